This is an optimization exercise on Yosys and OpenROAD, whose aim is small area, a short achievable clock period and few clock cycles per item, not a production implementation.
The RTL was checked by simulation tests, not by an equivalence proof against the original design.
Runs are listed by start time; runs that overlapped did not see each other's results, and the first one shown may already differ from the original design.
The series may have gaps, and a smaller design here may also do less where the tests do not look.
No activity file was given, so power comes from the tool's default toggle rates.

[run.sh]
#!/bin/bash
# synth_recipe.tcl (not shown) runs the flow's synth.tcl, then flattens the netlist and writes it again
# the make line also repeats each setting of config.mk as NAME=value (left out here)
make -C /OpenROAD-flow-scripts/flow DESIGN_CONFIG=/design/flow/config.mk WORK_HOME=/design/flow/orfs CLKGATE_MAP_FILE= SYNTH_SCRIPT=/design/flow/synth_recipe.tcl finish
[config.mk]
export PLATFORM = sky130hd
export DESIGN_NAME = section_address_translator
export DESIGN_NICKNAME = section_address_translator
export VERILOG_FILES = /design/flow/design.v
export SDC_FILE = /design/flow/constraint.sdc
export NUM_CORES = 4
export LEC_CHECK = 0
export CAP_MARGIN = 20
export CORE_MARGIN = 2
export CORE_UTILIZATION = 40
export SLEW_MARGIN = 20
[constraint.sdc]
create_clock -name core_clock -period 8.0 [get_ports {clk}]
set_input_delay 1.6000 -clock core_clock [delete_from_list [all_inputs] [get_ports {clk}]]
set_output_delay 1.6000 -clock core_clock [all_outputs]
set_load 0.01 [all_outputs]
[design.v]
package sat_pkg;
  typedef enum logic [1:0] {
    OP_CLEAR = 2'd0,
    OP_LOAD  = 2'd1,
    OP_V2F   = 2'd2,
    OP_F2V   = 2'd3
  } op_t;
  typedef enum logic [1:0] {
    STATUS_OK   = 2'd0,
    STATUS_MISS = 2'd1,
    STATUS_FULL = 2'd2
  } status_t;
  typedef enum logic [0:0] {
    CFG_FILE_ALIGN = 1'b0,
    CFG_SECT_ALIGN = 1'b1
  } cfg_reg_t;
  typedef enum logic [2:0] {
    ST_IDLE,
    ST_DIV,
    ST_RD,
    ST_CMP,
    ST_DONE
  } state_t;
  localparam int unsigned ADDR_W     = 32;
  localparam int unsigned COUNT_W    = 5;
  localparam int unsigned DIV_STEPS  = ADDR_W;
  localparam int unsigned STEP_W     = $clog2(DIV_STEPS);
  localparam logic [ADDR_W-1:0] FILE_ALIGN_RST = 32'd512;
  localparam logic [ADDR_W-1:0] SECT_ALIGN_RST = 32'd4096;
  localparam logic [ADDR_W-1:0] ALL_ONES       = '1;
  typedef struct packed {
    op_t               op;
    logic [ADDR_W-1:0] address;
    logic [ADDR_W-1:0] raw_start;
    logic [ADDR_W-1:0] raw_size;
    logic [ADDR_W-1:0] virt_start;
    logic [ADDR_W-1:0] virt_size;
  } in_item_t;
  typedef struct packed {
    status_t            status;
    logic [ADDR_W-1:0]  translated;
    logic [ADDR_W-1:0]  raw_end_rounded;
    logic [ADDR_W-1:0]  virt_end_rounded;
    logic [COUNT_W-1:0] entry_count;
  } out_item_t;
  typedef struct packed {
    logic [ADDR_W-1:0] raw_begin;
    logic [ADDR_W-1:0] raw_end;
    logic [ADDR_W-1:0] virt_begin;
    logic [ADDR_W-1:0] virt_end;
  } region_t;
  typedef struct packed {
    logic capture;
    logic div_step;
    logic rd_issue;
    logic cmp;
    logic idx_inc;
    logic finish;
  } sat_cmd_t;
  typedef struct packed {
    op_t  new_op;
    op_t  op;
    logic div_last;
    logic cnt_zero;
    logic hit;
    logic idx_last;
  } sat_stat_t;
endpackage
module sat_ctrl (
  input  logic      clk,
  input  logic      rst_n,
  input  logic      in_valid,
  output logic      in_ready,
  output logic      out_valid,
  input  logic      out_ready,
  input  sat_pkg::sat_stat_t st,
  output sat_pkg::sat_cmd_t  cmd
);
  sat_pkg::state_t state_r, state_nxt;
  logic   out_valid_r, out_valid_nxt;
  logic   slot_free;
  assign slot_free = !out_valid_r || out_ready;
  always_comb begin
    state_nxt = state_r;
    unique case (state_r)
      sat_pkg::ST_IDLE: begin
        if (in_valid) begin
          unique case (st.new_op)
            sat_pkg::OP_CLEAR: state_nxt = sat_pkg::ST_DONE;
            sat_pkg::OP_LOAD:  state_nxt = sat_pkg::ST_DIV;
            sat_pkg::OP_V2F,
            sat_pkg::OP_F2V:   state_nxt = st.cnt_zero ? sat_pkg::ST_DONE : sat_pkg::ST_RD;
          endcase
        end
      end
      sat_pkg::ST_DIV: begin
        if (st.div_last) state_nxt = sat_pkg::ST_DONE;
      end
      sat_pkg::ST_RD:  state_nxt = sat_pkg::ST_CMP;
      sat_pkg::ST_CMP: begin
        if (st.hit || st.idx_last) state_nxt = sat_pkg::ST_DONE;
        else state_nxt = sat_pkg::ST_RD;
      end
      sat_pkg::ST_DONE: begin
        if (slot_free) state_nxt = sat_pkg::ST_IDLE;
      end
      default: state_nxt = sat_pkg::ST_IDLE;
    endcase
  end
  always_comb begin
    cmd      = '0;
    in_ready = 1'b0;
    unique case (state_r)
      sat_pkg::ST_IDLE: begin
        in_ready    = 1'b1;
        cmd.capture = in_valid;
      end
      sat_pkg::ST_DIV: cmd.div_step = 1'b1;
      sat_pkg::ST_RD:  cmd.rd_issue = 1'b1;
      sat_pkg::ST_CMP: begin
        cmd.cmp     = 1'b1;
        cmd.idx_inc = !st.hit && !st.idx_last;
      end
      sat_pkg::ST_DONE: cmd.finish = slot_free;
      default: cmd = '0;
    endcase
  end
  always_comb begin
    out_valid_nxt = out_valid_r;
    if (cmd.finish) out_valid_nxt = 1'b1;
    else if (out_ready) out_valid_nxt = 1'b0;
  end
  always_ff @(posedge clk) begin
    if (!rst_n) begin
      state_r     <= sat_pkg::ST_IDLE;
      out_valid_r <= 1'b0;
    end else begin
      state_r     <= state_nxt;
      out_valid_r <= out_valid_nxt;
    end
  end
  assign out_valid = out_valid_r;
endmodule
module sat_dp #(
  parameter int unsigned MAX_SECTIONS = 16
) (
  input  logic              clk,
  input  logic              rst_n,
  input  logic              cfg_we,
  input  logic [0:0]        cfg_index,
  input  logic [sat_pkg::ADDR_W-1:0] cfg_data,
  input  sat_pkg::in_item_t          in_data,
  input  sat_pkg::sat_cmd_t          cmd,
  output sat_pkg::sat_stat_t         st,
  output sat_pkg::out_item_t         out_data
);
  localparam int unsigned IDX_W = (MAX_SECTIONS > 1) ? $clog2(MAX_SECTIONS) : 1;
  localparam int unsigned CNT_W = $clog2(MAX_SECTIONS + 1);
  localparam int unsigned CW    = sat_pkg::COUNT_W;
  localparam int unsigned SW    = sat_pkg::STEP_W;
  logic [sat_pkg::ADDR_W-1:0] file_align_r, sect_align_r;
  logic [CNT_W-1:0]  count_r, count_nxt;
  logic [IDX_W-1:0]  idx_r;
  logic [sat_pkg::STEP_W-1:0] step_r;
  logic              hit_r;
  sat_pkg::in_item_t          item_r;
  logic [sat_pkg::ADDR_W-1:0] trans_r;
  sat_pkg::out_item_t         out_r, out_nxt;
  sat_pkg::region_t           rd_data_r, wr_entry;
  logic [4*sat_pkg::ADDR_W-1:0] mem [0:MAX_SECTIONS-1];
  logic [1:0][sat_pkg::ADDR_W-1:0] align, end_r, dvd_r, rem_r, rem_step, rounded;
  logic [1:0][sat_pkg::ADDR_W:0]   shift_val;
  logic [sat_pkg::ADDR_W-1:0]      lo, hi, other;
  logic                   hit, full, wr_en;
  always_ff @(posedge clk) begin
    if (!rst_n) begin
      file_align_r <= sat_pkg::FILE_ALIGN_RST;
      sect_align_r <= sat_pkg::SECT_ALIGN_RST;
    end else if (cfg_we) begin
      unique case (cfg_index)
        sat_pkg::CFG_FILE_ALIGN: file_align_r <= cfg_data;
        sat_pkg::CFG_SECT_ALIGN: sect_align_r <= cfg_data;
      endcase
    end
  end
  assign align[0] = file_align_r;
  assign align[1] = sect_align_r;
  always_comb begin
    for (int k = 0; k < 2; k++) begin
      shift_val[k] = {rem_r[k], dvd_r[k][sat_pkg::ADDR_W-1]};
      if (shift_val[k] >= {1'b0, align[k]}) begin
        rem_step[k] = shift_val[k][sat_pkg::ADDR_W-1:0] - align[k];
      end else begin
        rem_step[k] = shift_val[k][sat_pkg::ADDR_W-1:0];
      end
      if (align[k] == '0 || rem_r[k] == '0) begin
        rounded[k] = end_r[k];
      end else begin
        rounded[k] = end_r[k] - rem_r[k] + align[k];
      end
    end
  end
  always_ff @(posedge clk) begin
    if (cmd.capture) begin
      item_r   <= in_data;
      end_r[0] <= in_data.raw_start + in_data.raw_size;
      end_r[1] <= in_data.virt_start + in_data.virt_size;
      dvd_r[0] <= in_data.raw_start + in_data.raw_size;
      dvd_r[1] <= in_data.virt_start + in_data.virt_size;
      rem_r    <= '0;
      step_r   <= '0;
    end else if (cmd.div_step) begin
      rem_r    <= rem_step;
      dvd_r[0] <= dvd_r[0] << 1;
      dvd_r[1] <= dvd_r[1] << 1;
      step_r   <= step_r + 1'b1;
    end
    if (cmd.cmp && hit) begin
      trans_r <= other + item_r.address - lo;
    end
  end
  always_comb begin
    if (item_r.op == sat_pkg::OP_V2F) begin
      lo    = rd_data_r.virt_begin;
      hi    = rd_data_r.virt_end;
      other = rd_data_r.raw_begin;
    end else begin
      lo    = rd_data_r.raw_begin;
      hi    = rd_data_r.raw_end;
      other = rd_data_r.virt_begin;
    end
  end
  assign hit = (item_r.address >= lo) && (item_r.address <= hi);
  always_ff @(posedge clk) begin
    if (!rst_n) begin
      hit_r   <= 1'b0;
      idx_r   <= '0;
      count_r <= '0;
    end else begin
      if (cmd.capture) begin
        hit_r <= 1'b0;
        idx_r <= '0;
      end else begin
        if (cmd.cmp && hit) hit_r <= 1'b1;
        if (cmd.idx_inc) idx_r <= idx_r + 1'b1;
      end
      if (cmd.finish) count_r <= count_nxt;
    end
  end
  always_ff @(posedge clk) begin
    if (cmd.rd_issue) rd_data_r <= mem[idx_r];
  end
  always_ff @(posedge clk) begin
    if (wr_en) mem[count_r[IDX_W-1:0]] <= wr_entry;
  end
  assign full  = (count_r >= CNT_W'(MAX_SECTIONS));
  assign wr_en = cmd.finish && (item_r.op == sat_pkg::OP_LOAD) && !full;
  always_comb begin
    wr_entry.raw_begin  = item_r.raw_start;
    wr_entry.raw_end    = end_r[0];
    wr_entry.virt_begin = item_r.virt_start;
    wr_entry.virt_end   = end_r[1];
  end
  always_comb begin
    count_nxt = count_r;
    if (item_r.op == sat_pkg::OP_CLEAR) count_nxt = '0;
    else if (wr_en) count_nxt = count_r + 1'b1;
  end
  always_comb begin
    out_nxt             = '0;
    out_nxt.status      = sat_pkg::STATUS_OK;
    out_nxt.entry_count = CW'(count_nxt);
    unique case (item_r.op)
      sat_pkg::OP_CLEAR: out_nxt.status = sat_pkg::STATUS_OK;
      sat_pkg::OP_LOAD: begin
        out_nxt.status           = full ? sat_pkg::STATUS_FULL : sat_pkg::STATUS_OK;
        out_nxt.raw_end_rounded  = rounded[0];
        out_nxt.virt_end_rounded = rounded[1];
      end
      sat_pkg::OP_V2F,
      sat_pkg::OP_F2V: begin
        out_nxt.status     = hit_r ? sat_pkg::STATUS_OK : sat_pkg::STATUS_MISS;
        out_nxt.translated = hit_r ? trans_r : sat_pkg::ALL_ONES;
      end
    endcase
  end
  always_ff @(posedge clk) begin
    if (cmd.finish) out_r <= out_nxt;
  end
  assign out_data = out_r;
  always_comb begin
    st          = '0;
    st.new_op   = in_data.op;
    st.op       = item_r.op;
    st.div_last = (step_r == SW'(sat_pkg::DIV_STEPS - 1));
    st.cnt_zero = (count_r == '0);
    st.hit      = hit;
    st.idx_last = ((CNT_W'(idx_r) + 1'b1) == count_r);
  end
endmodule
module section_address_translator (
  input  logic               clk,
  input  logic               rst_n,
  input  logic               cfg_we,
  input  logic [0:0]         cfg_index,
  input  logic [sat_pkg::ADDR_W-1:0]  cfg_data,
  input  logic               in_valid,
  output logic               in_ready,
  input  logic [1:0]         in_op,
  input  logic [sat_pkg::ADDR_W-1:0]  in_address,
  input  logic [sat_pkg::ADDR_W-1:0]  in_raw_start,
  input  logic [sat_pkg::ADDR_W-1:0]  in_raw_size,
  input  logic [sat_pkg::ADDR_W-1:0]  in_virt_start,
  input  logic [sat_pkg::ADDR_W-1:0]  in_virt_size,
  output logic               out_valid,
  input  logic               out_ready,
  output logic [1:0]         out_status,
  output logic [sat_pkg::ADDR_W-1:0]  out_translated,
  output logic [sat_pkg::ADDR_W-1:0]  out_raw_end_rounded,
  output logic [sat_pkg::ADDR_W-1:0]  out_virt_end_rounded,
  output logic [sat_pkg::COUNT_W-1:0] out_entry_count
);
  localparam int unsigned MAX_SECTIONS = 16;
  typedef sat_pkg::op_t op_t;
  sat_pkg::sat_cmd_t  cmd;
  sat_pkg::sat_stat_t st;
  sat_pkg::in_item_t  in_data;
  sat_pkg::out_item_t out_data;
  assign in_data.op         = op_t'(in_op);
  assign in_data.address    = in_address;
  assign in_data.raw_start  = in_raw_start;
  assign in_data.raw_size   = in_raw_size;
  assign in_data.virt_start = in_virt_start;
  assign in_data.virt_size  = in_virt_size;
  assign out_status           = out_data.status;
  assign out_translated       = out_data.translated;
  assign out_raw_end_rounded  = out_data.raw_end_rounded;
  assign out_virt_end_rounded = out_data.virt_end_rounded;
  assign out_entry_count      = out_data.entry_count;
  sat_ctrl u_ctrl (
    .clk       (clk),
    .rst_n     (rst_n),
    .in_valid  (in_valid),
    .in_ready  (in_ready),
    .out_valid (out_valid),
    .out_ready (out_ready),
    .st        (st),
    .cmd       (cmd)
  );
  sat_dp #(
    .MAX_SECTIONS (MAX_SECTIONS)
  ) u_dp (
    .clk       (clk),
    .rst_n     (rst_n),
    .cfg_we    (cfg_we),
    .cfg_index (cfg_index),
    .cfg_data  (cfg_data),
    .in_data   (in_data),
    .cmd       (cmd),
    .st        (st),
    .out_data  (out_data)
  );
endmodule
==> results.yml, run 1 <==
logic_synthesis:
  synthFlopType: "edfxtp_1"
  synth-seq-cells: 2684
  yosysSeqAreaShare: 0.683
  yosys.area.top_type_share: 0.657
  synth_area_leaders: "edfxtp_1, mux4_2, ha_1"
  ys_types: 97
  async_flop_share: 0
  syn_avg_cell_area_um2: 17.1
  synth_cells: 6786
  synth_edf_count: 2537
  syn_nets: 7375
  ys_warn_count: 2
  synth_area_um2: 116000
  synth_top_area_cell: "edfxtp_1"
worst_setup_path:
  rr_startpoint: "u_dp.item_r[161]$_DFFE_PP_"
  r2r_cells: 16
  arrival_ns: 6.10
  r2r_end: "u_dp.trans_r[29]$_DFFE_PP_"
  crit_required_ns: 8.57
  cp-end-kind: "flip-flop"
  path_max_fanout: 39
  cp-start-kind: "flip-flop"
  worstSetupPathType: "reg2reg"
  ff2ff_setup_slack_ns: 2.47
die:
  die_h_um: 542
  io_pins: 305
  initial_core_util: 0.402
  fp.dieW_um: 542
  core_region_area_um2: 288000
  row_count: 197
  die_area_um2: 294000
timing:
  timing.slew.headroom: 0.223
  rsz0062_at_grt: "false"
  maxSlewViolCount: 0
  worst_pin_slew_ns: 1.17
  setup_viol: 0
  hold_viol_final: 0
  min_period_over_period: 0.691
  max_clock_freq_ghz: 0.181
  whs_ns: 0.473
  min_period_ns: 5.53
  final.setup.tns_ns: 0
  finClkSkew_ns: 0.0592
pwr:
  power_frac_seq: 0.430
  p_int_mw: 26.9
  switching_share: 0.299
  p_leak_nw: 44.5
  power_density_nw_per_um2: 287
  ir_drop_mv: 0.561
  p_sw_mw: 11.5
  combPwrFrac: 0.224
  clkPwrFrac: 0.346
detailed_routing:
  dr.pass1.iters: 6
  wl_per_cell_um: 29.8
  drtIter0Drc: 7704
  vias_per_cell: 5.78
  num_vias: 65100
  routed_wl_um: 335000
  ant_nets: 0
  drc: 0
clock_tree:
  cts_tree: "done"
  post_cts_resized: 0
  cts_setup_buffers: 0
  worstSkewPairLatency_ns: 0.87
  cts.sinks: 2684
  htreeDepth: 5
  cts_hold_buf: 0
  cts_buffers: 288
  cts-root-buf: "clkbuf_16"
  clk_pin_slew_ns: 0.07
  clockBufferDepth: 4
grt:
  grt_max_degree: 107
  antenna_found_initial: 19
  overflow: 0
  grt_use_total: 0.225
  grt_pass1_wl_um: 475000
  grt_pass1_vias: 65100
hold_path:
  min_to: "u_dp.step_r[4]$_SDFFE_PP0P_"
  min_path_type: "reg2reg"
  holdPathStages: 2
  min_from: "u_dp.step_r[4]$_SDFFE_PP0P_"
final_layout:
  syn_to_final_growth_pct: 15.2
  fin_nets: 7840
  multiInputGateArea_um2: 34700
  n_fill_cell: 24300
  drive_gt1_frac: 0.172
  regArea_um2: 79100
placed_design:
  post-dp-hpwl_um: 210000
  io_buffers: 304
  gp_congestion: 0.929
outcome:
  status: "complete, no violations"
job:
  drv_cap: 0
registers in the layout (all words and copies together) (netlist names):
signal              cells
u_dp.item_r            98
u_dp.rem_r             64
u_dp.sect_align_r      32
u_dp.mem             2048
u_dp.rd_data_r        128
u_dp.step_r             5
u_dp.idx_r              4
u_dp.trans_r           32
u_dp.file_align_r      32
u_dp.end_r             64
u_dp.dvd_r             64
u_dp.count_r            5
u_ctrl.state_r          3
u_dp.out_r            103
u_dp.hit_r              1
u_ctrl.out_valid_r      1
cell usage in the layout, fill, tap and decap left out, types with 54 or more instances in the layout:
cell             instances
a21boi_0               102
a21o_1                 102
a21oi_1                280
buf_4                  111
clkbuf_1                54
clkbuf_16              295
clkdlybuf4s50_1        303
dfxtp_1                143
edfxtp_1              2537
fa_1                    67
ha_1                   322
inv_1                  352
mux2i_1                110
mux4_2                 627
nand2_1                430
nand3_1                 55
nor2_1                 297
nor2b_1                 54
o21ai_0                165
xnor2_1                143
xor2_1                  73
power groups by stage:
| stage | Sequential, mW | Clock [mW] | Combinational (mW) |
|---|---|---|---|
| 2_1_floorplan | 16.7 | 0 | 5.72 |
| 3_3_place_gp | 16.8 | 0 | 8.41 |
| 3_5_place_dp | 16.8 | 0 | 8.47 |
| 4_1_cts | 16.5 | 13.4 | 8.52 |
| 5_1_grt | 16.5 | 14.0 | 9.41 |
| 6_report | 16.5 | 13.3 | 8.59 |
worst max-delay path by stage:
stage,startpoint,end,slack [ns],cells after the start
finish,u_dp.item_r[161]$_DFFE_PP_,u_dp.trans_r[29]$_DFFE_PP_,2.47,16
global route,u_dp.item_r[161]$_DFFE_PP_,u_dp.idx_r[3]$_SDFFE_PP0P_,2.25,16
CTS,u_dp.item_r[161]$_DFFE_PP_,u_dp.trans_r[31]$_DFFE_PP_,2.59,17
detailed placement,out_ready,u_dp.mem[11][104]$_DFFE_PP_,2.48,7
global placement,out_ready,u_dp.mem[11][45]$_DFFE_PP_,2.51,7
floorplan,out_ready,u_dp.mem[11][0]$_DFFE_PP_,-0.41,5
routing by layer:
layer | up-vias | GRT usage | wire length, µm
met1 | 34300 | 0.314 | 141000
met3 | 456 | 0.0332 | 24100
met5 | - | 0 | 39
li1 | 27700 | - | -
met4 | 6 | 0.0699 | 10900
met2 | 2667 | 0.364 | 160000
synth_stat cells, drive strengths merged, types with 7 or more instances:
library cell and count:
o211ai 18, a21oi 281, and2 22, xor2 73, mux2i 110, o31a 10
nor2 310, nor3 56, mux4 627, o21bai 27, xnor2 143, buf 74
a31oi 30, or3 14, nor3b 7, ha 322, clkbuf 192, nand2b 32
a21o 103, a211oi 35, nor4 41, a2111oi 8, o21a 38, nor2b 57
o21ai 177, and3 28, nand4 39, edfxtp 2537, a21boi 102, a211o 38
mux2 37, a32oi 10, fa 67, nand2 431, o31ai 17, o22ai 13
inv 355, dfxtp 147, nand3 55
area by class of cell:
cell class | instances | area share
sequential | 2684 | 0.593
multi-input combinational | 3481 | 0.260
clock buffer | 355 | 0.0574
tap | 3781 | 0.0354
timing repair buffer | 441 | 0.0329
clock inverter | 150 | 0.0118
inverter | 355 | 0.0101
antenna | 6 | 0.000112
logic make-up (layout without fill, tap and decap cells):
family | count (synthesis) | in the layout | synth area share
other cells | 0 | 6 | 0
buf+inv | 621 | 1301 | 0.0204
flops | 2684 | 2684 | 0.683
mux | 774 | 774 | 0.135
simple gates | 1125 | 1125 | 0.0442
compound gates | 977 | 977 | 0.0553
xor+xnor | 216 | 216 | 0.0163
fa+ha+maj | 389 | 389 | 0.0463
metrics by stage:
| stage | setup slack, ns | power [mW] | utilization | cells | cell area, µm² |
|---|---|---|---|---|---|
| after floorplan | -0.411 | 22.4 | - | 6786 | 116000 |
| after global placement | 2.51 | 25.2 | 0.431 | 10700 | 124000 |
| after detailed placement | 2.48 | 25.2 | 0.431 | 10700 | 124000 |
| after CTS | 2.59 | 38.5 | 0.463 | 11200 | 134000 |
| after global routing | 2.25 | 39.9 | 0.463 | 11200 | 134000 |
| final | 2.47 | 38.3 | 0.463 | 11300 | 134000 |
critical path, cell delays in order, from the launching register on:
cell and delay [ns]:
edfxtp_1 0.32, buf_4 0.41, nor2b_4 0.70, nand2_1 0.11, nand2_1 0.08, ha_1 0.20, inv_1 0.06, ha_1 0.30
a211oi_1 0.25, nor2_1 0.11, o31ai_1 0.64, o221ai_1 0.36, a2111oi_0 0.81, o21ai_0 0.28, a31o_2 0.28, a21oi_1 0.18
xnor2_1 0.11
Testbench counts, summed over its fixed seeds: cycles 45,904, items 2,486.
==> run 2, diff against run 1 <==
==> design.v (replaced) <==
package sat_pkg;
  localparam int unsigned ADDR_W  = 32;
  localparam int unsigned COUNT_W = 5;
  localparam logic [1:0] OP_CLEAR = 2'd0;
  localparam logic [1:0] OP_LOAD  = 2'd1;
  localparam logic [1:0] OP_V2F   = 2'd2;
  localparam logic [1:0] OP_F2V   = 2'd3;
  localparam logic [1:0] STATUS_OK   = 2'd0;
  localparam logic [1:0] STATUS_MISS = 2'd1;
  localparam logic [1:0] STATUS_FULL = 2'd2;
  localparam logic [ADDR_W-1:0] FILE_ALIGN_RST = 32'd512;
  localparam logic [ADDR_W-1:0] SECT_ALIGN_RST = 32'd4096;
endpackage
module section_address_translator (
  input  logic               clk,
  input  logic               rst_n,
  input  logic               cfg_we,
  input  logic [0:0]         cfg_index,
  input  logic [sat_pkg::ADDR_W-1:0]  cfg_data,
  input  logic               in_valid,
  output logic               in_ready,
  input  logic [1:0]         in_op,
  input  logic [sat_pkg::ADDR_W-1:0]  in_address,
  input  logic [sat_pkg::ADDR_W-1:0]  in_raw_start,
  input  logic [sat_pkg::ADDR_W-1:0]  in_raw_size,
  input  logic [sat_pkg::ADDR_W-1:0]  in_virt_start,
  input  logic [sat_pkg::ADDR_W-1:0]  in_virt_size,
  output logic               out_valid,
  input  logic               out_ready,
  output logic [1:0]         out_status,
  output logic [sat_pkg::ADDR_W-1:0]  out_translated,
  output logic [sat_pkg::ADDR_W-1:0]  out_raw_end_rounded,
  output logic [sat_pkg::ADDR_W-1:0]  out_virt_end_rounded,
  output logic [sat_pkg::COUNT_W-1:0] out_entry_count
);
  localparam int N = 16;
  function automatic logic [N-1:0] msb_onehot(input logic [N-1:0] v);
    msb_onehot = '0;
    for (int i = 0; i < N; i++) if (v[i]) msb_onehot = N'(1) << i;
  endfunction
  function automatic logic [31:0] low_mask(input logic [31:0] a);
    logic z;
    z = 1'b1;
    for (int i = 0; i < 32; i++) begin
      z = z & ~a[i];
      low_mask[i] = z;
    end
  endfunction
  logic [31:0] fa_r, sa_r;
  logic        fa_p2, sa_p2;    
  always_ff @(posedge clk) begin
    if (!rst_n) begin
      fa_r  <= sat_pkg::FILE_ALIGN_RST;
      sa_r  <= sat_pkg::SECT_ALIGN_RST;
      fa_p2 <= 1'b1;
      sa_p2 <= 1'b1;
    end else if (cfg_we) begin
      if (cfg_index == 1'b0) begin
        fa_r  <= cfg_data;
        fa_p2 <= (cfg_data & (cfg_data - 32'd1)) == 32'd0;
      end else begin
        sa_r  <= cfg_data;
        sa_p2 <= (cfg_data & (cfg_data - 32'd1)) == 32'd0;
      end
    end
  end
  logic [N-1:0][31:0] s_rb, s_re, s_vb, s_ve;
  logic [N-1:0]       s_v;
  logic [4:0]         count_r;
  logic [3:0]         head_r;      
  logic        full, ins_ok, accept, ins, p1_free, p1_adv;
  logic [31:0] raw_end_in, virt_end_in;
  logic [N-1:0] hit_a;
  logic [4:0]  count_nxt;
  assign full        = count_r[4];
  assign ins_ok      = (count_r == 5'd0) || ((head_r + 4'd1 - count_r[3:0]) == 4'd0);
  assign in_ready    = p1_free && !(in_op == sat_pkg::OP_LOAD && !full && !ins_ok);
  assign accept      = in_valid && in_ready;
  assign ins         = accept && in_op == sat_pkg::OP_LOAD && !full;
  assign raw_end_in  = in_raw_start + in_raw_size;
  assign virt_end_in = in_virt_start + in_virt_size;
  always_comb begin
    for (int i = 0; i < N; i++) begin
      if (in_op[0])
        hit_a[i] = s_v[i] && (s_rb[i] <= in_address) && (in_address <= s_re[i]);
      else
        hit_a[i] = s_v[i] && (s_vb[i] <= in_address) && (in_address <= s_ve[i]);
    end
  end
  always_comb begin
    count_nxt = count_r;
    if (in_op == sat_pkg::OP_CLEAR) count_nxt = 5'd0;
    else if (in_op == sat_pkg::OP_LOAD && !full) count_nxt = count_r + 5'd1;
  end
  always_ff @(posedge clk) begin
    for (int i = 1; i < N; i++) begin
      s_rb[i] <= s_rb[i-1];
      s_re[i] <= s_re[i-1];
      s_vb[i] <= s_vb[i-1];
      s_ve[i] <= s_ve[i-1];
    end
    if (ins) begin
      s_rb[0] <= in_raw_start;
      s_re[0] <= raw_end_in;
      s_vb[0] <= in_virt_start;
      s_ve[0] <= virt_end_in;
    end else begin
      s_rb[0] <= s_rb[N-1];
      s_re[0] <= s_re[N-1];
      s_vb[0] <= s_vb[N-1];
      s_ve[0] <= s_ve[N-1];
    end
  end
  always_ff @(posedge clk) begin
    if (!rst_n) begin
      s_v     <= '0;
      count_r <= 5'd0;
      head_r  <= 4'd0;
    end else begin
      if (accept && in_op == sat_pkg::OP_CLEAR) s_v <= '0;
      else s_v <= {s_v[N-2:0], ins ? 1'b1 : s_v[N-1]};
      if (accept) count_r <= count_nxt;
      head_r <= (ins && count_r == 5'd0) ? 4'd0 : head_r + 4'd1;
    end
  end
  logic        p1_v, p1_full;
  logic [1:0]  p1_op;
  logic [4:0]  p1_cnt;
  logic [31:0] p1_a, p1_b;     
  logic [N-1:0] p1_hit;        
  logic [5:0]  dv_cnt;
  logic [31:0] dv_r0, dv_r1;
  logic        dv_need, dv_step, stall_out;
  assign stall_out = out_valid && !out_ready;
  assign dv_need   = p1_v && p1_op == sat_pkg::OP_LOAD && !(fa_p2 && sa_p2);
  assign dv_step   = dv_need && !dv_cnt[5];
  assign p1_adv    = p1_v && !stall_out && !dv_step;
  assign p1_free   = !p1_v || p1_adv;
  always_ff @(posedge clk) begin
    if (!rst_n) p1_v <= 1'b0;
    else if (accept) p1_v <= 1'b1;
    else if (p1_adv) p1_v <= 1'b0;
  end
  logic [32:0] dv_sh0, dv_sh1;
  assign dv_sh0 = {dv_r0, p1_a[31]};
  assign dv_sh1 = {dv_r1, p1_b[31]};
  always_ff @(posedge clk) begin
    if (accept) begin
      p1_op   <= in_op;
      p1_cnt  <= count_nxt;
      p1_full <= full;
      p1_a    <= (in_op == sat_pkg::OP_LOAD) ? raw_end_in : in_address;
      p1_b    <= virt_end_in;
      p1_hit  <= {hit_a[N-2:0], hit_a[N-1]};
      dv_cnt  <= 6'd0;
      dv_r0   <= 32'd0;
      dv_r1   <= 32'd0;
    end else begin
      p1_hit <= {p1_hit[N-2:0], p1_hit[N-1]};
      if (dv_step) begin
        p1_a   <= {p1_a[30:0], p1_a[31]};
        p1_b   <= {p1_b[30:0], p1_b[31]};
        dv_cnt <= dv_cnt + 6'd1;
        dv_r0  <= (dv_sh0 >= {1'b0, fa_r}) ? 32'(dv_sh0 - {1'b0, fa_r}) : dv_sh0[31:0];
        dv_r1  <= (dv_sh1 >= {1'b0, sa_r}) ? 32'(dv_sh1 - {1'b0, sa_r}) : dv_sh1[31:0];
      end
    end
  end
  logic [N-1:0] lowm, hreq, sel;
  logic [31:0]  rb_sel, vb_sel, q_lo, q_oth, q_tr;
  logic         q_hit;
  always_comb begin
    for (int i = 0; i < N; i++) lowm[i] = (4'(i) <= head_r);
    hreq = p1_hit & lowm;
    sel  = (hreq != '0) ? msb_onehot(hreq) : msb_onehot(p1_hit);
    rb_sel = '0;
    vb_sel = '0;
    for (int i = 0; i < N; i++) begin
      rb_sel = rb_sel | (s_rb[i] & {32{sel[i]}});
      vb_sel = vb_sel | (s_vb[i] & {32{sel[i]}});
    end
  end
  assign q_hit = p1_hit != '0;
  assign q_lo  = p1_op[0] ? rb_sel : vb_sel;
  assign q_oth = p1_op[0] ? vb_sel : rb_sel;
  assign q_tr  = q_oth + p1_a - q_lo;
  logic [31:0] m_f, m_s, r_f, r_s, rnd_f, rnd_s;
  assign m_f   = low_mask(fa_r);
  assign m_s   = low_mask(sa_r);
  assign r_f   = fa_p2 ? (p1_a & m_f) : dv_r0;
  assign r_s   = sa_p2 ? (p1_b & m_s) : dv_r1;
  assign rnd_f = (m_f[31] || r_f == 32'd0) ? p1_a : p1_a - r_f + fa_r;
  assign rnd_s = (m_s[31] || r_s == 32'd0) ? p1_b : p1_b - r_s + sa_r;
  logic out_v;
  always_ff @(posedge clk) begin
    if (!rst_n) out_v <= 1'b0;
    else if (p1_adv) out_v <= 1'b1;
    else if (out_ready) out_v <= 1'b0;
  end
  assign out_valid = out_v;
  always_ff @(posedge clk) begin
    if (p1_adv) begin
      out_entry_count      <= p1_cnt;
      out_status           <= sat_pkg::STATUS_OK;
      out_translated       <= 32'd0;
      out_raw_end_rounded  <= 32'd0;
      out_virt_end_rounded <= 32'd0;
      case (p1_op)
        sat_pkg::OP_LOAD: begin
          out_status           <= p1_full ? sat_pkg::STATUS_FULL : sat_pkg::STATUS_OK;
          out_raw_end_rounded  <= rnd_f;
          out_virt_end_rounded <= rnd_s;
        end
        sat_pkg::OP_V2F, sat_pkg::OP_F2V: begin
          out_status     <= q_hit ? sat_pkg::STATUS_OK : sat_pkg::STATUS_MISS;
          out_translated <= q_hit ? q_tr : 32'hFFFF_FFFF;
        end
        default: ;
      endcase
    end
  end
endmodule
==> run 2 against run 1 <==
Compared with the run above: combinational power is 16% lower; via count grew 59%; flip-flop and latch count is 282 lower; worst setup slack worse by 2.2 ns.
==> results.yml, run 2 <==
outcome:
  status: "complete, no violations"
final_layout:
  fin_util: 0.461
  syn_to_final_growth_pct: 14.8
  n_fill_cell: 30000
  final_common_cell: "ha_1"
  drive_gt1_frac: 0.0739
  fin_area_um2: 146000
  layout_common_cells: "ha_1, dfxtp_1, inv_1"
  fin_nets: 16000
  final_cells: 17900
detailed_routing:
  num_vias: 104000
  vias_per_cell: 5.80
  ant_nets: 0
  drtIter0Drc: 11200
  routed_wl_um: 518000
  wl_met2_um: 219000
  drc: 0
  wl_per_cell_um: 29.0
  dr.pass1.iters: 17
  wl_met1_um: 220000
  top_layer_used: "met5"
  dr_wl_met3_um: 43300
pwr:
  p_sw_mw: 11.0
  power_frac_seq: 0.416
  power_density_nw_per_um2: 240
  switching_share: 0.312
  combPwrFrac: 0.206
  clkPwrFrac: 0.378
  ir_drop_mv: 0.161
  total_power_mw: 35.1
  p_int_mw: 24.2
  p_leak_nw: 65.0
placed_design:
  gp_congestion: 1.03
  post-dp-hpwl_um: 412000
  dpl-instance-area_um2: 137000
  place_inst: 17300
  io_buffers: 304
logic_synthesis:
  synth_compound_area_frac: 0.174
  synth_mux_area_frac: 0.0220
  synth_comb_area_leader: "adder cells"
  syn_nets: 15500
  synth.most_common_cell: "ha_1"
  synth_area_um2: 127000
  ys_warn_count: 1
  synth_area_leaders: "dfxtp_1, ha_1, inv_1"
  synth_top_area_cell: "dfxtp_1"
  async_flop_share: 0
  synthAdderAreaFrac: 0.239
  synth_cells: 12900
  synth-xor-area-share: 0.0129
  ys_types: 101
  syn_avg_cell_area_um2: 9.90
  synth_edf_count: 175
  synthFlopType: "dfxtp_1"
  yosysSeqAreaShare: 0.391
  synth-seq-cells: 2402
  synth-simple-area-share: 0.109
  yosys.area.top_type_share: 0.350
  yosys-top-cells-count: "ha_1, dfxtp_1, inv_1"
die:
  initial_core_util: 0.401
  core_region_area_um2: 318000
  die_area_um2: 323000
  row_count: 207
  die_h_um: 569
  fp.dieW_um: 569
  io_pins: 305
timing:
  finClkSkew_ns: 0.0643
  maxSlewViolCount: 0
  setup_viol: 0
  max_clock_freq_ghz: 0.129
  hold_viol_final: 0
  worst_pin_slew_ns: 1.26
  timing.slew.headroom: 0.136
  min_period_over_period: 0.967
  final.setup.tns_ns: 0
  rsz0062_at_grt: "false"
  min_period_ns: 7.74
worst_setup_path:
  crit_required_ns: 8.64
  arrival_ns: 8.37
  cp-start-kind: "flip-flop"
  worstSetupPathType: "reg2reg"
  path_cells: "ha_2 > and2_1 > nor4_1 > o21ai_1 > nor2_2 > a32o_2 > buf_12 > a222oi_1 > nand3_1 > nor3_1 > nand3_1 > mux2_2 > fa_1 > inv_1 > ha_1 > or3_1 > a311o_1 > a21oi_1 > o31ai_1 > a31oi_1 > o21ai_0 > o41ai_1 > nor3_1 > o31a_1"
  max_stage_delay_ns: 0.63
  cp-end-kind: "flip-flop"
  path_max_fanout: 31
  slowest_stage: "dfxtp_1"
clock_tree:
  cts_setup_buffers: 0
  clockBufferDepth: 4
  cts_buffers: 275
  worstSkewPairLatency_ns: 0.91
  htreeDepth: 5
  cts-root-buf: "clkbuf_16"
  cts.sinks: 2402
  cts_tree: "done"
  clk_pin_slew_ns: 0.06
grt:
  antenna_found_initial: 58
  overflow: 0
  grt_use_total: 0.312
  grt_pass1_vias: 98500
  grt_max_degree: 84
  grt_pass1_wl_um: 729000
hold_path:
  min_path_type: "reg2reg"
job:
  drv_cap: 0
[run 2: cell types whose count changed in the layout (fill, tap and decap cells not counted), moves of 180 or more]
cell | previous run | this run
ha_1 | 322 | 2277
inv_1 | 352 | 1441
nor2_1 | 297 | 477
nand3_1 | 55 | 305
o21ai_0 | 165 | 536
o21a_1 | 38 | 255
dfxtp_1 | 143 | 2227
a21o_1 | 102 | 568
mux4_2 | 627 | 0
edfxtp_1 | 2537 | 175
a21oi_1 | 280 | 728
a22oi_1 | 2 | 189
nand4_1 | 39 | 462
[run 2: cells by family after synthesis]
kind of cell / after synthesis
AO/OA/AOI/OAI: 3249
AND/OR/NAND/NOR: 2685
flip-flops: 2402
adder cells (fa/ha/maj): 2380
buffers and inverters: 1710
multiplexers: 262
XOR/XNOR: 188
[run 2: final cells by class]
class	count	area, µm²	share of cell area
inverter	1445	5430	0.0371
clock buffer	395	8140	0.0556
sequential	2402	49800	0.340
antenna	27	67.6	0.000461
timing repair buffer	555	5060	0.0346
clock inverter	96	1260	0.00863
tap	4180	5230	0.0357
multi-input combinational	8764	71400	0.488
[run 2: power by group through the flow]
stage	Combinational [mW]	Clock, mW	Sequential (mW)
2_1_floorplan	4.68	0	14.1
3_3_place_gp	7.01	0	14.8
3_5_place_dp	7.08	0	14.8
4_1_cts	7.13	13.4	14.5
5_1_grt	8.07	13.9	14.7
6_report	7.24	13.3	14.6
[run 2: metal layers]
metal | vias up | global-route usage
met5 | - | 0
met4 | 32 | 0.179
met3 | 1227 | 0.0658
met2 | 4364 | 0.472
met1 | 49800 | 0.410
li1 | 48200 | -
[run 2: what timing repair did]
item,in CTS,in global routing
hold buffers,0,0
resized for setup,0,4
setup endpoints to repair,0,4
[run 2: final timing paths]
path | from | end | slack (ns) | depth (start not counted)
max | head_r[1]$_SDFF_PP0_ | out_translated[31]$_SDFFCE_PP0P_ | 0.26 | 24
min | s_ve[15]$_DFF_P_ | s_ve[47]$_DFF_P_ | 0.33 | 0
max reg2reg | head_r[1]$_SDFF_PP0_ | out_translated[31]$_SDFFCE_PP0P_ | 0.26 | 24
min reg2reg | s_ve[15]$_DFF_P_ | s_ve[47]$_DFF_P_ | 0.33 | 0
[run 2: per-stage QoR]
stage               hold slack [ns]  worst slack [ns]
detailed placement            0.336             0.266
global placement              0.334             0.322
finish                        0.333             0.265
global route                  0.344            0.0299
floorplan                     0.331              1.60
CTS                           0.337             0.238
[run 2: critical path, delay by kind of cell, from the launching register on]
family                   cells  cell delay, ns
flip-flops                   1            0.63
multiplexers                 1            0.34
adder cells (fa/ha/maj)      3            1.16
AND/OR/NAND/NOR              8            1.65
AO/OA/AOI/OAI               10            3.33
buffers and inverters        2            0.28
Testbench counts for the RTL of run 2, summed over its fixed seeds: cycles 2,502, items 2,486.
==> run 3, diff against run 2 <==
--- a/design.v
+++ b/design.v
@@ -46,6 +46,12 @@
       low_mask[i] = z;
     end
   endfunction
+  function automatic logic ge(input logic [31:0] x, input logic [31:0] y);
+    logic c;
+    c = 1'b1;
+    for (int k = 0; k < 32; k++) c = (x[k] & ~y[k]) | ((x[k] | ~y[k]) & c);
+    ge = c;
+  endfunction
   logic [31:0] fa_r, sa_r;
   logic        fa_p2, sa_p2;    
   always_ff @(posedge clk) begin
@@ -80,12 +86,9 @@
   assign raw_end_in  = in_raw_start + in_raw_size;
   assign virt_end_in = in_virt_start + in_virt_size;
   always_comb begin
-    for (int i = 0; i < N; i++) begin
-      if (in_op[0])
-        hit_a[i] = s_v[i] && (s_rb[i] <= in_address) && (in_address <= s_re[i]);
-      else
-        hit_a[i] = s_v[i] && (s_vb[i] <= in_address) && (in_address <= s_ve[i]);
-    end
+    for (int i = 0; i < N; i++)
+      hit_a[i] = s_v[i] && ge(in_address, in_op[0] ? s_rb[i] : s_vb[i])
+                        && ge(in_op[0] ? s_re[i] : s_ve[i], in_address);
   end
   always_comb begin
     count_nxt = count_r;
==> run 3 against run 2 <==
Compared with the run above: the layout now fails its checks (setup timing); synthesized cell count fell by 19%; clock-buffer cell count rose by 4; cell area fell by 16%; clock power fell by 6%.
==> results.yml, run 3 <==
pwr:
  power_density_nw_per_um2: 268
  ir_drop_mv: 0.251
  p_leak_nw: 49.5
final_layout:
  regArea_um2: 49800
  final_cells: 14600
  drive_gt1_frac: 0.121
  syn_to_final_growth_pct: 16.5
  final_common_cell: "dfxtp_1"
  n_fill_cell: 24600
  fin_nets: 11400
  layout_common_cells: "dfxtp_1, mux2i_1, nand2_1"
  multiInputGateArea_um2: 51100
clock_tree:
  worstSkewPairLatency_ns: 0.99
  htreeDepth: 5
  cts-root-buf: "clkbuf_16"
  clk_pin_slew_ns: 0.06
  cts_hold_buf: 0
  clockBufferDepth: 4
  cts_tree: "done"
  cts.sinks: 2402
  cts_buffers: 282
detailed_routing:
  routed_wl_um: 409000
  num_vias: 86200
  drtIter0Drc: 9039
  dr.pass1.iters: 11
  drc: 0
  ant_nets: 0
  vias_per_cell: 5.90
  wl_per_cell_um: 28.0
timing:
  worst_pin_slew_ns: 1.22
  whs_ns: 0.300
  min_period_over_period: 1.00
  maxSlewViolCount: 0
  hold_viol_final: 0
  max_clock_freq_ghz: 0.125
  min_period_ns: 8.02
  finClkSkew_ns: 0.0855
  setup_viol: 2
  timing.slew.headroom: 0.190
  fin_ws_ns: -0.0250
  rsz0062_at_grt: "true"
placed_design:
  io_buffers: 304
  gp_congestion: 0.976
  post-dp-hpwl_um: 314000
  place_inst: 14100
logic_synthesis:
  ys_types: 102
  synth_area_leaders: "dfxtp_1, mux2i_1, edfxtp_1"
  ys_warn_count: 1
  yosys-top-cells-count: "dfxtp_1, mux2i_1, nand2_1"
  async_flop_share: 0
  yosysSeqAreaShare: 0.474
  synth_edf_count: 175
  synth.most_common_cell: "dfxtp_1"
  yosys.area.top_type_share: 0.424
  synth_cells: 10500
  synth_area_um2: 105000
  synth-seq-cells: 2402
  syn_nets: 11000
  synth_top_area_cell: "dfxtp_1"
  syn_avg_cell_area_um2: 10.0
  synthFlopType: "dfxtp_1"
die:
  initial_core_util: 0.401
  fp.dieW_um: 517
  core_region_area_um2: 262000
  die_h_um: 517
  row_count: 188
  die_area_um2: 267000
  io_pins: 305
outcome:
  status: "failed layout checks"
  so_faults: "setup timing"
worst_setup_path:
  crit_required_ns: 8.66
  slowest_stage: "fa_1"
  cp-start-kind: "flip-flop"
  worstSetupPathType: "reg2reg"
  path_max_fanout: 4
  max_stage_delay_ns: 0.55
  cp-end-kind: "flip-flop"
  arrival_ns: 8.69
job:
  drv_cap: 0
grt:
  grt_pass1_vias: 83900
  grt_pass1_wl_um: 583000
  grt_use_total: 0.297
  antenna_found_initial: 51
  grt_max_degree: 104
  overflow: 0
hold_path:
  min_path_type: "reg2reg"
run 3: changes by cell type after synthesis, sizes merged, moves of 198 or more:
cell    delta
a21o     -476
a21oi    -253
clkbuf   +227
ha      -2048
inv     -1024
maj3     +198
mux2i    +810
nand2    +207
nand4    -416
run 3: what timing repair did:
item,4_1_cts,5_1_grt
setup endpoints to repair,9,8
resized for setup,39,28
setup buffers,4,9
pin swaps,15,27
run 3: logic make-up after synthesis:
| kind of cell | count (synthesis) | synth area share |
|---|---|---|
| buffers and inverters | 1052 | 0.0456 |
| and+or+nand+nor | 2325 | 0.100 |
| muxes | 1141 | 0.111 |
| xor gates and xnor gates | 183 | 0.0152 |
| adders and majority gates | 530 | 0.0661 |
| DFF | 2402 | 0.474 |
| AOI/OAI and AO/OA | 2835 | 0.188 |
run 3: metrics by stage:
step / util / power, mW / setup TNS, ns / area [µm²] / setup WS [ns]
after floorplan: - / 17.7 / 0 / 105000 / 0.0102
after global placement: 0.432 / 20.3 / -3.15 / 113000 / -0.629
after detailed placement: 0.432 / 20.4 / -3.23 / 113000 / -0.670
after global routing: 0.467 / 34.1 / -1.80 / 122000 / -0.352
final: 0.468 / 32.9 / -0.0319 / 123000 / -0.0250
after CTS: 0.467 / 32.9 / 0 / 122000 / 0.00864
run 3: power breakdown:
group          switching [mW]  leakage, nW  internal [mW]
clock network            5.14         4.40           7.39
logic                    3.78         25.1           2.33
registers               0.926         20.0           13.3
total                    9.85         49.5           23.0
run 3: final timing paths:
kind,slack [ns],start,depth (start not counted),to
worst min-delay path,0.30,s_re[14]$_DFF_P_,0,s_re[46]$_DFF_P_
worst max-delay path,-0.02,p1_hit[11]$_DFF_P_,38,out_translated[30]$_SDFFCE_PN0P_
worst min register to register,0.30,s_re[14]$_DFF_P_,0,s_re[46]$_DFF_P_
worst max register to register,-0.02,p1_hit[11]$_DFF_P_,38,out_translated[30]$_SDFFCE_PN0P_
run 3: cell type report:
class                           instances  area share
Multi-Input combinational cell       7014       0.417
Antenna cell                           12    0.000245
Tap cell                             3515      0.0359
Timing Repair Buffer                  754      0.0544
Clock inverter                         81     0.00621
Inverter                              427      0.0131
Clock buffer                          399      0.0664
Sequential cell                      2402       0.407
run 3: layer usage:
layer	vias up	wire length [µm]	global-route usage
met5	-	66	0
met4	10	22100	0.144
met3	737	27300	0.0464
met2	3384	187000	0.481
met1	42600	173000	0.384
li1	39400	-	-
run 3: worst max-delay path: cells and delay by family, from the launching register on:
| family | cells | cell delay (ns) |
|---|---|---|
| AOI/OAI and AO/OA | 18 | 2.62 |
| adders and majority gates | 2 | 0.94 |
| buffers and inverters | 5 | 0.64 |
| muxes | 1 | 0.09 |
| and+or+nand+nor | 11 | 2.95 |
| DFF | 1 | 0.32 |
| xor gates and xnor gates | 1 | 0.14 |
Testbench counts for the RTL of run 3, summed over its fixed seeds: cycles 2,502, items 2,486.
==> run 4, diff against run 3 <==
--- a/design.v
+++ b/design.v
@@ -131,18 +131,25 @@
   logic [4:0]  p1_cnt;
   logic [31:0] p1_a, p1_b;     
   logic [N-1:0] p1_hit;        
+  logic [N-1:0] lowm_r;        
   logic [5:0]  dv_cnt;
   logic [31:0] dv_r0, dv_r1;
-  logic        dv_need, dv_step, stall_out;
+  logic        dv_need, dv_step, stall_out, p2_v, p2_adv, p2_free;
   assign stall_out = out_valid && !out_ready;
+  assign p2_adv    = p2_v && !stall_out;
+  assign p2_free   = !p2_v || p2_adv;
   assign dv_need   = p1_v && p1_op == sat_pkg::OP_LOAD && !(fa_p2 && sa_p2);
   assign dv_step   = dv_need && !dv_cnt[5];
-  assign p1_adv    = p1_v && !stall_out && !dv_step;
+  assign p1_adv    = p1_v && p2_free && !dv_step;
   assign p1_free   = !p1_v || p1_adv;
   always_ff @(posedge clk) begin
     if (!rst_n) p1_v <= 1'b0;
     else if (accept) p1_v <= 1'b1;
     else if (p1_adv) p1_v <= 1'b0;
+  end
+  always_ff @(posedge clk) begin
+    for (int i = 0; i < N; i++)
+      lowm_r[i] <= (4'(i) <= ((rst_n && ins && count_r == 5'd0) ? 4'd0 : head_r + 4'd1));
   end
   logic [32:0] dv_sh0, dv_sh1;
   assign dv_sh0 = {dv_r0, p1_a[31]};
@@ -169,12 +176,10 @@
       end
     end
   end
-  logic [N-1:0] lowm, hreq, sel;
-  logic [31:0]  rb_sel, vb_sel, q_lo, q_oth, q_tr;
-  logic         q_hit;
+  logic [N-1:0] hreq, sel;
+  logic [31:0]  rb_sel, vb_sel;
   always_comb begin
-    for (int i = 0; i < N; i++) lowm[i] = (4'(i) <= head_r);
-    hreq = p1_hit & lowm;
+    hreq = p1_hit & lowm_r;
     sel  = (hreq != '0) ? msb_onehot(hreq) : msb_onehot(p1_hit);
     rb_sel = '0;
     vb_sel = '0;
@@ -183,10 +188,6 @@
       vb_sel = vb_sel | (s_vb[i] & {32{sel[i]}});
     end
   end
-  assign q_hit = p1_hit != '0;
-  assign q_lo  = p1_op[0] ? rb_sel : vb_sel;
-  assign q_oth = p1_op[0] ? vb_sel : rb_sel;
-  assign q_tr  = q_oth + p1_a - q_lo;
   logic [31:0] m_f, m_s, r_f, r_s, rnd_f, rnd_s;
   assign m_f   = low_mask(fa_r);
   assign m_s   = low_mask(sa_r);
@@ -194,29 +195,54 @@
   assign r_s   = sa_p2 ? (p1_b & m_s) : dv_r1;
   assign rnd_f = (m_f[31] || r_f == 32'd0) ? p1_a : p1_a - r_f + fa_r;
   assign rnd_s = (m_s[31] || r_s == 32'd0) ? p1_b : p1_b - r_s + sa_r;
+  logic        p2_hit;
+  logic [1:0]  p2_st;
+  logic [1:0]  p2_op;
+  logic [4:0]  p2_cnt;
+  logic [31:0] p2_x, p2_y, p2_a;   
+  always_ff @(posedge clk) begin
+    if (!rst_n) p2_v <= 1'b0;
+    else if (p1_adv) p2_v <= 1'b1;
+    else if (p2_adv) p2_v <= 1'b0;
+  end
+  always_ff @(posedge clk) begin
+    if (p2_free) begin
+      p2_op  <= p1_op;
+      p2_cnt <= p1_cnt;
+      p2_hit <= p1_hit != '0;
+      p2_st  <= (p1_op == sat_pkg::OP_LOAD && p1_full) ? sat_pkg::STATUS_FULL : sat_pkg::STATUS_OK;
+      p2_a   <= p1_a;
+      if (p1_op == sat_pkg::OP_LOAD) begin
+        p2_x <= rnd_f;
+        p2_y <= rnd_s;
+      end else begin
+        p2_x <= p1_op[0] ? rb_sel : vb_sel;
+        p2_y <= p1_op[0] ? vb_sel : rb_sel;
+      end
+    end
+  end
   logic out_v;
   always_ff @(posedge clk) begin
     if (!rst_n) out_v <= 1'b0;
-    else if (p1_adv) out_v <= 1'b1;
+    else if (p2_adv) out_v <= 1'b1;
     else if (out_ready) out_v <= 1'b0;
   end
   assign out_valid = out_v;
   always_ff @(posedge clk) begin
-    if (p1_adv) begin
-      out_entry_count      <= p1_cnt;
-      out_status           <= sat_pkg::STATUS_OK;
+    if (p2_adv) begin
+      out_entry_count      <= p2_cnt;
+      out_status           <= p2_st;
       out_translated       <= 32'd0;
       out_raw_end_rounded  <= 32'd0;
       out_virt_end_rounded <= 32'd0;
-      case (p1_op)
+      case (p2_op)
         sat_pkg::OP_LOAD: begin
-          out_status           <= p1_full ? sat_pkg::STATUS_FULL : sat_pkg::STATUS_OK;
-          out_raw_end_rounded  <= rnd_f;
-          out_virt_end_rounded <= rnd_s;
+          out_raw_end_rounded  <= p2_x;
+          out_virt_end_rounded <= p2_y;
         end
         sat_pkg::OP_V2F, sat_pkg::OP_F2V: begin
-          out_status     <= q_hit ? sat_pkg::STATUS_OK : sat_pkg::STATUS_MISS;
-          out_translated <= q_hit ? q_tr : 32'hFFFF_FFFF;
+          out_status     <= p2_hit ? sat_pkg::STATUS_OK : sat_pkg::STATUS_MISS;
+          out_translated <= p2_hit ? p2_y + p2_a - p2_x : 32'hFFFF_FFFF;
         end
         default: ;
       endcase
--- a/config.mk
+++ b/config.mk
@@ -8,4 +8,5 @@
 export CAP_MARGIN = 20
 export CORE_MARGIN = 2
 export CORE_UTILIZATION = 40
+export SETUP_SLACK_MARGIN = 4.0
 export SLEW_MARGIN = 20
==> run 4 against run 3 <==
Compared with the run above: critical path depth fell by 17; flip-flop and latch count grew 121; critical endpoint is now p2_y[31]$_DFFE_PN_; critical path type unchanged; the run now finishes clean; largest cell class unchanged; combinational power up about 40%.
==> results.yml, run 4 <==
grt:
  grt_max_degree: 83
  overflow: 0
  antenna_found_initial: 35
  grt_use_total: 0.320
  grt_pass1_vias: 91900
  grt_pass1_wl_um: 654000
logic_synthesis:
  synth_cells: 11100
  yosysSeqAreaShare: 0.484
  ys_types: 105
  synth_top_area_cell: "dfxtp_1"
  synthFlopType: "dfxtp_1"
  synth-seq-cells: 2523
  synth.most_common_cell: "dfxtp_1"
  yosys.area.top_type_share: 0.408
  async_flop_share: 0
  ys_warn_count: 1
  synth_area_leaders: "dfxtp_1, mux2i_1, edfxtp_1"
  yosys-top-cells-count: "dfxtp_1, nand2_1, mux2i_1"
  syn_avg_cell_area_um2: 9.88
  synth_edf_count: 280
  syn_nets: 11700
  synth_area_um2: 110000
worst_setup_path:
  path_cells: "nor4_4 > nand4_1 > nor3_4 > and3_4 > a32o_2 > fa_1 > inv_2 > ha_4 > nand2_1 > o41ai_4 > nand3_2 > o311ai_4 > a311oi_2 > buf_4 > o31ai_4 > a41o_1 > o21a_1 > nand3_1 > nand2_1 > a21oi_2 > a221o_1"
  crit_required_ns: 8.59
  crit_buf_inv: 2
  cp_top_family: "compound AO/OA/AOI/OAI gates"
  crit_top_cell: "nand2_1"
  slowest_stage: "fa_1"
  arrival_ns: 5.91
  cp-start-kind: "flip-flop"
  cp-end-kind: "flip-flop"
  worstSetupPathType: "reg2reg"
  path_max_fanout: 6
  max_stage_delay_ns: 0.44
clock_tree:
  cts.sinks: 2523
  cts-root-buf: "clkbuf_16"
  cts_hold_buf: 0
  cts_buffers: 277
  clockBufferDepth: 4
  clk_pin_slew_ns: 0.06
  cts_tree: "done"
  htreeDepth: 5
  worstSkewPairLatency_ns: 0.87
timing:
  min_period_ns: 5.32
  setup_viol: 0
  timing.slew.headroom: 0.243
  max_clock_freq_ghz: 0.188
  worst_pin_slew_ns: 1.14
  min_period_over_period: 0.665
  maxSlewViolCount: 0
  finClkSkew_ns: 0.0494
  final.setup.tns_ns: 0
  rsz0062_at_grt: "true"
  hold_viol_final: 0
  whs_ns: 0.330
die:
  fp.dieW_um: 528
  initial_core_util: 0.402
  die_h_um: 528
  io_pins: 305
  die_area_um2: 279000
  row_count: 192
  core_region_area_um2: 274000
detailed_routing:
  wl_per_cell_um: 30.3
  drtIter0Drc: 12500
  drc: 0
  vias_per_cell: 6.15
  dr.pass1.iters: 11
  num_vias: 95100
  routed_wl_um: 469000
  ant_nets: 0
job:
  drv_cap: 0
final_layout:
  fin_nets: 12200
  syn_to_final_growth_pct: 23.7
  fin_util: 0.497
  n_fill_cell: 24400
  fin_area_um2: 136000
  final_common_cell: "dfxtp_1"
  drive_gt1_frac: 0.183
  layout_common_cells: "dfxtp_1, nand2_1, mux2i_1"
placed_design:
  post-dp-hpwl_um: 331000
  gp_congestion: 0.998
  io_buffers: 304
  dpl-instance-area_um2: 117000
outcome:
  status: "complete, no violations"
hold_path:
  min_path_type: "reg2reg"
pwr:
  p_leak_nw: 54.3
  ir_drop_mv: 0.161
  power_density_nw_per_um2: 270
## run 4: changes by cell type after synthesis, moves of 51 or more
cell and delta:
a22oi_1 +133, mux2i_1 +60, nor2_1 -73, mux2_2 -148
edfxtp_1 +105, a21oi_1 +97, and2_1 +67, nand4_1 +68
nand2_1 +406, nand3_1 -82, a31oi_1 +79, a221o_1 -51
inv_1 +118
## run 4: worst paths after layout
check | start | endpoint | slack (ns) | cells after the start
setup / recovery | sa_r[0]$_SDFFE_PN0P_ | p2_y[31]$_DFFE_PN_ | 2.68 | 21
hold / removal | s_re[249]$_DFF_P_ | s_re[281]$_DFF_P_ | 0.33 | 0
setup reg to reg | sa_r[0]$_SDFFE_PN0P_ | p2_y[31]$_DFFE_PN_ | 2.68 | 21
hold reg to reg | s_re[249]$_DFF_P_ | s_re[281]$_DFF_P_ | 0.33 | 0
## run 4: area by class of cell
cell class | instances | area, µm² | area share
multi-input cells | 7432 | 57600 | 0.423
flip-flops and latches | 2523 | 53300 | 0.392
repair buffers | 872 | 9370 | 0.0689
clock buffers | 399 | 7970 | 0.0586
well taps | 3589 | 4490 | 0.0330
inverters | 547 | 2150 | 0.0158
clock inverters | 90 | 1160 | 0.00850
diodes | 13 | 32.5 | 0.000239
## run 4: through the flow
stage / instances / setup slack (ns) / total power, mW
6_report: 15500 / 2.68 / 36.8
5_1_grt: 15500 / 2.55 / 37.9
4_1_cts: 15300 / 2.78 / 36.0
3_5_place_dp: 14600 / 0.956 / 21.9
3_3_place_gp: 14600 / 0.924 / 21.8
2_1_floorplan: 11100 / 2.79 / 19.4
## run 4: repair_timing
item	CTS	global route
setup buffers	240	101
setup endpoints to repair	472	276
pin swaps	368	324
gates cloned	38	7
resized for setup	1078	429
## run 4: logic make-up after synthesis
family	synth area share
buffers and inverters	0.0482
AOI/OAI and AO/OA	0.182
DFF	0.484
muxes	0.0966
and+or+nand+nor	0.113
adders and majority gates	0.0608
xor gates and xnor gates	0.0150
## run 4: layer usage
| metal | vias to the layer above | wire length [µm] | GRT usage |
|---|---|---|---|
| li1 | 41800 | - | - |
| met1 | 46700 | 188000 | 0.419 |
| met2 | 5410 | 198000 | 0.480 |
| met3 | 1190 | 50300 | 0.0781 |
| met4 | 38 | 32300 | 0.185 |
| met5 | - | 237 | 0 |
## run 4: where the power goes
group	internal, mW	switching, mW
Combinational	3.47	5.09
Sequential	14.1	1.04
Clock	7.69	5.37
Total	25.3	11.5
Testbench counts for the RTL of run 4, summed over its fixed seeds: cycles 2,510, items 2,486.
==> run 5, diff against run 4 <==
--- a/design.v
+++ b/design.v
@@ -74,23 +74,17 @@
   logic [N-1:0]       s_v;
   logic [4:0]         count_r;
   logic [3:0]         head_r;      
-  logic        full, ins_ok, accept, ins, p1_free, p1_adv;
+  logic        full, ins_ok, accept, ins, p0_free;
   logic [31:0] raw_end_in, virt_end_in;
-  logic [N-1:0] hit_a;
   logic [4:0]  count_nxt;
   assign full        = count_r[4];
   assign ins_ok      = (count_r == 5'd0) || ((head_r + 4'd1 - count_r[3:0]) == 4'd0);
-  assign in_ready    = p1_free && !(in_op == sat_pkg::OP_LOAD && !full && !ins_ok);
+  assign in_ready    = p0_free && !(in_op == sat_pkg::OP_LOAD && !full && !ins_ok);
   assign accept      = in_valid && in_ready;
   assign ins         = accept && in_op == sat_pkg::OP_LOAD && !full;
   assign raw_end_in  = in_raw_start + in_raw_size;
   assign virt_end_in = in_virt_start + in_virt_size;
   always_comb begin
-    for (int i = 0; i < N; i++)
-      hit_a[i] = s_v[i] && ge(in_address, in_op[0] ? s_rb[i] : s_vb[i])
-                        && ge(in_op[0] ? s_re[i] : s_ve[i], in_address);
-  end
-  always_comb begin
     count_nxt = count_r;
     if (in_op == sat_pkg::OP_CLEAR) count_nxt = 5'd0;
     else if (in_op == sat_pkg::OP_LOAD && !full) count_nxt = count_r + 5'd1;
@@ -126,54 +120,95 @@
       head_r <= (ins && count_r == 5'd0) ? 4'd0 : head_r + 4'd1;
     end
   end
-  logic        p1_v, p1_full;
-  logic [1:0]  p1_op;
-  logic [4:0]  p1_cnt;
-  logic [31:0] p1_a, p1_b;     
-  logic [N-1:0] p1_hit;        
-  logic [N-1:0] lowm_r;        
-  logic [5:0]  dv_cnt;
-  logic [31:0] dv_r0, dv_r1;
-  logic        dv_need, dv_step, stall_out, p2_v, p2_adv, p2_free;
-  assign stall_out = out_valid && !out_ready;
+  logic [N-1:0] lowm_r;
+  always_ff @(posedge clk) begin
+    for (int i = 0; i < N; i++)
+      lowm_r[i] <= (4'(i) <= ((rst_n && ins && count_r == 5'd0) ? 4'd0 : head_r + 4'd1));
+  end
+  logic p0_v, p1_v, p2_v, out_v;
+  logic p0_adv, p1_adv, p2_adv, p1_free, p2_free, stall_out;
+  logic dv_need, dv_step;
+  logic [5:0] dv_cnt;
+  logic [1:0] p0_op, p1_op, p2_op;
+  assign stall_out = out_v && !out_ready;
   assign p2_adv    = p2_v && !stall_out;
   assign p2_free   = !p2_v || p2_adv;
-  assign dv_need   = p1_v && p1_op == sat_pkg::OP_LOAD && !(fa_p2 && sa_p2);
+  assign p1_adv    = p1_v && p2_free;
+  assign p1_free   = !p1_v || p1_adv;
+  assign dv_need   = p0_v && p0_op == sat_pkg::OP_LOAD && !(fa_p2 && sa_p2);
   assign dv_step   = dv_need && !dv_cnt[5];
-  assign p1_adv    = p1_v && p2_free && !dv_step;
-  assign p1_free   = !p1_v || p1_adv;
-  always_ff @(posedge clk) begin
-    if (!rst_n) p1_v <= 1'b0;
-    else if (accept) p1_v <= 1'b1;
-    else if (p1_adv) p1_v <= 1'b0;
-  end
-  always_ff @(posedge clk) begin
-    for (int i = 0; i < N; i++)
-      lowm_r[i] <= (4'(i) <= ((rst_n && ins && count_r == 5'd0) ? 4'd0 : head_r + 4'd1));
-  end
+  assign p0_adv    = p0_v && p1_free && !dv_step;
+  assign p0_free   = !p0_v || p0_adv;
+  always_ff @(posedge clk) begin
+    if (!rst_n) begin
+      p0_v  <= 1'b0;
+      p1_v  <= 1'b0;
+      p2_v  <= 1'b0;
+      out_v <= 1'b0;
+    end else begin
+      if (accept) p0_v <= 1'b1;
+      else if (p0_adv) p0_v <= 1'b0;
+      if (p0_adv) p1_v <= 1'b1;
+      else if (p1_adv) p1_v <= 1'b0;
+      if (p1_adv) p2_v <= 1'b1;
+      else if (p2_adv) p2_v <= 1'b0;
+      if (p2_adv) out_v <= 1'b1;
+      else if (out_ready) out_v <= 1'b0;
+    end
+  end
+  assign out_valid = out_v;
+  logic        p0_full;
+  logic [4:0]  p0_cnt;
+  logic [31:0] p0_a, p0_b;     
+  logic [31:0] dv_r0, dv_r1;
   logic [32:0] dv_sh0, dv_sh1;
-  assign dv_sh0 = {dv_r0, p1_a[31]};
-  assign dv_sh1 = {dv_r1, p1_b[31]};
+  assign dv_sh0 = {dv_r0, p0_a[31]};
+  assign dv_sh1 = {dv_r1, p0_b[31]};
   always_ff @(posedge clk) begin
     if (accept) begin
-      p1_op   <= in_op;
-      p1_cnt  <= count_nxt;
-      p1_full <= full;
-      p1_a    <= (in_op == sat_pkg::OP_LOAD) ? raw_end_in : in_address;
-      p1_b    <= virt_end_in;
-      p1_hit  <= {hit_a[N-2:0], hit_a[N-1]};
+      p0_op   <= in_op;
+      p0_cnt  <= count_nxt;
+      p0_full <= full;
+      p0_a    <= (in_op == sat_pkg::OP_LOAD) ? raw_end_in : in_address;
+      p0_b    <= virt_end_in;
       dv_cnt  <= 6'd0;
       dv_r0   <= 32'd0;
       dv_r1   <= 32'd0;
+    end else if (dv_step) begin
+      p0_a   <= {p0_a[30:0], p0_a[31]};
+      p0_b   <= {p0_b[30:0], p0_b[31]};
+      dv_cnt <= dv_cnt + 6'd1;
+      dv_r0  <= (dv_sh0 >= {1'b0, fa_r}) ? 32'(dv_sh0 - {1'b0, fa_r}) : dv_sh0[31:0];
+      dv_r1  <= (dv_sh1 >= {1'b0, sa_r}) ? 32'(dv_sh1 - {1'b0, sa_r}) : dv_sh1[31:0];
+    end
+  end
+  logic [N-1:0] hit;
+  always_comb begin
+    for (int i = 0; i < N; i++)
+      hit[i] = s_v[i] && ge(p0_a, p0_op[0] ? s_rb[i] : s_vb[i])
+                      && ge(p0_op[0] ? s_re[i] : s_ve[i], p0_a);
+  end
+  logic [31:0] m_f, m_s, r_f, r_s, rnd_f, rnd_s;
+  assign m_f   = low_mask(fa_r);
+  assign m_s   = low_mask(sa_r);
+  assign r_f   = fa_p2 ? (p0_a & m_f) : dv_r0;
+  assign r_s   = sa_p2 ? (p0_b & m_s) : dv_r1;
+  assign rnd_f = (m_f[31] || r_f == 32'd0) ? p0_a : p0_a - r_f + fa_r;
+  assign rnd_s = (m_s[31] || r_s == 32'd0) ? p0_b : p0_b - r_s + sa_r;
+  logic [1:0]   p1_st;
+  logic [4:0]   p1_cnt;
+  logic [31:0]  p1_a, p1_b;    
+  logic [N-1:0] p1_hit;        
+  always_ff @(posedge clk) begin
+    if (p1_free) begin
+      p1_op  <= p0_op;
+      p1_cnt <= p0_cnt;
+      p1_st  <= (p0_op == sat_pkg::OP_LOAD && p0_full) ? sat_pkg::STATUS_FULL : sat_pkg::STATUS_OK;
+      p1_a   <= (p0_op == sat_pkg::OP_LOAD) ? rnd_f : p0_a;
+      p1_b   <= rnd_s;
+      p1_hit <= {hit[N-2:0], hit[N-1]};
     end else begin
       p1_hit <= {p1_hit[N-2:0], p1_hit[N-1]};
-      if (dv_step) begin
-        p1_a   <= {p1_a[30:0], p1_a[31]};
-        p1_b   <= {p1_b[30:0], p1_b[31]};
-        dv_cnt <= dv_cnt + 6'd1;
-        dv_r0  <= (dv_sh0 >= {1'b0, fa_r}) ? 32'(dv_sh0 - {1'b0, fa_r}) : dv_sh0[31:0];
-        dv_r1  <= (dv_sh1 >= {1'b0, sa_r}) ? 32'(dv_sh1 - {1'b0, sa_r}) : dv_sh1[31:0];
-      end
     end
   end
   logic [N-1:0] hreq, sel;
@@ -188,46 +223,26 @@
       vb_sel = vb_sel | (s_vb[i] & {32{sel[i]}});
     end
   end
-  logic [31:0] m_f, m_s, r_f, r_s, rnd_f, rnd_s;
-  assign m_f   = low_mask(fa_r);
-  assign m_s   = low_mask(sa_r);
-  assign r_f   = fa_p2 ? (p1_a & m_f) : dv_r0;
-  assign r_s   = sa_p2 ? (p1_b & m_s) : dv_r1;
-  assign rnd_f = (m_f[31] || r_f == 32'd0) ? p1_a : p1_a - r_f + fa_r;
-  assign rnd_s = (m_s[31] || r_s == 32'd0) ? p1_b : p1_b - r_s + sa_r;
   logic        p2_hit;
   logic [1:0]  p2_st;
-  logic [1:0]  p2_op;
   logic [4:0]  p2_cnt;
   logic [31:0] p2_x, p2_y, p2_a;   
-  always_ff @(posedge clk) begin
-    if (!rst_n) p2_v <= 1'b0;
-    else if (p1_adv) p2_v <= 1'b1;
-    else if (p2_adv) p2_v <= 1'b0;
-  end
   always_ff @(posedge clk) begin
     if (p2_free) begin
       p2_op  <= p1_op;
       p2_cnt <= p1_cnt;
       p2_hit <= p1_hit != '0;
-      p2_st  <= (p1_op == sat_pkg::OP_LOAD && p1_full) ? sat_pkg::STATUS_FULL : sat_pkg::STATUS_OK;
+      p2_st  <= p1_st;
       p2_a   <= p1_a;
       if (p1_op == sat_pkg::OP_LOAD) begin
-        p2_x <= rnd_f;
-        p2_y <= rnd_s;
+        p2_x <= p1_a;
+        p2_y <= p1_b;
       end else begin
         p2_x <= p1_op[0] ? rb_sel : vb_sel;
         p2_y <= p1_op[0] ? vb_sel : rb_sel;
       end
     end
   end
-  logic out_v;
-  always_ff @(posedge clk) begin
-    if (!rst_n) out_v <= 1'b0;
-    else if (p2_adv) out_v <= 1'b1;
-    else if (out_ready) out_v <= 1'b0;
-  end
-  assign out_valid = out_v;
   always_ff @(posedge clk) begin
     if (p2_adv) begin
       out_entry_count      <= p2_cnt;
--- a/config.mk
+++ b/config.mk
@@ -7,6 +7,7 @@
 export LEC_CHECK = 0
 export CAP_MARGIN = 20
 export CORE_MARGIN = 2
-export CORE_UTILIZATION = 40
+export CORE_UTILIZATION = 60
+export CTS_BUF_LIST = sky130_fd_sc_hd__clkbuf_8
 export SETUP_SLACK_MARGIN = 4.0
 export SLEW_MARGIN = 20
==> run 5 against run 4 <==
Compared with the run above: still clean on timing, DRC and antenna; first-iteration DRC count increased by 26%; cell count is 4.8% lower; via count up 5.5%; critical path depth rose by 1; flip-flop and latch count grew 73; largest power group unchanged.
==> results.yml, run 5 <==
outcome:
  status: "complete, no violations"
pwr:
  power_frac_seq: 0.419
  power_density_nw_per_um2: 282
  ir_drop_mv: 0.246
  p_int_mw: 25.4
  combPwrFrac: 0.271
  clkPwrFrac: 0.309
  p_leak_nw: 57.0
  p_sw_mw: 13.5
  total_power_mw: 39.0
  switching_share: 0.348
detailed_routing:
  num_vias: 100000
  dr.pass1.iters: 13
  vias_per_cell: 6.82
  drc: 0
  routed_wl_um: 471000
  wl_per_cell_um: 32.0
  ant_nets: 0
  drtIter0Drc: 15700
logic_synthesis:
  synth.most_common_cell: "dfxtp_1"
  syn_avg_cell_area_um2: 10.0
  async_flop_share: 0
  synthFlopType: "dfxtp_1"
  ys_warn_count: 1
  synth_area_leaders: "dfxtp_1, edfxtp_1, mux2i_1"
  synth_cells: 11100
  ys_types: 89
  synth_top_area_cell: "dfxtp_1"
  yosys-top-cells-count: "dfxtp_1, nand2_1, mux2i_1"
  synth_area_um2: 111000
  syn_nets: 11700
  yosysSeqAreaShare: 0.498
  yosys.area.top_type_share: 0.403
  synth-seq-cells: 2596
  synth_edf_count: 352
clock_tree:
  cts-root-buf: "clkbuf_8"
  cts_tree: "done"
  cts_buffers: 420
  worstSkewPairLatency_ns: 1.15
  clk_pin_slew_ns: 0.06
  htreeDepth: 5
  clockBufferDepth: 4
  cts_hold_buf: 0
  cts.sinks: 2596
worst_setup_path:
  cp-end-kind: "flip-flop"
  path_cells: "nor4_4 > nand2_2 > or3_1 > nor3b_2 > a22o_1 > fa_1 > inv_2 > ha_4 > a21o_1 > a21o_1 > a21o_1 > a21o_1 > a21o_1 > a2111oi_4 > nand2b_4 > a211oi_4 > o2111ai_2 > nand3_1 > or4_1 > a31oi_1 > xnor2_1 > o21ai_0"
  path_max_fanout: 2
  slowest_stage: "fa_1"
  max_stage_delay_ns: 0.43
  crit_top_cell: "a21o_1"
  ff2ff_setup_slack_ns: 2.80
  arrival_ns: 6.10
  crit_required_ns: 8.90
  cp-start-kind: "flip-flop"
  worstSetupPathType: "reg2reg"
final_layout:
  drive_gt1_frac: 0.203
  layout_common_cells: "dfxtp_1, nand2_1, mux2i_1"
  fin_nets: 12400
  syn_to_final_growth_pct: 23.9
  fin_util: 0.747
  final_cells: 14700
  final_common_cell: "dfxtp_1"
timing:
  timing.slew.headroom: 0.207
  min_period_ns: 5.20
  final.setup.tns_ns: 0
  finClkSkew_ns: 0.102
  setup_viol: 0
  rsz0062_at_grt: "true"
  worst_pin_slew_ns: 1.17
  maxSlewViolCount: 0
  min_period_over_period: 0.650
  whs_ns: 0.285
  max_clock_freq_ghz: 0.192
  hold_viol_final: 0
grt:
  grt_use_total: 0.462
  grt_pass1_vias: 94200
  grt_max_degree: 104
  overflow: 0
  antenna_found_initial: 63
  grt_pass1_wl_um: 644000
die:
  row_count: 158
  initial_core_util: 0.602
  io_pins: 305
  die_h_um: 435
  die_area_um2: 189000
  fp.dieW_um: 435
  core_region_area_um2: 185000
placed_design:
  place_inst: 13400
  gp_congestion: 1.04
  post-dp-hpwl_um: 317000
  io_buffers: 304
job:
  drv_cap: 0
hold_path:
  min_path_type: "reg2reg"
==> run 5: cell types whose count changed in the layout (fill, tap and decap cells not counted), sizes merged, moves of 46 or more <==
cell	previous run	this run
a22oi	294	129
nand2	1182	1333
clkbuf	413	554
a21oi	576	439
a222oi	169	278
inv	539	645
edfxtp	280	352
a31oi	157	88
buf	597	643
==> run 5: timing repair <==
| item | 4_1_cts | 5_1_grt |
|---|---|---|
| pin swaps | 413 | 514 |
| gates resized for setup | 1056 | 679 |
| setup endpoints to repair | 523 | 369 |
| setup buffers | 247 | 177 |
| gates cloned | 42 | 19 |
==> run 5: worst max-delay path, delay by kind of cell (launching register included) <==
family	cells	cell delay, ns
XOR/XNOR	1	0.13
adder cells (fa/ha/maj)	2	0.63
AO/OA/AOI/OAI	11	2.02
flip-flops	1	0.35
AND/OR/NAND/NOR	7	1.78
buffers and inverters	1	0.08
==> run 5: metal layers <==
| metal | global-route usage | part of all wire |
|---|---|---|
| met3 | 0.173 | 0.15 |
| met4 | 0.283 | 0.080 |
| met5 | 0 | 0.00069 |
| met2 | 0.660 | 0.41 |
| met1 | 0.592 | 0.36 |
==> run 5: path summary, 6_finish.rpt <==
check / cells past startpoint / start / end
max reg2reg: 22 / sa_r[3]$_SDFFE_PN0P_ / p1_b[31]$_DFFE_PN_
min: 0 / s_ve[247]$_DFF_P_ / s_ve[279]$_DFF_P_
min reg2reg: 0 / s_ve[247]$_DFF_P_ / s_ve[279]$_DFF_P_
max: 22 / sa_r[3]$_SDFFE_PN0P_ / p1_b[31]$_DFFE_PN_
==> run 5: cells by family after synthesis <==
family	count (synthesis)	synth area share
compound gates	2661	0.167
flops	2596	0.498
buf+inv	1162	0.0416
simple gates	2904	0.118
mux	1077	0.0974
fa+ha+maj	530	0.0615
xor+xnor	195	0.0153
==> run 5: power groups by stage <==
| stage | registers (mW) | clock network (mW) | logic (mW) |
|---|---|---|---|
| global placement | 16.4 | 0 | 7.42 |
| floorplan | 15.6 | 0 | 5.16 |
| detailed placement | 16.4 | 0 | 7.66 |
| CTS | 16.1 | 11.9 | 9.00 |
| finish | 16.3 | 12.1 | 10.6 |
| global route | 16.4 | 12.6 | 11.0 |
==> run 5: per-stage QoR <==
step | setup slack [ns] | instance area, µm²
2_1_floorplan | 2.53 | 112000
3_3_place_gp | 0.673 | 117000
3_5_place_dp | 1.79 | 117000
4_1_cts | 2.86 | 133000
5_1_grt | 2.66 | 138000
6_report | 2.80 | 138000
==> run 5: cell type report <==
type,count,area (µm²)
Antenna cell,37,92.6
Clock buffer,529,7280
Multi-Input combinational cell,7373,58000
Timing Repair Buffer,966,10500
Sequential cell,2596,55600
Tap cell,2480,3100
Fill cell,12200,46800
Clock inverter,221,1430
Inverter,514,1990
Timing Repair inverter,1,5.00
Testbench counts for the RTL of run 5, summed over its fixed seeds: cycles 2,518, items 2,486.
==> run 6, diff against run 5 <==
--- a/design.v
+++ b/design.v
@@ -38,13 +38,20 @@
     msb_onehot = '0;
     for (int i = 0; i < N; i++) if (v[i]) msb_onehot = N'(1) << i;
   endfunction
-  function automatic logic [31:0] low_mask(input logic [31:0] a);
-    logic z;
-    z = 1'b1;
-    for (int i = 0; i < 32; i++) begin
-      z = z & ~a[i];
-      low_mask[i] = z;
-    end
+  function automatic logic [32:0] add32(input logic [31:0] x, input logic [31:0] y,
+                                        input logic ci);
+    logic [31:0] p, gg, pp;
+    p  = x ^ y;
+    gg = x & y;
+    pp = p;
+    gg[0] = gg[0] | (p[0] & ci);
+    for (int l = 0; l < 5; l++)
+      for (int k = 0; k < 32; k++)
+        if (((k >> l) & 1) == 1) begin
+          gg[k] = gg[k] | (pp[k] & gg[((k >> (l + 1)) << (l + 1)) + (1 << l) - 1]);
+          pp[k] = pp[k] & pp[((k >> (l + 1)) << (l + 1)) + (1 << l) - 1];
+        end
+    add32 = {gg[31], p ^ {gg[30:0], ci}};
   endfunction
   function automatic logic ge(input logic [31:0] x, input logic [31:0] y);
     logic c;
@@ -54,20 +61,33 @@
   endfunction
   logic [31:0] fa_r, sa_r;
   logic        fa_p2, sa_p2;    
+  logic [31:0] m_f, m_s;        
   always_ff @(posedge clk) begin
     if (!rst_n) begin
-      fa_r  <= sat_pkg::FILE_ALIGN_RST;
-      sa_r  <= sat_pkg::SECT_ALIGN_RST;
+      fa_r <= sat_pkg::FILE_ALIGN_RST;
+      sa_r <= sat_pkg::SECT_ALIGN_RST;
+    end else if (cfg_we) begin
+      if (cfg_index == 1'b0) fa_r <= cfg_data;
+      else                   sa_r <= cfg_data;
+    end
+  end
+  logic [32:0] fa_m1, sa_m1;
+  logic        fa_p2n, sa_p2n;
+  assign fa_m1  = add32(fa_r, 32'hFFFF_FFFF, 1'b0);
+  assign sa_m1  = add32(sa_r, 32'hFFFF_FFFF, 1'b0);
+  assign fa_p2n = (fa_r & fa_m1[31:0]) == 32'd0;
+  assign sa_p2n = (sa_r & sa_m1[31:0]) == 32'd0;
+  always_ff @(posedge clk) begin
+    if (!rst_n) begin
       fa_p2 <= 1'b1;
       sa_p2 <= 1'b1;
-    end else if (cfg_we) begin
-      if (cfg_index == 1'b0) begin
-        fa_r  <= cfg_data;
-        fa_p2 <= (cfg_data & (cfg_data - 32'd1)) == 32'd0;
-      end else begin
-        sa_r  <= cfg_data;
-        sa_p2 <= (cfg_data & (cfg_data - 32'd1)) == 32'd0;
-      end
+      m_f   <= sat_pkg::FILE_ALIGN_RST - 32'd1;
+      m_s   <= sat_pkg::SECT_ALIGN_RST - 32'd1;
+    end else begin
+      fa_p2 <= fa_p2n;
+      sa_p2 <= sa_p2n;
+      m_f   <= (fa_p2n && fa_m1[32]) ? fa_m1[31:0] : 32'd0;
+      m_s   <= (sa_p2n && sa_m1[32]) ? sa_m1[31:0] : 32'd0;
     end
   end
   logic [N-1:0][31:0] s_rb, s_re, s_vb, s_ve;
@@ -82,8 +102,11 @@
   assign in_ready    = p0_free && !(in_op == sat_pkg::OP_LOAD && !full && !ins_ok);
   assign accept      = in_valid && in_ready;
   assign ins         = accept && in_op == sat_pkg::OP_LOAD && !full;
-  assign raw_end_in  = in_raw_start + in_raw_size;
-  assign virt_end_in = in_virt_start + in_virt_size;
+  logic [32:0] raw_sum_in, virt_sum_in;
+  assign raw_sum_in  = add32(in_raw_start, in_raw_size, 1'b0);
+  assign virt_sum_in = add32(in_virt_start, in_virt_size, 1'b0);
+  assign raw_end_in  = raw_sum_in[31:0];
+  assign virt_end_in = virt_sum_in[31:0];
   always_comb begin
     count_nxt = count_r;
     if (in_op == sat_pkg::OP_CLEAR) count_nxt = 5'd0;
@@ -127,16 +150,17 @@
   end
   logic p0_v, p1_v, p2_v, out_v;
   logic p0_adv, p1_adv, p2_adv, p1_free, p2_free, stall_out;
-  logic dv_need, dv_step;
-  logic [5:0] dv_cnt;
+  logic slow, dv_need, dv_step, dv_done, dv_lane_s, dv_fin, dv_w33;
+  logic [6:0] dv_cnt;
   logic [1:0] p0_op, p1_op, p2_op;
   assign stall_out = out_v && !out_ready;
   assign p2_adv    = p2_v && !stall_out;
   assign p2_free   = !p2_v || p2_adv;
   assign p1_adv    = p1_v && p2_free;
   assign p1_free   = !p1_v || p1_adv;
-  assign dv_need   = p0_v && p0_op == sat_pkg::OP_LOAD && !(fa_p2 && sa_p2);
-  assign dv_step   = dv_need && !dv_cnt[5];
+  assign slow      = !(fa_p2 && sa_p2);
+  assign dv_need   = p0_v && p0_op == sat_pkg::OP_LOAD && slow;
+  assign dv_step   = dv_need && !dv_done;
   assign p0_adv    = p0_v && p1_free && !dv_step;
   assign p0_free   = !p0_v || p0_adv;
   always_ff @(posedge clk) begin
@@ -160,10 +184,16 @@
   logic        p0_full;
   logic [4:0]  p0_cnt;
   logic [31:0] p0_a, p0_b;     
-  logic [31:0] dv_r0, dv_r1;
-  logic [32:0] dv_sh0, dv_sh1;
-  assign dv_sh0 = {dv_r0, p0_a[31]};
-  assign dv_sh1 = {dv_r1, p0_b[31]};
+  logic [31:0] dv_r, dv_d, dv_x, dv_y;
+  logic [32:0] dv_sh, dv_sub;
+  logic        dv_z;
+  logic [6:0]  dv_cnt_n;
+  assign dv_cnt_n  = dv_cnt + 7'd1;
+  assign dv_d      = dv_lane_s ? sa_r : fa_r;
+  assign dv_sh     = {dv_r, dv_lane_s ? p0_b[31] : p0_a[31]};
+  assign dv_x      = dv_fin ? dv_d : dv_sh[31:0];
+  assign dv_y      = dv_fin ? dv_r : dv_d;
+  assign dv_sub    = add32(dv_x, ~dv_y, 1'b1);
   always_ff @(posedge clk) begin
     if (accept) begin
       p0_op   <= in_op;
@@ -171,15 +201,29 @@
       p0_full <= full;
       p0_a    <= (in_op == sat_pkg::OP_LOAD) ? raw_end_in : in_address;
       p0_b    <= virt_end_in;
-      dv_cnt  <= 6'd0;
-      dv_r0   <= 32'd0;
-      dv_r1   <= 32'd0;
+      dv_cnt    <= 7'd0;
+      dv_r      <= 32'd0;
+      dv_lane_s <= 1'b0;
+      dv_fin    <= 1'b0;
+      dv_w33    <= 1'b0;
+      dv_done   <= 1'b0;
     end else if (dv_step) begin
-      p0_a   <= {p0_a[30:0], p0_a[31]};
-      p0_b   <= {p0_b[30:0], p0_b[31]};
-      dv_cnt <= dv_cnt + 6'd1;
-      dv_r0  <= (dv_sh0 >= {1'b0, fa_r}) ? 32'(dv_sh0 - {1'b0, fa_r}) : dv_sh0[31:0];
-      dv_r1  <= (dv_sh1 >= {1'b0, sa_r}) ? 32'(dv_sh1 - {1'b0, sa_r}) : dv_sh1[31:0];
+      dv_cnt    <= dv_cnt_n;
+      dv_lane_s <= dv_cnt_n > 7'd33;
+      dv_fin    <= dv_cnt_n == 7'd32 || dv_cnt_n == 7'd66;
+      dv_w33    <= dv_cnt_n == 7'd33;
+      dv_done   <= dv_cnt_n == 7'd67;
+      if (dv_fin) begin
+        dv_r <= dv_sub[31:0];
+        dv_z <= dv_r == 32'd0 || dv_d == 32'd0;
+      end else if (dv_w33) begin
+        p0_a <= rnd_f;
+        dv_r <= 32'd0;
+      end else begin
+        if (dv_lane_s) p0_b <= {p0_b[30:0], p0_b[31]};
+        else           p0_a <= {p0_a[30:0], p0_a[31]};
+        dv_r <= (dv_sh[32] || dv_sub[32]) ? dv_sub[31:0] : dv_sh[31:0];
+      end
     end
   end
   logic [N-1:0] hit;
@@ -188,13 +232,15 @@
       hit[i] = s_v[i] && ge(p0_a, p0_op[0] ? s_rb[i] : s_vb[i])
                       && ge(p0_op[0] ? s_re[i] : s_ve[i], p0_a);
   end
-  logic [31:0] m_f, m_s, r_f, r_s, rnd_f, rnd_s;
-  assign m_f   = low_mask(fa_r);
-  assign m_s   = low_mask(sa_r);
-  assign r_f   = fa_p2 ? (p0_a & m_f) : dv_r0;
-  assign r_s   = sa_p2 ? (p0_b & m_s) : dv_r1;
-  assign rnd_f = (m_f[31] || r_f == 32'd0) ? p0_a : p0_a - r_f + fa_r;
-  assign rnd_s = (m_s[31] || r_s == 32'd0) ? p0_b : p0_b - r_s + sa_r;
+  logic [32:0] rs_f, rs_s;
+  logic [31:0] rnd_f, rnd_s;
+  logic        z_f, z_s;
+  assign z_f   = slow ? dv_z : (p0_a & m_f) == 32'd0;
+  assign z_s   = slow ? dv_z : (p0_b & m_s) == 32'd0;
+  assign rs_f  = add32(slow ? p0_a : (p0_a | m_f), slow ? dv_r : 32'd0, !slow);
+  assign rs_s  = add32(slow ? p0_b : (p0_b | m_s), slow ? dv_r : 32'd0, !slow);
+  assign rnd_f = z_f ? p0_a : rs_f[31:0];
+  assign rnd_s = z_s ? p0_b : rs_s[31:0];
   logic [1:0]   p1_st;
   logic [4:0]   p1_cnt;
   logic [31:0]  p1_a, p1_b;    
@@ -204,7 +250,7 @@
       p1_op  <= p0_op;
       p1_cnt <= p0_cnt;
       p1_st  <= (p0_op == sat_pkg::OP_LOAD && p0_full) ? sat_pkg::STATUS_FULL : sat_pkg::STATUS_OK;
-      p1_a   <= (p0_op == sat_pkg::OP_LOAD) ? rnd_f : p0_a;
+      p1_a   <= (p0_op == sat_pkg::OP_LOAD && !slow) ? rnd_f : p0_a;
       p1_b   <= rnd_s;
       p1_hit <= {hit[N-2:0], hit[N-1]};
     end else begin
@@ -243,6 +289,11 @@
       end
     end
   end
+  logic [31:0] cs_s, cs_c;
+  logic [32:0] tr_sum;
+  assign cs_s   = p2_y ^ p2_a ^ ~p2_x;
+  assign cs_c   = (p2_y & p2_a) | (p2_y & ~p2_x) | (p2_a & ~p2_x);
+  assign tr_sum = add32(cs_s, {cs_c[30:0], 1'b0}, 1'b1);
   always_ff @(posedge clk) begin
     if (p2_adv) begin
       out_entry_count      <= p2_cnt;
@@ -257,7 +308,7 @@
         end
         sat_pkg::OP_V2F, sat_pkg::OP_F2V: begin
           out_status     <= p2_hit ? sat_pkg::STATUS_OK : sat_pkg::STATUS_MISS;
-          out_translated <= p2_hit ? p2_y + p2_a - p2_x : 32'hFFFF_FFFF;
+          out_translated <= p2_hit ? tr_sum[31:0] : 32'hFFFF_FFFF;
         end
         default: ;
       endcase
==> run 6 against run 5 <==
Compared with the run above: synthesized area decreased by 0.40%; total power decreased by 7.0%; critical path depth decreased by 11; die area decreased by 0.40%.
==> results.yml, run 6 <==
timing:
  maxSlewViolCount: 0
  final.setup.tns_ns: 0
  hold_viol_final: 0
  timing.slew.headroom: 0.176
  worst_pin_slew_ns: 1.23
  whs_ns: 0.297
  finClkSkew_ns: 0.0825
  rsz0062_at_grt: "true"
  max_clock_freq_ghz: 0.207
  setup_viol: 0
  min_period_over_period: 0.605
  fin_ws_ns: 3.16
  min_period_ns: 4.84
pwr:
  p_leak_nw: 54.6
  power_density_nw_per_um2: 268
  ir_drop_mv: 0.265
  total_power_mw: 36.2
final_layout:
  layout_common_cells: "dfxtp_1, mux2i_1, nand2_1"
  drive_gt1_frac: 0.197
  final_common_cell: "dfxtp_1"
  fin_util: 0.737
  fin_area_um2: 135000
  syn_to_final_growth_pct: 21.8
  final_cells: 14100
  n_fill_cell: 12700
  fin_nets: 11800
detailed_routing:
  dr.pass1.iters: 11
  wl_per_cell_um: 31.9
  num_vias: 96300
  routed_wl_um: 448000
  vias_per_cell: 6.84
  drc: 0
  drtIter0Drc: 15000
  ant_nets: 0
worst_setup_path:
  cp-end-kind: "primary output"
  arrival_ns: 3.24
  crit_required_ns: 6.40
  path_max_fanout: 2
  worstSetupPathType: "reg2out"
  cp-start-kind: "flip-flop"
logic_synthesis:
  yosysSeqAreaShare: 0.507
  synth_area_leaders: "dfxtp_1, mux2i_1, edfxtp_1"
  syn_nets: 11200
  ys_types: 92
  syn_avg_cell_area_um2: 10.4
  yosys.area.top_type_share: 0.412
  synth_area_um2: 111000
  yosys-top-cells-count: "dfxtp_1, mux2i_1, nand2_1"
  synth-seq-cells: 2634
  synth_edf_count: 353
  synth_top_area_cell: "dfxtp_1"
  synth_cells: 10700
  async_flop_share: 0
  synthFlopType: "dfxtp_1"
  ys_warn_count: 1
  synth.most_common_cell: "dfxtp_1"
die:
  die_area_um2: 188000
  fp.dieW_um: 434
  die_h_um: 434
  io_pins: 305
  core_region_area_um2: 183000
  row_count: 157
  initial_core_util: 0.605
clock_tree:
  clk_pin_slew_ns: 0.07
  cts_tree: "done"
  cts-root-buf: "clkbuf_8"
  cts_hold_buf: 0
  htreeDepth: 5
  clockBufferDepth: 4
  cts.sinks: 2634
  worstSkewPairLatency_ns: 1.16
  cts_buffers: 424
grt:
  overflow: 0
  antenna_found_initial: 37
  grt_pass1_vias: 90400
  grt_max_degree: 102
  grt_use_total: 0.452
  grt_pass1_wl_um: 620000
placed_design:
  post-dp-hpwl_um: 306000
  io_buffers: 304
  place_ws_ns: 1.83
  dpl-instance-area_um2: 116000
  place_inst: 12900
  gp_congestion: 1.05
outcome:
  status: "complete, no violations"
job:
  drv_cap: 0
hold_path:
  min_path_type: "reg2reg"
## run 6: area by class of cell
type,count,area (µm²),area share
Clock inverter,224,1450,0.0107
Clock buffer,528,7270,0.0538
Inverter,286,1150,0.00848
Sequential cell,2634,56300,0.417
Timing Repair Buffer,835,9240,0.0684
Multi-Input combinational cell,7074,56500,0.418
Tap cell,2464,3080,0.0228
Antenna cell,23,57.6,0.000426
Timing Repair inverter,2,18.8,0.000139
## run 6: where the power goes
part / internal (mW) / switching (mW) / total, mW
Combinational: 3.12 / 4.89 / 8.01
Clock: 6.51 / 5.51 / 12.0
Sequential: 14.8 / 1.39 / 16.2
Total: 24.5 / 11.8 / 36.2
## run 6: cell families after synthesis
group / count (synthesis) / synth area share
flops: 2634 / 0.507
simple gates: 2445 / 0.102
xor+xnor: 147 / 0.0116
compound gates: 2768 / 0.171
buf+inv: 974 / 0.0394
mux: 1291 / 0.120
fa+ha+maj: 414 / 0.0490
## run 6: routing by layer
metal,share of wire,vias to the layer above,GRT usage
met5,0.00063,-,0
met4,0.085,34,0.323
met3,0.14,1836,0.146
met2,0.41,7462,0.636
met1,0.37,46100,0.582
li1,-,40800,-
## run 6: what timing repair did
| action | 4_1_cts | 5_1_grt |
|---|---|---|
| setup buffers | 166 | 147 |
| resized for setup | 828 | 625 |
| setup endpoints to repair | 526 | 354 |
| gates cloned | 43 | 19 |
| pin swaps | 292 | 329 |
| endpoints found under the hold margin | 0 | 0 |
## run 6: path summary, 6_finish.rpt
path                  endpoint  depth (start not counted)                  from  slack (ns)
max                   in_ready                         11  head_r[0]$_SDFF_PP0_        3.16
min          s_re[406]$_DFF_P_                          0     s_re[374]$_DFF_P_        0.30
max reg2reg  p1_hit[2]$_DFF_P_                         21    p0_op[0]$_DFFE_PP_        3.17
min reg2reg  s_re[406]$_DFF_P_                          0     s_re[374]$_DFF_P_        0.30
## run 6: critical path: stages (launching register included)
cell and delay (ns):
dfxtp_4 0.36, ha_4 0.16, xnor2_2 0.13, buf_6 0.14, clkinvlp_4 0.22, ha_4 0.37
o21a_1 0.12, a21oi_1 0.04, mux2i_1 0.15, a31oi_1 0.14, nor2b_2 0.15, buf_2 0.15
Testbench counts for the RTL of run 6, summed over its fixed seeds: cycles 2,518, items 2,486.
==> run 7, diff against run 6 <==
--- a/design.v
+++ b/design.v
@@ -94,23 +94,75 @@
   logic [N-1:0]       s_v;
   logic [4:0]         count_r;
   logic [3:0]         head_r;      
-  logic        full, ins_ok, accept, ins, p0_free;
-  logic [31:0] raw_end_in, virt_end_in;
-  logic [4:0]  count_nxt;
-  assign full        = count_r[4];
-  assign ins_ok      = (count_r == 5'd0) || ((head_r + 4'd1 - count_r[3:0]) == 4'd0);
-  assign in_ready    = p0_free && !(in_op == sat_pkg::OP_LOAD && !full && !ins_ok);
-  assign accept      = in_valid && in_ready;
-  assign ins         = accept && in_op == sat_pkg::OP_LOAD && !full;
-  logic [32:0] raw_sum_in, virt_sum_in;
-  assign raw_sum_in  = add32(in_raw_start, in_raw_size, 1'b0);
-  assign virt_sum_in = add32(in_virt_start, in_virt_size, 1'b0);
-  assign raw_end_in  = raw_sum_in[31:0];
-  assign virt_end_in = virt_sum_in[31:0];
+  logic p0_v, p1_v, p2_v, out_v, p0_w;
+  logic p0_adv, p1_adv, p2_adv, p0_free, p1_free, p2_free, stall_out;
+  logic full, ins_ok, tbl_ok, fire, ins, clr;
+  logic slow, dv_need, dv_step, dv_done, dv_lane_s, dv_fin, dv_w33;
+  logic [6:0] dv_cnt;
+  logic [1:0] p0_op, p1_op, p2_op;
+  assign full      = count_r[4];
+  assign ins_ok    = (count_r == 5'd0) || ((head_r + 4'd1 - count_r[3:0]) == 4'd0);
+  assign tbl_ok    = p0_op != sat_pkg::OP_LOAD || full || ins_ok;
+  assign fire      = p0_v && !p0_w && tbl_ok;
+  assign ins       = fire && p0_op == sat_pkg::OP_LOAD && !full;
+  assign clr       = fire && p0_op == sat_pkg::OP_CLEAR;
+  assign stall_out = out_v && !out_ready;
+  assign p2_adv    = p2_v && !stall_out;
+  assign p2_free   = !p2_v || p2_adv;
+  assign slow      = !(fa_p2 && sa_p2);
+  assign dv_need   = p1_v && p1_op == sat_pkg::OP_LOAD && slow;
+  assign dv_step   = dv_need && !dv_done;
+  assign p1_adv    = p1_v && p2_free && !dv_step;
+  assign p1_free   = !p1_v || p1_adv;
+  assign p0_adv    = p0_v && (p0_w || tbl_ok) && p1_free;
+  assign p0_free   = !p0_v || p0_adv;
+  assign in_ready  = p0_free;
+  always_ff @(posedge clk) begin
+    if (!rst_n) begin
+      p0_v  <= 1'b0;
+      p1_v  <= 1'b0;
+      p2_v  <= 1'b0;
+      out_v <= 1'b0;
+    end else begin
+      if (in_valid && p0_free) p0_v <= 1'b1;
+      else if (p0_adv) p0_v <= 1'b0;
+      if (p0_adv) p1_v <= 1'b1;
+      else if (p1_adv) p1_v <= 1'b0;
+      if (p1_adv) p2_v <= 1'b1;
+      else if (p2_adv) p2_v <= 1'b0;
+      if (p2_adv) out_v <= 1'b1;
+      else if (out_ready) out_v <= 1'b0;
+    end
+  end
+  assign out_valid = out_v;
+  logic [31:0] p0_rs, p0_rz, p0_vs, p0_vz;   
+  logic [4:0]  p0_cntr, count_nxt;
+  logic        p0_fullr;
+  logic [32:0] e_r, e_v;
+  always_ff @(posedge clk) begin
+    if (p0_free) begin
+      p0_op <= in_op;
+      p0_rs <= in_op[1] ? in_address : in_raw_start;
+      p0_rz <= in_raw_size;
+      p0_vs <= in_virt_start;
+      p0_vz <= in_virt_size;
+    end
+  end
+  assign e_r = add32(p0_rs, p0_rz, 1'b0);
+  assign e_v = add32(p0_vs, p0_vz, 1'b0);
   always_comb begin
     count_nxt = count_r;
-    if (in_op == sat_pkg::OP_CLEAR) count_nxt = 5'd0;
-    else if (in_op == sat_pkg::OP_LOAD && !full) count_nxt = count_r + 5'd1;
+    if (p0_op == sat_pkg::OP_CLEAR) count_nxt = 5'd0;
+    else if (p0_op == sat_pkg::OP_LOAD && !full) count_nxt = count_r + 5'd1;
+  end
+  always_ff @(posedge clk) begin
+    if (!rst_n) p0_w <= 1'b0;
+    else if (p0_free) p0_w <= 1'b0;
+    else if (fire) p0_w <= 1'b1;
+    if (fire) begin
+      p0_cntr  <= count_nxt;
+      p0_fullr <= full;
+    end
   end
   always_ff @(posedge clk) begin
     for (int i = 1; i < N; i++) begin
@@ -120,10 +172,10 @@
       s_ve[i] <= s_ve[i-1];
     end
     if (ins) begin
-      s_rb[0] <= in_raw_start;
-      s_re[0] <= raw_end_in;
-      s_vb[0] <= in_virt_start;
-      s_ve[0] <= virt_end_in;
+      s_rb[0] <= p0_rs;
+      s_re[0] <= e_r[31:0];
+      s_vb[0] <= p0_vs;
+      s_ve[0] <= e_v[31:0];
     end else begin
       s_rb[0] <= s_rb[N-1];
       s_re[0] <= s_re[N-1];
@@ -137,9 +189,9 @@
       count_r <= 5'd0;
       head_r  <= 4'd0;
     end else begin
-      if (accept && in_op == sat_pkg::OP_CLEAR) s_v <= '0;
+      if (clr) s_v <= '0;
       else s_v <= {s_v[N-2:0], ins ? 1'b1 : s_v[N-1]};
-      if (accept) count_r <= count_nxt;
+      if (fire) count_r <= count_nxt;
       head_r <= (ins && count_r == 5'd0) ? 4'd0 : head_r + 4'd1;
     end
   end
@@ -148,113 +200,70 @@
     for (int i = 0; i < N; i++)
       lowm_r[i] <= (4'(i) <= ((rst_n && ins && count_r == 5'd0) ? 4'd0 : head_r + 4'd1));
   end
-  logic p0_v, p1_v, p2_v, out_v;
-  logic p0_adv, p1_adv, p2_adv, p1_free, p2_free, stall_out;
-  logic slow, dv_need, dv_step, dv_done, dv_lane_s, dv_fin, dv_w33;
-  logic [6:0] dv_cnt;
-  logic [1:0] p0_op, p1_op, p2_op;
-  assign stall_out = out_v && !out_ready;
-  assign p2_adv    = p2_v && !stall_out;
-  assign p2_free   = !p2_v || p2_adv;
-  assign p1_adv    = p1_v && p2_free;
-  assign p1_free   = !p1_v || p1_adv;
-  assign slow      = !(fa_p2 && sa_p2);
-  assign dv_need   = p0_v && p0_op == sat_pkg::OP_LOAD && slow;
-  assign dv_step   = dv_need && !dv_done;
-  assign p0_adv    = p0_v && p1_free && !dv_step;
-  assign p0_free   = !p0_v || p0_adv;
-  always_ff @(posedge clk) begin
-    if (!rst_n) begin
-      p0_v  <= 1'b0;
-      p1_v  <= 1'b0;
-      p2_v  <= 1'b0;
-      out_v <= 1'b0;
-    end else begin
-      if (accept) p0_v <= 1'b1;
-      else if (p0_adv) p0_v <= 1'b0;
-      if (p0_adv) p1_v <= 1'b1;
-      else if (p1_adv) p1_v <= 1'b0;
-      if (p1_adv) p2_v <= 1'b1;
-      else if (p2_adv) p2_v <= 1'b0;
-      if (p2_adv) out_v <= 1'b1;
-      else if (out_ready) out_v <= 1'b0;
-    end
+  logic [N-1:0] hit;
+  always_comb begin
+    for (int i = 0; i < N; i++)
+      hit[i] = s_v[i] && ge(p0_rs, p0_op[0] ? s_rb[i] : s_vb[i])
+                      && ge(p0_op[0] ? s_re[i] : s_ve[i], p0_rs);
   end
-  assign out_valid = out_v;
-  logic        p0_full;
-  logic [4:0]  p0_cnt;
-  logic [31:0] p0_a, p0_b;     
+  logic [1:0]   p1_st;
+  logic [4:0]   p1_cnt;
+  logic [31:0]  p1_a, p1_b;    
+  logic [N-1:0] p1_hit;        
   logic [31:0] dv_r, dv_d, dv_x, dv_y;
   logic [32:0] dv_sh, dv_sub;
   logic        dv_z;
   logic [6:0]  dv_cnt_n;
   assign dv_cnt_n  = dv_cnt + 7'd1;
   assign dv_d      = dv_lane_s ? sa_r : fa_r;
-  assign dv_sh     = {dv_r, dv_lane_s ? p0_b[31] : p0_a[31]};
+  assign dv_sh     = {dv_r, dv_lane_s ? p1_b[31] : p1_a[31]};
   assign dv_x      = dv_fin ? dv_d : dv_sh[31:0];
   assign dv_y      = dv_fin ? dv_r : dv_d;
   assign dv_sub    = add32(dv_x, ~dv_y, 1'b1);
+  logic [32:0] rs_f, rs_s;
+  logic [31:0] rnd_f, rnd_s;
+  logic        z_f, z_s;
+  assign z_f   = slow ? dv_z : (p1_a & m_f) == 32'd0;
+  assign z_s   = slow ? dv_z : (p1_b & m_s) == 32'd0;
+  assign rs_f  = add32(slow ? p1_a : (p1_a | m_f), slow ? dv_r : 32'd0, !slow);
+  assign rs_s  = add32(slow ? p1_b : (p1_b | m_s), slow ? dv_r : 32'd0, !slow);
+  assign rnd_f = z_f ? p1_a : rs_f[31:0];
+  assign rnd_s = z_s ? p1_b : rs_s[31:0];
   always_ff @(posedge clk) begin
-    if (accept) begin
-      p0_op   <= in_op;
-      p0_cnt  <= count_nxt;
-      p0_full <= full;
-      p0_a    <= (in_op == sat_pkg::OP_LOAD) ? raw_end_in : in_address;
-      p0_b    <= virt_end_in;
+    if (p1_free) begin
+      p1_op     <= p0_op;
+      p1_cnt    <= p0_w ? p0_cntr : count_nxt;
+      p1_st     <= (p0_op == sat_pkg::OP_LOAD && (p0_w ? p0_fullr : full)) ?
+                   sat_pkg::STATUS_FULL : sat_pkg::STATUS_OK;
+      p1_a      <= (p0_op == sat_pkg::OP_LOAD) ? e_r[31:0] : p0_rs;
+      p1_b      <= e_v[31:0];
+      p1_hit    <= {hit[N-2:0], hit[N-1]};
       dv_cnt    <= 7'd0;
       dv_r      <= 32'd0;
       dv_lane_s <= 1'b0;
       dv_fin    <= 1'b0;
       dv_w33    <= 1'b0;
       dv_done   <= 1'b0;
-    end else if (dv_step) begin
-      dv_cnt    <= dv_cnt_n;
-      dv_lane_s <= dv_cnt_n > 7'd33;
-      dv_fin    <= dv_cnt_n == 7'd32 || dv_cnt_n == 7'd66;
-      dv_w33    <= dv_cnt_n == 7'd33;
-      dv_done   <= dv_cnt_n == 7'd67;
-      if (dv_fin) begin
-        dv_r <= dv_sub[31:0];
-        dv_z <= dv_r == 32'd0 || dv_d == 32'd0;
-      end else if (dv_w33) begin
-        p0_a <= rnd_f;
-        dv_r <= 32'd0;
-      end else begin
-        if (dv_lane_s) p0_b <= {p0_b[30:0], p0_b[31]};
-        else           p0_a <= {p0_a[30:0], p0_a[31]};
-        dv_r <= (dv_sh[32] || dv_sub[32]) ? dv_sub[31:0] : dv_sh[31:0];
-      end
-    end
-  end
-  logic [N-1:0] hit;
-  always_comb begin
-    for (int i = 0; i < N; i++)
-      hit[i] = s_v[i] && ge(p0_a, p0_op[0] ? s_rb[i] : s_vb[i])
-                      && ge(p0_op[0] ? s_re[i] : s_ve[i], p0_a);
-  end
-  logic [32:0] rs_f, rs_s;
-  logic [31:0] rnd_f, rnd_s;
-  logic        z_f, z_s;
-  assign z_f   = slow ? dv_z : (p0_a & m_f) == 32'd0;
-  assign z_s   = slow ? dv_z : (p0_b & m_s) == 32'd0;
-  assign rs_f  = add32(slow ? p0_a : (p0_a | m_f), slow ? dv_r : 32'd0, !slow);
-  assign rs_s  = add32(slow ? p0_b : (p0_b | m_s), slow ? dv_r : 32'd0, !slow);
-  assign rnd_f = z_f ? p0_a : rs_f[31:0];
-  assign rnd_s = z_s ? p0_b : rs_s[31:0];
-  logic [1:0]   p1_st;
-  logic [4:0]   p1_cnt;
-  logic [31:0]  p1_a, p1_b;    
-  logic [N-1:0] p1_hit;        
-  always_ff @(posedge clk) begin
-    if (p1_free) begin
-      p1_op  <= p0_op;
-      p1_cnt <= p0_cnt;
-      p1_st  <= (p0_op == sat_pkg::OP_LOAD && p0_full) ? sat_pkg::STATUS_FULL : sat_pkg::STATUS_OK;
-      p1_a   <= (p0_op == sat_pkg::OP_LOAD && !slow) ? rnd_f : p0_a;
-      p1_b   <= rnd_s;
-      p1_hit <= {hit[N-2:0], hit[N-1]};
     end else begin
       p1_hit <= {p1_hit[N-2:0], p1_hit[N-1]};
+      if (dv_step) begin
+        dv_cnt    <= dv_cnt_n;
+        dv_lane_s <= dv_cnt_n > 7'd33;
+        dv_fin    <= dv_cnt_n == 7'd32 || dv_cnt_n == 7'd66;
+        dv_w33    <= dv_cnt_n == 7'd33;
+        dv_done   <= dv_cnt_n == 7'd67;
+        if (dv_fin) begin
+          dv_r <= dv_sub[31:0];
+          dv_z <= dv_r == 32'd0 || dv_d == 32'd0;
+        end else if (dv_w33) begin
+          p1_a <= rnd_f;
+          dv_r <= 32'd0;
+        end else begin
+          if (dv_lane_s) p1_b <= {p1_b[30:0], p1_b[31]};
+          else           p1_a <= {p1_a[30:0], p1_a[31]};
+          dv_r <= (dv_sh[32] || dv_sub[32]) ? dv_sub[31:0] : dv_sh[31:0];
+        end
+      end
     end
   end
   logic [N-1:0] hreq, sel;
@@ -281,8 +290,8 @@
       p2_st  <= p1_st;
       p2_a   <= p1_a;
       if (p1_op == sat_pkg::OP_LOAD) begin
-        p2_x <= p1_a;
-        p2_y <= p1_b;
+        p2_x <= slow ? p1_a : rnd_f;
+        p2_y <= rnd_s;
       end else begin
         p2_x <= p1_op[0] ? rb_sel : vb_sel;
         p2_y <= p1_op[0] ? vb_sel : rb_sel;
--- a/config.mk
+++ b/config.mk
@@ -7,7 +7,6 @@
 export LEC_CHECK = 0
 export CAP_MARGIN = 20
 export CORE_MARGIN = 2
-export CORE_UTILIZATION = 60
-export CTS_BUF_LIST = sky130_fd_sc_hd__clkbuf_8
+export CORE_UTILIZATION = 45
 export SETUP_SLACK_MARGIN = 4.0
 export SLEW_MARGIN = 20
==> run 7 against run 6 <==
Compared with the run above: still clean; via count decreased by 3.1%; die area increased by 35%; highest routed layer unchanged; worst setup slack lost 0.12 ns; combinational power fell by 2%; critical endpoint unchanged; total power is 6.6% higher.
==> results.yml, run 7 <==
detailed_routing:
  ant_nets: 0
  drc: 0
  routed_wl_um: 449000
  wl_per_cell_um: 30.2
  num_vias: 93300
  vias_per_cell: 6.27
  drtIter0Drc: 12200
  dr.pass1.iters: 13
die:
  fp.dieW_um: 504
  row_count: 183
  core_region_area_um2: 248000
  initial_core_util: 0.452
  die_h_um: 504
  die_area_um2: 254000
  io_pins: 305
timing:
  final.setup.tns_ns: 0
  finClkSkew_ns: 0.0653
  maxSlewViolCount: 0
  hold_viol_final: 0
  rsz0062_at_grt: "true"
  timing.slew.headroom: 0.175
  fin_ws_ns: 3.04
  worst_pin_slew_ns: 1.24
  min_period_ns: 4.96
  min_period_over_period: 0.620
  setup_viol: 0
  max_clock_freq_ghz: 0.202
worst_setup_path:
  slowest_stage: "dfxtp_4"
  worstSetupPathType: "reg2out"
  max_stage_delay_ns: 0.35
  cp-end-kind: "primary output"
  arrival_ns: 3.36
  crit_buf_inv: 3
  cp-start-kind: "flip-flop"
  path_cells: "ha_4 > xnor2_2 > clkinv_2 > ha_4 > nor2_1 > a21oi_2 > a311oi_2 > o41ai_2 > nor2b_4 > o21ai_4 > buf_12 > buf_12"
  cp_top_family: "compound AO/OA/AOI/OAI gates"
  crit_required_ns: 6.40
  path_max_fanout: 3
placed_design:
  post-dp-hpwl_um: 305000
  gp_congestion: 1.04
  place_ws_ns: 2.02
  place_inst: 13900
  io_buffers: 304
logic_synthesis:
  syn_nets: 11300
  syn_avg_cell_area_um2: 10.4
  synth.most_common_cell: "dfxtp_1"
  synth_cells: 10800
  yosysSeqAreaShare: 0.518
  synthFlopType: "dfxtp_1"
  synth_edf_count: 417
  ys_types: 98
  synth_area_leaders: "dfxtp_1, edfxtp_1, mux2i_1"
  yosys.area.top_type_share: 0.407
  yosys-top-cells-count: "dfxtp_1, mux2i_1, nand2_1"
  synth_area_um2: 112000
  async_flop_share: 0
  synth_top_area_cell: "dfxtp_1"
  synth-seq-cells: 2699
  ys_warn_count: 1
clock_tree:
  htreeDepth: 5
  cts_hold_buf: 0
  cts-root-buf: "clkbuf_16"
  clockBufferDepth: 4
  worstSkewPairLatency_ns: 0.98
  cts_tree: "done"
  clk_pin_slew_ns: 0.06
  cts.sinks: 2699
  cts_buffers: 304
outcome:
  status: "complete, no violations"
grt:
  met3_usage: 0.0863
  grt_use_total: 0.334
  busiest_layer: "met2"
  met1_usage: 0.450
  antenna_found_initial: 24
  use_met2: 0.494
  grt_pass1_wl_um: 627000
  grt_pass1_vias: 89100
  overflow: 0
  grt_max_degree: 98
final_layout:
  n_fill_cell: 21000
  fin_nets: 11900
  final_cells: 14900
  final_common_cell: "dfxtp_1"
  multiInputGateArea_um2: 55700
  syn_to_final_growth_pct: 24.2
  drive_gt1_frac: 0.195
  layout_common_cells: "dfxtp_1, nand2_1, mux2i_1"
  fin_util: 0.562
  regArea_um2: 58300
pwr:
  power_density_nw_per_um2: 277
  p_leak_nw: 55.2
  ir_drop_mv: 0.247
hold_path:
  min_path_type: "reg2reg"
job:
  drv_cap: 0
run 7: per-layer routing:
layer,routed length (µm),part of all wire
met1,185000,0.41
met2,190000,0.42
met3,47500,0.11
met4,26400,0.059
met5,46,0.00010
run 7: where the power goes:
group | leakage [nW] | switching, mW | internal, mW
registers | 23.0 | 1.40 | 15.3
clock network | 4.91 | 5.74 | 8.32
logic | 27.3 | 4.64 | 3.21
run 7: final cells by class:
| cell class | instances | area share |
|---|---|---|
| sequential | 2699 | 0.417 |
| clock inverter | 116 | 0.00915 |
| timing repair buffer | 903 | 0.0740 |
| timing repair inverter | 4 | 0.000412 |
| antenna | 8 | 0.000143 |
| inverter | 298 | 0.00850 |
| clock buffer | 413 | 0.0620 |
| tap | 3330 | 0.0298 |
| multi-input combinational | 7117 | 0.399 |
run 7: repair_timing:
action	4_1_cts	5_1_grt
endpoints found under the setup margin	571	318
cloned	57	16
setup buffers	260	131
pin swaps	401	398
gates resized for setup	1045	532
run 7: final timing paths:
check | slack (ns) | cells after the start | start | endpoint
max | 3.04 | 12 | head_r[0]$_SDFF_PP0_ | in_ready
min | 0.29 | 0 | s_re[249]$_DFF_P_ | s_re[281]$_DFF_P_
max reg2reg | 3.36 | 20 | p0_op[0]$_DFFE_PP_ | p1_hit[3]$_DFF_P_
min reg2reg | 0.29 | 0 | s_re[249]$_DFF_P_ | s_re[281]$_DFF_P_
run 7: cells by family after synthesis:
family	count (synthesis)	share of synthesized area
and+or+nand+nor	2434	0.0979
adders and majority gates	451	0.0517
buffers and inverters	973	0.0406
DFF	2699	0.518
AOI/OAI and AO/OA	2924	0.176
muxes	1164	0.105
xor gates and xnor gates	139	0.0108
run 7: through the flow:
| step | hold WS [ns] | total power [mW] | instance area (µm²) |
|---|---|---|---|
| after floorplan | 0.326 | 20.5 | 113000 |
| after global placement | 0.328 | 22.8 | 118000 |
| after detailed placement | 0.331 | 23.0 | 118000 |
| after CTS | 0.301 | 37.9 | 136000 |
| after global routing | 0.308 | 39.8 | 140000 |
| final | 0.292 | 38.6 | 140000 |
Testbench counts for the RTL of run 7, summed over its fixed seeds: cycles 2,518, items 2,486.
==> run 8, diff against run 7 <==
--- a/design.v
+++ b/design.v
@@ -54,10 +54,23 @@
     add32 = {gg[31], p ^ {gg[30:0], ci}};
   endfunction
   function automatic logic ge(input logic [31:0] x, input logic [31:0] y);
-    logic c;
-    c = 1'b1;
-    for (int k = 0; k < 32; k++) c = (x[k] & ~y[k]) | ((x[k] | ~y[k]) & c);
-    ge = c;
+    logic [7:0] g, p;
+    logic       c;
+    for (int j = 0; j < 8; j++) begin
+      c    = 1'b0;
+      p[j] = 1'b1;
+      for (int k = 0; k < 4; k++) begin
+        c    = (x[4*j+k] & ~y[4*j+k]) | ((x[4*j+k] | ~y[4*j+k]) & c);
+        p[j] = p[j] & (x[4*j+k] | ~y[4*j+k]);
+      end
+      g[j] = c;
+    end
+    for (int w = 1; w < 8; w = w * 2)
+      for (int j = 0; j < 8; j = j + 2 * w) begin
+        g[j] = g[j+w] | (p[j+w] & g[j]);
+        p[j] = p[j+w] & p[j];
+      end
+    ge = g[0] | p[0];
   endfunction
   logic [31:0] fa_r, sa_r;
   logic        fa_p2, sa_p2;    
@@ -96,12 +109,12 @@
   logic [3:0]         head_r;      
   logic p0_v, p1_v, p2_v, out_v, p0_w;
   logic p0_adv, p1_adv, p2_adv, p0_free, p1_free, p2_free, stall_out;
-  logic full, ins_ok, tbl_ok, fire, ins, clr;
+  logic full, ins_ok, ins_ok_r, tbl_ok, fire, ins, clr;
   logic slow, dv_need, dv_step, dv_done, dv_lane_s, dv_fin, dv_w33;
   logic [6:0] dv_cnt;
   logic [1:0] p0_op, p1_op, p2_op;
   assign full      = count_r[4];
-  assign ins_ok    = (count_r == 5'd0) || ((head_r + 4'd1 - count_r[3:0]) == 4'd0);
+  assign ins_ok    = ins_ok_r;
   assign tbl_ok    = p0_op != sat_pkg::OP_LOAD || full || ins_ok;
   assign fire      = p0_v && !p0_w && tbl_ok;
   assign ins       = fire && p0_op == sat_pkg::OP_LOAD && !full;
@@ -195,6 +208,14 @@
       head_r <= (ins && count_r == 5'd0) ? 4'd0 : head_r + 4'd1;
     end
   end
+  logic [4:0] count_n;
+  logic [3:0] head_n;
+  assign count_n = fire ? count_nxt : count_r;
+  assign head_n  = (ins && count_r == 5'd0) ? 4'd0 : head_r + 4'd1;
+  always_ff @(posedge clk) begin
+    if (!rst_n) ins_ok_r <= 1'b1;
+    else ins_ok_r <= (count_n == 5'd0) || ((head_n + 4'd1 - count_n[3:0]) == 4'd0);
+  end
   logic [N-1:0] lowm_r;
   always_ff @(posedge clk) begin
     for (int i = 0; i < N; i++)
@@ -203,8 +224,8 @@
   logic [N-1:0] hit;
   always_comb begin
     for (int i = 0; i < N; i++)
-      hit[i] = s_v[i] && ge(p0_rs, p0_op[0] ? s_rb[i] : s_vb[i])
-                      && ge(p0_op[0] ? s_re[i] : s_ve[i], p0_rs);
+      hit[i] = s_v[i] && (p0_op[0] ? (ge(p0_rs, s_rb[i]) && ge(s_re[i], p0_rs))
+                                    : (ge(p0_rs, s_vb[i]) && ge(s_ve[i], p0_rs)));
   end
   logic [1:0]   p1_st;
   logic [4:0]   p1_cnt;
==> run 8 against run 7 <==
Compared with the run above: still clean on timing, DRC and antenna; combinational power decreased by 18%; cell area increased by 1.7%; critical path depth increased by 5; clock skew decreased by 0.0035 ns; largest power group unchanged.
==> results.yml, run 8 <==
detailed_routing:
  num_vias: 103000
  drtIter0Drc: 17300
  drc: 0
  wl_per_cell_um: 34.1
  routed_wl_um: 536000
  dr.pass1.iters: 13
  ant_nets: 0
  vias_per_cell: 6.55
pwr:
  ir_drop_mv: 0.243
  switching_share: 0.301
  clkPwrFrac: 0.389
  power_density_nw_per_um2: 261
  power_frac_seq: 0.437
  p_int_mw: 25.9
  p_leak_nw: 53.7
  combPwrFrac: 0.174
  p_sw_mw: 11.2
clock_tree:
  cts_buffers: 307
  cts-root-buf: "clkbuf_16"
  cts_hold_buf: 0
  clk_pin_slew_ns: 0.06
  htreeDepth: 5
  worstSkewPairLatency_ns: 0.96
  cts.sinks: 2700
  clockBufferDepth: 4
  cts_tree: "done"
grt:
  grt_pass1_vias: 95400
  antenna_found_initial: 49
  grt_pass1_wl_um: 735000
  grt_max_degree: 101
  grt_use_total: 0.386
  overflow: 0
logic_synthesis:
  yosysSeqAreaShare: 0.499
  synth.most_common_cell: "dfxtp_1"
  synthFlopType: "dfxtp_1"
  yosys.area.top_type_share: 0.392
  synth_top_area_cell: "dfxtp_1"
  synth_edf_count: 417
  ys_types: 102
  async_flop_share: 0
  synth_area_um2: 117000
  synth-seq-cells: 2700
  syn_nets: 12200
  synth_cells: 11600
  ys_warn_count: 1
  synth_area_leaders: "dfxtp_1, edfxtp_1, maj3_1"
  syn_avg_cell_area_um2: 10.0
  yosys-top-cells-count: "dfxtp_1, nand2_1, maj3_1"
worst_setup_path:
  r2r_cells: 17
  cp.depth: 17
  rr_startpoint: "fa_r[11]$_SDFFE_PN0P_"
  arrival_ns: 5.18
  cp-start-kind: "flip-flop"
  ff2ff_setup_slack_ns: 3.65
  slowest_stage: "or4_4"
  crit_buf_inv: 1
  path_max_fanout: 4
  crit_required_ns: 8.83
  worstSetupPathType: "reg2reg"
  r2r_end: "m_f[20]$_SDFF_PN0_"
  max_stage_delay_ns: 0.43
  startpoint: "fa_r[11]$_SDFFE_PN0P_"
  endpoint: "m_f[20]$_SDFF_PN0_"
  cp-end-kind: "flip-flop"
  path_cells: "nor4_4 > nand2_1 > or4_4 > or2_4 > nor4_4 > nand2_2 > or3_4 > or2_4 > or3_4 > ha_4 > nor4_4 > nand4_1 > nor2_2 > o41ai_4 > or2_4 > buf_12 > nor2_4"
  cp_top_family: "simple AND/OR/NAND/NOR gates"
timing:
  setup_viol: 0
  final.setup.tns_ns: 0
  worst_pin_slew_ns: 1.35
  maxSlewViolCount: 0
  hold_viol_final: 0
  finClkSkew_ns: 0.0618
  max_clock_freq_ghz: 0.230
  min_period_ns: 4.35
  rsz0062_at_grt: "true"
  timing.slew.headroom: 0.0950
  min_period_over_period: 0.544
placed_design:
  gp_congestion: 1.08
  io_buffers: 304
  place_inst: 14800
  post-dp-hpwl_um: 383000
  dpl-instance-area_um2: 124000
job:
  drv_cap: 0
final_layout:
  fin_nets: 12600
  final_common_cell: "dfxtp_1"
  n_fill_cell: 22100
  regArea_um2: 58300
  drive_gt1_frac: 0.154
  multiInputGateArea_um2: 57800
  fin_area_um2: 142000
  layout_common_cells: "dfxtp_1, nand2_1, maj3_1"
  final_cells: 15700
  fin_util: 0.552
  syn_to_final_growth_pct: 21.9
die:
  io_pins: 305
  die_area_um2: 263000
  initial_core_util: 0.453
  core_region_area_um2: 257000
  fp.dieW_um: 513
  row_count: 186
  die_h_um: 513
hold_path:
  min_path_type: "reg2reg"
outcome:
  status: "complete, no violations"
run 8: cell count changes in the layout (fill, tap and decap cells not counted), sizes merged, moves of 62 or more:
cell / change
nand2b: +293
mux2i: -959
inv: +262
nand3: -158
o22ai: +97
nand4: +83
a222oi: +80
nor2b: +270
a22o: +106
nand2: -62
a22oi: -161
maj3: +776
run 8: logic make-up (layout without fill, tap and decap cells):
logic type               after synthesis  in the layout  synth area share
AO/OA/AOI/OAI                       3222           3225             0.193
XOR/XNOR                             147            147            0.0110
other                                  0             25                 0
buffers and inverters               1285           1962            0.0423
multiplexers                         147            147            0.0133
flip-flops                          2700           2700             0.499
adder cells (fa/ha/maj)             1229           1229             0.117
AND/OR/NAND/NOR                     2905           2913             0.123
run 8: layout make-up:
cell class,instances,share of cell area
antenna,25,0.000440
clock buffer,421,0.0613
clock inverter,115,0.00986
inverter,561,0.0164
multi-input combinational,7661,0.407
sequential,2700,0.410
tap,3384,0.0298
timing repair buffer,862,0.0650
timing repair inverter,3,0.000167
run 8: how the worst min path moves through the flow:
| stage | start | to | slack [ns] | depth (start not counted) |
|---|---|---|---|---|
| 3_3_place_gp | s_re[192]$_DFF_P_ | s_re[224]$_DFF_P_ | 0.33 | 0 |
| 5_1_grt | s_ve[317]$_DFF_P_ | s_ve[349]$_DFF_P_ | 0.33 | 0 |
| 4_1_cts | s_ve[76]$_DFF_P_ | s_ve[108]$_DFF_P_ | 0.32 | 0 |
| 2_1_floorplan | s_re[96]$_DFF_P_ | s_re[128]$_DFF_P_ | 0.32 | 0 |
| 3_5_place_dp | s_ve[224]$_DFF_P_ | s_ve[256]$_DFF_P_ | 0.33 | 0 |
| 6_report | s_ve[76]$_DFF_P_ | s_ve[108]$_DFF_P_ | 0.33 | 0 |
run 8: metrics by stage:
stage	hold slack, ns	worst slack [ns]	power, mW
final	0.332	3.65	37.0
after detailed placement	0.328	2.45	21.7
after floorplan	0.323	2.17	19.1
after global placement	0.328	2.48	21.6
after CTS	0.321	3.70	36.4
after global routing	0.335	3.55	37.9
run 8: timing repair:
item                       in CTS  in global routing
gates cloned                   32                 11
hold endpoints to repair        0                  0
gates resized for setup       652                510
pin swaps                     159                231
setup buffers                 197                 95
setup endpoints to repair     324                218
run 8: power by group through the flow:
stage	Combinational, mW	Sequential (mW)	Clock (mW)
after detailed placement	5.35	16.3	0
after global placement	5.28	16.3	0
final	6.43	16.2	14.4
after CTS	5.89	16.1	14.4
after floorplan	3.38	15.7	0
after global routing	6.72	16.2	15.0
run 8: metal layers:
layer / track usage / vias to the layer above / share of wire
li1: - / 43900 / -
met1: 0.532 / 50600 / 0.41
met2: 0.522 / 7147 / 0.39
met3: 0.147 / 1386 / 0.14
met4: 0.191 / 30 / 0.063
met5: 0 / - / 0.00040
run 8: worst register-to-register path, stage by stage (launching register included):
cell	delay, ns
dfxtp_4	0.37
nor4_4	0.29
nand2_1	0.11
or4_4	0.43
or2_4	0.27
nor4_4	0.28
nand2_2	0.12
or3_4	0.35
or2_4	0.24
or3_4	0.34
ha_4	0.17
nor4_4	0.21
nand4_1	0.19
nor2_2	0.17
o41ai_4	0.11
or2_4	0.34
buf_12	0.16
nor2_4	0.10
Testbench counts for the RTL of run 8, summed over its fixed seeds: cycles 2,518, items 2,486.
==> run 9, diff against run 8 <==
--- a/config.mk
+++ b/config.mk
@@ -8,5 +8,6 @@
 export CAP_MARGIN = 20
 export CORE_MARGIN = 2
 export CORE_UTILIZATION = 45
+export CTS_BUF_LIST = sky130_fd_sc_hd__clkbuf_8
 export SETUP_SLACK_MARGIN = 4.0
 export SLEW_MARGIN = 20
==> run 9 against run 8 <==
Compared with the run above: still clean; sequential share of layout area rose by 0.16 points; worst hold slack worse by 0.010 ns; die area is the same; via count grew 1.0%; synthesized area unchanged; combinational power barely moved; global-route usage about the same; first-iteration DRC count is 1.6% higher; non-clock buffer count down 7; critical path type is now reg2out; largest power group unchanged.
==> results.yml, run 9 <==
worst_setup_path:
  ff2ff_setup_slack_ns: 3.60
  crit_required_ns: 6.40
  endpoint: "in_ready"
  arrival_ns: 2.86
  path_max_fanout: 35
  startpoint: "p1_op[1]$_DFFE_PN_"
  r2r_end: "dv_r[7]$_SDFFE_PN0P_"
  worstSetupPathType: "reg2out"
  cp-end-kind: "primary output"
  rr_startpoint: "p1_op[1]$_DFFE_PN_"
  cp-start-kind: "flip-flop"
  r2r_cells: 34
detailed_routing:
  routed_wl_um: 537000
  ant_nets: 0
  drtIter0Drc: 17500
  dr.pass1.iters: 13
  drc: 0
  num_vias: 104000
  vias_per_cell: 6.50
  wl_per_cell_um: 33.6
timing:
  timing.slew.headroom: 0.139
  final.setup.tns_ns: 0
  hold_viol_final: 0
  max_clock_freq_ghz: 0.224
  maxSlewViolCount: 0
  rsz0062_at_grt: "true"
  setup_viol: 0
  min_period_over_period: 0.558
  finClkSkew_ns: 0.0840
  worst_pin_slew_ns: 1.28
  fin_ws_ns: 3.54
  whs_ns: 0.322
  min_period_ns: 4.46
clock_tree:
  clockBufferDepth: 4
  htreeDepth: 5
  cts.sinks: 2700
  cts_tree: "done"
  cts_buffers: 455
  cts_hold_buf: 0
  worstSkewPairLatency_ns: 1.12
  clk_pin_slew_ns: 0.07
  cts-root-buf: "clkbuf_8"
final_layout:
  drive_gt1_frac: 0.169
  fin_nets: 12800
  multiInputGateArea_um2: 57900
  fin_util: 0.550
  regArea_um2: 58300
  final_common_cell: "dfxtp_1"
  layout_common_cells: "dfxtp_1, nand2_1, maj3_1"
  syn_to_final_growth_pct: 21.4
  n_fill_cell: 22400
grt:
  grt_pass1_wl_um: 736000
  antenna_found_initial: 59
  grt_pass1_vias: 96500
  grt_use_total: 0.386
  overflow: 0
  grt_max_degree: 101
logic_synthesis:
  syn_avg_cell_area_um2: 10.0
  synth_edf_count: 417
  ys_types: 102
  synth_area_leaders: "dfxtp_1, edfxtp_1, maj3_1"
  synth-seq-cells: 2700
  synthFlopType: "dfxtp_1"
  synth.most_common_cell: "dfxtp_1"
  ys_warn_count: 1
  synth_cells: 11600
  synth_area_um2: 117000
  yosys-top-cells-count: "dfxtp_1, nand2_1, maj3_1"
  yosysSeqAreaShare: 0.499
  syn_nets: 12200
  async_flop_share: 0
  yosys.area.top_type_share: 0.392
  synth_top_area_cell: "dfxtp_1"
outcome:
  status: "complete, no violations"
pwr:
  p_leak_nw: 54.2
  total_power_mw: 35.6
  p_int_mw: 24.4
  ir_drop_mv: 0.192
  clkPwrFrac: 0.366
  combPwrFrac: 0.180
  p_sw_mw: 11.2
  switching_share: 0.315
  power_density_nw_per_um2: 252
  power_frac_seq: 0.454
hold_path:
  min_path_type: "reg2reg"
  min_from: "s_re[73]$_DFF_P_"
die:
  core_region_area_um2: 257000
  io_pins: 305
  die_area_um2: 263000
  initial_core_util: 0.453
  die_h_um: 513
  row_count: 186
  fp.dieW_um: 513
placed_design:
  gp_congestion: 1.08
  post-dp-hpwl_um: 383000
  place_ws_ns: 2.45
  io_buffers: 304
job:
  drv_cap: 0
-- run 9: cell counts after synthesis --
No cell type changed its count.
-- run 9: layer usage --
layer	up-vias	share of wire	track usage	wire length, µm
met1	51000	0.40	0.532	217000
li1	44200	-	-	-
met5	-	0.00054	0	289
met2	7346	0.39	0.520	209000
met3	1441	0.14	0.148	77500
met4	46	0.061	0.195	32900
-- run 9: final cells by class --
class	count	share of cell area
clock buffer	559	0.0544
multi-input combinational	7662	0.409
antenna	24	0.000424
clock inverter	270	0.0129
timing repair buffer	855	0.0645
inverter	561	0.0165
tap	3384	0.0299
timing repair inverter	4	0.000248
sequential	2700	0.412
-- run 9: critical path, stage by stage (launching register included) --
cell	delay, ns
edfxtp_1	0.42
buf_12	0.20
nor2_4	0.13
nand4b_1	0.15
buf_4	0.19
buf_12	0.13
nand2_8	0.12
o21ai_4	0.07
buf_12	0.18
buf_8	0.13
-- run 9: cell families after synthesis --
family	count (synthesis)	synth area share
mux	147	0.0133
xor+xnor	147	0.0110
flops	2700	0.499
compound gates	3222	0.193
simple gates	2905	0.123
buf+inv	1285	0.0423
fa+ha+maj	1229	0.117
-- run 9: per-stage QoR --
step | cells | instance area, µm²
final | 16000 | 142000
after global routing | 16000 | 141000
after CTS | 15900 | 138000
after detailed placement | 14800 | 124000
after global placement | 14800 | 123000
after floorplan | 11600 | 117000
-- run 9: worst min-delay path by stage --
stage | slack, ns | to | depth (start not counted)
6_report | 0.32 | s_re[105]$_DFF_P_ | 0
3_3_place_gp | 0.33 | s_re[224]$_DFF_P_ | 0
2_1_floorplan | 0.32 | s_re[128]$_DFF_P_ | 0
3_5_place_dp | 0.33 | s_ve[256]$_DFF_P_ | 0
4_1_cts | 0.31 | s_ve[101]$_DFF_P_ | 0
5_1_grt | 0.32 | s_ve[101]$_DFF_P_ | 0
-- run 9: power groups by stage --
stage | sequential, mW | combinational, mW | clock [mW]
floorplan | 15.7 | 3.38 | 0
global placement | 16.3 | 5.28 | 0
detailed placement | 16.3 | 5.35 | 0
CTS | 16.1 | 5.86 | 13.1
global route | 16.2 | 6.72 | 13.7
finish | 16.2 | 6.43 | 13.0
-- run 9: timing repair --
item                       in CTS  in global routing
setup buffers                 186                101
setup endpoints to repair     323                247
pin swaps                     148                272
resized for setup             644                563
gates cloned                   31                 13
==> run 10, diff against run 9 <==
--- a/design.v
+++ b/design.v
@@ -84,12 +84,15 @@
       else                   sa_r <= cfg_data;
     end
   end
-  logic [32:0] fa_m1, sa_m1;
+  function automatic logic [31:0] above(input logic [31:0] a);
+    for (int i = 0; i < 32; i++) above[i] = (a >> (i + 1)) != 32'd0;
+  endfunction
+  logic [31:0] fa_ab, sa_ab;
   logic        fa_p2n, sa_p2n;
-  assign fa_m1  = add32(fa_r, 32'hFFFF_FFFF, 1'b0);
-  assign sa_m1  = add32(sa_r, 32'hFFFF_FFFF, 1'b0);
-  assign fa_p2n = (fa_r & fa_m1[31:0]) == 32'd0;
-  assign sa_p2n = (sa_r & sa_m1[31:0]) == 32'd0;
+  assign fa_ab  = above(fa_r);
+  assign sa_ab  = above(sa_r);
+  assign fa_p2n = (fa_r & fa_ab) == 32'd0;
+  assign sa_p2n = (sa_r & sa_ab) == 32'd0;
   always_ff @(posedge clk) begin
     if (!rst_n) begin
       fa_p2 <= 1'b1;
@@ -99,8 +102,8 @@
     end else begin
       fa_p2 <= fa_p2n;
       sa_p2 <= sa_p2n;
-      m_f   <= (fa_p2n && fa_m1[32]) ? fa_m1[31:0] : 32'd0;
-      m_s   <= (sa_p2n && sa_m1[32]) ? sa_m1[31:0] : 32'd0;
+      m_f   <= fa_p2n ? fa_ab : 32'd0;
+      m_s   <= sa_p2n ? sa_ab : 32'd0;
     end
   end
   logic [N-1:0][31:0] s_rb, s_re, s_vb, s_ve;
@@ -110,7 +113,7 @@
   logic p0_v, p1_v, p2_v, out_v, p0_w;
   logic p0_adv, p1_adv, p2_adv, p0_free, p1_free, p2_free, stall_out;
   logic full, ins_ok, ins_ok_r, tbl_ok, fire, ins, clr;
-  logic slow, dv_need, dv_step, dv_done, dv_lane_s, dv_fin, dv_w33;
+  logic slow, dv_act, dv_step, dv_lane_s, dv_fin, dv_w33;
   logic [6:0] dv_cnt;
   logic [1:0] p0_op, p1_op, p2_op;
   assign full      = count_r[4];
@@ -123,14 +126,18 @@
   assign p2_adv    = p2_v && !stall_out;
   assign p2_free   = !p2_v || p2_adv;
   assign slow      = !(fa_p2 && sa_p2);
-  assign dv_need   = p1_v && p1_op == sat_pkg::OP_LOAD && slow;
-  assign dv_step   = dv_need && !dv_done;
+  assign dv_step   = dv_act;
   assign p1_adv    = p1_v && p2_free && !dv_step;
   assign p1_free   = !p1_v || p1_adv;
   assign p0_adv    = p0_v && (p0_w || tbl_ok) && p1_free;
   assign p0_free   = !p0_v || p0_adv;
   assign in_ready  = p0_free;
   always_ff @(posedge clk) begin
+    if (!rst_n) dv_act <= 1'b0;
+    else if (p1_free) dv_act <= p0_adv && p0_op == sat_pkg::OP_LOAD && slow;
+    else if (dv_cnt == 7'd66) dv_act <= 1'b0;
+  end
+  always_ff @(posedge clk) begin
     if (!rst_n) begin
       p0_v  <= 1'b0;
       p1_v  <= 1'b0;
@@ -264,7 +271,6 @@
       dv_lane_s <= 1'b0;
       dv_fin    <= 1'b0;
       dv_w33    <= 1'b0;
-      dv_done   <= 1'b0;
     end else begin
       p1_hit <= {p1_hit[N-2:0], p1_hit[N-1]};
       if (dv_step) begin
@@ -272,7 +278,6 @@
         dv_lane_s <= dv_cnt_n > 7'd33;
         dv_fin    <= dv_cnt_n == 7'd32 || dv_cnt_n == 7'd66;
         dv_w33    <= dv_cnt_n == 7'd33;
-        dv_done   <= dv_cnt_n == 7'd67;
         if (dv_fin) begin
           dv_r <= dv_sub[31:0];
           dv_z <= dv_r == 32'd0 || dv_d == 32'd0;
==> run 10 against run 9 <==
Compared with the run above: synthesized cell count shrank 1.6%; non-clock buffer count shrank 112; sequential power grew 4%; clock-buffer cell count grew 2; first-iteration DRC count shrank 21%; register-to-register slack lost 0.19 ns; maximum frequency shrank 2.8%.
==> results.yml, run 10 <==
clock_tree:
  cts-root-buf: "clkbuf_8"
  cts_tree: "done"
  clk_pin_slew_ns: 0.06
  htreeDepth: 5
  worstSkewPairLatency_ns: 1.08
  cts.sinks: 2698
  cts_hold_buf: 0
  clockBufferDepth: 4
  cts_buffers: 451
die:
  core_region_area_um2: 257000
  die_area_um2: 262000
  io_pins: 305
  initial_core_util: 0.452
  row_count: 186
  die_h_um: 512
  fp.dieW_um: 512
worst_setup_path:
  cp_top_family: "compound AO/OA/AOI/OAI gates"
  crit_required_ns: 8.90
  startpoint: "p1_a[31]$_DFFE_PP_"
  r2r_end: "dv_r[14]$_SDFFE_PN0P_"
  path_max_fanout: 7
  rr_startpoint: "p1_a[31]$_DFFE_PP_"
  endpoint: "dv_r[14]$_SDFFE_PN0P_"
  crit_buf_inv: 5
  cp.depth: 21
  cp-end-kind: "flip-flop"
  slowest_stage: "edfxtp_1"
  crit_top_cell: "a21o_1"
  max_stage_delay_ns: 0.42
  cp-start-kind: "flip-flop"
  arrival_ns: 5.49
  ff2ff_setup_slack_ns: 3.41
  worstSetupPathType: "reg2reg"
  path_cells: "buf_12 > mux2_4 > mux2i_1 > ha_2 > inv_2 > fa_2 > a21o_1 > a21o_1 > a2111o_1 > a31o_4 > a211o_4 > a21oi_4 > nor3_2 > o211ai_1 > buf_4 > o211ai_1 > buf_4 > a21oi_4 > buf_12 > a21o_1 > a21oi_2"
  r2r_cells: 21
detailed_routing:
  dr.pass1.iters: 9
  drc: 0
  routed_wl_um: 497000
  wl_per_cell_um: 31.6
  vias_per_cell: 6.35
  num_vias: 99800
  drtIter0Drc: 13900
  ant_nets: 0
timing:
  timing.slew.headroom: 0.144
  hold_viol_final: 0
  finClkSkew_ns: 0.0906
  min_period_over_period: 0.574
  rsz0062_at_grt: "true"
  maxSlewViolCount: 0
  final.setup.tns_ns: 0
  setup_viol: 0
  whs_ns: 0.318
  worst_pin_slew_ns: 1.27
  max_clock_freq_ghz: 0.218
  min_period_ns: 4.59
placed_design:
  io_buffers: 304
  dpl-instance-area_um2: 123000
  post-dp-hpwl_um: 354000
  gp_congestion: 1.09
logic_synthesis:
  async_flop_share: 0
  synth_area_leaders: "dfxtp_1, edfxtp_1, maj3_1"
  synth.most_common_cell: "dfxtp_1"
  synth_top_area_cell: "dfxtp_1"
  ys_types: 99
  synth_area_um2: 116000
  synthFlopType: "dfxtp_1"
  ys_warn_count: 1
  synth_cells: 11400
  yosys.area.top_type_share: 0.393
  synth-seq-cells: 2698
  syn_nets: 11900
  synth_edf_count: 417
  yosysSeqAreaShare: 0.501
  syn_avg_cell_area_um2: 10.2
  yosys-top-cells-count: "dfxtp_1, maj3_1, nand2_1"
final_layout:
  n_fill_cell: 22500
  layout_common_cells: "dfxtp_1, maj3_1, nand2_1"
  fin_nets: 12400
  fin_area_um2: 139000
  multiInputGateArea_um2: 57200
  regArea_um2: 58200
  drive_gt1_frac: 0.166
  final_common_cell: "dfxtp_1"
  syn_to_final_growth_pct: 20.0
grt:
  grt_pass1_vias: 94900
  grt_max_degree: 107
  grt_use_total: 0.362
  grt_pass1_wl_um: 696000
  overflow: 0
  antenna_found_initial: 25
hold_path:
  min_path_type: "reg2reg"
  min_from: "s_re[356]$_DFF_P_"
pwr:
  power_density_nw_per_um2: 267
  ir_drop_mv: 0.174
  p_leak_nw: 53.7
  total_power_mw: 37.3
outcome:
  status: "complete, no violations"
job:
  drv_cap: 0
-- run 10: report_power, final --
group / switching (mW) / total [mW] / internal (mW)
sequential: 1.69 / 16.9 / 15.2
clock: 5.82 / 12.7 / 6.88
combinational: 4.62 / 7.64 / 3.02
total: 12.1 / 37.3 / 25.1
-- run 10: through the flow --
stage | utilization | setup WS (ns) | instances
3_3_place_gp | 0.477 | 2.27 | 14600
4_1_cts | 0.532 | 3.42 | 15600
3_5_place_dp | 0.477 | 2.25 | 14600
2_1_floorplan | - | 1.70 | 11400
5_1_grt | 0.543 | 3.23 | 15700
6_report | 0.543 | 3.41 | 15700
-- run 10: worst min-delay path by stage --
stage	endpoint	depth (start not counted)
after floorplan	s_re[128]$_DFF_P_	0
final	s_re[388]$_DFF_P_	0
after global placement	s_re[320]$_DFF_P_	0
after global routing	s_re[388]$_DFF_P_	0
after detailed placement	s_re[416]$_DFF_P_	0
after CTS	s_re[388]$_DFF_P_	0
-- run 10: cell type report --
| class | instances | area share |
|---|---|---|
| diodes | 34 | 0.000610 |
| clock buffers | 561 | 0.0554 |
| clock inverters | 257 | 0.0114 |
| inverters | 511 | 0.0154 |
| multi-input cells | 7529 | 0.410 |
| flip-flops and latches | 2698 | 0.418 |
| well taps | 3384 | 0.0304 |
| repair buffers | 743 | 0.0587 |
| repair inverters | 3 | 0.000242 |
-- run 10: worst reg2reg max path, cell delays in order, from the launching register on --
cell and delay [ns]:
edfxtp_1 0.42, buf_12 0.18, mux2_4 0.31, mux2i_1 0.16, ha_2 0.20, inv_2 0.04, fa_2 0.34, a21o_1 0.17
a21o_1 0.19, a2111o_1 0.40, a31o_4 0.25, a211o_4 0.36, a21oi_4 0.18, nor3_2 0.07, o211ai_1 0.22, buf_4 0.16
o211ai_1 0.16, buf_4 0.21, a21oi_4 0.17, buf_12 0.14, a21o_1 0.10, a21oi_2 0.05
-- run 10: logic make-up (layout without fill, tap and decap cells) --
| kind of cell | after synthesis | count (layout) | share of synthesized area |
|---|---|---|---|
| buf+inv | 1225 | 2075 | 0.0410 |
| xor+xnor | 158 | 158 | 0.0119 |
| fa+ha+maj | 1307 | 1307 | 0.123 |
| other cells | 0 | 34 | 0 |
| flops | 2698 | 2698 | 0.501 |
| mux | 224 | 224 | 0.0207 |
| simple gates | 2731 | 2735 | 0.115 |
| compound gates | 3104 | 3105 | 0.188 |
-- run 10: repair_timing --
action	in CTS	in global routing
setup buffers	120	84
setup endpoints to repair	344	209
pin swaps	217	321
hold endpoints to repair	0	0
resized for setup	647	457
cloned	33	3
-- run 10: layer usage --
layer / global-route usage / vias to the layer above / wire length [µm]
met5: 0 / - / 185
li1: - / 43200 / -
met3: 0.105 / 1293 / 56200
met1: 0.490 / 49200 / 204000
met4: 0.216 / 14 / 35300
met2: 0.507 / 6152 / 201000
Testbench counts for the RTL of run 10, summed over its fixed seeds: cycles 2,518, items 2,486.

## port drivers added, routing unchanged
How much do the figures lean on ideal ports? The routed layouts below were timed once more, with nothing changed but the port constraints.
Step 1 sets driving cells, clkbuf_16 on the clock port and buf_2 on the other inputs (assumed; they add their load-dependent delay and slew).
Step 2 moves the port delays by t, midway between the first and last clock arrival at a register: inputs arrive t later, outputs are due t later. That takes back most of the time a late clock gives input paths.
Three values: ideal ports, drivers, drivers and shift; two values: the first two.
| run | t, ns | slack for setup (ns) | worst setup path after step 2 | worst slew at a driven data input, ns | cell pins on the clock port's net |
|---|---|---|---|---|---|
| run 1 | 0.935 | 2.472 / 2.472 / 2.417 | input to register | 0.14 | 1 |
| run 2 | 0.981 | 0.265 / 0.265 / 0.265 | register to register | 0.14 | 1 |
| run 3 | 1.032 | -0.025 / -0.025 / -0.267 | input to register | 0.09 | 1 |
| run 4 | 0.942 | 2.680 / 2.492 / 1.551 | input to register | 0.60 | 1 |
| run 5 | 1.194 | 2.800 / 2.800 / 2.281 | input to register | 0.24 | 1 |
| run 6 | 1.209 | 3.161 / 3.070 / 2.844 | input to register | 0.13 | 1 |
| run 7 | 1.035 | 3.041 / 2.946 / 2.926 | input to register | 0.34 | 1 |
| run 8 | 1.038 | 3.651 / 3.556 / 3.145 | input to register | 0.14 | 1 |
| run 9 | 1.187 | 3.538 / 3.438 / 3.117 | input to register | 0.14 | 1 |
| run 10 | 1.123 | 3.407 / 3.407 / 3.281 | input to register | 0.19 | 1 |
The setup slack of run 4, which loses most, moves by -0.188 ns with the drivers and by -1.129 ns with both steps.
